Source: an optimization exercise on an open RTL-to-GDS flow (aim: small area). Production flows keep margins and buffers that such runs may drop. At most, simulation tests tie the RTL to the original design; equivalence was not proved. Order is by start time. A run may have started before the one above it ended, and the first run may already hold edits. The series may have gaps, and a smaller design here may also do less where the tests do not look. The RTL of runs 2, 7, 10 to 13 and 21 was laid out without a check of its function.

**flow/run.sh**
```bash
#!/bin/bash
# synth_recipe.tcl (not shown) runs the flow's synth.tcl, then flattens the netlist and writes it again
# the make line also repeats each setting of config.mk as NAME=value (left out here)
make -C /OpenROAD-flow-scripts/flow DESIGN_CONFIG=/design/flow/config.mk WORK_HOME=/design/flow/orfs CLKGATE_MAP_FILE= SYNTH_SCRIPT=/design/flow/synth_recipe.tcl finish
```
**flow/config.mk**
```make
export PLATFORM = sky130hd
export DESIGN_NAME = idct_stage1_top
export DESIGN_NICKNAME = idct_stage1_top
export VERILOG_FILES = /design/flow/design.v
export SDC_FILE = /design/flow/constraint.sdc
export NUM_CORES = 4
export LEC_CHECK = 0
export CAP_MARGIN = 20
export CORE_MARGIN = 2
export CORE_UTILIZATION = 40
export SLEW_MARGIN = 20
```
**flow/constraint.sdc**
```tcl
create_clock -name core_clock -period 12.0 [get_ports {CLOCK}]
set_input_delay 2.4000 -clock core_clock [delete_from_list [all_inputs] [get_ports {CLOCK}]]
set_output_delay 2.4000 -clock core_clock [all_outputs]
set_load 0.01 [all_outputs]
```
**flow/design.v**
```verilog
package dct_pkg;
    typedef logic signed [15:0] coef_t;
    typedef logic signed [15:0] sample_t;
    localparam int PROD_SHIFT = 8;   
    function automatic coef_t dct_coef(input logic [2:0] k, input logic [2:0] j);
        case ({k, j})
            6'o00: dct_coef = 16'sd1448;
            6'o01: dct_coef = 16'sd2008;
            6'o02: dct_coef = 16'sd1892;
            6'o03: dct_coef = 16'sd1702;
            6'o04: dct_coef = 16'sd1448;
            6'o05: dct_coef = 16'sd1137;
            6'o06: dct_coef = 16'sd783;
            6'o07: dct_coef = 16'sd399;
            6'o10: dct_coef = 16'sd1448;
            6'o11: dct_coef = 16'sd1702;
            6'o12: dct_coef = 16'sd783;
            6'o13: dct_coef = -16'sd399;
            6'o14: dct_coef = -16'sd1448;
            6'o15: dct_coef = -16'sd2008;
            6'o16: dct_coef = -16'sd1892;
            6'o17: dct_coef = -16'sd1137;
            6'o20: dct_coef = 16'sd1448;
            6'o21: dct_coef = 16'sd1137;
            6'o22: dct_coef = -16'sd783;
            6'o23: dct_coef = -16'sd2008;
            6'o24: dct_coef = -16'sd1448;
            6'o25: dct_coef = 16'sd399;
            6'o26: dct_coef = 16'sd1892;
            6'o27: dct_coef = 16'sd1702;
            6'o30: dct_coef = 16'sd1448;
            6'o31: dct_coef = 16'sd399;
            6'o32: dct_coef = -16'sd1892;
            6'o33: dct_coef = -16'sd1137;
            6'o34: dct_coef = 16'sd1448;
            6'o35: dct_coef = 16'sd1702;
            6'o36: dct_coef = -16'sd783;
            6'o37: dct_coef = -16'sd2008;
            6'o40: dct_coef = 16'sd1448;
            6'o41: dct_coef = -16'sd399;
            6'o42: dct_coef = -16'sd1892;
            6'o43: dct_coef = 16'sd1137;
            6'o44: dct_coef = 16'sd1448;
            6'o45: dct_coef = -16'sd1702;
            6'o46: dct_coef = -16'sd783;
            6'o47: dct_coef = 16'sd2008;
            6'o50: dct_coef = 16'sd1448;
            6'o51: dct_coef = -16'sd1137;
            6'o52: dct_coef = -16'sd783;
            6'o53: dct_coef = 16'sd2008;
            6'o54: dct_coef = -16'sd1448;
            6'o55: dct_coef = -16'sd399;
            6'o56: dct_coef = 16'sd1892;
            6'o57: dct_coef = -16'sd1702;
            6'o60: dct_coef = 16'sd1448;
            6'o61: dct_coef = -16'sd1702;
            6'o62: dct_coef = 16'sd783;
            6'o63: dct_coef = 16'sd399;
            6'o64: dct_coef = -16'sd1448;
            6'o65: dct_coef = 16'sd2008;
            6'o66: dct_coef = -16'sd1892;
            6'o67: dct_coef = 16'sd1137;
            6'o70: dct_coef = 16'sd1448;
            6'o71: dct_coef = -16'sd2008;
            6'o72: dct_coef = 16'sd1892;
            6'o73: dct_coef = -16'sd1702;
            6'o74: dct_coef = 16'sd1448;
            6'o75: dct_coef = -16'sd1137;
            6'o76: dct_coef = 16'sd783;
            6'o77: dct_coef = -16'sd399;
            default: dct_coef = '0;
        endcase
    endfunction
    function automatic logic [6:0] csd_step(input logic [2:0] k, input logic [2:0] j,
                                            input logic [2:0] t);
        case ({k, j, t})
            9'o000: csd_step = 7'h0b;
            9'o001: csd_step = 7'h19;
            9'o002: csd_step = 7'h17;
            9'o003: csd_step = 7'h45;
            9'o004: csd_step = 7'h63;
            9'o010: csd_step = 7'h0b;
            9'o011: csd_step = 7'h55;
            9'o012: csd_step = 7'h73;
            9'o020: csd_step = 7'h0b;
            9'o021: csd_step = 7'h17;
            9'o022: csd_step = 7'h55;
            9'o023: csd_step = 7'h62;
            9'o030: csd_step = 7'h0b;
            9'o031: csd_step = 7'h19;
            9'o032: csd_step = 7'h07;
            9'o033: csd_step = 7'h05;
            9'o034: csd_step = 7'h43;
            9'o035: csd_step = 7'h71;
            9'o040: csd_step = 7'h0b;
            9'o041: csd_step = 7'h19;
            9'o042: csd_step = 7'h17;
            9'o043: csd_step = 7'h45;
            9'o044: csd_step = 7'h63;
            9'o050: csd_step = 7'h0a;
            9'o051: csd_step = 7'h07;
            9'o052: csd_step = 7'h54;
            9'o053: csd_step = 7'h60;
            9'o060: csd_step = 7'h0a;
            9'o061: csd_step = 7'h18;
            9'o062: csd_step = 7'h44;
            9'o063: csd_step = 7'h70;
            9'o070: csd_step = 7'h09;
            9'o071: csd_step = 7'h17;
            9'o072: csd_step = 7'h44;
            9'o073: csd_step = 7'h70;
            9'o100: csd_step = 7'h0b;
            9'o101: csd_step = 7'h19;
            9'o102: csd_step = 7'h17;
            9'o103: csd_step = 7'h45;
            9'o104: csd_step = 7'h63;
            9'o110: csd_step = 7'h0b;
            9'o111: csd_step = 7'h19;
            9'o112: csd_step = 7'h07;
            9'o113: csd_step = 7'h05;
            9'o114: csd_step = 7'h43;
            9'o115: csd_step = 7'h71;
            9'o120: csd_step = 7'h0a;
            9'o121: csd_step = 7'h18;
            9'o122: csd_step = 7'h44;
            9'o123: csd_step = 7'h70;
            9'o130: csd_step = 7'h19;
            9'o131: csd_step = 7'h07;
            9'o132: csd_step = 7'h54;
            9'o133: csd_step = 7'h60;
            9'o140: csd_step = 7'h1b;
            9'o141: csd_step = 7'h09;
            9'o142: csd_step = 7'h07;
            9'o143: csd_step = 7'h55;
            9'o144: csd_step = 7'h73;
            9'o150: csd_step = 7'h1b;
            9'o151: csd_step = 7'h45;
            9'o152: csd_step = 7'h63;
            9'o160: csd_step = 7'h1b;
            9'o161: csd_step = 7'h07;
            9'o162: csd_step = 7'h45;
            9'o163: csd_step = 7'h72;
            9'o170: csd_step = 7'h1a;
            9'o171: csd_step = 7'h17;
            9'o172: csd_step = 7'h44;
            9'o173: csd_step = 7'h70;
            9'o200: csd_step = 7'h0b;
            9'o201: csd_step = 7'h19;
            9'o202: csd_step = 7'h17;
            9'o203: csd_step = 7'h45;
            9'o204: csd_step = 7'h63;
            9'o210: csd_step = 7'h0a;
            9'o211: csd_step = 7'h07;
            9'o212: csd_step = 7'h54;
            9'o213: csd_step = 7'h60;
            9'o220: csd_step = 7'h1a;
            9'o221: csd_step = 7'h08;
            9'o222: csd_step = 7'h54;
            9'o223: csd_step = 7'h60;
            9'o230: csd_step = 7'h1b;
            9'o231: csd_step = 7'h45;
            9'o232: csd_step = 7'h63;
            9'o240: csd_step = 7'h1b;
            9'o241: csd_step = 7'h09;
            9'o242: csd_step = 7'h07;
            9'o243: csd_step = 7'h55;
            9'o244: csd_step = 7'h73;
            9'o250: csd_step = 7'h09;
            9'o251: csd_step = 7'h17;
            9'o252: csd_step = 7'h44;
            9'o253: csd_step = 7'h70;
            9'o260: csd_step = 7'h0b;
            9'o261: csd_step = 7'h17;
            9'o262: csd_step = 7'h55;
            9'o263: csd_step = 7'h62;
            9'o270: csd_step = 7'h0b;
            9'o271: csd_step = 7'h19;
            9'o272: csd_step = 7'h07;
            9'o273: csd_step = 7'h05;
            9'o274: csd_step = 7'h43;
            9'o275: csd_step = 7'h71;
            9'o300: csd_step = 7'h0b;
            9'o301: csd_step = 7'h19;
            9'o302: csd_step = 7'h17;
            9'o303: csd_step = 7'h45;
            9'o304: csd_step = 7'h63;
            9'o310: csd_step = 7'h09;
            9'o311: csd_step = 7'h17;
            9'o312: csd_step = 7'h44;
            9'o313: csd_step = 7'h70;
            9'o320: csd_step = 7'h1b;
            9'o321: csd_step = 7'h07;
            9'o322: csd_step = 7'h45;
            9'o323: csd_step = 7'h72;
            9'o330: csd_step = 7'h1a;
            9'o331: csd_step = 7'h17;
            9'o332: csd_step = 7'h44;
            9'o333: csd_step = 7'h70;
            9'o340: csd_step = 7'h0b;
            9'o341: csd_step = 7'h19;
            9'o342: csd_step = 7'h17;
            9'o343: csd_step = 7'h45;
            9'o344: csd_step = 7'h63;
            9'o350: csd_step = 7'h0b;
            9'o351: csd_step = 7'h19;
            9'o352: csd_step = 7'h07;
            9'o353: csd_step = 7'h05;
            9'o354: csd_step = 7'h43;
            9'o355: csd_step = 7'h71;
            9'o360: csd_step = 7'h1a;
            9'o361: csd_step = 7'h08;
            9'o362: csd_step = 7'h54;
            9'o363: csd_step = 7'h60;
            9'o370: csd_step = 7'h1b;
            9'o371: csd_step = 7'h45;
            9'o372: csd_step = 7'h63;
            9'o400: csd_step = 7'h0b;
            9'o401: csd_step = 7'h19;
            9'o402: csd_step = 7'h17;
            9'o403: csd_step = 7'h45;
            9'o404: csd_step = 7'h63;
            9'o410: csd_step = 7'h19;
            9'o411: csd_step = 7'h07;
            9'o412: csd_step = 7'h54;
            9'o413: csd_step = 7'h60;
            9'o420: csd_step = 7'h1b;
            9'o421: csd_step = 7'h07;
            9'o422: csd_step = 7'h45;
            9'o423: csd_step = 7'h72;
            9'o430: csd_step = 7'h0a;
            9'o431: csd_step = 7'h07;
            9'o432: csd_step = 7'h54;
            9'o433: csd_step = 7'h60;
            9'o440: csd_step = 7'h0b;
            9'o441: csd_step = 7'h19;
            9'o442: csd_step = 7'h17;
            9'o443: csd_step = 7'h45;
            9'o444: csd_step = 7'h63;
            9'o450: csd_step = 7'h1b;
            9'o451: csd_step = 7'h09;
            9'o452: csd_step = 7'h17;
            9'o453: csd_step = 7'h15;
            9'o454: csd_step = 7'h53;
            9'o455: csd_step = 7'h61;
            9'o460: csd_step = 7'h1a;
            9'o461: csd_step = 7'h08;
            9'o462: csd_step = 7'h54;
            9'o463: csd_step = 7'h60;
            9'o470: csd_step = 7'h0b;
            9'o471: csd_step = 7'h55;
            9'o472: csd_step = 7'h73;
            9'o500: csd_step = 7'h0b;
            9'o501: csd_step = 7'h19;
            9'o502: csd_step = 7'h17;
            9'o503: csd_step = 7'h45;
            9'o504: csd_step = 7'h63;
            9'o510: csd_step = 7'h1a;
            9'o511: csd_step = 7'h17;
            9'o512: csd_step = 7'h44;
            9'o513: csd_step = 7'h70;
            9'o520: csd_step = 7'h1a;
            9'o521: csd_step = 7'h08;
            9'o522: csd_step = 7'h54;
            9'o523: csd_step = 7'h60;
            9'o530: csd_step = 7'h0b;
            9'o531: csd_step = 7'h55;
            9'o532: csd_step = 7'h73;
            9'o540: csd_step = 7'h1b;
            9'o541: csd_step = 7'h09;
            9'o542: csd_step = 7'h07;
            9'o543: csd_step = 7'h55;
            9'o544: csd_step = 7'h73;
            9'o550: csd_step = 7'h19;
            9'o551: csd_step = 7'h07;
            9'o552: csd_step = 7'h54;
            9'o553: csd_step = 7'h60;
            9'o560: csd_step = 7'h0b;
            9'o561: csd_step = 7'h17;
            9'o562: csd_step = 7'h55;
            9'o563: csd_step = 7'h62;
            9'o570: csd_step = 7'h1b;
            9'o571: csd_step = 7'h09;
            9'o572: csd_step = 7'h17;
            9'o573: csd_step = 7'h15;
            9'o574: csd_step = 7'h53;
            9'o575: csd_step = 7'h61;
            9'o600: csd_step = 7'h0b;
            9'o601: csd_step = 7'h19;
            9'o602: csd_step = 7'h17;
            9'o603: csd_step = 7'h45;
            9'o604: csd_step = 7'h63;
            9'o610: csd_step = 7'h1b;
            9'o611: csd_step = 7'h09;
            9'o612: csd_step = 7'h17;
            9'o613: csd_step = 7'h15;
            9'o614: csd_step = 7'h53;
            9'o615: csd_step = 7'h61;
            9'o620: csd_step = 7'h0a;
            9'o621: csd_step = 7'h18;
            9'o622: csd_step = 7'h44;
            9'o623: csd_step = 7'h70;
            9'o630: csd_step = 7'h09;
            9'o631: csd_step = 7'h17;
            9'o632: csd_step = 7'h44;
            9'o633: csd_step = 7'h70;
            9'o640: csd_step = 7'h1b;
            9'o641: csd_step = 7'h09;
            9'o642: csd_step = 7'h07;
            9'o643: csd_step = 7'h55;
            9'o644: csd_step = 7'h73;
            9'o650: csd_step = 7'h0b;
            9'o651: csd_step = 7'h55;
            9'o652: csd_step = 7'h73;
            9'o660: csd_step = 7'h1b;
            9'o661: csd_step = 7'h07;
            9'o662: csd_step = 7'h45;
            9'o663: csd_step = 7'h72;
            9'o670: csd_step = 7'h0a;
            9'o671: csd_step = 7'h07;
            9'o672: csd_step = 7'h54;
            9'o673: csd_step = 7'h60;
            9'o700: csd_step = 7'h0b;
            9'o701: csd_step = 7'h19;
            9'o702: csd_step = 7'h17;
            9'o703: csd_step = 7'h45;
            9'o704: csd_step = 7'h63;
            9'o710: csd_step = 7'h1b;
            9'o711: csd_step = 7'h45;
            9'o712: csd_step = 7'h63;
            9'o720: csd_step = 7'h0b;
            9'o721: csd_step = 7'h17;
            9'o722: csd_step = 7'h55;
            9'o723: csd_step = 7'h62;
            9'o730: csd_step = 7'h1b;
            9'o731: csd_step = 7'h09;
            9'o732: csd_step = 7'h17;
            9'o733: csd_step = 7'h15;
            9'o734: csd_step = 7'h53;
            9'o735: csd_step = 7'h61;
            9'o740: csd_step = 7'h0b;
            9'o741: csd_step = 7'h19;
            9'o742: csd_step = 7'h17;
            9'o743: csd_step = 7'h45;
            9'o744: csd_step = 7'h63;
            9'o750: csd_step = 7'h1a;
            9'o751: csd_step = 7'h17;
            9'o752: csd_step = 7'h44;
            9'o753: csd_step = 7'h70;
            9'o760: csd_step = 7'h0a;
            9'o761: csd_step = 7'h18;
            9'o762: csd_step = 7'h44;
            9'o763: csd_step = 7'h70;
            9'o770: csd_step = 7'h19;
            9'o771: csd_step = 7'h07;
            9'o772: csd_step = 7'h54;
            9'o773: csd_step = 7'h60;
            default: csd_step = 7'h00;
        endcase
    endfunction
endpackage
package sram_map_pkg;
    typedef logic [17:0] sram_addr_t;
    typedef logic [15:0] sram_data_t;
    localparam int BLOCK_DIM = 8;
    localparam int BLOCK_SIZE = 64;
    localparam int SRAM_READ_LATENCY = 2;    
    typedef logic [6:0] buf_addr_t;   
    function automatic sram_addr_t pixel_addr(input logic [31:0] width,
                                              input sram_addr_t prow,
                                              input sram_addr_t pcol);
        sram_addr_t addr;
        addr = pcol;
        for (int b = 0; b < 18; b++) begin
            if (width[b])
                addr = addr + (prow << b);
        end
        pixel_addr = addr;
    endfunction
endpackage
`timescale 1ns/1ps
module idct_stage1_top #(
    parameter int BLOCK_COLS = 40,
    parameter int BLOCK_ROWS = 30,
    parameter int RESULT_BASE = 76800
) (
    input  logic       CLOCK,
    input  logic       Resetn,
    input  logic       start,
    input  sram_map_pkg::sram_data_t sram_read_data,
    output sram_map_pkg::sram_addr_t sram_address,
    output sram_map_pkg::sram_data_t sram_write_data,
    output logic       sram_we_n,
    output logic       busy,
    output logic       done
);
    localparam int NSEG = BLOCK_COLS * BLOCK_ROWS * sram_map_pkg::BLOCK_DIM;   
    localparam int RES_SEG = RESULT_BASE / sram_map_pkg::BLOCK_DIM;
    logic        run;        
    logic [13:0] seg;        
    logic [2:0]  j;          
    logic [2:0]  k;          
    logic [2:0]  t;          
    logic        tail;       
    logic [29:0] acc;        
    logic [6:0]  step;
    logic [3:0]  e;
    logic        neg, last, adv;
    logic        first, wcyc, lastout, start_go;
    logic [2:0]  ka;
    assign step = dct_pkg::csd_step(k, j, t);
    assign e    = step[3:0];
    assign neg  = step[4];
    assign last = step[5];
    assign adv  = step[6] & !tail;
    assign first   = !tail && k == 3'd0 && t == 3'd0;
    assign wcyc    = tail && t == 3'd0;
    assign lastout = seg == 14'(NSEG - 1) && j == 3'd7;
    assign done      = run && wcyc && lastout;
    assign busy      = run && !(wcyc && lastout);
    assign sram_we_n = !(run && wcyc);
    assign start_go  = start && !busy;
    assign ka = k + 3'(adv);
    assign sram_address = wcyc ? {15'(seg) + 15'(RES_SEG), j} : {1'b0, seg, ka};
    logic        ovf;
    assign ovf = !(&acc[29:23] || !(|acc[29:23]));
    assign sram_write_data = ovf ? {acc[29], {15{!acc[29]}}} : acc[23:8];
    logic [15:0] sx;
    logic [29:0] addend;
    logic [29:0] acc_in;
    logic [29:0] sum;
    assign sx     = sram_read_data ^ {16{neg}};
    assign addend = ({{14{sx[15]}}, sx} << e) | ({30{neg}} & ~({30{1'b1}} << e));
    assign acc_in = first ? 30'd0 : acc;
    assign sum    = acc_in + addend + 30'(neg);
    always_ff @(posedge CLOCK) begin
        acc <= {sum[29:8], sum[7:0] & {8{!last}}};
    end
    always_ff @(posedge CLOCK or negedge Resetn) begin
        if (!Resetn) begin
            run <= 1'b0;
        end else if (start_go) begin
            run <= 1'b1;
        end else if (wcyc && lastout) begin
            run <= 1'b0;
        end
    end
    always_ff @(posedge CLOCK) begin
        if (start_go) begin
            seg  <= '0;
            j    <= '0;
            k    <= '0;
            t    <= 3'd1;
            tail <= 1'b1;
        end else if (!tail) begin
            if (last) begin
                t <= '0;
                k <= k + 3'd1;
                if (k == 3'd7)
                    tail <= 1'b1;
            end else begin
                t <= t + 3'd1;
            end
        end else begin
            if (t == 3'd2) begin
                t <= '0;
                tail <= 1'b0;
            end else begin
                t <= t + 3'd1;
            end
            if (t == 3'd0) begin
                j <= j + 3'd1;
                if (j == 3'd7)
                    seg <= seg + 14'd1;
            end
        end
    end
endmodule
```
==> impl_metrics.py, run 1 <==
metrics = {
    "timing": {
        "fmax_ghz": 0.139,
        "worst_pin_slew_ns": 0.870,
        "fin_tns_setup_ns": 0,
        "hold_viol_final": 0,
        "slew_viol_final": 0,
        "skew_ns": 0.00988,
        "setup_viol": 0,
        "post-route-period-util_pct": 59.9,
        "rsz0062_at_grt": "no",
        "finalCriticalPeriod_ns": 7.18,
        "slew_headroom_pct": 42.0,
        "whs_ns": 0.560,
    },
    "clock_network": {
        "clock_sinks": 55,
        "cts_made_buffers": 5,
        "cts.reportedPaths.clkPinSlew_ns": 0.08,
        "ctsResizeCount": 0,
        "cts_hold_buffers": 0,
        "cts_tree": "built",
        "clockBufferDepth": 2,
        "clk_latency_ns": 0.30,
        "htreeDepth": 2,
        "post-cts-setup-buffer-count": 0,
        "ctsRootBufferMaster": "clkbuf_16",
    },
    "layout": {
        "n_antenna_cell": 0,
        "syn_to_final_growth_pct": 7.97,
        "fin_cells": 1227,
        "fillers": 1902,
        "drive_gt1_share_pct": 6.24,
        "nets": 1058,
    },
    "route": {
        "viasPerCell": 5.89,
        "antenna_left": 0,
        "drcViolationCount": 0,
        "drt_iter0_drc": 696,
        "routedWlPerCell_um": 17.3,
        "via_count": 7222,
        "drt-total-wl_mm": 21.3,
        "dr.pass1.iters": 5,
    },
    "critical_path": {
        "r2r_setup_slack_ns": 4.88,
        "worstPathMaxFanout": 21,
        "r2r_end": "acc[29]",
        "crit_type": "reg -> out",
        "cp.required_ns": 9.60,
        "critical_path_arrival_ns": 4.78,
        "worstSetupEndpointType": "output port",
        "crit_path_start_kind": "register",
        "worstReg2RegStart": "t[1]",
        "r2r_cells": 22,
    },
    "logic_synthesis": {
        "syn_nets": 1072,
        "ys_ff_latch": 55,
        "yosysMostFrequentCell": "nor2_1",
        "synth_cell_type_count": 89,
        "synthFlopType": "dfxtp_1",
        "synthCells": 1006,
        "ys.warnings.count": 1,
        "synth_area_leader_cell": "dfxtp_1",
        "netlist_area_um2": 7550,
        "synth_edf_count": 0,
        "netlist.area_leader.share_pct": 14.3,
        "ys_async_sr_fraction_pct": 1.82,
        "avgSynthCellArea_um2": 7.50,
        "synth.area.top_cells": "dfxtp_1 (14%), ha_1 (7.5%), mux2i_1 (7.3%)",
        "yosys-top-cells-count": "nor2_1 (86), nand2_1 (82), a21oi_1 (71)",
        "seq_area_frac_synth_pct": 14.7,
    },
    "die": {
        "num_rows": 50,
        "dieArea_um2": 20000,
        "initial_core_util_pct": 40.6,
        "ioPinCount": 56,
        "dieWidth_um": 141,
        "core-area_um2": 18600,
        "fp.dieH_um": 141,
    },
    "grt": {
        "overflow": 0,
        "grt_pass1_vias": 6969,
        "globalRouteTotalUtil_pct": 20.9,
        "grt_max_degree": 71,
        "grt_antenna_before_repair": 0,
        "grt_pass1_wl_mm": 34.7,
    },
    "job": {
        "maxCapViolations": 0,
    },
    "placement": {
        "gp_congestion": 0.908,
        "dpl.hpwl_mm": 15.3,
        "numPortBuffers": 55,
        "dp_cells": 1219,
    },
    "worst_hold_path": {
        "hold_class": "reg -> reg",
        "hold_path_end": "run",
        "holdPathStages": 2,
        "min_from": "run",
    },
    "outcome": {
        "status": "no timing/DRC/antenna violations",
    },
}
## through the flow
stage	utilization, %	setup WS, ns	cell area, µm²
floorplan	-	6.23	7550
global placement	43.0	4.92	8000
detailed placement	43.0	4.70	8000
CTS	43.9	4.69	8150
global route	43.9	4.24	8150
finish	43.9	4.82	8150
## worst max path at each step
stage / from / end / slack [ns]
CTS: t[1] / acc[29] / 4.69
floorplan: t[1] / acc[28] / 6.23
finish: t[1] / sram_address[2] / 4.82
detailed placement: t[1] / acc[29] / 4.70
global route: t[1] / acc[29] / 4.24
global placement: t[1] / acc[29] / 4.92
## critical path, stage by stage, from the launching register on
cell,delay (ns)
dfxtp_1,0.80
inv_1,0.25
ha_1,0.50
and2_0,0.37
nor2_1,0.23
o21ai_0,0.21
a21oi_1,0.19
a21oi_1,0.08
mux4_2,0.48
nand2_1,0.08
a21oi_1,0.08
ha_1,0.20
ha_1,0.18
xor2_1,0.15
nand2_1,0.06
o21ai_0,0.08
clkdlybuf4s50_1,0.56
## cell usage in the layout (no fill, tap or decap), types with 4 or more instances in the layout
cell type	instances
nor2_1	85
nand2_1	82
a21oi_1	71
xnor2_1	57
mux2i_1	55
clkdlybuf4s50_1	55
o21ai_0	54
nor2b_1	53
dfxtp_1	52
ha_1	45
nand3_1	28
a211oi_1	23
inv_1	22
a21o_1	19
nand2b_1	17
xor2_1	17
nand4_1	15
nor3_1	15
and2_1	14
a31oi_1	13
o211ai_1	12
buf_4	12
mux2_2	11
and3_1	11
a221oi_1	7
o21a_1	7
nor4_1	6
mux4_2	5
a2111oi_0	5
o31ai_1	5
o22ai_1	5
o21bai_1	5
or3_1	5
clkbuf_16	5
nor3b_1	4
a21boi_0	4
o21ai_1	4
a221o_1	4
## cell type report
| class | count | area (µm²) | area share (%) |
|---|---|---|---|
| clock buffer | 5 | 125 | 1.54 |
| inverter | 25 | 93.8 | 1.15 |
| sequential | 55 | 1110 | 13.6 |
| tap | 234 | 293 | 3.59 |
| timing repair buffer | 67 | 641 | 7.86 |
| clock inverter | 3 | 25.0 | 0.307 |
| multi-input combinational | 838 | 5860 | 72.0 |
## state kept, by name, summed over array words and instances (netlist names)
| name | flops |
|---|---|
| seg | 14 |
| j | 3 |
| tail | 1 |
| acc | 30 |
| t | 3 |
| run | 1 |
| k | 3 |
## kinds of logic after synthesis
| group | after synthesis | share of synthesized area (%) |
|---|---|---|
| simple gates | 364 | 24.7 |
| compound gates | 278 | 25.2 |
| buf+inv | 113 | 7.77 |
| xor+xnor | 74 | 8.59 |
| mux | 74 | 11.0 |
| flops | 55 | 14.7 |
| fa+ha+maj | 48 | 8.12 |
## metal layers
layer  up-vias  global-route usage [%]  wire length (µm)
met5         -                       0                 0
met4         0                    7.53               692
met3        60                    2.77              1070
met2       230                    35.9             10100
met1      3326                    26.7              9420
li1       3606                       -                 -
Power of run 1 is not shown: the default activity estimate is doubtful for this run.
==> inputs of run 2 (changes only) <==
==> flow/design.v (replaced) <==
package dct_pkg;
    typedef logic signed [15:0] coef_t;
    typedef logic signed [15:0] sample_t;
    localparam int PROD_SHIFT = 8;   
    function automatic coef_t dct_coef(input logic [2:0] k, input logic [2:0] j);
        case ({k, j})
            6'o00: dct_coef = 16'sd1448;
            6'o01: dct_coef = 16'sd2008;
            6'o02: dct_coef = 16'sd1892;
            6'o03: dct_coef = 16'sd1702;
            6'o04: dct_coef = 16'sd1448;
            6'o05: dct_coef = 16'sd1137;
            6'o06: dct_coef = 16'sd783;
            6'o07: dct_coef = 16'sd399;
            6'o10: dct_coef = 16'sd1448;
            6'o11: dct_coef = 16'sd1702;
            6'o12: dct_coef = 16'sd783;
            6'o13: dct_coef = -16'sd399;
            6'o14: dct_coef = -16'sd1448;
            6'o15: dct_coef = -16'sd2008;
            6'o16: dct_coef = -16'sd1892;
            6'o17: dct_coef = -16'sd1137;
            6'o20: dct_coef = 16'sd1448;
            6'o21: dct_coef = 16'sd1137;
            6'o22: dct_coef = -16'sd783;
            6'o23: dct_coef = -16'sd2008;
            6'o24: dct_coef = -16'sd1448;
            6'o25: dct_coef = 16'sd399;
            6'o26: dct_coef = 16'sd1892;
            6'o27: dct_coef = 16'sd1702;
            6'o30: dct_coef = 16'sd1448;
            6'o31: dct_coef = 16'sd399;
            6'o32: dct_coef = -16'sd1892;
            6'o33: dct_coef = -16'sd1137;
            6'o34: dct_coef = 16'sd1448;
            6'o35: dct_coef = 16'sd1702;
            6'o36: dct_coef = -16'sd783;
            6'o37: dct_coef = -16'sd2008;
            6'o40: dct_coef = 16'sd1448;
            6'o41: dct_coef = -16'sd399;
            6'o42: dct_coef = -16'sd1892;
            6'o43: dct_coef = 16'sd1137;
            6'o44: dct_coef = 16'sd1448;
            6'o45: dct_coef = -16'sd1702;
            6'o46: dct_coef = -16'sd783;
            6'o47: dct_coef = 16'sd2008;
            6'o50: dct_coef = 16'sd1448;
            6'o51: dct_coef = -16'sd1137;
            6'o52: dct_coef = -16'sd783;
            6'o53: dct_coef = 16'sd2008;
            6'o54: dct_coef = -16'sd1448;
            6'o55: dct_coef = -16'sd399;
            6'o56: dct_coef = 16'sd1892;
            6'o57: dct_coef = -16'sd1702;
            6'o60: dct_coef = 16'sd1448;
            6'o61: dct_coef = -16'sd1702;
            6'o62: dct_coef = 16'sd783;
            6'o63: dct_coef = 16'sd399;
            6'o64: dct_coef = -16'sd1448;
            6'o65: dct_coef = 16'sd2008;
            6'o66: dct_coef = -16'sd1892;
            6'o67: dct_coef = 16'sd1137;
            6'o70: dct_coef = 16'sd1448;
            6'o71: dct_coef = -16'sd2008;
            6'o72: dct_coef = 16'sd1892;
            6'o73: dct_coef = -16'sd1702;
            6'o74: dct_coef = 16'sd1448;
            6'o75: dct_coef = -16'sd1137;
            6'o76: dct_coef = 16'sd783;
            6'o77: dct_coef = -16'sd399;
            default: dct_coef = '0;
        endcase
    endfunction
    function automatic logic [3:0] csd_mag(input logic [2:0] k, input logic [2:0] j);
        case ({k, j})
            6'o00: csd_mag = 4'h4;
            6'o01: csd_mag = 4'h1;
            6'o02: csd_mag = 4'h2;
            6'o03: csd_mag = 4'h3;
            6'o04: csd_mag = 4'h4;
            6'o05: csd_mag = 4'h5;
            6'o06: csd_mag = 4'h6;
            6'o07: csd_mag = 4'h7;
            6'o10: csd_mag = 4'h4;
            6'o11: csd_mag = 4'h3;
            6'o12: csd_mag = 4'h6;
            6'o13: csd_mag = 4'hf;
            6'o14: csd_mag = 4'hc;
            6'o15: csd_mag = 4'h9;
            6'o16: csd_mag = 4'ha;
            6'o17: csd_mag = 4'hd;
            6'o20: csd_mag = 4'h4;
            6'o21: csd_mag = 4'h5;
            6'o22: csd_mag = 4'he;
            6'o23: csd_mag = 4'h9;
            6'o24: csd_mag = 4'hc;
            6'o25: csd_mag = 4'h7;
            6'o26: csd_mag = 4'h2;
            6'o27: csd_mag = 4'h3;
            6'o30: csd_mag = 4'h4;
            6'o31: csd_mag = 4'h7;
            6'o32: csd_mag = 4'ha;
            6'o33: csd_mag = 4'hd;
            6'o34: csd_mag = 4'h4;
            6'o35: csd_mag = 4'h3;
            6'o36: csd_mag = 4'he;
            6'o37: csd_mag = 4'h9;
            6'o40: csd_mag = 4'h4;
            6'o41: csd_mag = 4'hf;
            6'o42: csd_mag = 4'ha;
            6'o43: csd_mag = 4'h5;
            6'o44: csd_mag = 4'h4;
            6'o45: csd_mag = 4'hb;
            6'o46: csd_mag = 4'he;
            6'o47: csd_mag = 4'h1;
            6'o50: csd_mag = 4'h4;
            6'o51: csd_mag = 4'hd;
            6'o52: csd_mag = 4'he;
            6'o53: csd_mag = 4'h1;
            6'o54: csd_mag = 4'hc;
            6'o55: csd_mag = 4'hf;
            6'o56: csd_mag = 4'h2;
            6'o57: csd_mag = 4'hb;
            6'o60: csd_mag = 4'h4;
            6'o61: csd_mag = 4'hb;
            6'o62: csd_mag = 4'h6;
            6'o63: csd_mag = 4'h7;
            6'o64: csd_mag = 4'hc;
            6'o65: csd_mag = 4'h1;
            6'o66: csd_mag = 4'ha;
            6'o67: csd_mag = 4'h5;
            6'o70: csd_mag = 4'h4;
            6'o71: csd_mag = 4'h9;
            6'o72: csd_mag = 4'h2;
            6'o73: csd_mag = 4'hb;
            6'o74: csd_mag = 4'h4;
            6'o75: csd_mag = 4'hd;
            6'o76: csd_mag = 4'h6;
            6'o77: csd_mag = 4'hf;
            default: csd_mag = 4'h0;
        endcase
    endfunction
    function automatic logic [6:0] csd_step(input logic [2:0] m, input logic [2:0] t);
        case ({m, t})
            6'o10: csd_step = 7'h0b;
            6'o11: csd_step = 7'h55;
            6'o12: csd_step = 7'h73;
            6'o20: csd_step = 7'h0b;
            6'o21: csd_step = 7'h17;
            6'o22: csd_step = 7'h55;
            6'o23: csd_step = 7'h62;
            6'o30: csd_step = 7'h0b;
            6'o31: csd_step = 7'h19;
            6'o32: csd_step = 7'h07;
            6'o33: csd_step = 7'h05;
            6'o34: csd_step = 7'h43;
            6'o35: csd_step = 7'h71;
            6'o40: csd_step = 7'h0b;
            6'o41: csd_step = 7'h19;
            6'o42: csd_step = 7'h17;
            6'o43: csd_step = 7'h45;
            6'o44: csd_step = 7'h63;
            6'o50: csd_step = 7'h0a;
            6'o51: csd_step = 7'h07;
            6'o52: csd_step = 7'h54;
            6'o53: csd_step = 7'h60;
            6'o60: csd_step = 7'h0a;
            6'o61: csd_step = 7'h18;
            6'o62: csd_step = 7'h44;
            6'o63: csd_step = 7'h70;
            6'o70: csd_step = 7'h09;
            6'o71: csd_step = 7'h17;
            6'o72: csd_step = 7'h44;
            6'o73: csd_step = 7'h70;
            default: csd_step = 7'h00;
        endcase
    endfunction
endpackage
package sram_map_pkg;
    typedef logic [17:0] sram_addr_t;
    typedef logic [15:0] sram_data_t;
    localparam int BLOCK_DIM = 8;
    localparam int BLOCK_SIZE = 64;
    localparam int SRAM_READ_LATENCY = 2;    
    typedef logic [6:0] buf_addr_t;   
    function automatic sram_addr_t pixel_addr(input logic [31:0] width,
                                              input sram_addr_t prow,
                                              input sram_addr_t pcol);
        sram_addr_t addr;
        addr = pcol;
        for (int b = 0; b < 18; b++) begin
            if (width[b])
                addr = addr + (prow << b);
        end
        pixel_addr = addr;
    endfunction
endpackage
`timescale 1ns/1ps
module idct_stage1_top #(
    parameter int BLOCK_COLS = 40,
    parameter int BLOCK_ROWS = 30,
    parameter int RESULT_BASE = 76800
) (
    input  logic       CLOCK,
    input  logic       Resetn,
    input  logic       start,
    input  sram_map_pkg::sram_data_t sram_read_data,
    output sram_map_pkg::sram_addr_t sram_address,
    output sram_map_pkg::sram_data_t sram_write_data,
    output logic       sram_we_n,
    output logic       busy,
    output logic       done
);
    localparam int NSEG = BLOCK_COLS * BLOCK_ROWS * sram_map_pkg::BLOCK_DIM;   
    localparam int RES_SEG = RESULT_BASE / sram_map_pkg::BLOCK_DIM;
    logic        run;        
    logic [13:0] seg;        
    logic [2:0]  j;          
    logic [2:0]  k;          
    logic [2:0]  t;          
    logic        tail;       
    logic [29:0] acc;        
    logic [6:0]  step;
    logic [3:0]  mag;
    logic [3:0]  e;
    logic        neg, last, adv;
    logic        first, wcyc, lastout, start_go;
    logic [2:0]  ka;
    assign mag  = dct_pkg::csd_mag(k, j);
    assign step = dct_pkg::csd_step(mag[2:0], t);
    assign e    = step[3:0];
    assign neg  = step[4] ^ mag[3];
    assign last = step[5];
    assign adv  = step[6] & !tail;
    assign first   = !tail && k == 3'd0 && t == 3'd0;
    assign wcyc    = tail && t == 3'd0;
    assign lastout = seg == 14'(NSEG - 1) && j == 3'd7;
    assign done      = run && wcyc && lastout;
    assign busy      = run && !(wcyc && lastout);
    assign sram_we_n = !(run && wcyc);
    assign start_go  = start && !busy;
    assign ka = k + 3'(adv);
    assign sram_address = wcyc ? {15'(seg) + 15'(RES_SEG), j} : {1'b0, seg, ka};
    logic        ovf;
    assign ovf = !(&acc[29:23] || !(|acc[29:23]));
    assign sram_write_data = ovf ? {acc[29], {15{!acc[29]}}} : acc[23:8];
    logic [15:0] sx;
    logic [29:0] addend;
    logic [29:0] acc_in;
    logic [29:0] sum;
    assign sx     = sram_read_data ^ {16{neg}};
    assign addend = ({{14{sx[15]}}, sx} << e) | ({30{neg}} & ~({30{1'b1}} << e));
    assign acc_in = first ? 30'd0 : acc;
    logic [30:0] cy;
    assign cy[0] = neg;
    for (genvar i = 0; i < 30; i++) begin : g_add
        assign sum[i]  = acc_in[i] ^ addend[i] ^ cy[i];
        assign cy[i+1] = (acc_in[i] & addend[i]) | (cy[i] & (acc_in[i] ^ addend[i]));
    end
    always_ff @(posedge CLOCK) begin
        acc <= {sum[29:8], sum[7:0] & {8{!last}}};
    end
    always_ff @(posedge CLOCK or negedge Resetn) begin
        if (!Resetn) begin
            run <= 1'b0;
        end else if (start_go) begin
            run <= 1'b1;
        end else if (wcyc && lastout) begin
            run <= 1'b0;
        end
    end
    always_ff @(posedge CLOCK) begin
        if (start_go) begin
            seg  <= '0;
            j    <= '0;
            k    <= '0;
            t    <= 3'd1;
            tail <= 1'b1;
        end else if (!tail) begin
            if (last) begin
                t <= '0;
                k <= k + 3'd1;
                if (k == 3'd7)
                    tail <= 1'b1;
            end else begin
                t <= t + 3'd1;
            end
        end else begin
            if (t == 3'd2) begin
                t <= '0;
                tail <= 1'b0;
            end else begin
                t <= t + 3'd1;
            end
            if (t == 3'd0) begin
                j <= j + 3'd1;
                if (j == 3'd7)
                    seg <= seg + 14'd1;
            end
        end
    end
endmodule
==> impl_metrics.py, run 2 <==
metrics = {
    "outcome": {
        "status": "no timing/DRC/antenna violations",
    },
    "layout": {
        "most-common-layout-cells": "nand2_1 (71), mux2i_1 (63), dfxtp_1 (52), clkdlybuf4s50_1 (52), buf_4 (46)",
        "n_antenna_cell": 0,
        "syn_to_final_growth_pct": 23.3,
        "fillers": 1307,
        "nets": 765,
        "top_regs": "acc (30), seg (14)",
        "multi_input_area_um2": 3980,
        "drive_gt1_share_pct": 16.4,
        "layout_commonest_cell": "nand2_1",
        "largest_register_ffs": 30,
        "fin_cells": 873,
        "ff_latch_area_um2": 1110,
        "regMostFlops": "acc",
    },
    "timing": {
        "fmax_ghz": 0.0860,
        "skew_ns": 0.0102,
        "fin_ws_ns": 0.371,
        "slew_headroom_pct": 44.1,
        "post-route-period-util_pct": 96.9,
        "setup_viol": 0,
        "finalCriticalPeriod_ns": 11.63,
        "worst_pin_slew_ns": 0.838,
        "hold_viol_final": 0,
        "slew_viol_final": 0,
        "whs_ns": 0.538,
    },
    "logic_synthesis": {
        "yosysMostFrequentCell": "nand2_1",
        "synth_cell_type_count": 67,
        "netlist.area_leader.share_pct": 20.3,
        "synth.area.top_cells": "dfxtp_1 (20%), mux2i_1 (12%), fa_1 (11%)",
        "ys_ff_latch": 55,
        "synth_edf_count": 0,
        "syn_nets": 708,
        "ys_async_sr_fraction_pct": 1.82,
        "netlist_area_um2": 5330,
        "synth_area_leader_cell": "dfxtp_1",
        "synthCells": 639,
        "avgSynthCellArea_um2": 8.34,
        "synthFlopType": "dfxtp_1",
        "ys.warnings.count": 1,
        "seq_area_frac_synth_pct": 20.7,
        "yosys-top-cells-count": "nand2_1 (73), mux2i_1 (66), dfxtp_1 (54)",
    },
    "grt": {
        "grt_pass1_vias": 4626,
        "grt_max_degree": 35,
        "overflow": 0,
        "globalRouteTotalUtil_pct": 19.2,
        "grt_pass1_wl_mm": 22.5,
        "grt_antenna_before_repair": 0,
    },
    "die": {
        "ioPinCount": 56,
        "dieWidth_um": 119,
        "initial_core_util_pct": 40.6,
        "core-area_um2": 13100,
        "num_rows": 42,
        "fp.dieH_um": 119,
        "dieArea_um2": 14300,
    },
    "placement": {
        "numPortBuffers": 55,
        "dp_slack_ns": -0.461,
        "dpl.hpwl_mm": 10.2,
        "gp_congestion": 0.907,
        "dp_cells": 848,
    },
    "clock_network": {
        "ctsRootBufferMaster": "clkbuf_16",
        "cts_made_buffers": 5,
        "clk_latency_ns": 0.30,
        "cts.reportedPaths.clkPinSlew_ns": 0.07,
        "clockBufferDepth": 2,
        "htreeDepth": 2,
        "clock_sinks": 55,
        "cts_tree": "built",
    },
    "route": {
        "routedWlPerCell_um": 15.5,
        "viasPerCell": 5.22,
        "drcViolationCount": 0,
        "drt_iter0_drc": 242,
        "dr.pass1.iters": 5,
        "antenna_left": 0,
        "drt-total-wl_mm": 13.5,
        "via_count": 4559,
    },
    "critical_path": {
        "path_common_cell": "fa_2",
        "cp_slowest_cell": "fa_1",
        "crit_type": "in -> reg",
        "max_stage_delay_ns": 0.39,
        "crit_path_start_kind": "input port",
        "worstPathMaxFanout": 3,
        "critical_path_arrival_ns": 11.86,
        "worstSetupEndpointType": "register",
        "cp.required_ns": 12.23,
    },
    "worst_hold_path": {
        "hold_class": "reg -> reg",
    },
    "job": {
        "maxCapViolations": 0,
    },
}
[run 2: changes by cell type in the layout (fill, tap and decap cells not counted), moves of 24 or more]
cell	change
a21oi_1	-39
buf_4	+34
xnor2_1	-24
ha_1	-26
nor2_1	-40
o21ai_0	-24
nor2b_1	-44
[run 2: repair_timing]
action,in CTS,in global routing
hold buffers,0,0
setup buffers,4,12
resized for setup,18,34
endpoints found under the hold margin,0,0
gates cloned,0,1
setup endpoints to repair,2,4
pin swaps,7,15
[run 2: area by class of cell]
cell class / count / area share (%)
multi-input cells: 490 / 60.6
flip-flops and latches: 55 / 16.9
repair buffers: 107 / 14.8
well taps: 176 / 3.35
inverters: 37 / 2.13
clock buffers: 5 / 1.90
clock inverters: 3 / 0.286
[run 2: cells by family (layout without fill, tap and decap cells)]
kind of cell,count (synthesis),after routing,synth area share [%]
flops,55,55,20.7
simple gates,202,202,18.2
mux,76,77,15.4
fa+ha+maj,50,50,15.8
compound gates,106,106,13.0
xor+xnor,55,55,9.04
buf+inv,95,152,7.79
[run 2: metrics by stage]
| step | utilization [%] | setup TNS (ns) | area [µm²] |
|---|---|---|---|
| 2_1_floorplan | - | 0 | 5340 |
| 3_3_place_gp | 46.6 | -0.405 | 6120 |
| 3_5_place_dp | 46.6 | -0.888 | 6120 |
| 4_1_cts | 48.2 | 0 | 6330 |
| 5_1_grt | 50.0 | -0.0849 | 6570 |
| 6_report | 50.0 | 0 | 6570 |
[run 2: final timing paths]
kind | from | endpoint | slack, ns | cells after the start
max | sram_read_data[0] | acc[29] | 0.37 | 40
min | seg[1] | seg[1] | 0.54 | 2
max reg2reg | j[0] | acc[29] | 0.44 | 47
min reg2reg | seg[1] | seg[1] | 0.54 | 2
max in group asynchronous | Resetn | run | 9.67 | 1
min in group asynchronous | Resetn | run | 2.24 | 1
[run 2: layer usage]
layer	global-route usage [%]	vias to the layer above	share of wire, %
li1	-	2276	-
met1	26.0	2158	46
met2	31.3	110	47
met3	4.12	15	5.2
met4	4.85	0	1.2
met5	0	-	0
[run 2: critical path: cells and delay by family]
kind	cells	cell delay [ns]
AND/OR/NAND/NOR	2	0.27
buffers and inverters	5	0.51
adder cells (fa/ha/maj)	29	8.05
XOR/XNOR	4	0.64
Power of run 2 is not shown: the default activity estimate is doubtful for this run.
==> inputs of run 3 (changes only) <==
--- a/flow/design.v
+++ b/flow/design.v
@@ -222,2 +222,3 @@
     logic [29:0] acc;        
+    logic        cr;         
     logic [6:0]  step;
@@ -235,3 +236,3 @@
     assign first   = !tail && k == 3'd0 && t == 3'd0;
-    assign wcyc    = tail && t == 3'd0;
+    assign wcyc    = tail && t == 3'd1;
     assign lastout = seg == 14'(NSEG - 1) && j == 3'd7;
@@ -246,2 +247,3 @@
     assign sram_write_data = ovf ? {acc[29], {15{!acc[29]}}} : acc[23:8];
+    logic        nt;
     logic [15:0] sx;
@@ -250,10 +252,15 @@
     logic [29:0] sum;
-    assign sx     = sram_read_data ^ {16{neg}};
-    assign addend = ({{14{sx[15]}}, sx} << e) | ({30{neg}} & ~({30{1'b1}} << e));
+    assign nt     = neg && !tail;
+    assign sx     = (sram_read_data & {16{!tail}}) ^ {16{nt}};
+    assign addend = ({{14{sx[15]}}, sx} << e) | ({30{nt}} & ~({30{1'b1}} << e));
     assign acc_in = first ? 30'd0 : acc;
     logic [30:0] cy;
-    assign cy[0] = neg;
+    logic [29:0] hs;
+    assign cy[0]  = nt;
+    assign cy[15] = cr && !first;
     for (genvar i = 0; i < 30; i++) begin : g_add
-        assign sum[i]  = acc_in[i] ^ addend[i] ^ cy[i];
-        assign cy[i+1] = (acc_in[i] & addend[i]) | (cy[i] & (acc_in[i] ^ addend[i]));
+        assign hs[i]  = acc_in[i] ^ addend[i];
+        assign sum[i] = hs[i] ^ cy[i];
+        if (i != 14)
+            assign cy[i+1] = (acc_in[i] & addend[i]) | (cy[i] & hs[i]);
     end
@@ -261,2 +268,3 @@
         acc <= {sum[29:8], sum[7:0] & {8{!last}}};
+        cr  <= (acc_in[14] & addend[14]) | (cy[14] & hs[14]);
     end
@@ -276,3 +284,3 @@
             k    <= '0;
-            t    <= 3'd1;
+            t    <= 3'd2;
             tail <= 1'b1;
@@ -288,3 +296,3 @@
         end else begin
-            if (t == 3'd2) begin
+            if (t == 3'd3) begin
                 t <= '0;
@@ -294,3 +302,3 @@
             end
-            if (t == 3'd0) begin
+            if (t == 3'd1) begin
                 j <= j + 3'd1;
==> impl_metrics.py, run 3 <==
metrics = {
    "layout": {
        "fin_cells": 940,
        "n_antenna_cell": 0,
        "postLayoutCellArea_um2": 6500,
        "top_regs": "acc (30), seg (14)",
        "largest_register_ffs": 30,
        "nets": 826,
        "drive_gt1_share_pct": 5.95,
        "most-common-layout-cells": "nand2_1 (88), nor2_1 (62), dfxtp_1 (55), clkdlybuf4s50_1 (55), nand3_1 (49)",
        "layout_commonest_cell": "nand2_1",
        "syn_to_final_growth_pct": 11.9,
        "regMostFlops": "acc",
    },
    "timing": {
        "finalCriticalPeriod_ns": 10.52,
        "worst_pin_slew_ns": 1.03,
        "fin_tns_setup_ns": 0,
        "post-route-period-util_pct": 87.6,
        "rsz0062_at_grt": "no",
        "fmax_ghz": 0.0951,
        "slew_viol_final": 0,
        "slew_headroom_pct": 30.9,
        "setup_viol": 0,
        "whs_ns": 0.555,
        "hold_viol_final": 0,
        "skew_ns": 0.0137,
    },
    "logic_synthesis": {
        "netlist_area_um2": 5820,
        "yosys-top-cells-count": "nand2_1 (88), nor2_1 (62), dfxtp_1 (55)",
        "ys.warnings.count": 1,
        "synth_area_leader_cell": "dfxtp_1",
        "seq_area_frac_synth_pct": 19.4,
        "netlist.area_leader.share_pct": 18.9,
        "syn_nets": 817,
        "synth_edf_count": 0,
        "synthFlopType": "dfxtp_1",
        "synth.area.top_cells": "dfxtp_1 (19%), fa_1 (10%), nand2_1 (5.7%)",
        "yosysMostFrequentCell": "nand2_1",
        "avgSynthCellArea_um2": 7.80,
        "ys_async_sr_fraction_pct": 1.79,
        "ys_ff_latch": 56,
        "synth_cell_type_count": 83,
        "synthCells": 746,
    },
    "critical_path": {
        "worstSetupEndpointType": "register",
        "r2r_cells": 28,
        "critical_path_arrival_ns": 10.74,
        "path_common_cell": "fa_1",
        "crit_type": "reg -> reg",
        "cp_slowest_cell": "dfxtp_1",
        "max_stage_delay_ns": 1.01,
        "worstPathMaxFanout": 29,
        "cp.required_ns": 12.23,
        "crit_path_start_kind": "register",
    },
    "job": {
        "maxCapViolations": 0,
    },
    "die": {
        "dieWidth_um": 125,
        "core-area_um2": 14400,
        "fp.dieH_um": 125,
        "initial_core_util_pct": 40.5,
        "num_rows": 44,
        "ioPinCount": 56,
        "dieArea_um2": 15500,
    },
    "route": {
        "dr.pass1.iters": 5,
        "drt_iter0_drc": 406,
        "antenna_left": 0,
        "via_count": 5389,
        "drcViolationCount": 0,
        "viasPerCell": 5.73,
        "drt-total-wl_mm": 16.0,
        "routedWlPerCell_um": 17.0,
    },
    "grt": {
        "grt_antenna_before_repair": 0,
        "grt_max_degree": 33,
        "overflow": 0,
        "grt_pass1_vias": 5149,
        "grt_pass1_wl_mm": 26.9,
        "globalRouteTotalUtil_pct": 20.7,
    },
    "placement": {
        "gp_congestion": 0.978,
        "dpl.hpwl_mm": 12.2,
        "dp_cells": 932,
        "placed_area_um2": 6350,
        "numPortBuffers": 55,
    },
    "clock_network": {
        "clk_latency_ns": 0.31,
        "cts.reportedPaths.clkPinSlew_ns": 0.08,
        "clock_sinks": 56,
        "cts_made_buffers": 5,
        "cts_hold_buffers": 0,
        "ctsResizeCount": 0,
        "ctsRootBufferMaster": "clkbuf_16",
        "cts_tree": "built",
        "post-cts-setup-buffer-count": 0,
        "htreeDepth": 2,
        "clockBufferDepth": 2,
    },
    "worst_hold_path": {
        "holdPathStages": 2,
        "hold_class": "reg -> reg",
    },
    "outcome": {
        "status": "no timing/DRC/antenna violations",
    },
}
## run 3: changes by cell type after synthesis, sizes merged, moves of 8 or more
cell	before	now
mux2i	68	24
nand3	14	50
o21ai	31	49
nand2	73	89
nor2	46	62
and3	2	14
and2	18	29
a31oi	4	12
xor2	21	13
## run 3: layer usage
layer  up-vias  wire length [µm]  global-route usage (%)
met5         -                 0                       0
met4         0               298                    6.01
met3        20               736                    2.66
met2       149              7500                    32.8
met1      2573              7470                    29.7
li1       2647                 -                       -
## run 3: kinds of logic (layout without fill, tap and decap cells)
logic type               Yosys count  after routing  share of synthesized area [%]
AND/OR/NAND/NOR                  311            311                           26.5
AO/OA/AOI/OAI                    161            161                           19.1
buffers and inverters             93            103                           7.53
flip-flops                        56             56                           19.4
adder cells (fa/ha/maj)           52             52                           14.9
XOR/XNOR                          40             40                           6.15
multiplexers                      33             33                           6.39
## run 3: per-stage QoR
stage | worst slack (ns) | utilization, %
3_5_place_dp | 1.69 | 44.2
4_1_cts | 1.67 | 45.2
5_1_grt | 0.812 | 45.3
6_report | 1.48 | 45.3
3_3_place_gp | 1.88 | 44.2
2_1_floorplan | 3.45 | -
## run 3: cell type report
cell class | instances | area [µm²]
Clock inverter | 3 | 28.8
Inverter | 32 | 120
Clock buffer | 5 | 125
Sequential cell | 56 | 1130
Fill cell | 1468 | 7860
Multi-Input combinational cell | 597 | 4260
Tap cell | 184 | 230
Timing Repair Buffer | 63 | 611
## run 3: critical path: cells and delay by family (launching register included)
family,cells,cell delay (ns)
AO/OA/AOI/OAI,6,2.76
XOR/XNOR,2,0.34
adder cells (fa/ha/maj),15,5.21
buffers and inverters,2,0.53
flip-flops,1,1.01
multiplexers,2,0.50
AND/OR/NAND/NOR,1,0.07
## run 3: worst paths after layout
kind	from	end	slack (ns)
worst max-delay path	j[0]	acc[29]	1.48
worst min-delay path	run	run	0.55
worst max register to register	j[0]	acc[29]	1.48
worst min register to register	run	run	0.55
max in group asynchronous	Resetn	run	9.68
min in group asynchronous	Resetn	run	2.23
Power of run 3 is not shown: the default activity estimate is doubtful for this run.
==> inputs of run 4 (changes only) <==
==> flow/flow/run.sh (new file) <==
#!/bin/bash
# Layout flow: the standard flow (standard.sh), with one change: Yosys's
# technology mapping step runs ABC with flow/abc_map.script (area-oriented
# mapping, no delay-driven buffering or upsizing) instead of ORFS's
# abc_speed.script. Everything else, including the synthesis script
# synth_recipe.tcl, the registers it makes, floorplan, power grid, placement,
# CTS and routing, is the standard flow's.
set -euo pipefail
cd "$(dirname "$0")/.."
W=$PWD
rm -rf "$W/scripts_mod"
cp -r "$FLOW_HOME/scripts" "$W/scripts_mod"
cp "$W/flow/abc_map.script" "$W/scripts_mod/abc_speed.script"
# standard.sh with ORFS's scripts folder pointed at the copy
sed "s|^make -C |make SCRIPTS_DIR=$W/scripts_mod -C |" standard.sh > standard_mod.sh
grep -q "SCRIPTS_DIR=" standard_mod.sh
bash standard_mod.sh finish > "$W/flow_make.log" 2>&1
test -s "$W/out/final.def"
==> flow/flow/abc_map.script (new file) <==
strash
dc2
&get -n
&dch -f
&nf -R 1000 -p
&put
==> flow/standard.sh (new file) <==
#!/bin/bash
# synth_recipe.tcl (not shown) runs the flow's synth.tcl, then flattens the netlist and writes it again
# the make line also repeats each setting of config.mk as NAME=value (left out here)
make -C /OpenROAD-flow-scripts/flow DESIGN_CONFIG=/design/flow/config.mk WORK_HOME=/design/flow/orfs CLKGATE_MAP_FILE= SYNTH_SCRIPT=/design/flow/synth_recipe.tcl "${@:-finish}"
removed: flow/run.sh
==> impl_metrics.py, run 4 <==
metrics = {
    "clock_network": {
        "post-cts-setup-buffer-count": 0,
        "cts_hold_buffers": 0,
        "cts_made_buffers": 5,
        "clock_sinks": 56,
        "ctsResizeCount": 0,
        "cts_tree": "built",
        "htreeDepth": 2,
        "clockBufferDepth": 2,
        "ctsRootBufferMaster": "clkbuf_16",
        "clk_latency_ns": 0.30,
        "cts.reportedPaths.clkPinSlew_ns": 0.07,
    },
    "layout": {
        "most-common-layout-cells": "nand2_1 (76), a21oi_1 (75), dfxtp_1 (55), clkdlybuf4s50_1 (55), o21ai_0 (51)",
        "largest_register_ffs": 30,
        "drive_gt1_share_pct": 3.25,
        "top_regs": "acc (30), seg (14)",
        "regMostFlops": "acc",
        "n_antenna_cell": 0,
        "syn_to_final_growth_pct": 19.4,
        "nets": 717,
        "fillers": 1090,
        "layout_commonest_cell": "nand2_1",
    },
    "logic_synthesis": {
        "synthCells": 585,
        "netlist.area_leader.share_pct": 23.4,
        "netlist_area_um2": 4700,
        "ys_async_sr_fraction_pct": 1.79,
        "ys_ff_latch": 56,
        "synthFlopType": "dfxtp_1",
        "synth_cell_type_count": 50,
        "syn_nets": 656,
        "synth.area.top_cells": "dfxtp_1 (23%), fa_1 (12%), mux2i_1 (8.9%)",
        "synth_area_leader_cell": "dfxtp_1",
        "seq_area_frac_synth_pct": 23.9,
        "ys.warnings.count": 1,
        "avgSynthCellArea_um2": 8.04,
        "yosysMostFrequentCell": "a21oi_1",
        "synth_edf_count": 0,
        "yosys-top-cells-count": "a21oi_1 (77), nand2_1 (76), dfxtp_1 (55)",
    },
    "critical_path": {
        "worstPathMaxFanout": 23,
        "critical_path_arrival_ns": 10.69,
        "crit_type": "reg -> reg",
        "r2r_setup_slack_ns": 1.50,
        "cp-startpoint": "j[0]",
        "r2r_end": "acc[29]",
        "r2r_cells": 33,
        "worstSetupEndpointType": "register",
        "path_buf_inv": 4,
        "max_stage_delay_ns": 0.70,
        "crit_family": "adder cells",
        "cp.required_ns": 12.18,
        "path_common_cell": "fa_1",
        "worstReg2RegStart": "j[0]",
        "cp_slowest_cell": "dfxtp_1",
        "crit_path_start_kind": "register",
    },
    "placement": {
        "numPortBuffers": 55,
        "gp_congestion": 0.908,
        "dpl.hpwl_mm": 9.19,
    },
    "die": {
        "ioPinCount": 56,
        "fp.dieH_um": 112,
        "num_rows": 39,
        "core-area_um2": 11500,
        "dieWidth_um": 112,
        "initial_core_util_pct": 41.0,
        "dieArea_um2": 12600,
    },
    "route": {
        "met3_length_um": 421,
        "drt_iter0_drc": 267,
        "dr.pass1.iters": 5,
        "routedWlPerCell_um": 15.1,
        "wl_met1_mm": 5.86,
        "drcViolationCount": 0,
        "antenna_left": 0,
        "viasPerCell": 5.49,
        "wl_met2_mm": 5.45,
        "via_count": 4338,
        "highest_layer": "met4",
        "drt-total-wl_mm": 11.9,
    },
    "job": {
        "maxCapViolations": 0,
    },
    "grt": {
        "overflow": 0,
        "grt_max_degree": 32,
        "grt_pass1_wl_mm": 20.3,
        "grt_pass1_vias": 4191,
        "grt_antenna_before_repair": 0,
        "globalRouteTotalUtil_pct": 19.3,
    },
    "worst_hold_path": {
        "min_from": "seg[1]",
        "hold_class": "reg -> reg",
        "hold_path_end": "seg[1]",
        "holdPathStages": 2,
    },
    "timing": {
        "post-route-period-util_pct": 87.5,
        "slew_viol_final": 0,
        "worst_pin_slew_ns": 0.763,
        "rsz0062_at_grt": "no",
        "fin_tns_setup_ns": 0,
        "finalCriticalPeriod_ns": 10.50,
        "fmax_ghz": 0.0952,
        "setup_viol": 0,
        "skew_ns": 0.00768,
        "slew_headroom_pct": 47.7,
        "hold_viol_final": 0,
    },
    "outcome": {
        "status": "no timing/DRC/antenna violations",
    },
}
run 4: changes by cell type after synthesis, sizes merged, moves of 23 or more:
| cell | delta |
|---|---|
| a21oi | +52 |
| clkinv | +35 |
| nand3 | -38 |
| buf | -24 |
| nor2 | -23 |
| inv | -31 |
| clkbuf | -29 |
run 4: worst max-delay path by stage:
stage | slack, ns | end | cells after the start
2_1_floorplan | 1.59 | acc[29] | 32
4_1_cts | 1.58 | acc[29] | 33
3_5_place_dp | 1.66 | acc[29] | 33
5_1_grt | 0.71 | acc[29] | 33
3_3_place_gp | 2.03 | acc[29] | 33
6_report | 1.50 | acc[29] | 33
run 4: worst min-delay path, cell delays in order, from the launching register on:
cell and delay, ns:
dfxtp_1 0.34, nand2_1 0.07, a21oi_1 0.05
run 4: area by class of cell:
cell class / instances / area, µm² / area share (%)
Multi-Input combinational cell: 485 / 3410 / 60.6
Inverter: 36 / 135 / 2.41
Sequential cell: 56 / 1130 / 20.0
Clock buffer: 5 / 125 / 2.23
Tap cell: 143 / 179 / 3.19
Clock inverter: 3 / 42.5 / 0.757
Timing Repair Buffer: 62 / 603 / 10.7
run 4: cells by family after synthesis:
kind of cell | Yosys count | synth area share [%]
XOR/XNOR | 11 | 2.05
AND/OR/NAND/NOR | 206 | 20.7
flip-flops | 56 | 23.9
AO/OA/AOI/OAI | 168 | 20.0
buffers and inverters | 44 | 4.07
multiplexers | 48 | 10.9
adder cells (fa/ha/maj) | 52 | 18.5
run 4: layer usage:
layer,vias up,GRT usage (%)
li1,2177,-
met3,10,2.27
met4,0,4.80
met5,-,0
met1,2068,28.1
met2,83,30.8
run 4: per-stage QoR:
stage / setup WS, ns / instance area (µm²) / util (%) / hold WS, ns / cells
after floorplan: 1.59 / 4700 / - / 0.462 / 585
after global placement: 2.03 / 5450 / 47.5 / 0.484 / 782
after detailed placement: 1.66 / 5450 / 47.5 / 0.500 / 782
after CTS: 1.58 / 5620 / 49.0 / 0.519 / 790
after global routing: 0.707 / 5620 / 49.0 / 0.529 / 790
final: 1.50 / 5620 / 49.0 / 0.503 / 790
Power of run 4 is not shown: the default activity estimate is doubtful for this run.
==> inputs of run 5 (changes only) <==
--- a/flow/config.mk
+++ b/flow/config.mk
@@ -7,5 +7,6 @@
 export LEC_CHECK = 0
-export CAP_MARGIN = 20
+export CAP_MARGIN = 5
 export CORE_MARGIN = 2
 export CORE_UTILIZATION = 40
-export SLEW_MARGIN = 20
+export CTS_BUF_LIST = sky130_fd_sc_hd__clkbuf_8
+export SLEW_MARGIN = 5
==> impl_metrics.py, run 5 <==
metrics = {
    "critical_path": {
        "cp-startpoint": "j[0]",
        "path_buf_inv": 4,
        "path_common_cell": "fa_1",
        "critical_path_arrival_ns": 10.67,
        "crit_type": "reg -> reg",
        "worstSetupEndpointType": "register",
        "max_stage_delay_ns": 0.68,
        "crit_family": "adder cells",
        "cp_slowest_cell": "dfxtp_1",
        "cp.required_ns": 12.21,
        "worstPathMaxFanout": 23,
        "worstReg2RegStart": "j[0]",
        "crit_path_start_kind": "register",
    },
    "logic_synthesis": {
        "ys.warnings.count": 1,
        "seq_area_frac_synth_pct": 23.9,
        "synth_area_leader_cell": "dfxtp_1",
        "synth_cell_type_count": 50,
        "ys_ff_latch": 56,
        "synth_edf_count": 0,
        "netlist_area_um2": 4700,
        "syn_nets": 656,
        "synth.area.top_cells": "dfxtp_1 (23%), fa_1 (12%), mux2i_1 (8.9%)",
        "avgSynthCellArea_um2": 8.04,
        "synthCells": 585,
        "synthFlopType": "dfxtp_1",
        "netlist.area_leader.share_pct": 23.4,
        "yosys-top-cells-count": "a21oi_1 (77), nand2_1 (76), dfxtp_1 (55)",
        "ys_async_sr_fraction_pct": 1.79,
        "yosysMostFrequentCell": "a21oi_1",
    },
    "timing": {
        "hold_viol_final": 0,
        "worst_pin_slew_ns": 1.12,
        "slew_headroom_pct": 25.2,
        "finalCriticalPeriod_ns": 10.46,
        "skew_ns": 0.00801,
        "fmax_ghz": 0.0956,
        "fin_tns_setup_ns": 0,
        "post-route-period-util_pct": 87.2,
        "rsz0062_at_grt": "no",
        "slew_viol_final": 0,
        "setup_viol": 0,
    },
    "route": {
        "antenna_left": 0,
        "routedWlPerCell_um": 14.8,
        "drt_iter0_drc": 258,
        "viasPerCell": 5.50,
        "drcViolationCount": 0,
        "dr.pass1.iters": 5,
        "via_count": 4342,
        "drt-total-wl_mm": 11.7,
    },
    "layout": {
        "top_regs": "acc (30), seg (14)",
        "fillers": 1103,
        "largest_register_ffs": 30,
        "fin_cells": 790,
        "regMostFlops": "acc",
        "most-common-layout-cells": "nand2_1 (76), a21oi_1 (75), dfxtp_1 (55), clkdlybuf4s50_1 (55), o21ai_0 (52)",
        "ff_latch_area_um2": 1130,
        "layout_commonest_cell": "nand2_1",
        "n_antenna_cell": 0,
        "postLayoutCellArea_um2": 5560,
        "drive_gt1_share_pct": 3.25,
        "nets": 717,
        "syn_to_final_growth_pct": 18.2,
        "multi_input_area_um2": 3410,
    },
    "die": {
        "initial_core_util_pct": 41.0,
        "dieArea_um2": 12600,
        "ioPinCount": 56,
        "dieWidth_um": 112,
        "num_rows": 39,
        "fp.dieH_um": 112,
        "core-area_um2": 11500,
    },
    "grt": {
        "grt_antenna_before_repair": 0,
        "grt_pass1_vias": 4163,
        "globalRouteTotalUtil_pct": 19.3,
        "overflow": 0,
        "grt_max_degree": 32,
        "grt_pass1_wl_mm": 20.2,
    },
    "placement": {
        "placed_area_um2": 5450,
        "numPortBuffers": 55,
        "dp_cells": 782,
        "gp_congestion": 0.908,
        "dpl.hpwl_mm": 9.19,
    },
    "clock_network": {
        "cts_tree": "built",
        "ctsResizeCount": 0,
        "clock_sinks": 56,
        "ctsRootBufferMaster": "clkbuf_8",
        "clockBufferDepth": 2,
        "cts_hold_buffers": 0,
        "cts_made_buffers": 5,
        "htreeDepth": 2,
        "clk_latency_ns": 0.32,
        "cts.reportedPaths.clkPinSlew_ns": 0.10,
        "post-cts-setup-buffer-count": 0,
    },
    "outcome": {
        "status": "no timing/DRC/antenna violations",
    },
    "worst_hold_path": {
        "hold_class": "reg -> reg",
        "min_from": "seg[1]",
    },
    "job": {
        "maxCapViolations": 0,
    },
}
## run 5: cell types whose count changed in the layout (fill, tap and decap cells not counted)
cell       previous run  this run
clkbuf_8              0         5
and2_1                1         0
o21ai_0              51        52
o21ai_1               2         1
clkbuf_16             5         0
and2_0               28        29
## run 5: kinds of logic (layout without fill, tap and decap cells)
kind of cell	after synthesis	in the layout	share of synthesized area, %
AOI/OAI and AO/OA	168	168	20.0
adders and majority gates	52	52	18.5
muxes	48	48	10.9
xor gates and xnor gates	11	11	2.05
and+or+nand+nor	206	206	20.7
buffers and inverters	44	106	4.07
DFF	56	56	23.9
## run 5: final cells by class
cell class	instances	share of cell area (%)
Sequential cell	56	20.3
Multi-Input combinational cell	485	61.3
Timing Repair Buffer	62	10.8
Clock buffer	5	1.24
Inverter	36	2.43
Tap cell	143	3.22
Clock inverter	3	0.765
## run 5: worst register-to-register path, delay by kind of cell, from the launching register on
kind / cells / cell delay, ns
buffers and inverters: 4 / 1.24
xor gates and xnor gates: 2 / 0.31
AOI/OAI and AO/OA: 7 / 1.23
DFF: 1 / 0.68
muxes: 5 / 1.71
adders and majority gates: 15 / 5.20
## run 5: final timing paths
check | cells after the start | to | slack (ns)
setup / recovery | 33 | acc[29] | 1.54
hold / removal | 2 | seg[1] | 0.51
setup reg to reg | 33 | acc[29] | 1.54
hold reg to reg | 2 | seg[1] | 0.51
max in group asynchronous | 1 | run | 9.69
min in group asynchronous | 1 | run | 2.21
## run 5: through the flow
step / utilization (%) / hold WS, ns / setup WS, ns
6_report: 48.5 / 0.507 / 1.54
5_1_grt: 48.5 / 0.534 / 0.721
4_1_cts: 48.5 / 0.523 / 1.59
3_5_place_dp: 47.5 / 0.500 / 1.66
3_3_place_gp: 47.5 / 0.484 / 2.03
2_1_floorplan: - / 0.462 / 1.59
## run 5: routing by layer
layer | GRT usage [%] | wire length (µm) | vias up
met1 | 28.1 | 5680 | 2059
met3 | 2.43 | 511 | 10
li1 | - | - | 2176
met4 | 4.72 | 185 | 0
met2 | 30.8 | 5330 | 97
met5 | 0 | 0 | -
Power of run 5 is not shown: the default activity estimate is doubtful for this run.
==> inputs of run 6 (changes only) <==
==> flow/flow/run.sh (replaced) <==
#!/bin/bash
# Layout flow: the standard flow (standard.sh), with two changes:
# - Yosys's technology mapping step runs ABC with flow/abc_map.script
#   (area-oriented mapping, no delay-driven buffering or upsizing) instead of
#   ORFS's abc_speed.script;
# - every input and output port still gets its own buffer, but a
#   sky130_fd_sc_hd__buf_1 (buffer_ports -buffer_cell).
# Everything else, including the synthesis script synth_recipe.tcl, the
# registers it makes, floorplan, power grid, placement, CTS and routing, is the
# standard flow's.
set -euo pipefail
cd "$(dirname "$0")/.."
W=$PWD
rm -rf "$W/scripts_mod"
cp -r "$FLOW_HOME/scripts" "$W/scripts_mod"
cp "$W/flow/abc_map.script" "$W/scripts_mod/abc_speed.script"
# standard.sh with ORFS's scripts folder pointed at the copy
sed "s|^make -C |make SCRIPTS_DIR=$W/scripts_mod BUFFER_PORTS_ARGS='-buffer_cell sky130_fd_sc_hd__buf_1' -C |" standard.sh > standard_mod.sh
grep -q "SCRIPTS_DIR=" standard_mod.sh
bash standard_mod.sh finish > "$W/flow_make.log" 2>&1
test -s "$W/out/final.def"
==> impl_metrics.py, run 6 <==
metrics = {
    "timing": {
        "finalCriticalPeriod_ns": 10.36,
        "post-route-period-util_pct": 86.3,
        "fin_tns_setup_ns": 0,
        "setup_viol": 0,
        "slew_headroom_pct": 21.6,
        "worst_pin_slew_ns": 1.17,
        "fmax_ghz": 0.0966,
        "skew_ns": 0.00751,
        "rsz0062_at_grt": "no",
        "hold_viol_final": 0,
        "slew_viol_final": 0,
    },
    "die": {
        "dieWidth_um": 112,
        "fp.dieH_um": 112,
        "num_rows": 39,
        "ioPinCount": 56,
        "initial_core_util_pct": 41.0,
        "dieArea_um2": 12600,
        "core-area_um2": 11500,
    },
    "clock_network": {
        "post-cts-setup-buffer-count": 0,
        "cts_tree": "built",
        "ctsResizeCount": 0,
        "cts_made_buffers": 5,
        "cts_hold_buffers": 0,
        "clock_sinks": 56,
        "htreeDepth": 2,
        "clockBufferDepth": 2,
        "clk_latency_ns": 0.32,
        "cts.reportedPaths.clkPinSlew_ns": 0.11,
        "ctsRootBufferMaster": "clkbuf_8",
    },
    "layout": {
        "largest_register_ffs": 30,
        "layout_commonest_cell": "nand2_1",
        "regMostFlops": "acc",
        "n_antenna_cell": 0,
        "most-common-layout-cells": "nand2_1 (76), a21oi_1 (75), dfxtp_1 (55), buf_1 (55), o21ai_0 (52)",
        "post-route-util_pct": 45.6,
        "drive_gt1_share_pct": 3.40,
        "syn_to_final_growth_pct": 11.1,
        "top_regs": "acc (30), seg (14)",
        "nets": 718,
    },
    "logic_synthesis": {
        "synthFlopType": "dfxtp_1",
        "ys.warnings.count": 1,
        "netlist_area_um2": 4700,
        "yosys-top-cells-count": "a21oi_1 (77), nand2_1 (76), dfxtp_1 (55)",
        "synth_edf_count": 0,
        "synthCells": 585,
        "syn_nets": 656,
        "synth.area.top_cells": "dfxtp_1 (23%), fa_1 (12%), mux2i_1 (8.9%)",
        "synth_area_leader_cell": "dfxtp_1",
        "ys_async_sr_fraction_pct": 1.79,
        "netlist.area_leader.share_pct": 23.4,
        "avgSynthCellArea_um2": 8.04,
        "seq_area_frac_synth_pct": 23.9,
        "ys_ff_latch": 56,
        "synth_cell_type_count": 50,
        "yosysMostFrequentCell": "a21oi_1",
    },
    "critical_path": {
        "crit_type": "reg -> reg",
        "crit_path_start_kind": "register",
        "path_common_cell": "fa_1",
        "cp.required_ns": 12.22,
        "cp-startpoint": "j[0]",
        "critical_path_arrival_ns": 10.57,
        "worstPathMaxFanout": 23,
        "worstSetupEndpointType": "register",
        "worstReg2RegStart": "j[0]",
        "max_stage_delay_ns": 0.68,
        "cp_slowest_cell": "dfxtp_1",
    },
    "route": {
        "viasPerCell": 5.64,
        "drt_iter0_drc": 230,
        "via_count": 4464,
        "antenna_left": 0,
        "drcViolationCount": 0,
        "drt-total-wl_mm": 11.9,
        "dr.pass1.iters": 5,
        "routedWlPerCell_um": 15.0,
    },
    "worst_hold_path": {
        "hold_class": "reg -> reg",
        "min_from": "seg[1]",
    },
    "placement": {
        "numPortBuffers": 55,
        "gp_congestion": 0.967,
        "dpl.hpwl_mm": 9.03,
    },
    "grt": {
        "grt_pass1_wl_mm": 20.1,
        "grt_pass1_vias": 4182,
        "globalRouteTotalUtil_pct": 19.2,
        "overflow": 0,
        "grt_antenna_before_repair": 0,
        "grt_max_degree": 32,
    },
    "job": {
        "maxCapViolations": 0,
    },
    "outcome": {
        "status": "no timing/DRC/antenna violations",
    },
}
## run 6: final timing paths
kind / end / slack [ns] / cells past startpoint
min: seg[1] / 0.51 / 2
max reg2reg: acc[29] / 1.64 / 33
max: acc[29] / 1.64 / 33
max in group asynchronous: run / 10.09 / 1
min reg2reg: seg[1] / 0.51 / 2
min in group asynchronous: run / 1.82 / 1
## run 6: layout make-up
type                            instances  area, µm²
Fill cell                            1120       6240
Multi-Input combinational cell        485       3410
Sequential cell                        56       1130
Timing Repair Buffer                   63        267
Tap cell                              143        179
Inverter                               36        135
Clock buffer                            5       68.8
Clock inverter                          3       42.5
## run 6: metrics by stage
stage	setup WS (ns)	hold slack (ns)	area, µm²	std cells
detailed placement	1.68	0.495	5110	783
global placement	2.11	0.477	5110	783
floorplan	1.59	0.462	4700	585
global route	0.980	0.549	5220	791
CTS	1.70	0.511	5220	791
finish	1.64	0.507	5220	791
## run 6: kinds of logic (layout without fill, tap and decap cells)
family                     after synthesis  after routing  share of synthesized area [%]
AOI/OAI and AO/OA                      168            168                           20.0
adders and majority gates               52             52                           18.5
DFF                                     56             56                           23.9
muxes                                   48             48                           10.9
xor gates and xnor gates                11             11                           2.05
buffers and inverters                   44            107                           4.07
and+or+nand+nor                        206            206                           20.7
## run 6: layer usage
metal	track usage [%]	routed length (µm)	vias up
met4	6.34	272	0
met3	2.70	526	23
met5	0	0	-
met2	30.7	5410	126
met1	27.0	5660	2141
li1	-	-	2174
## run 6: critical path: cells and delay by family (launching register included)
family          cells  cell delay (ns)
xor+xnor            2             0.30
buf+inv             4             1.23
flops               1             0.68
compound gates      7             1.21
fa+ha+maj          15             5.15
mux                 5             1.67
Power of run 6 is not shown: the default activity estimate is doubtful for this run.
==> inputs of run 7 (changes only) <==
--- a/flow/design.v
+++ b/flow/design.v
@@ -144,32 +144,32 @@
         case ({m, t})
-            6'o10: csd_step = 7'h0b;
+            6'o10: csd_step = 7'h13;
             6'o11: csd_step = 7'h55;
-            6'o12: csd_step = 7'h73;
-            6'o20: csd_step = 7'h0b;
-            6'o21: csd_step = 7'h17;
-            6'o22: csd_step = 7'h55;
-            6'o23: csd_step = 7'h62;
-            6'o30: csd_step = 7'h0b;
-            6'o31: csd_step = 7'h19;
-            6'o32: csd_step = 7'h07;
-            6'o33: csd_step = 7'h05;
-            6'o34: csd_step = 7'h43;
-            6'o35: csd_step = 7'h71;
-            6'o40: csd_step = 7'h0b;
-            6'o41: csd_step = 7'h19;
+            6'o12: csd_step = 7'h6b;
+            6'o20: csd_step = 7'h02;
+            6'o21: csd_step = 7'h15;
+            6'o22: csd_step = 7'h57;
+            6'o23: csd_step = 7'h6b;
+            6'o30: csd_step = 7'h11;
+            6'o31: csd_step = 7'h03;
+            6'o32: csd_step = 7'h05;
+            6'o33: csd_step = 7'h07;
+            6'o34: csd_step = 7'h59;
+            6'o35: csd_step = 7'h6b;
+            6'o40: csd_step = 7'h03;
+            6'o41: csd_step = 7'h05;
             6'o42: csd_step = 7'h17;
-            6'o43: csd_step = 7'h45;
-            6'o44: csd_step = 7'h63;
-            6'o50: csd_step = 7'h0a;
-            6'o51: csd_step = 7'h07;
-            6'o52: csd_step = 7'h54;
-            6'o53: csd_step = 7'h60;
-            6'o60: csd_step = 7'h0a;
-            6'o61: csd_step = 7'h18;
-            6'o62: csd_step = 7'h44;
-            6'o63: csd_step = 7'h70;
-            6'o70: csd_step = 7'h09;
-            6'o71: csd_step = 7'h17;
-            6'o72: csd_step = 7'h44;
-            6'o73: csd_step = 7'h70;
+            6'o43: csd_step = 7'h59;
+            6'o44: csd_step = 7'h6b;
+            6'o50: csd_step = 7'h00;
+            6'o51: csd_step = 7'h14;
+            6'o52: csd_step = 7'h47;
+            6'o53: csd_step = 7'h6a;
+            6'o60: csd_step = 7'h10;
+            6'o61: csd_step = 7'h04;
+            6'o62: csd_step = 7'h58;
+            6'o63: csd_step = 7'h6a;
+            6'o70: csd_step = 7'h10;
+            6'o71: csd_step = 7'h04;
+            6'o72: csd_step = 7'h57;
+            6'o73: csd_step = 7'h69;
             default: csd_step = 7'h00;
@@ -215,2 +215,3 @@
     localparam int RES_SEG = RESULT_BASE / sram_map_pkg::BLOCK_DIM;
+    localparam int SPLIT = 9;    
     logic        run;        
@@ -227,3 +228,3 @@
     logic        neg, last, adv;
-    logic        first, wcyc, lastout, start_go;
+    logic        clr, wcyc, lastout, start_go;
     logic [2:0]  ka;
@@ -235,4 +236,4 @@
     assign adv  = step[6] & !tail;
-    assign first   = !tail && k == 3'd0 && t == 3'd0;
-    assign wcyc    = tail && t == 3'd1;
+    assign clr     = tail && t == 3'd2;    
+    assign wcyc    = tail && t == 3'd0;
     assign lastout = seg == 14'(NSEG - 1) && j == 3'd7;
@@ -247,24 +248,20 @@
     assign sram_write_data = ovf ? {acc[29], {15{!acc[29]}}} : acc[23:8];
-    logic        nt;
     logic [15:0] sx;
     logic [29:0] addend;
-    logic [29:0] acc_in;
     logic [29:0] sum;
-    assign nt     = neg && !tail;
-    assign sx     = (sram_read_data & {16{!tail}}) ^ {16{nt}};
-    assign addend = ({{14{sx[15]}}, sx} << e) | ({30{nt}} & ~({30{1'b1}} << e));
-    assign acc_in = first ? 30'd0 : acc;
+    assign sx     = sram_read_data ^ {16{neg}};
+    assign addend = ({{14{sx[15]}}, sx} << e) | ({30{neg}} & ~({30{1'b1}} << e));
     logic [30:0] cy;
     logic [29:0] hs;
-    assign cy[0]  = nt;
-    assign cy[15] = cr && !first;
+    assign cy[0]     = neg;
+    assign cy[SPLIT] = cr;
     for (genvar i = 0; i < 30; i++) begin : g_add
-        assign hs[i]  = acc_in[i] ^ addend[i];
+        assign hs[i]  = acc[i] ^ addend[i];
         assign sum[i] = hs[i] ^ cy[i];
-        if (i != 14)
-            assign cy[i+1] = (acc_in[i] & addend[i]) | (cy[i] & hs[i]);
+        if (i != SPLIT - 1)
+            assign cy[i+1] = (acc[i] & addend[i]) | (cy[i] & hs[i]);
     end
     always_ff @(posedge CLOCK) begin
-        acc <= {sum[29:8], sum[7:0] & {8{!last}}};
-        cr  <= (acc_in[14] & addend[14]) | (cy[14] & hs[14]);
+        acc <= {sum[29:8] & {22{!clr}}, sum[7:0] & {8{!(last || clr)}}};
+        cr  <= ((acc[SPLIT-1] & addend[SPLIT-1]) | (cy[SPLIT-1] & hs[SPLIT-1])) && !clr;
     end
@@ -283,4 +280,4 @@
             j    <= '0;
-            k    <= '0;
-            t    <= 3'd2;
+            k    <= 3'd1;
+            t    <= 3'd1;
             tail <= 1'b1;
@@ -290,3 +287,3 @@
                 k <= k + 3'd1;
-                if (k == 3'd7)
+                if (k == 3'd0)
                     tail <= 1'b1;
@@ -296,3 +293,3 @@
         end else begin
-            if (t == 3'd3) begin
+            if (t == 3'd2) begin
                 t <= '0;
@@ -302,3 +299,3 @@
             end
-            if (t == 3'd1) begin
+            if (t == 3'd0) begin
                 j <= j + 3'd1;
==> impl_metrics.py, run 7 <==
metrics = {
    "grt": {
        "use_met2_pct": 30.8,
        "met3_usage_pct": 2.45,
        "busiest_layer": "met2",
        "grt_antenna_before_repair": 0,
        "grt_pass1_wl_mm": 19.8,
        "overflow": 0,
        "grt_pass1_vias": 4170,
        "grt_max_degree": 33,
        "globalRouteTotalUtil_pct": 18.9,
        "grt_use_met1_pct": 25.7,
    },
    "logic_synthesis": {
        "synth_area_leader_cell": "dfxtp_1",
        "synth.area.top_cells": "dfxtp_1 (24%), fa_1 (13%), o21ai_0 (6.9%)",
        "seq_area_frac_synth_pct": 24.3,
        "netlist_area_um2": 4630,
        "syn_nets": 650,
        "synthCells": 580,
        "avgSynthCellArea_um2": 7.98,
        "ys.warnings.count": 1,
        "synth_cell_type_count": 45,
        "yosysMostFrequentCell": "nand2_1",
        "yosys-top-cells-count": "nand2_1 (84), o21ai_0 (64), dfxtp_1 (55)",
        "synth_edf_count": 0,
        "netlist.area_leader.share_pct": 23.8,
        "synthFlopType": "dfxtp_1",
        "ys_async_sr_fraction_pct": 1.79,
        "ys_ff_latch": 56,
    },
    "route": {
        "drt-total-wl_mm": 11.8,
        "drt_iter0_drc": 211,
        "viasPerCell": 5.47,
        "dr.pass1.iters": 5,
        "via_count": 4350,
        "drcViolationCount": 0,
        "antenna_left": 0,
        "routedWlPerCell_um": 14.9,
    },
    "outcome": {
        "status": "no timing/DRC/antenna violations",
    },
    "critical_path": {
        "cp.required_ns": 12.26,
        "path_common_cell": "fa_1",
        "worstSetupEndpointType": "register",
        "max_stage_delay_ns": 0.42,
        "critical_path_arrival_ns": 11.67,
        "crit_family": "adder cells",
        "crit_path_start_kind": "register",
        "path_buf_inv": 4,
        "crit_type": "reg -> reg",
        "worstPathMaxFanout": 28,
        "cp_slowest_cell": "fa_1",
    },
    "die": {
        "fp.dieH_um": 112,
        "dieArea_um2": 12400,
        "dieWidth_um": 112,
        "core-area_um2": 11400,
        "num_rows": 39,
        "initial_core_util_pct": 40.7,
        "ioPinCount": 56,
    },
    "timing": {
        "slew_headroom_pct": 22.8,
        "setup_viol": 0,
        "fin_tns_setup_ns": 0,
        "skew_ns": 0.00907,
        "finalCriticalPeriod_ns": 11.41,
        "post-route-period-util_pct": 95.1,
        "hold_viol_final": 0,
        "slew_viol_final": 0,
        "worst_pin_slew_ns": 1.16,
        "fmax_ghz": 0.0877,
        "rsz0062_at_grt": "no",
    },
    "clock_network": {
        "clk_latency_ns": 0.33,
        "ctsRootBufferMaster": "clkbuf_8",
        "cts_made_buffers": 5,
        "cts_tree": "built",
        "cts_hold_buffers": 0,
        "clock_sinks": 56,
        "cts.reportedPaths.clkPinSlew_ns": 0.11,
        "clockBufferDepth": 2,
        "htreeDepth": 2,
    },
    "job": {
        "maxCapViolations": 0,
    },
    "layout": {
        "fillers": 1116,
        "syn_to_final_growth_pct": 14.4,
        "nets": 721,
        "postLayoutCellArea_um2": 5290,
        "drive_gt1_share_pct": 5.67,
        "top_regs": "acc (30), seg (14)",
        "regMostFlops": "acc",
        "most-common-layout-cells": "nand2_1 (84), o21ai_0 (61), buf_1 (55), dfxtp_1 (54), nor2_1 (53)",
        "largest_register_ffs": 30,
        "n_antenna_cell": 0,
        "layout_commonest_cell": "nand2_1",
    },
    "placement": {
        "dpl.hpwl_mm": 8.82,
        "numPortBuffers": 55,
        "placed_area_um2": 5060,
        "gp_congestion": 0.915,
    },
    "worst_hold_path": {
        "hold_class": "reg -> reg",
    },
}
[run 7: worst min-delay path: stages, from the launching register on]
cell and delay [ns]:
dfxtp_2 0.37, nand2_1 0.07, a21oi_1 0.05
[run 7: logic make-up (layout without fill, tap and decap cells)]
| group | after synthesis | in the layout | share of synthesized area (%) |
|---|---|---|---|
| multiplexers | 31 | 31 | 6.73 |
| AO/OA/AOI/OAI | 150 | 150 | 18.5 |
| flip-flops | 56 | 56 | 24.3 |
| XOR/XNOR | 30 | 32 | 5.68 |
| AND/OR/NAND/NOR | 226 | 226 | 22.8 |
| adder cells (fa/ha/maj) | 51 | 51 | 18.5 |
| buffers and inverters | 36 | 106 | 3.49 |
[run 7: layout make-up]
| cell class | instances | area (µm²) | share of cell area (%) |
|---|---|---|---|
| Tap cell | 143 | 179 | 3.38 |
| Timing Repair Buffer | 70 | 319 | 6.03 |
| Clock buffer | 5 | 68.8 | 1.30 |
| Multi-Input combinational cell | 490 | 3470 | 65.6 |
| Inverter | 28 | 106 | 2.01 |
| Clock inverter | 3 | 22.5 | 0.426 |
| Sequential cell | 56 | 1130 | 21.3 |
[run 7: per-layer routing]
metal / vias up / part of all wire [%]
met2: 97 / 47
met4: 0 / 2.9
met5: - / 0
met3: 24 / 4.1
li1: 2169 / -
met1: 2060 / 46
[run 7: what timing repair did]
action / 4_1_cts / 5_1_grt
setup buffers: 0 / 6
resized for setup: 0 / 9
endpoints found under the setup margin: 0 / 3
[run 7: worst paths after layout]
check	from	end	slack [ns]	depth (start not counted)
min in group asynchronous	Resetn	run	1.81	1
hold / removal	j[1]	j[1]	0.52	2
setup reg to reg	j[0]	acc[29]	0.59	41
setup / recovery	j[0]	acc[29]	0.59	41
hold reg to reg	j[1]	j[1]	0.52	2
max in group asynchronous	Resetn	run	10.09	1
[run 7: per-stage QoR]
stage / utilization, % / setup slack (ns) / instances / hold slack (ns)
final: 46.6 / 0.593 / 795 / 0.522
after global routing: 46.6 / 0.0425 / 795 / 0.549
after CTS: 45.3 / 0.204 / 787 / 0.549
after detailed placement: 44.5 / 0.246 / 779 / 0.525
after global placement: 44.5 / 0.508 / 779 / 0.507
after floorplan: - / 0.0402 / 580 / 0.479
Power of run 7 is not shown: the default activity estimate is doubtful for this run.
==> inputs of run 8 (changes only) <==
--- a/flow/design.v
+++ b/flow/design.v
@@ -144,32 +144,32 @@
         case ({m, t})
-            6'o10: csd_step = 7'h13;
+            6'o10: csd_step = 7'h0b;
             6'o11: csd_step = 7'h55;
-            6'o12: csd_step = 7'h6b;
-            6'o20: csd_step = 7'h02;
-            6'o21: csd_step = 7'h15;
-            6'o22: csd_step = 7'h57;
-            6'o23: csd_step = 7'h6b;
-            6'o30: csd_step = 7'h11;
-            6'o31: csd_step = 7'h03;
-            6'o32: csd_step = 7'h05;
-            6'o33: csd_step = 7'h07;
-            6'o34: csd_step = 7'h59;
-            6'o35: csd_step = 7'h6b;
-            6'o40: csd_step = 7'h03;
-            6'o41: csd_step = 7'h05;
+            6'o12: csd_step = 7'h73;
+            6'o20: csd_step = 7'h0b;
+            6'o21: csd_step = 7'h17;
+            6'o22: csd_step = 7'h55;
+            6'o23: csd_step = 7'h62;
+            6'o30: csd_step = 7'h0b;
+            6'o31: csd_step = 7'h19;
+            6'o32: csd_step = 7'h07;
+            6'o33: csd_step = 7'h05;
+            6'o34: csd_step = 7'h43;
+            6'o35: csd_step = 7'h71;
+            6'o40: csd_step = 7'h0b;
+            6'o41: csd_step = 7'h19;
             6'o42: csd_step = 7'h17;
-            6'o43: csd_step = 7'h59;
-            6'o44: csd_step = 7'h6b;
-            6'o50: csd_step = 7'h00;
-            6'o51: csd_step = 7'h14;
-            6'o52: csd_step = 7'h47;
-            6'o53: csd_step = 7'h6a;
-            6'o60: csd_step = 7'h10;
-            6'o61: csd_step = 7'h04;
-            6'o62: csd_step = 7'h58;
-            6'o63: csd_step = 7'h6a;
-            6'o70: csd_step = 7'h10;
-            6'o71: csd_step = 7'h04;
-            6'o72: csd_step = 7'h57;
-            6'o73: csd_step = 7'h69;
+            6'o43: csd_step = 7'h45;
+            6'o44: csd_step = 7'h63;
+            6'o50: csd_step = 7'h0a;
+            6'o51: csd_step = 7'h07;
+            6'o52: csd_step = 7'h54;
+            6'o53: csd_step = 7'h60;
+            6'o60: csd_step = 7'h0a;
+            6'o61: csd_step = 7'h18;
+            6'o62: csd_step = 7'h44;
+            6'o63: csd_step = 7'h70;
+            6'o70: csd_step = 7'h09;
+            6'o71: csd_step = 7'h17;
+            6'o72: csd_step = 7'h44;
+            6'o73: csd_step = 7'h70;
             default: csd_step = 7'h00;
@@ -215,3 +215,2 @@
     localparam int RES_SEG = RESULT_BASE / sram_map_pkg::BLOCK_DIM;
-    localparam int SPLIT = 9;    
     logic        run;        
@@ -236,4 +235,4 @@
     assign adv  = step[6] & !tail;
-    assign clr     = tail && t == 3'd2;    
-    assign wcyc    = tail && t == 3'd0;
+    assign clr     = tail && t == 3'd3;    
+    assign wcyc    = tail && t == 3'd1;
     assign lastout = seg == 14'(NSEG - 1) && j == 3'd7;
@@ -248,16 +247,20 @@
     assign sram_write_data = ovf ? {acc[29], {15{!acc[29]}}} : acc[23:8];
+    logic        nt;
     logic [15:0] sx;
     logic [29:0] addend;
+    logic [29:0] acc_in;
     logic [29:0] sum;
-    assign sx     = sram_read_data ^ {16{neg}};
-    assign addend = ({{14{sx[15]}}, sx} << e) | ({30{neg}} & ~({30{1'b1}} << e));
+    assign nt     = neg && !tail;
+    assign sx     = (sram_read_data & {16{!tail}}) ^ {16{nt}};
+    assign addend = ({{14{sx[15]}}, sx} << e) | ({30{nt}} & ~({30{1'b1}} << e));
+    assign acc_in = acc;
     logic [30:0] cy;
     logic [29:0] hs;
-    assign cy[0]     = neg;
-    assign cy[SPLIT] = cr;
+    assign cy[0]  = nt;
+    assign cy[15] = cr;
     for (genvar i = 0; i < 30; i++) begin : g_add
-        assign hs[i]  = acc[i] ^ addend[i];
+        assign hs[i]  = acc_in[i] ^ addend[i];
         assign sum[i] = hs[i] ^ cy[i];
-        if (i != SPLIT - 1)
-            assign cy[i+1] = (acc[i] & addend[i]) | (cy[i] & hs[i]);
+        if (i != 14)
+            assign cy[i+1] = (acc_in[i] & addend[i]) | (cy[i] & hs[i]);
     end
@@ -265,3 +268,3 @@
         acc <= {sum[29:8] & {22{!clr}}, sum[7:0] & {8{!(last || clr)}}};
-        cr  <= ((acc[SPLIT-1] & addend[SPLIT-1]) | (cy[SPLIT-1] & hs[SPLIT-1])) && !clr;
+        cr  <= ((acc_in[14] & addend[14]) | (cy[14] & hs[14])) && !clr;
     end
@@ -280,4 +283,4 @@
             j    <= '0;
-            k    <= 3'd1;
-            t    <= 3'd1;
+            k    <= '0;
+            t    <= 3'd2;
             tail <= 1'b1;
@@ -287,3 +290,3 @@
                 k <= k + 3'd1;
-                if (k == 3'd0)
+                if (k == 3'd7)
                     tail <= 1'b1;
@@ -293,3 +296,3 @@
         end else begin
-            if (t == 3'd2) begin
+            if (t == 3'd3) begin
                 t <= '0;
@@ -299,3 +302,3 @@
             end
-            if (t == 3'd0) begin
+            if (t == 3'd1) begin
                 j <= j + 3'd1;
==> impl_metrics.py, run 8 <==
metrics = {
    "critical_path": {
        "path_common_cell": "fa_1",
        "max_stage_delay_ns": 0.68,
        "cp_slowest_cell": "dfxtp_1",
        "cp-startpoint": "j[0]",
        "r2r_setup_slack_ns": 1.69,
        "cp-endpoint": "acc[29]",
        "r2r_end": "acc[29]",
        "crit_type": "reg -> reg",
        "crit_path_start_kind": "register",
        "worstSetupEndpointType": "register",
        "worstPathMaxFanout": 35,
        "r2r_cells": 37,
        "cp.required_ns": 12.26,
        "critical_path_arrival_ns": 10.57,
        "worstReg2RegStart": "j[0]",
    },
    "logic_synthesis": {
        "synthCells": 564,
        "synth.area.top_cells": "dfxtp_1 (24%), fa_1 (13%), mux2i_1 (11%)",
        "synth_edf_count": 0,
        "ys_ff_latch": 56,
        "syn_nets": 634,
        "synthFlopType": "dfxtp_1",
        "avgSynthCellArea_um2": 8.20,
        "ys.warnings.count": 1,
        "seq_area_frac_synth_pct": 24.3,
        "netlist_area_um2": 4630,
        "netlist.area_leader.share_pct": 23.8,
        "ys_async_sr_fraction_pct": 1.79,
        "yosys-top-cells-count": "nand2_1 (64), o21ai_0 (64), a21oi_1 (57)",
        "synth_area_leader_cell": "dfxtp_1",
        "synth_cell_type_count": 44,
    },
    "layout": {
        "top_regs": "acc (30), seg (14)",
        "syn_to_final_growth_pct": 10.7,
        "regMostFlops": "acc",
        "nets": 696,
        "fillers": 1136,
        "n_antenna_cell": 0,
        "drive_gt1_share_pct": 2.87,
        "largest_register_ffs": 30,
        "post-route-util_pct": 45.1,
        "most-common-layout-cells": "nand2_1 (64), o21ai_0 (62), a21oi_1 (57), dfxtp_1 (55), buf_1 (55)",
        "layout_commonest_cell": "nand2_1",
    },
    "timing": {
        "skew_ns": 0.00941,
        "fmax_ghz": 0.0970,
        "hold_viol_final": 0,
        "fin_tns_setup_ns": 0,
        "whs_ns": 0.512,
        "setup_viol": 0,
        "finalCriticalPeriod_ns": 10.31,
        "worst_pin_slew_ns": 1.13,
        "slew_viol_final": 0,
        "rsz0062_at_grt": "no",
        "slew_headroom_pct": 23.9,
        "post-route-period-util_pct": 85.9,
    },
    "clock_network": {
        "cts_tree": "built",
        "cts_hold_buffers": 0,
        "htreeDepth": 2,
        "ctsRootBufferMaster": "clkbuf_8",
        "cts_made_buffers": 5,
        "post-cts-setup-buffer-count": 0,
        "clockBufferDepth": 2,
        "clk_latency_ns": 0.32,
        "ctsResizeCount": 0,
        "cts.reportedPaths.clkPinSlew_ns": 0.11,
        "clock_sinks": 56,
    },
    "grt": {
        "globalRouteTotalUtil_pct": 18.0,
        "grt_antenna_before_repair": 0,
        "grt_max_degree": 36,
        "grt_pass1_wl_mm": 18.8,
        "grt_pass1_vias": 3854,
        "overflow": 0,
    },
    "route": {
        "dr.pass1.iters": 5,
        "drcViolationCount": 0,
        "via_count": 4247,
        "antenna_left": 0,
        "routedWlPerCell_um": 14.4,
        "drt-total-wl_mm": 11.1,
        "viasPerCell": 5.52,
        "drt_iter0_drc": 200,
    },
    "worst_hold_path": {
        "hold_class": "reg -> reg",
        "min_from": "seg[1]",
    },
    "placement": {
        "gp_congestion": 0.928,
        "numPortBuffers": 55,
        "dpl.hpwl_mm": 8.47,
    },
    "die": {
        "dieArea_um2": 12400,
        "dieWidth_um": 112,
        "ioPinCount": 56,
        "num_rows": 39,
        "core-area_um2": 11400,
        "initial_core_util_pct": 40.7,
        "fp.dieH_um": 112,
    },
    "job": {
        "maxCapViolations": 0,
    },
    "outcome": {
        "status": "no timing/DRC/antenna violations",
    },
}
run 8: cell count changes after synthesis, sizes merged, moves of 3 or more:
| cell | delta |
|---|---|
| a21oi | +8 |
| clkinv | -8 |
| xnor2 | -17 |
| nor3 | -4 |
| mux2i | +19 |
| a32oi | -3 |
| and3 | +4 |
| nand3 | +20 |
| nand2 | -20 |
| nor2 | -15 |
run 8: area by class of cell:
class,count,area (µm²),area share (%)
clock buffers,6,82.6,1.61
well taps,143,179,3.49
flip-flops and latches,56,1130,22.0
clock inverters,2,11.3,0.220
multi-input cells,480,3380,66.0
inverters,20,75.1,1.47
repair buffers,63,267,5.20
run 8: stage by stage:
| stage | worst slack [ns] | area, µm² | std cells |
|---|---|---|---|
| 4_1_cts | 1.71 | 5120 | 770 |
| 3_3_place_gp | 2.11 | 5030 | 762 |
| 2_1_floorplan | 0.800 | 4630 | 564 |
| 3_5_place_dp | 1.77 | 5030 | 762 |
| 5_1_grt | 0.880 | 5120 | 770 |
| 6_report | 1.69 | 5120 | 770 |
run 8: logic make-up after synthesis:
group	Yosys count	share of synthesized area, %
AO/OA/AOI/OAI	154	18.5
AND/OR/NAND/NOR	211	22.2
adder cells (fa/ha/maj)	51	18.5
flip-flops	56	24.3
XOR/XNOR	12	2.27
buffers and inverters	28	2.84
multiplexers	52	11.3
run 8: per-layer routing:
metal,GRT usage (%),part of all wire (%),up-vias
met2,28.9,47,107
met4,4.53,1.5,0
met3,2.29,3.6,16
met5,0,0,-
li1,-,-,2136
met1,26.0,48,1988
run 8: critical path: cells and delay by family, from the launching register on:
kind	cells	cell delay, ns
XOR/XNOR	1	0.13
buffers and inverters	5	1.20
flip-flops	1	0.68
AO/OA/AOI/OAI	9	1.47
AND/OR/NAND/NOR	2	0.22
adder cells (fa/ha/maj)	15	5.52
multiplexers	5	0.99
run 8: how the worst min path moves through the flow:
stage | endpoint | cells after the start
floorplan | seg[1] | 2
global placement | seg[1] | 2
finish | seg[1] | 2
detailed placement | seg[1] | 2
global route | seg[1] | 2
CTS | seg[1] | 2
Power of run 8 is not shown: default switching activity piles up to over one toggle a cycle in this logic, so the estimate is an artifact.
==> inputs of run 9 (changes only) <==
--- a/flow/flow/run.sh
+++ b/flow/flow/run.sh
@@ -1,3 +1,3 @@
 #!/bin/bash
-# Layout flow: the standard flow (standard.sh), with two changes:
+# Layout flow: the standard flow (standard.sh), with three changes:
 # - Yosys's technology mapping step runs ABC with flow/abc_map.script
@@ -6,3 +6,4 @@
 # - every input and output port still gets its own buffer, but a
-#   sky130_fd_sc_hd__buf_1 (buffer_ports -buffer_cell).
+#   sky130_fd_sc_hd__buf_1 (buffer_ports -buffer_cell);
+# - clock tree synthesis with larger sink clusters and no dummy loads.
 # Everything else, including the synthesis script synth_recipe.tcl, the
@@ -17,3 +18,4 @@
 # standard.sh with ORFS's scripts folder pointed at the copy
-sed "s|^make -C |make SCRIPTS_DIR=$W/scripts_mod BUFFER_PORTS_ARGS='-buffer_cell sky130_fd_sc_hd__buf_1' -C |" standard.sh > standard_mod.sh
+CTS="-sink_clustering_enable -repair_clock_nets -buf_list sky130_fd_sc_hd__clkbuf_8 -sink_clustering_size 30 -sink_clustering_max_diameter 150 -dont_use_dummy_load"
+sed "s|^make -C |make SCRIPTS_DIR=$W/scripts_mod BUFFER_PORTS_ARGS='-buffer_cell sky130_fd_sc_hd__buf_1' CTS_ARGS='$CTS' -C |" standard.sh > standard_mod.sh
 grep -q "SCRIPTS_DIR=" standard_mod.sh
==> impl_metrics.py, run 9 <==
metrics = {
    "grt": {
        "overflow": 0,
        "grt_max_degree": 36,
        "grt_pass1_wl_mm": 18.8,
        "grt_pass1_vias": 3847,
        "grt_antenna_before_repair": 0,
        "globalRouteTotalUtil_pct": 18.0,
    },
    "logic_synthesis": {
        "netlist_area_um2": 4630,
        "synth_edf_count": 0,
        "ys_async_sr_fraction_pct": 1.79,
        "synth_cell_type_count": 44,
        "netlist.area_leader.share_pct": 23.8,
        "synth.area.top_cells": "dfxtp_1 (24%), fa_1 (13%), mux2i_1 (11%)",
        "yosys-top-cells-count": "nand2_1 (64), o21ai_0 (64), a21oi_1 (57)",
        "synthFlopType": "dfxtp_1",
        "seq_area_frac_synth_pct": 24.3,
        "synthCells": 564,
        "syn_nets": 634,
        "ys_ff_latch": 56,
        "ys.warnings.count": 1,
        "synth_area_leader_cell": "dfxtp_1",
        "avgSynthCellArea_um2": 8.20,
    },
    "layout": {
        "fillers": 1141,
        "top_regs": "acc (30), seg (14)",
        "most-common-layout-cells": "nand2_1 (64), o21ai_0 (62), a21oi_1 (57), dfxtp_1 (55), buf_1 (55)",
        "syn_to_final_growth_pct": 10.2,
        "multi_input_area_um2": 3380,
        "nets": 696,
        "drive_gt1_share_pct": 2.56,
        "postLayoutCellArea_um2": 5100,
        "n_antenna_cell": 0,
        "regMostFlops": "acc",
        "largest_register_ffs": 30,
        "layout_commonest_cell": "nand2_1",
        "ff_latch_area_um2": 1130,
    },
    "placement": {
        "numPortBuffers": 55,
        "dp_slack_ns": 1.77,
        "placed_area_um2": 5030,
        "dpl.hpwl_mm": 8.47,
        "gp_congestion": 0.928,
    },
    "critical_path": {
        "cp-endpoint": "acc[29]",
        "critical_path_arrival_ns": 10.58,
        "cp.required_ns": 12.25,
        "crit_path_start_kind": "register",
        "path_common_cell": "fa_1",
        "worstPathMaxFanout": 35,
        "max_stage_delay_ns": 0.69,
        "cp_slowest_cell": "dfxtp_1",
        "r2r_end": "acc[29]",
        "r2r_cells": 37,
        "worstSetupEndpointType": "register",
        "r2r_setup_slack_ns": 1.67,
        "cp-startpoint": "j[0]",
        "worstReg2RegStart": "j[0]",
        "crit_type": "reg -> reg",
    },
    "timing": {
        "fin_tns_setup_ns": 0,
        "slew_headroom_pct": 24.1,
        "post-route-period-util_pct": 86.1,
        "rsz0062_at_grt": "no",
        "slew_viol_final": 0,
        "setup_viol": 0,
        "fin_ws_ns": 1.67,
        "worst_pin_slew_ns": 1.13,
        "skew_ns": 0.0177,
        "fmax_ghz": 0.0968,
        "finalCriticalPeriod_ns": 10.33,
        "hold_viol_final": 0,
    },
    "route": {
        "routedWlPerCell_um": 14.5,
        "via_count": 4217,
        "drt-total-wl_mm": 11.1,
        "drcViolationCount": 0,
        "antenna_left": 0,
        "viasPerCell": 5.50,
        "drt_iter0_drc": 173,
        "dr.pass1.iters": 5,
    },
    "die": {
        "dieArea_um2": 12400,
        "ioPinCount": 56,
        "num_rows": 39,
        "dieWidth_um": 112,
        "initial_core_util_pct": 40.7,
        "core-area_um2": 11400,
        "fp.dieH_um": 112,
    },
    "outcome": {
        "status": "no timing/DRC/antenna violations",
    },
    "job": {
        "maxCapViolations": 0,
    },
    "clock_network": {
        "cts_tree": "built",
        "ctsRootBufferMaster": "clkbuf_8",
        "ctsResizeCount": 0,
        "cts_made_buffers": 5,
        "post-cts-setup-buffer-count": 0,
        "htreeDepth": 2,
        "cts_hold_buffers": 0,
        "clk_latency_ns": 0.32,
        "clockBufferDepth": 2,
        "clock_sinks": 56,
        "cts.reportedPaths.clkPinSlew_ns": 0.10,
    },
    "worst_hold_path": {
        "hold_class": "reg -> reg",
    },
}
[run 9: layout make-up]
class                      instances  share of cell area, %
clock buffer                       5                   1.35
inverter                          20                   1.47
multi-input combinational        480                   66.4
sequential                        56                   22.1
tap                              143                   3.51
timing repair buffer              63                   5.23
[run 9: logic make-up (layout without fill, tap and decap cells)]
group / after synthesis / in the layout / synth area share (%)
flops: 56 / 56 / 24.3
compound gates: 154 / 154 / 18.5
buf+inv: 28 / 88 / 2.84
fa+ha+maj: 51 / 51 / 18.5
mux: 52 / 52 / 11.3
xor+xnor: 12 / 12 / 2.27
simple gates: 211 / 211 / 22.2
[run 9: how the worst min path moves through the flow]
stage / startpoint / endpoint / slack (ns) / cells past startpoint
after CTS: seg[1] / seg[1] / 0.52 / 2
after floorplan: seg[1] / seg[1] / 0.46 / 2
after global placement: seg[1] / seg[1] / 0.48 / 2
after global routing: seg[1] / seg[1] / 0.53 / 2
final: seg[1] / seg[1] / 0.51 / 2
after detailed placement: seg[1] / seg[1] / 0.50 / 2
[run 9: critical path: cells and delay by family (launching register included)]
family / cells / cell delay (ns)
simple gates: 2 / 0.22
buf+inv: 5 / 1.22
fa+ha+maj: 15 / 5.53
flops: 1 / 0.69
mux: 5 / 0.99
compound gates: 9 / 1.47
xor+xnor: 1 / 0.13
[run 9: metrics by stage]
stage	hold WS (ns)	utilization (%)	cells
2_1_floorplan	0.462	-	564
3_3_place_gp	0.476	44.2	762
3_5_place_dp	0.497	44.2	762
4_1_cts	0.515	44.8	767
5_1_grt	0.533	44.8	767
6_report	0.511	44.8	767
[run 9: routing by layer]
layer	vias to the layer above	wire length, µm	track usage, %
met1	1976	5330	25.9
met3	10	414	2.29
met2	99	5200	28.9
met5	-	0	0
li1	2132	-	-
met4	0	143	4.53
Power of run 9 is left out for the same reason.
==> inputs of run 10 (changes only) <==
--- a/flow/design.v
+++ b/flow/design.v
@@ -74,69 +74,41 @@
     function automatic logic [3:0] csd_mag(input logic [2:0] k, input logic [2:0] j);
-        case ({k, j})
-            6'o00: csd_mag = 4'h4;
-            6'o01: csd_mag = 4'h1;
-            6'o02: csd_mag = 4'h2;
-            6'o03: csd_mag = 4'h3;
-            6'o04: csd_mag = 4'h4;
-            6'o05: csd_mag = 4'h5;
-            6'o06: csd_mag = 4'h6;
-            6'o07: csd_mag = 4'h7;
-            6'o10: csd_mag = 4'h4;
-            6'o11: csd_mag = 4'h3;
-            6'o12: csd_mag = 4'h6;
-            6'o13: csd_mag = 4'hf;
-            6'o14: csd_mag = 4'hc;
-            6'o15: csd_mag = 4'h9;
-            6'o16: csd_mag = 4'ha;
-            6'o17: csd_mag = 4'hd;
-            6'o20: csd_mag = 4'h4;
-            6'o21: csd_mag = 4'h5;
-            6'o22: csd_mag = 4'he;
-            6'o23: csd_mag = 4'h9;
-            6'o24: csd_mag = 4'hc;
-            6'o25: csd_mag = 4'h7;
-            6'o26: csd_mag = 4'h2;
-            6'o27: csd_mag = 4'h3;
-            6'o30: csd_mag = 4'h4;
-            6'o31: csd_mag = 4'h7;
-            6'o32: csd_mag = 4'ha;
-            6'o33: csd_mag = 4'hd;
-            6'o34: csd_mag = 4'h4;
-            6'o35: csd_mag = 4'h3;
-            6'o36: csd_mag = 4'he;
-            6'o37: csd_mag = 4'h9;
-            6'o40: csd_mag = 4'h4;
-            6'o41: csd_mag = 4'hf;
-            6'o42: csd_mag = 4'ha;
-            6'o43: csd_mag = 4'h5;
-            6'o44: csd_mag = 4'h4;
-            6'o45: csd_mag = 4'hb;
-            6'o46: csd_mag = 4'he;
-            6'o47: csd_mag = 4'h1;
-            6'o50: csd_mag = 4'h4;
-            6'o51: csd_mag = 4'hd;
-            6'o52: csd_mag = 4'he;
-            6'o53: csd_mag = 4'h1;
-            6'o54: csd_mag = 4'hc;
-            6'o55: csd_mag = 4'hf;
-            6'o56: csd_mag = 4'h2;
-            6'o57: csd_mag = 4'hb;
-            6'o60: csd_mag = 4'h4;
-            6'o61: csd_mag = 4'hb;
-            6'o62: csd_mag = 4'h6;
-            6'o63: csd_mag = 4'h7;
-            6'o64: csd_mag = 4'hc;
-            6'o65: csd_mag = 4'h1;
-            6'o66: csd_mag = 4'ha;
-            6'o67: csd_mag = 4'h5;
-            6'o70: csd_mag = 4'h4;
-            6'o71: csd_mag = 4'h9;
-            6'o72: csd_mag = 4'h2;
-            6'o73: csd_mag = 4'hb;
-            6'o74: csd_mag = 4'h4;
-            6'o75: csd_mag = 4'hd;
-            6'o76: csd_mag = 4'h6;
-            6'o77: csd_mag = 4'hf;
-            default: csd_mag = 4'h0;
+        logic [1:0] kk;
+        logic [3:0] v;
+        kk = k[2] ? ~k[1:0] : k[1:0];
+        case ({kk, j})
+            5'o00: v = 4'h4;
+            5'o01: v = 4'h1;
+            5'o02: v = 4'h2;
+            5'o03: v = 4'h3;
+            5'o04: v = 4'h4;
+            5'o05: v = 4'h5;
+            5'o06: v = 4'h6;
+            5'o07: v = 4'h7;
+            5'o10: v = 4'h4;
+            5'o11: v = 4'h3;
+            5'o12: v = 4'h6;
+            5'o13: v = 4'hf;
+            5'o14: v = 4'hc;
+            5'o15: v = 4'h9;
+            5'o16: v = 4'ha;
+            5'o17: v = 4'hd;
+            5'o20: v = 4'h4;
+            5'o21: v = 4'h5;
+            5'o22: v = 4'he;
+            5'o23: v = 4'h9;
+            5'o24: v = 4'hc;
+            5'o25: v = 4'h7;
+            5'o26: v = 4'h2;
+            5'o27: v = 4'h3;
+            5'o30: v = 4'h4;
+            5'o31: v = 4'h7;
+            5'o32: v = 4'ha;
+            5'o33: v = 4'hd;
+            5'o34: v = 4'h4;
+            5'o35: v = 4'h3;
+            5'o36: v = 4'he;
+            5'o37: v = 4'h9;
+            default: v = 4'h0;
         endcase
+        csd_mag = {v[3] ^ (k[2] & j[0]), v[2:0]};
     endfunction
--- a/flow/flow/run.sh
+++ b/flow/flow/run.sh
@@ -18,3 +18,3 @@
 # standard.sh with ORFS's scripts folder pointed at the copy
-CTS="-sink_clustering_enable -repair_clock_nets -buf_list sky130_fd_sc_hd__clkbuf_8 -sink_clustering_size 30 -sink_clustering_max_diameter 150 -dont_use_dummy_load"
+CTS="-sink_clustering_enable -repair_clock_nets -buf_list sky130_fd_sc_hd__clkbuf_16 -sink_clustering_size 60 -sink_clustering_max_diameter 500 -dont_use_dummy_load"
 sed "s|^make -C |make SCRIPTS_DIR=$W/scripts_mod BUFFER_PORTS_ARGS='-buffer_cell sky130_fd_sc_hd__buf_1' CTS_ARGS='$CTS' -C |" standard.sh > standard_mod.sh
==> impl_metrics.py, run 10 <==
metrics = {
    "outcome": {
        "status": "no timing/DRC/antenna violations",
    },
    "critical_path": {
        "path_common_cell": "fa_1",
        "worstPathMaxFanout": 21,
        "critical_path_arrival_ns": 10.51,
        "worstSetupEndpointType": "register",
        "max_stage_delay_ns": 0.90,
        "crit_type": "reg -> reg",
        "crit_path_start_kind": "register",
        "cp_slowest_cell": "a32o_1",
        "cp.required_ns": 12.18,
    },
    "logic_synthesis": {
        "seq_area_frac_synth_pct": 24.6,
        "yosys-top-cells-count": "o21ai_0 (61), a21oi_1 (57), nand2_1 (56)",
        "synthFlopType": "dfxtp_1",
        "syn_nets": 616,
        "synth.area.top_cells": "dfxtp_1 (24%), fa_1 (13%), mux2i_1 (11%)",
        "netlist.area_leader.share_pct": 24.1,
        "ys.warnings.count": 1,
        "yosysMostFrequentCell": "o21ai_0",
        "synth_edf_count": 0,
        "ys_ff_latch": 56,
        "synth_area_leader_cell": "dfxtp_1",
        "ys_async_sr_fraction_pct": 1.79,
        "netlist_area_um2": 4580,
        "synthCells": 547,
        "avgSynthCellArea_um2": 8.36,
        "synth_cell_type_count": 50,
    },
    "placement": {
        "dpl.hpwl_mm": 8.61,
        "numPortBuffers": 55,
        "gp_congestion": 0.896,
    },
    "layout": {
        "most-common-layout-cells": "o21ai_0 (60), a21oi_1 (57), nand2_1 (56), dfxtp_1 (55), buf_1 (55)",
        "layout_commonest_cell": "o21ai_0",
        "syn_to_final_growth_pct": 10.8,
        "nets": 675,
        "n_antenna_cell": 0,
        "top_regs": "acc (30), seg (14)",
        "drive_gt1_share_pct": 1.82,
        "regMostFlops": "acc",
        "largest_register_ffs": 30,
        "fillers": 1130,
    },
    "route": {
        "viasPerCell": 5.49,
        "routedWlPerCell_um": 14.9,
        "dr.pass1.iters": 5,
        "antenna_left": 0,
        "drt-total-wl_mm": 11.1,
        "via_count": 4104,
        "drt_iter0_drc": 221,
        "drcViolationCount": 0,
    },
    "timing": {
        "slew_headroom_pct": 26.5,
        "slew_viol_final": 0,
        "finalCriticalPeriod_ns": 10.33,
        "fmax_ghz": 0.0968,
        "setup_viol": 0,
        "skew_ns": 0.0198,
        "hold_viol_final": 0,
        "whs_ns": 0.512,
        "rsz0062_at_grt": "no",
        "worst_pin_slew_ns": 1.10,
        "post-route-period-util_pct": 86.1,
        "fin_tns_setup_ns": 0,
    },
    "clock_network": {
        "clock_sinks": 56,
        "ctsRootBufferMaster": "clkbuf_16",
        "cts_tree": "built",
        "cts_hold_buffers": 0,
        "cts.reportedPaths.clkPinSlew_ns": 0.08,
        "htreeDepth": 2,
        "clockBufferDepth": 2,
        "clk_latency_ns": 0.31,
        "ctsResizeCount": 0,
        "post-cts-setup-buffer-count": 0,
        "cts_made_buffers": 5,
    },
    "job": {
        "maxCapViolations": 0,
    },
    "die": {
        "initial_core_util_pct": 40.6,
        "dieWidth_um": 111,
        "dieArea_um2": 12300,
        "fp.dieH_um": 111,
        "num_rows": 39,
        "core-area_um2": 11300,
        "ioPinCount": 56,
    },
    "worst_hold_path": {
        "hold_class": "reg -> reg",
    },
    "grt": {
        "globalRouteTotalUtil_pct": 18.4,
        "overflow": 0,
        "grt_pass1_wl_mm": 18.7,
        "grt_max_degree": 27,
        "grt_antenna_before_repair": 0,
        "grt_pass1_vias": 3933,
    },
}
run 10: changes by cell type after synthesis, sizes merged, moves of 4 or more:
| cell | change |
|---|---|
| nand3b | +5 |
| and2 | +4 |
| nand2 | -8 |
| nor2 | +7 |
| nand3 | -17 |
| and3 | -12 |
run 10: per-layer routing:
layer,up-vias,routed length [µm],GRT usage (%)
li1,2065,-,-
met1,1909,5490,25.6
met2,114,4780,27.9
met3,16,581,3.72
met4,0,276,7.50
met5,-,0,0
run 10: path summary, 6_finish.rpt:
kind,from,to,slack (ns),cells after the start
min,seg[13],seg[13],0.51,1
min in group asynchronous,Resetn,run,1.84,1
max reg2reg,j[0],acc[14],1.67,29
min reg2reg,seg[13],seg[13],0.51,1
max in group asynchronous,Resetn,run,10.07,1
max,j[0],acc[14],1.67,29
run 10: final cells by class:
| cell class | count | area (µm²) | area share, % |
|---|---|---|---|
| Timing Repair Buffer | 60 | 244 | 4.81 |
| Clock buffer | 5 | 125 | 2.47 |
| Inverter | 22 | 82.6 | 1.63 |
| Multi-Input combinational cell | 461 | 3310 | 65.4 |
| Sequential cell | 56 | 1130 | 22.2 |
| Tap cell | 143 | 179 | 3.53 |
run 10: cell families (layout without fill, tap and decap cells):
| family | Yosys count | count (layout) | share of synthesized area [%] |
|---|---|---|---|
| fa+ha+maj | 50 | 50 | 18.4 |
| xor+xnor | 17 | 17 | 3.25 |
| buf+inv | 30 | 87 | 3.04 |
| simple gates | 187 | 187 | 20.0 |
| compound gates | 154 | 154 | 19.0 |
| flops | 56 | 56 | 24.6 |
| mux | 53 | 53 | 11.7 |
run 10: worst max-delay path: cells and delay by family, from the launching register on:
kind	cells	cell delay, ns
mux	1	0.36
buf+inv	4	0.77
compound gates	4	1.33
fa+ha+maj	16	6.13
flops	1	0.74
simple gates	4	0.88
run 10: through the flow:
step	cells	setup slack, ns	cell area [µm²]	util, %
final	747	1.67	5070	45.0
after detailed placement	742	1.83	4950	43.9
after CTS	747	1.76	5070	45.0
after global routing	747	1.15	5070	45.0
after global placement	742	1.92	4950	43.9
after floorplan	547	1.07	4580	-
Power of run 10 is not shown: the default activity estimate is doubtful for this run.
==> inputs of run 11 (changes only) <==
--- a/flow/flow/run.sh
+++ b/flow/flow/run.sh
@@ -18,3 +18,3 @@
 # standard.sh with ORFS's scripts folder pointed at the copy
-CTS="-sink_clustering_enable -repair_clock_nets -buf_list sky130_fd_sc_hd__clkbuf_16 -sink_clustering_size 60 -sink_clustering_max_diameter 500 -dont_use_dummy_load"
+CTS="-repair_clock_nets -buf_list sky130_fd_sc_hd__clkbuf_8 -dont_use_dummy_load"
 sed "s|^make -C |make SCRIPTS_DIR=$W/scripts_mod BUFFER_PORTS_ARGS='-buffer_cell sky130_fd_sc_hd__buf_1' CTS_ARGS='$CTS' -C |" standard.sh > standard_mod.sh
==> impl_metrics.py, run 11 <==
metrics = {
    "layout": {
        "regMostFlops": "acc",
        "nets": 675,
        "n_antenna_cell": 0,
        "largest_register_ffs": 30,
        "most-common-layout-cells": "o21ai_0 (60), a21oi_1 (57), nand2_1 (56), dfxtp_1 (55), buf_1 (55)",
        "syn_to_final_growth_pct": 9.60,
        "top_regs": "acc (30), seg (14)",
        "fillers": 1134,
        "layout_commonest_cell": "o21ai_0",
        "drive_gt1_share_pct": 1.82,
    },
    "logic_synthesis": {
        "avgSynthCellArea_um2": 8.36,
        "netlist.area_leader.share_pct": 24.1,
        "yosys.area_share.simple_pct": 20.0,
        "yosys-top-cells-count": "o21ai_0 (61), a21oi_1 (57), nand2_1 (56)",
        "synth_comb_area_leader": "simple AND/OR/NAND/NOR gates",
        "synth_cell_type_count": 50,
        "synth_edf_count": 0,
        "synth-compound-area-share_pct": 19.0,
        "ys_async_sr_fraction_pct": 1.79,
        "yosysMostFrequentCell": "o21ai_0",
        "synthMuxAreaShare_pct": 11.7,
        "syn_nets": 616,
        "netlist_area_um2": 4580,
        "seq_area_frac_synth_pct": 24.6,
        "synth_area_leader_cell": "dfxtp_1",
        "synth-adder-area-share_pct": 18.4,
        "ys_ff_latch": 56,
        "yosys.area_share.xor_xnor_pct": 3.25,
        "ys.warnings.count": 1,
        "synthFlopType": "dfxtp_1",
        "synthCells": 547,
        "synth.area.top_cells": "dfxtp_1 (24%), fa_1 (13%), mux2i_1 (11%)",
    },
    "route": {
        "viasPerCell": 5.51,
        "drcViolationCount": 0,
        "antenna_left": 0,
        "drt-total-wl_mm": 11.1,
        "routedWlPerCell_um": 14.9,
        "via_count": 4118,
        "drt_iter0_drc": 285,
        "dr.pass1.iters": 4,
    },
    "clock_network": {
        "clock_sinks": 56,
        "cts_tree": "built",
        "htreeDepth": 2,
        "post-cts-setup-buffer-count": 0,
        "cts.reportedPaths.clkPinSlew_ns": 0.11,
        "ctsResizeCount": 0,
        "cts_hold_buffers": 0,
        "cts_made_buffers": 5,
        "clockBufferDepth": 2,
        "ctsRootBufferMaster": "clkbuf_8",
        "clk_latency_ns": 0.34,
    },
    "die": {
        "ioPinCount": 56,
        "dieArea_um2": 12300,
        "dieWidth_um": 111,
        "core-area_um2": 11300,
        "num_rows": 39,
        "initial_core_util_pct": 40.6,
        "fp.dieH_um": 111,
    },
    "worst_hold_path": {
        "hold_class": "reg -> reg",
    },
    "timing": {
        "worst_pin_slew_ns": 1.09,
        "hold_viol_final": 0,
        "skew_ns": 0.0313,
        "post-route-period-util_pct": 86.0,
        "fmax_ghz": 0.0969,
        "finalCriticalPeriod_ns": 10.32,
        "fin_tns_setup_ns": 0,
        "rsz0062_at_grt": "no",
        "setup_viol": 0,
        "slew_viol_final": 0,
        "slew_headroom_pct": 27.4,
    },
    "grt": {
        "overflow": 0,
        "grt_antenna_before_repair": 0,
        "grt_max_degree": 27,
        "globalRouteTotalUtil_pct": 18.4,
        "grt_pass1_vias": 3937,
        "grt_pass1_wl_mm": 18.7,
    },
    "critical_path": {
        "worstPathMaxFanout": 21,
        "r2r_setup_slack_ns": 1.68,
        "crit_family": "adder cells",
        "cp.required_ns": 12.21,
        "critical_path_arrival_ns": 10.53,
        "max_stage_delay_ns": 0.89,
        "path_buf_inv": 4,
        "cp_slowest_cell": "a32o_1",
        "worstSetupEndpointType": "register",
        "path_common_cell": "fa_1",
        "crit_type": "reg -> reg",
        "crit_path_start_kind": "register",
    },
    "job": {
        "maxCapViolations": 0,
    },
    "outcome": {
        "status": "no timing/DRC/antenna violations",
    },
    "placement": {
        "numPortBuffers": 55,
        "dpl.hpwl_mm": 8.61,
        "gp_congestion": 0.896,
    },
}
==> run 11: cell counts after synthesis <==
No cell type changed its count.
==> run 11: logic make-up after synthesis <==
| logic type | Yosys count |
|---|---|
| xor gates and xnor gates | 17 |
| DFF | 56 |
| buffers and inverters | 30 |
| AOI/OAI and AO/OA | 154 |
| adders and majority gates | 50 |
| muxes | 53 |
| and+or+nand+nor | 187 |
==> run 11: area by class of cell <==
| cell class | instances | area (µm²) | share of cell area [%] |
|---|---|---|---|
| inverters | 22 | 82.6 | 1.65 |
| flip-flops and latches | 56 | 1130 | 22.5 |
| well taps | 143 | 179 | 3.57 |
| repair buffers | 60 | 244 | 4.87 |
| clock buffers | 5 | 68.8 | 1.37 |
| multi-input cells | 461 | 3310 | 66.1 |
==> run 11: path summary, 6_finish.rpt <==
path / from / endpoint / cells after the start
min in group asynchronous: Resetn / run / 1
max reg2reg: j[0] / acc[14] / 29
min: seg[13] / seg[13] / 1
max: j[0] / acc[14] / 29
max in group asynchronous: Resetn / run / 1
min reg2reg: seg[13] / seg[13] / 1
==> run 11: stage by stage <==
stage	utilization, %	setup WS, ns	area [µm²]	hold slack [ns]	cells
6_report	44.5	1.68	5010	0.516	747
2_1_floorplan	-	1.07	4580	0.462	547
5_1_grt	44.5	1.13	5010	0.536	747
3_5_place_dp	43.9	1.83	4950	0.496	742
4_1_cts	44.5	1.74	5010	0.523	747
3_3_place_gp	43.9	1.92	4950	0.488	742
==> run 11: per-layer routing <==
| metal | track usage, % | wire length, µm | share of wire, % |
|---|---|---|---|
| met2 | 27.9 | 4770 | 43 |
| met3 | 3.72 | 534 | 4.8 |
| met5 | 0 | 0 | 0 |
| met1 | 25.6 | 5540 | 50 |
| met4 | 8.00 | 310 | 2.8 |
Power of run 11 is not shown: the default activity estimate is doubtful for this run.
==> inputs of run 12 (changes only) <==
--- a/flow/config.mk
+++ b/flow/config.mk
@@ -10,3 +10,4 @@
 export CORE_UTILIZATION = 40
-export CTS_BUF_LIST = sky130_fd_sc_hd__clkbuf_8
+export GPL_ROUTABILITY_DRIVEN = 0
+export GPL_TIMING_DRIVEN = 0
 export SLEW_MARGIN = 5
==> impl_metrics.py, run 12 <==
metrics = {
    "layout": {
        "layout_commonest_cell": "o21ai_0",
        "most-common-layout-cells": "o21ai_0 (60), a21oi_1 (57), nand2_1 (56), buf_1 (56), dfxtp_1 (55)",
        "regMostFlops": "acc",
        "drive_gt1_share_pct": 3.11,
        "n_antenna_cell": 0,
        "nets": 682,
        "top_regs": "acc (30), seg (14)",
        "syn_to_final_growth_pct": 11.1,
        "largest_register_ffs": 30,
    },
    "timing": {
        "hold_viol_final": 0,
        "finalCriticalPeriod_ns": 11.02,
        "slew_headroom_pct": 28.2,
        "slew_viol_final": 0,
        "rsz0062_at_grt": "no",
        "skew_ns": 0.0250,
        "fmax_ghz": 0.0907,
        "setup_viol": 0,
        "fin_ws_ns": 0.980,
        "post-route-period-util_pct": 91.8,
        "worst_pin_slew_ns": 1.08,
    },
    "critical_path": {
        "path_buf_inv": 4,
        "worstSetupEndpointType": "register",
        "critical_path_arrival_ns": 11.28,
        "cp_slowest_cell": "dfxtp_1",
        "worstPathMaxFanout": 20,
        "cp-startpoint": "j[0]",
        "cp.required_ns": 12.26,
        "path_common_cell": "fa_1",
        "crit_type": "reg -> reg",
        "crit_family": "adder cells",
        "max_stage_delay_ns": 0.77,
        "r2r_setup_slack_ns": 0.98,
        "worstReg2RegStart": "j[0]",
        "crit_path_start_kind": "register",
    },
    "logic_synthesis": {
        "synth_area_leader_cell": "dfxtp_1",
        "synth-compound-area-share_pct": 19.0,
        "ys_ff_latch": 56,
        "yosys.area_share.xor_xnor_pct": 3.25,
        "synth-adder-area-share_pct": 18.4,
        "synthMuxAreaShare_pct": 11.7,
        "synth_edf_count": 0,
        "ys.warnings.count": 1,
        "netlist.area_leader.share_pct": 24.1,
        "synthCells": 547,
        "yosys.area_share.simple_pct": 20.0,
        "ys_async_sr_fraction_pct": 1.79,
        "synth_cell_type_count": 50,
        "yosys-top-cells-count": "o21ai_0 (61), a21oi_1 (57), nand2_1 (56)",
        "yosysMostFrequentCell": "o21ai_0",
        "synthFlopType": "dfxtp_1",
        "synth_comb_area_leader": "simple AND/OR/NAND/NOR gates",
        "synth.area.top_cells": "dfxtp_1 (24%), fa_1 (13%), mux2i_1 (11%)",
        "avgSynthCellArea_um2": 8.36,
        "netlist_area_um2": 4580,
        "seq_area_frac_synth_pct": 24.6,
        "syn_nets": 616,
    },
    "grt": {
        "globalRouteTotalUtil_pct": 18.6,
        "overflow": 0,
        "grt_pass1_vias": 3979,
        "grt_antenna_before_repair": 0,
        "grt_max_degree": 22,
        "grt_pass1_wl_mm": 19.1,
    },
    "clock_network": {
        "ctsResizeCount": 0,
        "ctsRootBufferMaster": "clkbuf_8",
        "clockBufferDepth": 2,
        "cts.reportedPaths.clkPinSlew_ns": 0.11,
        "cts_tree": "built",
        "htreeDepth": 2,
        "cts_hold_buffers": 0,
        "post-cts-setup-buffer-count": 0,
        "cts_made_buffers": 5,
        "clk_latency_ns": 0.33,
        "clock_sinks": 56,
    },
    "die": {
        "dieArea_um2": 12300,
        "ioPinCount": 56,
        "num_rows": 39,
        "initial_core_util_pct": 40.6,
        "dieWidth_um": 111,
        "core-area_um2": 11300,
        "fp.dieH_um": 111,
    },
    "route": {
        "drt_iter0_drc": 240,
        "antenna_left": 0,
        "routedWlPerCell_um": 14.6,
        "drt-total-wl_mm": 11.0,
        "drcViolationCount": 0,
        "dr.pass1.iters": 5,
        "via_count": 4165,
        "viasPerCell": 5.52,
    },
    "worst_hold_path": {
        "min_from": "seg[1]",
        "hold_class": "reg -> reg",
    },
    "placement": {
        "dpl.hpwl_mm": 8.44,
        "dp_slack_ns": 0.627,
        "numPortBuffers": 55,
    },
    "job": {
        "maxCapViolations": 0,
    },
    "outcome": {
        "status": "no timing/DRC/antenna violations",
    },
}
-- run 12: area by class of cell --
cell class              count  area [µm²]
clock buffers               5        68.8
inverters                  22        82.6
flip-flops and latches     56        1130
fillers                  1128        6190
multi-input cells         461        3330
plain buffers               8        56.3
well taps                 143         179
repair buffers             59         244
-- run 12: worst register-to-register path, delay by kind of cell, from the launching register on --
family | cells | cell delay (ns)
and+or+nand+nor | 1 | 0.25
muxes | 4 | 0.95
AOI/OAI and AO/OA | 9 | 2.09
DFF | 1 | 0.77
adders and majority gates | 15 | 5.55
buffers and inverters | 4 | 1.20
xor gates and xnor gates | 1 | 0.14
-- run 12: worst paths after layout --
check                           to  cells after the start
setup / recovery           acc[29]                     34
hold / removal              seg[1]                      2
setup reg to reg           acc[29]                     34
hold reg to reg             seg[1]                      2
max in group asynchronous      run                      1
min in group asynchronous      run                      1
-- run 12: metrics by stage --
| step | instances | hold WS (ns) | utilization (%) | cell area [µm²] | TNS, ns |
|---|---|---|---|---|---|
| floorplan | 547 | 0.462 | - | 4580 | 0 |
| global placement | 745 | 0.494 | 44.0 | 4960 | -4.43 |
| detailed placement | 748 | 0.505 | 44.4 | 5010 | 0 |
| CTS | 753 | 0.522 | 45.0 | 5080 | 0 |
| global route | 754 | 0.548 | 45.1 | 5080 | 0 |
| finish | 754 | 0.527 | 45.1 | 5080 | 0 |
-- run 12: layer usage --
| layer | up-vias | wire, µm | track usage [%] | share of wire (%) |
|---|---|---|---|---|
| met2 | 111 | 4830 | 28.5 | 44 |
| met3 | 12 | 564 | 4.05 | 5.1 |
| met4 | 0 | 160 | 5.33 | 1.5 |
| li1 | 2074 | - | - | - |
| met5 | - | 0 | 0 | 0 |
| met1 | 1968 | 5440 | 26.6 | 49 |
-- run 12: cell families after synthesis --
family / Yosys count
compound gates: 154
xor+xnor: 17
fa+ha+maj: 50
buf+inv: 30
flops: 56
mux: 53
simple gates: 187
Power of run 12 is not shown: the default activity estimate is doubtful for this run.
==> inputs of run 13 (changes only) <==
--- a/flow/config.mk
+++ b/flow/config.mk
@@ -7,7 +7,5 @@
 export LEC_CHECK = 0
-export CAP_MARGIN = 5
+export CAP_MARGIN = 0
 export CORE_MARGIN = 2
-export CORE_UTILIZATION = 40
-export GPL_ROUTABILITY_DRIVEN = 0
-export GPL_TIMING_DRIVEN = 0
-export SLEW_MARGIN = 5
+export CORE_UTILIZATION = 60
+export SLEW_MARGIN = 0
==> impl_metrics.py, run 13 <==
metrics = {
    "critical_path": {
        "worstSetupEndpointType": "register",
        "crit_path_start_kind": "register",
        "worstReg2RegStart": "j[0]",
        "crit_type": "reg -> reg",
        "cp_slowest_cell": "dfxtp_1",
        "crit_family": "adder cells",
        "cp.required_ns": 12.25,
        "path_buf_inv": 5,
        "worstPathMaxFanout": 21,
        "critical_path_arrival_ns": 10.53,
        "r2r_setup_slack_ns": 1.71,
        "max_stage_delay_ns": 0.75,
        "r2r_end": "acc[29]",
        "r2r_cells": 35,
        "path_common_cell": "fa_1",
    },
    "timing": {
        "hold_viol_final": 0,
        "worst_pin_slew_ns": 1.14,
        "slew_headroom_pct": 24.3,
        "fmax_ghz": 0.0972,
        "finalCriticalPeriod_ns": 10.29,
        "skew_ns": 0.0173,
        "rsz0062_at_grt": "no",
        "post-route-period-util_pct": 85.7,
        "slew_viol_final": 0,
        "fin_tns_setup_ns": 0,
        "setup_viol": 0,
    },
    "die": {
        "ioPinCount": 56,
        "core-area_um2": 7330,
        "dieWidth_um": 91.3,
        "dieArea_um2": 8340,
        "initial_core_util_pct": 62.4,
        "fp.dieH_um": 91.3,
        "num_rows": 31,
    },
    "logic_synthesis": {
        "synth.area.top_cells": "dfxtp_1 (24%), fa_1 (13%), mux2i_1 (11%)",
        "synth_edf_count": 0,
        "ys_async_sr_fraction_pct": 1.79,
        "synthCells": 547,
        "yosysMostFrequentCell": "o21ai_0",
        "yosys-top-cells-count": "o21ai_0 (61), a21oi_1 (57), nand2_1 (56)",
        "avgSynthCellArea_um2": 8.36,
        "netlist_area_um2": 4580,
        "synth_cell_type_count": 50,
        "ys.warnings.count": 1,
        "ys_ff_latch": 56,
        "seq_area_frac_synth_pct": 24.6,
        "netlist.area_leader.share_pct": 24.1,
        "synthFlopType": "dfxtp_1",
        "synth_area_leader_cell": "dfxtp_1",
        "syn_nets": 616,
    },
    "outcome": {
        "status": "no timing/DRC/antenna violations",
    },
    "job": {
        "maxCapViolations": 0,
    },
    "route": {
        "dr.pass1.iters": 6,
        "drt_iter0_drc": 368,
        "via_count": 4202,
        "antenna_left": 0,
        "routedWlPerCell_um": 15.9,
        "viasPerCell": 5.98,
        "drcViolationCount": 0,
        "drt-total-wl_mm": 11.2,
    },
    "worst_hold_path": {
        "hold_class": "reg -> reg",
        "hold_path_end": "seg[1]",
        "min_from": "seg[1]",
        "holdPathStages": 2,
    },
    "grt": {
        "busiest_layer": "met2",
        "met3_usage_pct": 3.73,
        "grt_antenna_before_repair": 0,
        "globalRouteTotalUtil_pct": 27.4,
        "grt_max_degree": 27,
        "grt_pass1_vias": 3915,
        "grt_use_met1_pct": 40.0,
        "overflow": 0,
        "use_met2_pct": 44.4,
        "grt_pass1_wl_mm": 18.7,
    },
    "clock_network": {
        "ctsResizeCount": 0,
        "cts.reportedPaths.clkPinSlew_ns": 0.11,
        "cts_hold_buffers": 0,
        "clockBufferDepth": 2,
        "htreeDepth": 2,
        "clk_latency_ns": 0.31,
        "post-cts-setup-buffer-count": 0,
        "ctsRootBufferMaster": "clkbuf_8",
        "cts_made_buffers": 5,
        "cts_tree": "built",
        "clock_sinks": 56,
    },
    "layout": {
        "most-common-layout-cells": "o21ai_0 (60), a21oi_1 (57), nand2_1 (56), dfxtp_1 (55), buf_1 (55)",
        "drive_gt1_share_pct": 1.82,
        "fillers": 628,
        "fin_cells": 703,
        "layout_commonest_cell": "o21ai_0",
        "post-route-util_pct": 67.7,
        "regMostFlops": "acc",
        "nets": 675,
        "postLayoutCellArea_um2": 4960,
        "n_antenna_cell": 0,
        "top_regs": "acc (30), seg (14)",
        "syn_to_final_growth_pct": 8.39,
        "largest_register_ffs": 30,
    },
    "placement": {
        "dp_cells": 698,
        "gp_congestion": 0.891,
        "placed_area_um2": 4890,
        "dpl.hpwl_mm": 8.46,
        "numPortBuffers": 55,
    },
}
==> run 13: cell counts after synthesis <==
Identical to the previous run, type by type.
==> run 13: worst max-delay path by stage <==
stage / slack [ns] / end / cells past startpoint / startpoint
2_1_floorplan: 1.07 / acc[14] / 30 / j[0]
3_3_place_gp: 2.11 / acc[14] / 29 / j[0]
3_5_place_dp: 1.91 / acc[14] / 29 / j[0]
4_1_cts: 1.85 / acc[29] / 35 / j[0]
5_1_grt: 1.04 / acc[29] / 35 / j[0]
6_report: 1.71 / acc[29] / 35 / j[0]
==> run 13: cells by family (layout without fill, tap and decap cells) <==
| logic type | after synthesis | in the layout | synth area share [%] |
|---|---|---|---|
| flip-flops | 56 | 56 | 24.6 |
| buffers and inverters | 30 | 87 | 3.04 |
| AND/OR/NAND/NOR | 187 | 187 | 20.0 |
| XOR/XNOR | 17 | 17 | 3.25 |
| AO/OA/AOI/OAI | 154 | 154 | 19.0 |
| multiplexers | 53 | 53 | 11.7 |
| adder cells (fa/ha/maj) | 50 | 50 | 18.4 |
==> run 13: routing by layer <==
layer | wire (µm) | part of all wire, %
met1 | 5200 | 47
met2 | 5140 | 46
met3 | 765 | 6.8
met4 | 76 | 0.68
met5 | 0 | 0
==> run 13: worst reg2reg max path: cells and delay by family, from the launching register on <==
kind / cells / cell delay (ns)
adders and majority gates: 15 / 5.54
and+or+nand+nor: 1 / 0.20
muxes: 4 / 0.96
xor gates and xnor gates: 1 / 0.14
DFF: 1 / 0.75
buffers and inverters: 5 / 1.35
AOI/OAI and AO/OA: 9 / 1.31
==> run 13: cell type report <==
class / instances / area (µm²) / area share [%]
Inverter: 22 / 82.6 / 1.66
Multi-Input combinational cell: 461 / 3310 / 66.8
Sequential cell: 56 / 1130 / 22.7
Tap cell: 99 / 124 / 2.50
Clock buffer: 5 / 68.8 / 1.39
Timing Repair Buffer: 60 / 244 / 4.92
==> run 13: through the flow <==
stage                     hold WS [ns]  setup slack, ns
after floorplan                  0.462             1.07
after global placement           0.491             2.11
after detailed placement         0.501             1.91
after CTS                        0.523             1.85
after global routing             0.566             1.04
final                            0.525             1.71
Power of run 13 is not shown: the default activity estimate is doubtful for this run.
==> inputs of run 14 (changes only) <==
--- a/flow/design.v
+++ b/flow/design.v
@@ -78,34 +78,34 @@
         case ({kk, j})
-            5'o00: v = 4'h4;
-            5'o01: v = 4'h1;
-            5'o02: v = 4'h2;
-            5'o03: v = 4'h3;
-            5'o04: v = 4'h4;
+            5'o00: v = 4'h2;
+            5'o01: v = 4'h6;
+            5'o02: v = 4'h0;
+            5'o03: v = 4'h7;
+            5'o04: v = 4'h2;
             5'o05: v = 4'h5;
-            5'o06: v = 4'h6;
-            5'o07: v = 4'h7;
-            5'o10: v = 4'h4;
-            5'o11: v = 4'h3;
-            5'o12: v = 4'h6;
-            5'o13: v = 4'hf;
-            5'o14: v = 4'hc;
-            5'o15: v = 4'h9;
-            5'o16: v = 4'ha;
+            5'o06: v = 4'h1;
+            5'o07: v = 4'h4;
+            5'o10: v = 4'h2;
+            5'o11: v = 4'h7;
+            5'o12: v = 4'h1;
+            5'o13: v = 4'hc;
+            5'o14: v = 4'ha;
+            5'o15: v = 4'he;
+            5'o16: v = 4'h8;
             5'o17: v = 4'hd;
-            5'o20: v = 4'h4;
+            5'o20: v = 4'h2;
             5'o21: v = 4'h5;
-            5'o22: v = 4'he;
-            5'o23: v = 4'h9;
-            5'o24: v = 4'hc;
-            5'o25: v = 4'h7;
-            5'o26: v = 4'h2;
-            5'o27: v = 4'h3;
-            5'o30: v = 4'h4;
-            5'o31: v = 4'h7;
-            5'o32: v = 4'ha;
+            5'o22: v = 4'h9;
+            5'o23: v = 4'he;
+            5'o24: v = 4'ha;
+            5'o25: v = 4'h4;
+            5'o26: v = 4'h0;
+            5'o27: v = 4'h7;
+            5'o30: v = 4'h2;
+            5'o31: v = 4'h4;
+            5'o32: v = 4'h8;
             5'o33: v = 4'hd;
-            5'o34: v = 4'h4;
-            5'o35: v = 4'h3;
-            5'o36: v = 4'he;
-            5'o37: v = 4'h9;
+            5'o34: v = 4'h2;
+            5'o35: v = 4'h7;
+            5'o36: v = 4'h9;
+            5'o37: v = 4'he;
             default: v = 4'h0;
@@ -116,32 +116,32 @@
         case ({m, t})
-            6'o10: csd_step = 7'h0b;
-            6'o11: csd_step = 7'h55;
-            6'o12: csd_step = 7'h73;
-            6'o20: csd_step = 7'h0b;
-            6'o21: csd_step = 7'h17;
-            6'o22: csd_step = 7'h55;
-            6'o23: csd_step = 7'h62;
-            6'o30: csd_step = 7'h0b;
-            6'o31: csd_step = 7'h19;
-            6'o32: csd_step = 7'h07;
-            6'o33: csd_step = 7'h05;
-            6'o34: csd_step = 7'h43;
-            6'o35: csd_step = 7'h71;
-            6'o40: csd_step = 7'h0b;
-            6'o41: csd_step = 7'h19;
-            6'o42: csd_step = 7'h17;
-            6'o43: csd_step = 7'h45;
-            6'o44: csd_step = 7'h63;
-            6'o50: csd_step = 7'h0a;
-            6'o51: csd_step = 7'h07;
-            6'o52: csd_step = 7'h54;
-            6'o53: csd_step = 7'h60;
-            6'o60: csd_step = 7'h0a;
-            6'o61: csd_step = 7'h18;
-            6'o62: csd_step = 7'h44;
-            6'o63: csd_step = 7'h70;
-            6'o70: csd_step = 7'h09;
-            6'o71: csd_step = 7'h17;
-            6'o72: csd_step = 7'h44;
-            6'o73: csd_step = 7'h70;
+            6'o00: csd_step = 7'h15;
+            6'o01: csd_step = 7'h17;
+            6'o02: csd_step = 7'h4b;
+            6'o03: csd_step = 7'h62;
+            6'o10: csd_step = 7'h09;
+            6'o11: csd_step = 7'h08;
+            6'o12: csd_step = 7'h44;
+            6'o13: csd_step = 7'h70;
+            6'o20: csd_step = 7'h05;
+            6'o21: csd_step = 7'h07;
+            6'o22: csd_step = 7'h03;
+            6'o23: csd_step = 7'h4a;
+            6'o24: csd_step = 7'h68;
+            6'o40: csd_step = 7'h17;
+            6'o41: csd_step = 7'h10;
+            6'o42: csd_step = 7'h49;
+            6'o43: csd_step = 7'h64;
+            6'o50: csd_step = 7'h07;
+            6'o51: csd_step = 7'h0a;
+            6'o52: csd_step = 7'h40;
+            6'o53: csd_step = 7'h74;
+            6'o60: csd_step = 7'h0b;
+            6'o61: csd_step = 7'h55;
+            6'o62: csd_step = 7'h73;
+            6'o70: csd_step = 7'h05;
+            6'o71: csd_step = 7'h19;
+            6'o72: csd_step = 7'h07;
+            6'o73: csd_step = 7'h11;
+            6'o74: csd_step = 7'h43;
+            6'o75: csd_step = 7'h6b;
             default: csd_step = 7'h00;
--- a/flow/config.mk
+++ b/flow/config.mk
@@ -7,5 +7,6 @@
 export LEC_CHECK = 0
-export CAP_MARGIN = 0
+export CAP_MARGIN = 5
 export CORE_MARGIN = 2
-export CORE_UTILIZATION = 60
-export SLEW_MARGIN = 0
+export CORE_UTILIZATION = 40
+export CTS_BUF_LIST = sky130_fd_sc_hd__clkbuf_8
+export SLEW_MARGIN = 5
==> impl_metrics.py, run 14 <==
metrics = {
    "logic_synthesis": {
        "syn_nets": 603,
        "netlist_area_um2": 4410,
        "ys_async_sr_fraction_pct": 1.79,
        "yosysMostFrequentCell": "o21ai_0",
        "ys_ff_latch": 56,
        "yosys-top-cells-count": "o21ai_0 (68), nand2_1 (56), dfxtp_1 (55)",
        "netlist.area_leader.share_pct": 24.9,
        "seq_area_frac_synth_pct": 25.5,
        "synth.area.top_cells": "dfxtp_1 (25%), fa_1 (13%), mux2i_1 (11%)",
        "synthCells": 537,
        "synth_area_leader_cell": "dfxtp_1",
        "synth_edf_count": 0,
        "avgSynthCellArea_um2": 8.22,
        "synthFlopType": "dfxtp_1",
        "synth_cell_type_count": 37,
        "ys.warnings.count": 1,
    },
    "critical_path": {
        "r2r_end": "acc[29]",
        "crit_path_start_kind": "register",
        "critical_path_arrival_ns": 10.22,
        "cp-startpoint": "j[0]",
        "r2r_cells": 33,
        "cp.required_ns": 12.27,
        "worst-path-stages": 33,
        "path_buf_inv": 2,
        "max_stage_delay_ns": 0.86,
        "crit_type": "reg -> reg",
        "path_common_cell": "fa_1",
        "r2r_setup_slack_ns": 2.06,
        "worstSetupEndpointType": "register",
        "worstReg2RegStart": "j[0]",
        "worstPathMaxFanout": 33,
        "crit_family": "adder cells",
        "cp-endpoint": "acc[29]",
        "cp_slowest_cell": "o21ai_2",
    },
    "timing": {
        "rsz0062_at_grt": "no",
        "skew_ns": 0.0256,
        "fin_ws_ns": 2.06,
        "slew_headroom_pct": 22.2,
        "whs_ns": 0.516,
        "fin_tns_setup_ns": 0,
        "finalCriticalPeriod_ns": 9.94,
        "hold_viol_final": 0,
        "setup_viol": 0,
        "fmax_ghz": 0.101,
        "post-route-period-util_pct": 82.9,
        "slew_viol_final": 0,
        "worst_pin_slew_ns": 1.17,
    },
    "clock_network": {
        "clk_latency_ns": 0.33,
        "post-cts-setup-buffer-count": 0,
        "cts_made_buffers": 5,
        "clock_sinks": 56,
        "ctsRootBufferMaster": "clkbuf_8",
        "ctsResizeCount": 0,
        "cts.reportedPaths.clkPinSlew_ns": 0.12,
        "cts_tree": "built",
        "cts_hold_buffers": 0,
        "htreeDepth": 2,
        "clockBufferDepth": 2,
    },
    "route": {
        "dr.pass1.iters": 4,
        "drcViolationCount": 0,
        "via_count": 3973,
        "antenna_left": 0,
        "routedWlPerCell_um": 14.5,
        "drt-total-wl_mm": 10.6,
        "drt_iter0_drc": 200,
        "viasPerCell": 5.41,
    },
    "layout": {
        "largest_register_ffs": 30,
        "most-common-layout-cells": "o21ai_0 (67), nand2_1 (56), dfxtp_1 (55), buf_1 (55), mux2i_1 (49)",
        "top_regs": "acc (30), seg (14)",
        "nets": 663,
        "multi_input_area_um2": 3150,
        "post-route-util_pct": 45.1,
        "drive_gt1_share_pct": 2.35,
        "regMostFlops": "acc",
        "syn_to_final_growth_pct": 10.3,
        "fillers": 1118,
        "layout_commonest_cell": "o21ai_0",
        "ff_latch_area_um2": 1130,
        "n_antenna_cell": 0,
    },
    "die": {
        "ioPinCount": 56,
        "num_rows": 38,
        "dieWidth_um": 109,
        "dieArea_um2": 11900,
        "fp.dieH_um": 109,
        "initial_core_util_pct": 40.9,
        "core-area_um2": 10800,
    },
    "grt": {
        "use_met2_pct": 31.9,
        "grt_max_degree": 34,
        "met3_usage_pct": 4.30,
        "grt_antenna_before_repair": 0,
        "overflow": 0,
        "grt_use_met1_pct": 24.2,
        "grt_pass1_vias": 3746,
        "grt_pass1_wl_mm": 18.0,
        "busiest_layer": "met2",
        "globalRouteTotalUtil_pct": 18.8,
    },
    "placement": {
        "dpl.hpwl_mm": 8.27,
        "gp_congestion": 0.844,
        "dp_slack_ns": 2.10,
        "numPortBuffers": 55,
    },
    "job": {
        "maxCapViolations": 0,
    },
    "worst_hold_path": {
        "min_from": "seg[13]",
        "hold_class": "reg -> reg",
    },
    "outcome": {
        "status": "no timing/DRC/antenna violations",
    },
}
-- run 14: worst min path at each step --
stage,to,slack [ns],cells past startpoint
2_1_floorplan,seg[13],0.47,1
3_3_place_gp,seg[13],0.49,1
3_5_place_dp,seg[13],0.50,1
4_1_cts,seg[13],0.52,1
5_1_grt,j[1],0.56,2
6_report,seg[13],0.52,1
-- run 14: cells by family (layout without fill, tap and decap cells) --
family,Yosys count,count (layout),share of synthesized area [%]
and+or+nand+nor,197,197,21.4
muxes,49,49,11.1
buffers and inverters,33,91,3.40
xor gates and xnor gates,16,16,3.17
AOI/OAI and AO/OA,139,139,17.1
adders and majority gates,47,47,18.3
DFF,56,56,25.5
-- run 14: routing by layer --
layer / up-vias / share of wire, %
met1: 1845 / 45
met3: 13 / 6.2
met4: 0 / 1.1
met2: 95 / 48
li1: 2020 / -
met5: - / 0
-- run 14: layout make-up --
type | instances | share of cell area (%)
Timing Repair Buffer | 61 | 5.17
Multi-Input combinational cell | 448 | 64.8
Clock buffer | 5 | 1.41
Tap cell | 140 | 3.60
Sequential cell | 56 | 23.1
Inverter | 25 | 1.93
-- run 14: stage by stage --
| stage | cells | area (µm²) |
|---|---|---|
| floorplan | 537 | 4410 |
| global placement | 730 | 4800 |
| detailed placement | 730 | 4800 |
| CTS | 735 | 4870 |
| global route | 735 | 4870 |
| finish | 735 | 4870 |
Power of run 14 is not shown: the default activity estimate is doubtful for this run.
==> inputs of run 15 (changes only) <==
--- a/flow/flow/run.sh
+++ b/flow/flow/run.sh
@@ -18,3 +18,3 @@
 # standard.sh with ORFS's scripts folder pointed at the copy
-CTS="-repair_clock_nets -buf_list sky130_fd_sc_hd__clkbuf_8 -dont_use_dummy_load"
+CTS="-sink_clustering_enable -sink_clustering_size 28 -sink_clustering_max_diameter 400 -sink_clustering_levels 1 -repair_clock_nets -buf_list sky130_fd_sc_hd__clkbuf_8 -dont_use_dummy_load"
 sed "s|^make -C |make SCRIPTS_DIR=$W/scripts_mod BUFFER_PORTS_ARGS='-buffer_cell sky130_fd_sc_hd__buf_1' CTS_ARGS='$CTS' -C |" standard.sh > standard_mod.sh
==> impl_metrics.py, run 15 <==
metrics = {
    "critical_path": {
        "worstPathMaxFanout": 33,
        "max_stage_delay_ns": 0.86,
        "cp.required_ns": 12.27,
        "worstSetupEndpointType": "register",
        "critical_path_arrival_ns": 10.22,
        "crit_path_start_kind": "register",
        "path_buf_inv": 2,
        "crit_type": "reg -> reg",
        "path_common_cell": "fa_1",
        "crit_family": "adder cells",
        "cp_slowest_cell": "o21ai_2",
    },
    "clock_network": {
        "clock_sinks": 56,
        "cts.reportedPaths.clkPinSlew_ns": 0.12,
        "cts_made_buffers": 5,
        "cts_hold_buffers": 0,
        "cts_tree": "built",
        "ctsResizeCount": 0,
        "clk_latency_ns": 0.33,
        "htreeDepth": 2,
        "post-cts-setup-buffer-count": 0,
        "ctsRootBufferMaster": "clkbuf_8",
        "clockBufferDepth": 2,
    },
    "layout": {
        "drive_gt1_share_pct": 2.35,
        "multi_input_area_um2": 3150,
        "post-route-util_pct": 45.1,
        "most-common-layout-cells": "o21ai_0 (67), nand2_1 (56), dfxtp_1 (55), buf_1 (55), mux2i_1 (49)",
        "regMostFlops": "acc",
        "nets": 663,
        "n_antenna_cell": 0,
        "postLayoutCellArea_um2": 4870,
        "largest_register_ffs": 30,
        "ff_latch_area_um2": 1130,
        "top_regs": "acc (30), seg (14)",
        "layout_commonest_cell": "o21ai_0",
        "fillers": 1118,
        "syn_to_final_growth_pct": 10.3,
        "fin_cells": 735,
    },
    "logic_synthesis": {
        "ys.warnings.count": 1,
        "synth_comb_area_leader": "simple AND/OR/NAND/NOR gates",
        "synthFlopType": "dfxtp_1",
        "netlist_area_um2": 4410,
        "seq_area_frac_synth_pct": 25.5,
        "synth.area.top_cells": "dfxtp_1 (25%), fa_1 (13%), mux2i_1 (11%)",
        "synth_cell_type_count": 37,
        "synthMuxAreaShare_pct": 11.1,
        "avgSynthCellArea_um2": 8.22,
        "synth-adder-area-share_pct": 18.3,
        "yosys-top-cells-count": "o21ai_0 (68), nand2_1 (56), dfxtp_1 (55)",
        "synthCells": 537,
        "ys_async_sr_fraction_pct": 1.79,
        "syn_nets": 603,
        "yosys.area_share.simple_pct": 21.4,
        "synth-compound-area-share_pct": 17.1,
        "yosysMostFrequentCell": "o21ai_0",
        "netlist.area_leader.share_pct": 24.9,
        "yosys.area_share.xor_xnor_pct": 3.17,
        "synth_area_leader_cell": "dfxtp_1",
        "synth_edf_count": 0,
        "ys_ff_latch": 56,
    },
    "timing": {
        "slew_viol_final": 0,
        "post-route-period-util_pct": 82.9,
        "fmax_ghz": 0.101,
        "worst_pin_slew_ns": 1.17,
        "fin_tns_setup_ns": 0,
        "slew_headroom_pct": 22.2,
        "setup_viol": 0,
        "finalCriticalPeriod_ns": 9.94,
        "rsz0062_at_grt": "no",
        "skew_ns": 0.0256,
        "hold_viol_final": 0,
    },
    "die": {
        "num_rows": 38,
        "core-area_um2": 10800,
        "initial_core_util_pct": 40.9,
        "dieWidth_um": 109,
        "ioPinCount": 56,
        "dieArea_um2": 11900,
        "fp.dieH_um": 109,
    },
    "placement": {
        "dpl.hpwl_mm": 8.27,
        "dp_cells": 730,
        "numPortBuffers": 55,
        "placed_area_um2": 4800,
        "gp_congestion": 0.844,
    },
    "grt": {
        "grt_max_degree": 34,
        "grt_antenna_before_repair": 0,
        "overflow": 0,
        "grt_pass1_vias": 3746,
        "globalRouteTotalUtil_pct": 18.8,
        "grt_pass1_wl_mm": 18.0,
    },
    "route": {
        "drcViolationCount": 0,
        "via_count": 3973,
        "dr.pass1.iters": 4,
        "drt_iter0_drc": 200,
        "antenna_left": 0,
        "drt-total-wl_mm": 10.6,
        "viasPerCell": 5.41,
        "routedWlPerCell_um": 14.5,
    },
    "worst_hold_path": {
        "hold_class": "reg -> reg",
    },
    "outcome": {
        "status": "no timing/DRC/antenna violations",
    },
    "job": {
        "maxCapViolations": 0,
    },
}
==> run 15: cell type report <==
cell class	instances	share of cell area [%]
Clock buffer	5	1.41
Inverter	25	1.93
Multi-Input combinational cell	448	64.8
Sequential cell	56	23.1
Tap cell	140	3.60
Timing Repair Buffer	61	5.17
==> run 15: routing by layer <==
layer | track usage, % | up-vias | wire, µm
met5 | 0 | - | 0
met4 | 4.58 | 0 | 113
met3 | 4.30 | 13 | 664
met2 | 31.9 | 95 | 5070
met1 | 24.2 | 1845 | 4780
li1 | - | 2020 | -
==> run 15: final timing paths <==
kind / start / endpoint / slack, ns / cells past startpoint
max in group asynchronous: Resetn / run / 10.07 / 1
min reg2reg: seg[13] / seg[13] / 0.52 / 1
max reg2reg: j[0] / acc[29] / 2.06 / 33
max: j[0] / acc[29] / 2.06 / 33
min in group asynchronous: Resetn / run / 1.83 / 1
min: seg[13] / seg[13] / 0.52 / 1
==> run 15: stage by stage <==
step | worst slack (ns) | hold WS [ns]
after detailed placement | 2.10 | 0.499
after global placement | 2.38 | 0.489
after global routing | 1.30 | 0.556
final | 2.06 | 0.516
after CTS | 2.08 | 0.517
after floorplan | 2.02 | 0.466
==> run 15: worst register-to-register path, delay by kind of cell, from the launching register on <==
family | cells | cell delay, ns
fa+ha+maj | 15 | 5.44
compound gates | 9 | 2.46
mux | 3 | 0.65
flops | 1 | 0.59
buf+inv | 2 | 0.37
simple gates | 3 | 0.28
xor+xnor | 1 | 0.13
==> run 15: cell families (layout without fill, tap and decap cells) <==
kind of cell / after synthesis / count (layout)
fa+ha+maj: 47 / 47
flops: 56 / 56
compound gates: 139 / 139
buf+inv: 33 / 91
simple gates: 197 / 197
xor+xnor: 16 / 16
mux: 49 / 49
Power of run 15 is not shown: the default activity estimate is doubtful for this run.
==> inputs of run 16 (changes only) <==
--- a/flow/flow/run.sh
+++ b/flow/flow/run.sh
@@ -18,3 +18,3 @@
 # standard.sh with ORFS's scripts folder pointed at the copy
-CTS="-sink_clustering_enable -sink_clustering_size 28 -sink_clustering_max_diameter 400 -sink_clustering_levels 1 -repair_clock_nets -buf_list sky130_fd_sc_hd__clkbuf_8 -dont_use_dummy_load"
+CTS="-repair_clock_nets -root_buf sky130_fd_sc_hd__clkbuf_16 -buf_list sky130_fd_sc_hd__clkbuf_16 -dont_use_dummy_load"
 sed "s|^make -C |make SCRIPTS_DIR=$W/scripts_mod BUFFER_PORTS_ARGS='-buffer_cell sky130_fd_sc_hd__buf_1' CTS_ARGS='$CTS' -C |" standard.sh > standard_mod.sh
==> impl_metrics.py, run 16 <==
metrics = {
    "layout": {
        "drive_gt1_share_pct": 2.35,
        "most-common-layout-cells": "o21ai_0 (67), nand2_1 (56), dfxtp_1 (55), buf_1 (55), mux2i_1 (49)",
        "fin_cells": 735,
        "largest_register_ffs": 30,
        "syn_to_final_growth_pct": 11.6,
        "nets": 663,
        "n_antenna_cell": 0,
        "layout_commonest_cell": "o21ai_0",
        "regMostFlops": "acc",
        "top_regs": "acc (30), seg (14)",
    },
    "route": {
        "viasPerCell": 5.33,
        "dr.pass1.iters": 4,
        "via_count": 3918,
        "drt_iter0_drc": 169,
        "routedWlPerCell_um": 14.5,
        "drcViolationCount": 0,
        "drt-total-wl_mm": 10.6,
        "antenna_left": 0,
    },
    "die": {
        "initial_core_util_pct": 40.9,
        "dieWidth_um": 109,
        "num_rows": 38,
        "dieArea_um2": 11900,
        "core-area_um2": 10800,
        "ioPinCount": 56,
        "fp.dieH_um": 109,
    },
    "timing": {
        "finalCriticalPeriod_ns": 9.98,
        "fmax_ghz": 0.100,
        "post-route-period-util_pct": 83.1,
        "hold_viol_final": 0,
        "whs_ns": 0.510,
        "rsz0062_at_grt": "no",
        "slew_viol_final": 0,
        "worst_pin_slew_ns": 1.14,
        "setup_viol": 0,
        "slew_headroom_pct": 24.3,
        "fin_tns_setup_ns": 0,
        "skew_ns": 0.0171,
    },
    "grt": {
        "grt_antenna_before_repair": 0,
        "grt_max_degree": 34,
        "globalRouteTotalUtil_pct": 19.0,
        "overflow": 0,
        "grt_pass1_vias": 3734,
        "grt_pass1_wl_mm": 18.0,
    },
    "logic_synthesis": {
        "synth_cell_type_count": 37,
        "avgSynthCellArea_um2": 8.22,
        "synth.area.top_cells": "dfxtp_1 (25%), fa_1 (13%), mux2i_1 (11%)",
        "synth_area_leader_cell": "dfxtp_1",
        "synthCells": 537,
        "netlist_area_um2": 4410,
        "seq_area_frac_synth_pct": 25.5,
        "ys.warnings.count": 1,
        "netlist.area_leader.share_pct": 24.9,
        "ys_async_sr_fraction_pct": 1.79,
        "yosys-top-cells-count": "o21ai_0 (68), nand2_1 (56), dfxtp_1 (55)",
        "synth_edf_count": 0,
        "syn_nets": 603,
        "synthFlopType": "dfxtp_1",
        "ys_ff_latch": 56,
        "yosysMostFrequentCell": "o21ai_0",
    },
    "clock_network": {
        "post-cts-setup-buffer-count": 0,
        "htreeDepth": 2,
        "ctsResizeCount": 0,
        "cts_hold_buffers": 0,
        "cts_made_buffers": 5,
        "clock_sinks": 56,
        "clk_latency_ns": 0.30,
        "cts.reportedPaths.clkPinSlew_ns": 0.08,
        "ctsRootBufferMaster": "clkbuf_16",
        "cts_tree": "built",
        "clockBufferDepth": 2,
    },
    "critical_path": {
        "worstSetupEndpointType": "register",
        "cp.required_ns": 12.24,
        "cp_slowest_cell": "o21ai_2",
        "path_common_cell": "fa_1",
        "crit_path_start_kind": "register",
        "critical_path_arrival_ns": 10.22,
        "worstPathMaxFanout": 33,
        "crit_type": "reg -> reg",
        "max_stage_delay_ns": 0.84,
    },
    "outcome": {
        "status": "no timing/DRC/antenna violations",
    },
    "job": {
        "maxCapViolations": 0,
    },
    "placement": {
        "dpl.hpwl_mm": 8.27,
        "numPortBuffers": 55,
        "dp_cells": 730,
        "gp_congestion": 0.844,
    },
    "worst_hold_path": {
        "hold_class": "reg -> reg",
    },
}
[run 16: cell counts after synthesis]
No cell type changed its count.
[run 16: worst paths after layout]
check	from	end	slack [ns]	cells after the start
setup reg to reg	j[0]	acc[29]	2.02	33
hold reg to reg	seg[13]	seg[13]	0.51	1
setup / recovery	j[0]	acc[29]	2.02	33
max in group asynchronous	Resetn	run	10.05	1
min in group asynchronous	Resetn	run	1.85	1
hold / removal	seg[13]	seg[13]	0.51	1
[run 16: area by class of cell]
type                       count  area (µm²)
fill                        1114        5870
multi-input combinational    448        3150
sequential                    56        1130
timing repair buffer          61         251
tap                          140         175
clock buffer                   5         125
inverter                      25        93.8
[run 16: layer usage]
| layer | global-route usage, % | share of wire, % | vias up |
|---|---|---|---|
| li1 | - | - | 2015 |
| met1 | 24.0 | 45 | 1821 |
| met2 | 32.0 | 48 | 74 |
| met3 | 4.42 | 5.9 | 8 |
| met4 | 6.23 | 1.1 | 0 |
| met5 | 0 | 0 | - |
[run 16: worst max-delay path, delay by kind of cell, from the launching register on]
| kind | cells | cell delay (ns) |
|---|---|---|
| compound gates | 9 | 2.43 |
| mux | 3 | 0.65 |
| buf+inv | 2 | 0.38 |
| flops | 1 | 0.59 |
| fa+ha+maj | 15 | 5.45 |
| simple gates | 3 | 0.28 |
| xor+xnor | 1 | 0.13 |
[run 16: stage by stage]
step | setup WS, ns | util [%] | area (µm²)
floorplan | 2.02 | - | 4410
global placement | 2.38 | 44.5 | 4800
detailed placement | 2.10 | 44.5 | 4800
CTS | 2.08 | 45.6 | 4920
global route | 1.30 | 45.6 | 4920
finish | 2.02 | 45.6 | 4920
[run 16: cell families (layout without fill, tap and decap cells)]
| group | count (synthesis) | after routing | share of synthesized area, % |
|---|---|---|---|
| flip-flops | 56 | 56 | 25.5 |
| buffers and inverters | 33 | 91 | 3.40 |
| AND/OR/NAND/NOR | 197 | 197 | 21.4 |
| adder cells (fa/ha/maj) | 47 | 47 | 18.3 |
| AO/OA/AOI/OAI | 139 | 139 | 17.1 |
| XOR/XNOR | 16 | 16 | 3.17 |
| multiplexers | 49 | 49 | 11.1 |
Power of run 16 is not shown: the default activity estimate is doubtful for this run.
==> inputs of run 17 (changes only) <==
--- a/flow/design.v
+++ b/flow/design.v
@@ -78,3 +78,3 @@
         case ({kk, j})
-            5'o00: v = 4'h2;
+            5'o00: v = 4'h3;
             5'o01: v = 4'h6;
@@ -82,3 +82,3 @@
             5'o03: v = 4'h7;
-            5'o04: v = 4'h2;
+            5'o04: v = 4'h3;
             5'o05: v = 4'h5;
@@ -86,3 +86,3 @@
             5'o07: v = 4'h4;
-            5'o10: v = 4'h2;
+            5'o10: v = 4'h3;
             5'o11: v = 4'h7;
@@ -90,3 +90,3 @@
             5'o13: v = 4'hc;
-            5'o14: v = 4'ha;
+            5'o14: v = 4'hb;
             5'o15: v = 4'he;
@@ -94,3 +94,3 @@
             5'o17: v = 4'hd;
-            5'o20: v = 4'h2;
+            5'o20: v = 4'h3;
             5'o21: v = 4'h5;
@@ -98,3 +98,3 @@
             5'o23: v = 4'he;
-            5'o24: v = 4'ha;
+            5'o24: v = 4'hb;
             5'o25: v = 4'h4;
@@ -102,3 +102,3 @@
             5'o27: v = 4'h7;
-            5'o30: v = 4'h2;
+            5'o30: v = 4'h3;
             5'o31: v = 4'h4;
@@ -106,3 +106,3 @@
             5'o33: v = 4'hd;
-            5'o34: v = 4'h2;
+            5'o34: v = 4'h3;
             5'o35: v = 4'h7;
@@ -124,7 +124,7 @@
             6'o13: csd_step = 7'h70;
-            6'o20: csd_step = 7'h05;
-            6'o21: csd_step = 7'h07;
-            6'o22: csd_step = 7'h03;
-            6'o23: csd_step = 7'h4a;
-            6'o24: csd_step = 7'h68;
+            6'o30: csd_step = 7'h05;
+            6'o31: csd_step = 7'h07;
+            6'o32: csd_step = 7'h03;
+            6'o33: csd_step = 7'h4a;
+            6'o34: csd_step = 7'h68;
             6'o40: csd_step = 7'h17;
@@ -137,5 +137,5 @@
             6'o53: csd_step = 7'h74;
-            6'o60: csd_step = 7'h0b;
-            6'o61: csd_step = 7'h55;
-            6'o62: csd_step = 7'h73;
+            6'o60: csd_step = 7'h15;
+            6'o61: csd_step = 7'h53;
+            6'o62: csd_step = 7'h6b;
             6'o70: csd_step = 7'h05;
--- a/flow/flow/run.sh
+++ b/flow/flow/run.sh
@@ -18,3 +18,3 @@
 # standard.sh with ORFS's scripts folder pointed at the copy
-CTS="-repair_clock_nets -root_buf sky130_fd_sc_hd__clkbuf_16 -buf_list sky130_fd_sc_hd__clkbuf_16 -dont_use_dummy_load"
+CTS="-repair_clock_nets -buf_list sky130_fd_sc_hd__clkbuf_8 -dont_use_dummy_load"
 sed "s|^make -C |make SCRIPTS_DIR=$W/scripts_mod BUFFER_PORTS_ARGS='-buffer_cell sky130_fd_sc_hd__buf_1' CTS_ARGS='$CTS' -C |" standard.sh > standard_mod.sh
==> impl_metrics.py, run 17 <==
metrics = {
    "timing": {
        "post-route-period-util_pct": 88.5,
        "finalCriticalPeriod_ns": 10.63,
        "skew_ns": 0.0143,
        "rsz0062_at_grt": "no",
        "slew_headroom_pct": 22.1,
        "fmax_ghz": 0.0941,
        "worst_pin_slew_ns": 1.17,
        "hold_viol_final": 0,
        "fin_tns_setup_ns": 0,
        "setup_viol": 0,
        "slew_viol_final": 0,
    },
    "clock_network": {
        "cts_made_buffers": 5,
        "cts_hold_buffers": 0,
        "htreeDepth": 2,
        "ctsResizeCount": 0,
        "post-cts-setup-buffer-count": 0,
        "clk_latency_ns": 0.32,
        "clock_sinks": 56,
        "cts_tree": "built",
        "ctsRootBufferMaster": "clkbuf_8",
        "cts.reportedPaths.clkPinSlew_ns": 0.10,
        "clockBufferDepth": 2,
    },
    "critical_path": {
        "path_buf_inv": 4,
        "worstPathMaxFanout": 23,
        "crit_type": "reg -> reg",
        "crit_family": "adder cells",
        "critical_path_arrival_ns": 10.83,
        "crit_path_start_kind": "register",
        "r2r_end": "acc[14]",
        "r2r_setup_slack_ns": 1.37,
        "worstSetupEndpointType": "register",
        "worstReg2RegStart": "j[0]",
        "r2r_cells": 28,
        "max_stage_delay_ns": 0.90,
        "cp-startpoint": "j[0]",
        "path_common_cell": "fa_1",
        "cp.required_ns": 12.20,
        "cp_slowest_cell": "a21oi_1",
    },
    "logic_synthesis": {
        "ys.warnings.count": 1,
        "synth_edf_count": 0,
        "synth_area_leader_cell": "dfxtp_1",
        "yosys-top-cells-count": "o21ai_0 (67), dfxtp_1 (55), mux2i_1 (46)",
        "ys_async_sr_fraction_pct": 1.79,
        "syn_nets": 587,
        "synth_cell_type_count": 46,
        "synthFlopType": "dfxtp_1",
        "synth.area.top_cells": "dfxtp_1 (25%), fa_1 (13%), mux2i_1 (10%)",
        "netlist_area_um2": 4390,
        "synthCells": 520,
        "ys_ff_latch": 56,
        "seq_area_frac_synth_pct": 25.6,
        "netlist.area_leader.share_pct": 25.1,
        "avgSynthCellArea_um2": 8.45,
        "yosysMostFrequentCell": "o21ai_0",
    },
    "die": {
        "num_rows": 38,
        "dieArea_um2": 11800,
        "core-area_um2": 10800,
        "dieWidth_um": 109,
        "fp.dieH_um": 109,
        "initial_core_util_pct": 40.7,
        "ioPinCount": 56,
    },
    "worst_hold_path": {
        "min_from": "seg[1]",
        "hold_class": "reg -> reg",
        "hold_path_end": "seg[1]",
        "holdPathStages": 2,
    },
    "grt": {
        "grt_pass1_vias": 3552,
        "grt_antenna_before_repair": 0,
        "overflow": 0,
        "globalRouteTotalUtil_pct": 18.2,
        "grt_pass1_wl_mm": 17.3,
        "grt_max_degree": 42,
    },
    "layout": {
        "ff_latch_area_um2": 1130,
        "post-route-util_pct": 44.9,
        "regMostFlops": "acc",
        "layout_commonest_cell": "o21ai_0",
        "postLayoutCellArea_um2": 4850,
        "syn_to_final_growth_pct": 10.3,
        "most-common-layout-cells": "o21ai_0 (66), dfxtp_1 (55), buf_1 (55), mux2i_1 (46), nand2_1 (44)",
        "n_antenna_cell": 0,
        "drive_gt1_share_pct": 2.43,
        "nets": 646,
        "multi_input_area_um2": 3150,
        "largest_register_ffs": 30,
        "fillers": 1089,
        "top_regs": "acc (30), seg (14)",
    },
    "route": {
        "dr.pass1.iters": 5,
        "antenna_left": 0,
        "drt-total-wl_mm": 10.3,
        "routedWlPerCell_um": 14.3,
        "drcViolationCount": 0,
        "drt_iter0_drc": 268,
        "via_count": 3926,
        "viasPerCell": 5.48,
    },
    "placement": {
        "numPortBuffers": 55,
        "gp_congestion": 0.879,
        "dpl.hpwl_mm": 7.76,
        "placed_area_um2": 4780,
    },
    "job": {
        "maxCapViolations": 0,
    },
    "outcome": {
        "status": "no timing/DRC/antenna violations",
    },
}
## run 17: changes by cell type after synthesis, sizes merged, moves of 4 or more
cell,previous run,this run
a21oi,47,38
a31oi,3,8
nand2,56,44
nand3,20,28
nor2,43,38
nor2b,5,1
nor3,18,10
## run 17: cell type report
class                      count  area share (%)
clock buffer                   5            1.42
multi-input combinational    433            64.9
tap                          140            3.61
timing repair buffer          60            5.03
inverter                      23            1.78
sequential                    56            23.2
## run 17: routing by layer
metal	part of all wire (%)	global-route usage [%]	vias up	routed length [µm]
met5	0	0	-	0
met4	1.8	5.59	0	184
met3	3.6	2.93	14	368
met2	48	29.2	86	4900
met1	47	25.2	1848	4800
li1	-	-	1978	-
## run 17: how the worst max path moves through the flow
stage / end / slack, ns / depth (start not counted)
after CTS: acc[14] / 1.45 / 30
after global placement: acc[14] / 1.81 / 30
after detailed placement: acc[14] / 1.49 / 30
final: acc[14] / 1.37 / 28
after floorplan: acc[14] / 0.78 / 26
after global routing: acc[14] / 0.60 / 30
## run 17: cell families after synthesis
group,Yosys count,share of synthesized area (%)
compound gates,141,18.1
xor+xnor,17,3.39
fa+ha+maj,48,18.6
buf+inv,31,3.25
flops,56,25.6
mux,47,10.7
simple gates,180,20.3
## run 17: tightest hold or removal path, delay by kind of cell, from the launching register on
family             cells  cell delay, ns
DFF                    1            0.36
AOI/OAI and AO/OA      1            0.05
and+or+nand+nor        1            0.07
## run 17: through the flow
stage,std cells,worst slack (ns),hold slack [ns]
after floorplan,520,0.778,0.456
after global placement,712,1.81,0.487
after detailed placement,712,1.49,0.498
after CTS,717,1.45,0.519
after global routing,717,0.598,0.550
final,717,1.37,0.519
Power of run 17 is not shown: the default activity estimate is doubtful for this run.
==> inputs of run 18 (changes only) <==
--- a/flow/flow/run.sh
+++ b/flow/flow/run.sh
@@ -7,6 +7,8 @@
 #   sky130_fd_sc_hd__buf_1 (buffer_ports -buffer_cell);
-# - clock tree synthesis with larger sink clusters and no dummy loads.
+# - clock tree synthesis with sky130_fd_sc_hd__clkbuf_8 buffers only, without
+#   sink clustering and without dummy loads.
 # Everything else, including the synthesis script synth_recipe.tcl, the
-# registers it makes, floorplan, power grid, placement, CTS and routing, is the
-# standard flow's.
+# registers it makes, floorplan, power grid, placement, timing repair and
+# routing, is the standard flow's. make's output goes to flow_make.log; each
+# ORFS step keeps its own log under orfs/logs/.
 set -euo pipefail
==> impl_metrics.py, run 18 <==
metrics = {
    "outcome": {
        "status": "no timing/DRC/antenna violations",
    },
    "grt": {
        "globalRouteTotalUtil_pct": 18.2,
        "overflow": 0,
        "grt_max_degree": 42,
        "grt_pass1_wl_mm": 17.3,
        "grt_antenna_before_repair": 0,
        "grt_pass1_vias": 3552,
    },
    "logic_synthesis": {
        "syn_nets": 587,
        "synth.area.top_cells": "dfxtp_1 (25%), fa_1 (13%), mux2i_1 (10%)",
        "synthFlopType": "dfxtp_1",
        "synth_cell_type_count": 46,
        "netlist.area_leader.share_pct": 25.1,
        "synthCells": 520,
        "ys_ff_latch": 56,
        "seq_area_frac_synth_pct": 25.6,
        "yosysMostFrequentCell": "o21ai_0",
        "synth_area_leader_cell": "dfxtp_1",
        "avgSynthCellArea_um2": 8.45,
        "ys_async_sr_fraction_pct": 1.79,
        "yosys-top-cells-count": "o21ai_0 (67), dfxtp_1 (55), mux2i_1 (46)",
        "ys.warnings.count": 1,
        "synth_edf_count": 0,
        "netlist_area_um2": 4390,
    },
    "layout": {
        "drive_gt1_share_pct": 2.43,
        "most-common-layout-cells": "o21ai_0 (66), dfxtp_1 (55), buf_1 (55), mux2i_1 (46), nand2_1 (44)",
        "top_regs": "acc (30), seg (14)",
        "syn_to_final_growth_pct": 10.3,
        "regMostFlops": "acc",
        "largest_register_ffs": 30,
        "layout_commonest_cell": "o21ai_0",
        "n_antenna_cell": 0,
        "nets": 646,
    },
    "route": {
        "antenna_left": 0,
        "routedWlPerCell_um": 14.3,
        "viasPerCell": 5.48,
        "via_count": 3926,
        "drt-total-wl_mm": 10.3,
        "drcViolationCount": 0,
        "dr.pass1.iters": 5,
        "drt_iter0_drc": 268,
    },
    "die": {
        "dieArea_um2": 11800,
        "ioPinCount": 56,
        "fp.dieH_um": 109,
        "num_rows": 38,
        "dieWidth_um": 109,
        "initial_core_util_pct": 40.7,
        "core-area_um2": 10800,
    },
    "job": {
        "maxCapViolations": 0,
    },
    "critical_path": {
        "path_common_cell": "fa_1",
        "critical_path_arrival_ns": 10.83,
        "crit_path_start_kind": "register",
        "max_stage_delay_ns": 0.90,
        "cp.required_ns": 12.20,
        "worstPathMaxFanout": 23,
        "worstSetupEndpointType": "register",
        "cp_slowest_cell": "a21oi_1",
        "crit_type": "reg -> reg",
    },
    "placement": {
        "dpl.hpwl_mm": 7.76,
        "gp_congestion": 0.879,
        "numPortBuffers": 55,
    },
    "clock_network": {
        "htreeDepth": 2,
        "cts_hold_buffers": 0,
        "cts_tree": "built",
        "clockBufferDepth": 2,
        "ctsRootBufferMaster": "clkbuf_8",
        "post-cts-setup-buffer-count": 0,
        "clk_latency_ns": 0.32,
        "cts_made_buffers": 5,
        "clock_sinks": 56,
        "cts.reportedPaths.clkPinSlew_ns": 0.10,
        "ctsResizeCount": 0,
    },
    "timing": {
        "fin_tns_setup_ns": 0,
        "setup_viol": 0,
        "fmax_ghz": 0.0941,
        "worst_pin_slew_ns": 1.17,
        "post-route-period-util_pct": 88.5,
        "rsz0062_at_grt": "no",
        "skew_ns": 0.0143,
        "finalCriticalPeriod_ns": 10.63,
        "hold_viol_final": 0,
        "slew_headroom_pct": 22.1,
        "slew_viol_final": 0,
    },
    "worst_hold_path": {
        "hold_class": "reg -> reg",
    },
}
-- run 18: cell counts after synthesis --
Identical to the previous run, type by type.
-- run 18: path summary, 6_finish.rpt --
kind                        start      end  slack [ns]  depth (start not counted)
max                          j[0]  acc[14]        1.37                         28
min                        seg[1]   seg[1]        0.52                          2
max reg2reg                  j[0]  acc[14]        1.37                         28
min reg2reg                seg[1]   seg[1]        0.52                          2
max in group asynchronous  Resetn      run       10.08                          1
min in group asynchronous  Resetn      run        1.82                          1
-- run 18: worst max-delay path, delay by kind of cell, from the launching register on --
kind	cells	cell delay, ns
AO/OA/AOI/OAI	5	2.24
buffers and inverters	4	0.96
AND/OR/NAND/NOR	3	0.66
adder cells (fa/ha/maj)	16	5.99
flip-flops	1	0.64
-- run 18: per-layer routing --
layer  vias to the layer above  routed length [µm]  global-route usage (%)
met5                         -                   0                       0
met4                         0                 184                    5.59
met3                        14                 368                    2.93
met2                        86                4900                    29.2
met1                      1848                4800                    25.2
li1                       1978                   -                       -
-- run 18: cells by family (layout without fill, tap and decap cells) --
| group | count (synthesis) | count (layout) | synth area share (%) |
|---|---|---|---|
| fa+ha+maj | 48 | 48 | 18.6 |
| xor+xnor | 17 | 17 | 3.39 |
| mux | 47 | 47 | 10.7 |
| buf+inv | 31 | 88 | 3.25 |
| flops | 56 | 56 | 25.6 |
| simple gates | 180 | 180 | 20.3 |
| compound gates | 141 | 141 | 18.1 |
-- run 18: area by class of cell --
class,instances,area (µm²)
inverter,23,86.3
sequential,56,1130
fill,1089,5950
multi-input combinational,433,3150
timing repair buffer,60,244
tap,140,175
clock buffer,5,68.8
-- run 18: stage by stage --
step / util, % / hold slack, ns / cells / area (µm²) / worst slack (ns)
floorplan: - / 0.456 / 520 / 4390 / 0.778
global placement: 44.3 / 0.487 / 712 / 4780 / 1.81
detailed placement: 44.3 / 0.498 / 712 / 4780 / 1.49
CTS: 44.9 / 0.519 / 717 / 4850 / 1.45
global route: 44.9 / 0.550 / 717 / 4850 / 0.598
finish: 44.9 / 0.519 / 717 / 4850 / 1.37
Power of run 18 is not shown: the default activity estimate is doubtful for this run.
==> inputs of run 19 (changes only) <==
--- a/flow/design.v
+++ b/flow/design.v
@@ -261,5 +261,3 @@
                 t <= '0;
-                k <= k + 3'd1;
-                if (k == 3'd7)
-                    tail <= 1'b1;
+                {tail, k} <= {1'b0, k} + 4'd1;
             end else begin
--- a/flow/flow/run.sh
+++ b/flow/flow/run.sh
@@ -20,3 +20,3 @@
 # standard.sh with ORFS's scripts folder pointed at the copy
-CTS="-repair_clock_nets -buf_list sky130_fd_sc_hd__clkbuf_8 -dont_use_dummy_load"
+CTS="-repair_clock_nets -buf_list sky130_fd_sc_hd__clkbuf_8 -dont_use_dummy_load -sink_clustering_enable -sink_clustering_size 60 -sink_clustering_max_diameter 1000 -distance_between_buffers 1000"
 sed "s|^make -C |make SCRIPTS_DIR=$W/scripts_mod BUFFER_PORTS_ARGS='-buffer_cell sky130_fd_sc_hd__buf_1' CTS_ARGS='$CTS' -C |" standard.sh > standard_mod.sh
==> impl_metrics.py, run 19 <==
metrics = {
    "outcome": {
        "status": "no timing/DRC/antenna violations",
    },
    "die": {
        "core-area_um2": 10700,
        "dieArea_um2": 11800,
        "fp.dieH_um": 109,
        "ioPinCount": 56,
        "dieWidth_um": 109,
        "num_rows": 38,
        "initial_core_util_pct": 40.8,
    },
    "clock_network": {
        "cts_hold_buffers": 0,
        "cts.reportedPaths.clkPinSlew_ns": 0.10,
        "ctsRootBufferMaster": "clkbuf_8",
        "clockBufferDepth": 2,
        "cts_made_buffers": 5,
        "post-cts-setup-buffer-count": 0,
        "clock_sinks": 56,
        "cts_tree": "built",
        "ctsResizeCount": 0,
        "htreeDepth": 2,
        "clk_latency_ns": 0.32,
    },
    "grt": {
        "grt_pass1_wl_mm": 18.1,
        "grt_antenna_before_repair": 0,
        "overflow": 0,
        "grt_pass1_vias": 3722,
        "globalRouteTotalUtil_pct": 19.3,
        "grt_max_degree": 38,
    },
    "critical_path": {
        "crit_type": "reg -> reg",
        "cp_slowest_cell": "o21ai_2",
        "path_common_cell": "fa_1",
        "crit_family": "adder cells",
        "max_stage_delay_ns": 0.99,
        "critical_path_arrival_ns": 10.97,
        "path_buf_inv": 2,
        "cp.required_ns": 12.25,
        "crit_path_start_kind": "register",
        "worstPathMaxFanout": 37,
        "worstSetupEndpointType": "register",
    },
    "route": {
        "drt-total-wl_mm": 10.7,
        "drt_iter0_drc": 302,
        "via_count": 3880,
        "viasPerCell": 5.40,
        "antenna_left": 0,
        "drcViolationCount": 0,
        "routedWlPerCell_um": 14.8,
        "dr.pass1.iters": 5,
    },
    "logic_synthesis": {
        "synth_cell_type_count": 43,
        "ys.warnings.count": 1,
        "synth_edf_count": 0,
        "synthFlopType": "dfxtp_1",
        "netlist_area_um2": 4380,
        "ys_ff_latch": 56,
        "yosysMostFrequentCell": "o21ai_0",
        "synthCells": 522,
        "syn_nets": 588,
        "synth.area.top_cells": "dfxtp_1 (25%), fa_1 (13%), mux2i_1 (11%)",
        "ys_async_sr_fraction_pct": 1.79,
        "seq_area_frac_synth_pct": 25.7,
        "yosys-top-cells-count": "o21ai_0 (58), dfxtp_1 (55), mux2i_1 (47)",
        "avgSynthCellArea_um2": 8.39,
        "netlist.area_leader.share_pct": 25.1,
        "synth_area_leader_cell": "dfxtp_1",
    },
    "timing": {
        "fin_tns_setup_ns": 0,
        "hold_viol_final": 0,
        "finalCriticalPeriod_ns": 10.72,
        "post-route-period-util_pct": 89.3,
        "fmax_ghz": 0.0933,
        "rsz0062_at_grt": "no",
        "slew_viol_final": 0,
        "slew_headroom_pct": 21.1,
        "skew_ns": 0.0226,
        "whs_ns": 0.516,
        "worst_pin_slew_ns": 1.18,
        "setup_viol": 0,
    },
    "layout": {
        "drive_gt1_share_pct": 2.25,
        "regMostFlops": "acc",
        "syn_to_final_growth_pct": 10.1,
        "n_antenna_cell": 0,
        "most-common-layout-cells": "o21ai_0 (56), dfxtp_1 (55), buf_1 (55), mux2i_1 (47), nand2_1 (46)",
        "fillers": 1090,
        "top_regs": "acc (30), seg (14)",
        "nets": 646,
        "largest_register_ffs": 30,
        "postLayoutCellArea_um2": 4820,
        "layout_commonest_cell": "o21ai_0",
    },
    "placement": {
        "dpl.hpwl_mm": 8.28,
        "gp_congestion": 0.935,
        "numPortBuffers": 55,
        "placed_area_um2": 4750,
    },
    "job": {
        "maxCapViolations": 0,
    },
    "worst_hold_path": {
        "hold_class": "reg -> reg",
    },
}
[run 19: cell types whose count changed in the layout (fill, tap and decap cells not counted), sizes merged, moves of 2 or more]
cell	before	now
a311oi	2	0
o22ai	5	0
nor3	10	15
and2	23	25
a221oi	0	2
xnor2	12	10
and4	3	1
and3	15	17
nand2	44	46
a31oi	8	6
a21oi	38	44
a221o	0	2
nand3	28	32
o21ai	67	58
[run 19: cell families (layout without fill, tap and decap cells)]
family | after synthesis | after routing | synth area share, %
buffers and inverters | 32 | 88 | 3.34
XOR/XNOR | 15 | 15 | 3.00
multiplexers | 48 | 48 | 11.0
AO/OA/AOI/OAI | 131 | 131 | 16.9
AND/OR/NAND/NOR | 193 | 193 | 21.7
adder cells (fa/ha/maj) | 47 | 47 | 18.4
flip-flops | 56 | 56 | 25.7
[run 19: final cells by class]
cell class                 instances  area, µm²  area share, %
sequential                        56       1130           23.4
clock buffer                       5       68.8           1.43
inverter                          24       90.1           1.87
timing repair buffer              59        236           4.91
multi-input combinational        434       3120           64.8
tap                              140        175           3.63
[run 19: routing by layer]
layer  share of wire [%]  up-vias  GRT usage, %  wire length [µm]
met4                 1.7        0          4.58               186
li1                    -     1986             -                 -
met1                  46     1755          24.7              4860
met2                  46      121          33.3              4940
met5                   0        -             0                 0
met3                 6.4       18          4.18               677
[run 19: through the flow]
step | setup WS, ns | instances | utilization (%)
floorplan | 1.51 | 522 | -
global placement | 1.81 | 713 | 44.2
detailed placement | 1.38 | 713 | 44.2
CTS | 1.35 | 718 | 44.9
global route | 0.477 | 718 | 44.9
finish | 1.28 | 718 | 44.9
[run 19: worst register-to-register path, delay by kind of cell, from the launching register on]
family / cells / cell delay (ns)
xor+xnor: 1 / 0.13
fa+ha+maj: 15 / 5.47
mux: 4 / 1.01
buf+inv: 2 / 0.36
flops: 1 / 0.66
compound gates: 8 / 3.01
[run 19: final timing paths]
| path | start | endpoint | slack, ns | cells past startpoint |
|---|---|---|---|---|
| max in group asynchronous | Resetn | run | 10.07 | 1 |
| worst max register to register | j[0] | acc[29] | 1.28 | 30 |
| min in group asynchronous | Resetn | run | 1.83 | 1 |
| worst max-delay path | j[0] | acc[29] | 1.28 | 30 |
| worst min register to register | seg[1] | seg[1] | 0.52 | 2 |
| worst min-delay path | seg[1] | seg[1] | 0.52 | 2 |
Power of run 19 is not shown: the default activity estimate is doubtful for this run.
==> inputs of run 20 (changes only) <==
--- a/flow/flow/run.sh
+++ b/flow/flow/run.sh
@@ -20,3 +20,3 @@
 # standard.sh with ORFS's scripts folder pointed at the copy
-CTS="-repair_clock_nets -buf_list sky130_fd_sc_hd__clkbuf_8 -dont_use_dummy_load -sink_clustering_enable -sink_clustering_size 60 -sink_clustering_max_diameter 1000 -distance_between_buffers 1000"
+CTS="-repair_clock_nets -buf_list sky130_fd_sc_hd__clkbuf_8 -dont_use_dummy_load"
 sed "s|^make -C |make SCRIPTS_DIR=$W/scripts_mod BUFFER_PORTS_ARGS='-buffer_cell sky130_fd_sc_hd__buf_1' CTS_ARGS='$CTS' -C |" standard.sh > standard_mod.sh
==> impl_metrics.py, run 20 <==
metrics = {
    "outcome": {
        "status": "no timing/DRC/antenna violations",
    },
    "clock_network": {
        "cts.reportedPaths.clkPinSlew_ns": 0.10,
        "clk_latency_ns": 0.32,
        "ctsResizeCount": 0,
        "ctsRootBufferMaster": "clkbuf_8",
        "htreeDepth": 2,
        "post-cts-setup-buffer-count": 0,
        "clockBufferDepth": 2,
        "clock_sinks": 56,
        "cts_hold_buffers": 0,
        "cts_made_buffers": 5,
        "cts_tree": "built",
    },
    "timing": {
        "setup_viol": 0,
        "post-route-period-util_pct": 89.3,
        "fmax_ghz": 0.0933,
        "finalCriticalPeriod_ns": 10.72,
        "whs_ns": 0.516,
        "slew_viol_final": 0,
        "worst_pin_slew_ns": 1.18,
        "hold_viol_final": 0,
        "rsz0062_at_grt": "no",
        "fin_tns_setup_ns": 0,
        "slew_headroom_pct": 21.1,
        "skew_ns": 0.0226,
    },
    "grt": {
        "grt_pass1_wl_mm": 18.1,
        "grt_antenna_before_repair": 0,
        "overflow": 0,
        "grt_max_degree": 38,
        "grt_pass1_vias": 3722,
        "globalRouteTotalUtil_pct": 19.3,
    },
    "layout": {
        "largest_register_ffs": 30,
        "syn_to_final_growth_pct": 10.1,
        "top_regs": "acc (30), seg (14)",
        "nets": 646,
        "fin_cells": 718,
        "most-common-layout-cells": "o21ai_0 (56), dfxtp_1 (55), buf_1 (55), mux2i_1 (47), nand2_1 (46)",
        "fillers": 1090,
        "drive_gt1_share_pct": 2.25,
        "layout_commonest_cell": "o21ai_0",
        "regMostFlops": "acc",
        "n_antenna_cell": 0,
    },
    "logic_synthesis": {
        "seq_area_frac_synth_pct": 25.7,
        "synth_cell_type_count": 43,
        "synthCells": 522,
        "ys.warnings.count": 1,
        "avgSynthCellArea_um2": 8.39,
        "yosys-top-cells-count": "o21ai_0 (58), dfxtp_1 (55), mux2i_1 (47)",
        "ys_ff_latch": 56,
        "syn_nets": 588,
        "ys_async_sr_fraction_pct": 1.79,
        "netlist_area_um2": 4380,
        "yosysMostFrequentCell": "o21ai_0",
        "synthFlopType": "dfxtp_1",
        "netlist.area_leader.share_pct": 25.1,
        "synth.area.top_cells": "dfxtp_1 (25%), fa_1 (13%), mux2i_1 (11%)",
        "synth_edf_count": 0,
        "synth_area_leader_cell": "dfxtp_1",
    },
    "placement": {
        "numPortBuffers": 55,
        "gp_congestion": 0.935,
        "dpl.hpwl_mm": 8.28,
        "dp_cells": 713,
    },
    "critical_path": {
        "crit_path_start_kind": "register",
        "crit_family": "adder cells",
        "path_buf_inv": 2,
        "worstSetupEndpointType": "register",
        "worstReg2RegStart": "j[0]",
        "cp.required_ns": 12.25,
        "critical_path_arrival_ns": 10.97,
        "r2r_setup_slack_ns": 1.28,
        "cp_slowest_cell": "o21ai_2",
        "path_common_cell": "fa_1",
        "max_stage_delay_ns": 0.99,
        "cp-endpoint": "acc[29]",
        "worstPathMaxFanout": 37,
        "r2r_cells": 30,
        "crit_type": "reg -> reg",
        "cp-startpoint": "j[0]",
        "worst-path-stages": 30,
        "r2r_end": "acc[29]",
    },
    "die": {
        "ioPinCount": 56,
        "initial_core_util_pct": 40.8,
        "dieWidth_um": 109,
        "fp.dieH_um": 109,
        "core-area_um2": 10700,
        "num_rows": 38,
        "dieArea_um2": 11800,
    },
    "route": {
        "met3_length_um": 677,
        "drcViolationCount": 0,
        "highest_layer": "met4",
        "dr.pass1.iters": 5,
        "antenna_left": 0,
        "via_count": 3880,
        "drt_iter0_drc": 302,
        "wl_met2_mm": 4.94,
        "routedWlPerCell_um": 14.8,
        "wl_met1_mm": 4.86,
        "viasPerCell": 5.40,
        "drt-total-wl_mm": 10.7,
    },
    "job": {
        "maxCapViolations": 0,
    },
    "worst_hold_path": {
        "holdPathStages": 2,
        "hold_class": "reg -> reg",
    },
}
## run 20: worst min path at each step
stage,slack (ns),end,start
2_1_floorplan,0.46,seg[13],seg[13]
3_3_place_gp,0.49,seg[13],seg[13]
4_1_cts,0.52,seg[1],seg[1]
6_report,0.52,seg[1],seg[1]
5_1_grt,0.56,seg[13],seg[13]
3_5_place_dp,0.49,seg[13],seg[13]
## run 20: cell families after synthesis
| kind of cell | synth area share (%) |
|---|---|
| simple gates | 21.7 |
| mux | 11.0 |
| flops | 25.7 |
| compound gates | 16.9 |
| xor+xnor | 3.00 |
| buf+inv | 3.34 |
| fa+ha+maj | 18.4 |
## run 20: cell type report
class,count,area [µm²],area share (%)
multi-input cells,434,3120,64.8
well taps,140,175,3.63
flip-flops and latches,56,1130,23.4
inverters,24,90.1,1.87
clock buffers,5,68.8,1.43
repair buffers,59,236,4.91
## run 20: per-layer routing
metal,vias up,global-route usage [%]
met5,-,0
met3,18,4.18
met4,0,4.58
li1,1986,-
met2,121,33.3
met1,1755,24.7
## run 20: tightest hold or removal path, stage by stage (launching register included)
cell	delay [ns]
dfxtp_1	0.36
nand2_1	0.07
a21oi_1	0.05
## run 20: metrics by stage
step           util, %  worst slack (ns)  instance area (µm²)
2_1_floorplan        -              1.51                 4380
3_3_place_gp      44.2              1.81                 4750
3_5_place_dp      44.2              1.38                 4750
4_1_cts           44.9              1.35                 4820
5_1_grt           44.9             0.477                 4820
6_report          44.9              1.28                 4820
Power of run 20 is not shown: the default activity estimate is doubtful for this run.
==> inputs of run 21 (changes only) <==
--- a/flow/design.v
+++ b/flow/design.v
@@ -226,3 +226,7 @@
     assign sx     = (sram_read_data & {16{!tail}}) ^ {16{nt}};
-    assign addend = ({{14{sx[15]}}, sx} << e) | ({30{nt}} & ~({30{1'b1}} << e));
+    logic [29:0] s1;
+    assign s1     = ({{14{sx[15]}}, sx} << e[1:0]) | ({30{nt}} & ~({30{1'b1}} << e[1:0]));
+    assign addend = ({30{e[3]}} & {s1[21:0], {8{nt}}})
+                  | ({30{e[2]}} & {s1[25:0], {4{nt}}})
+                  | ({30{!e[3] && !e[2]}} & s1);
     assign acc_in = acc;
==> impl_metrics.py, run 21 <==
metrics = {
    "timing": {
        "slew_headroom_pct": 18.9,
        "fmax_ghz": 0.0944,
        "post-route-period-util_pct": 88.3,
        "finalCriticalPeriod_ns": 10.59,
        "rsz0062_at_grt": "no",
        "skew_ns": 0.0316,
        "fin_tns_setup_ns": 0,
        "slew_viol_final": 0,
        "setup_viol": 0,
        "hold_viol_final": 0,
        "worst_pin_slew_ns": 1.22,
    },
    "logic_synthesis": {
        "synth_cell_type_count": 47,
        "ys_ff_latch": 56,
        "yosys.area_share.xor_xnor_pct": 3.32,
        "avgSynthCellArea_um2": 8.35,
        "synth-compound-area-share_pct": 19.0,
        "yosysMostFrequentCell": "o21ai_0",
        "synth_comb_area_leader": "simple AND/OR/NAND/NOR gates",
        "synthMuxAreaShare_pct": 6.37,
        "netlist_area_um2": 4220,
        "yosys.area_share.simple_pct": 21.7,
        "synthFlopType": "dfxtp_1",
        "synth_edf_count": 0,
        "synthCells": 506,
        "synth-adder-area-share_pct": 19.1,
        "seq_area_frac_synth_pct": 26.7,
        "syn_nets": 572,
        "synth_area_leader_cell": "dfxtp_1",
        "netlist.area_leader.share_pct": 26.1,
        "yosys-top-cells-count": "o21ai_0 (60), dfxtp_1 (55), nand2_1 (55)",
        "ys.warnings.count": 1,
        "synth.area.top_cells": "dfxtp_1 (26%), fa_1 (14%), o21ai_0 (7.1%)",
        "ys_async_sr_fraction_pct": 1.79,
    },
    "route": {
        "routedWlPerCell_um": 13.9,
        "via_count": 3812,
        "antenna_left": 0,
        "drt-total-wl_mm": 9.75,
        "drt_iter0_drc": 249,
        "dr.pass1.iters": 6,
        "viasPerCell": 5.45,
        "drcViolationCount": 0,
    },
    "die": {
        "initial_core_util_pct": 41.1,
        "fp.dieH_um": 107,
        "dieWidth_um": 107,
        "dieArea_um2": 11400,
        "num_rows": 37,
        "core-area_um2": 10300,
        "ioPinCount": 56,
    },
    "layout": {
        "nets": 632,
        "drive_gt1_share_pct": 2.48,
        "fillers": 1048,
        "top_regs": "acc (30), seg (14)",
        "n_antenna_cell": 0,
        "regMostFlops": "acc",
        "syn_to_final_growth_pct": 10.7,
        "largest_register_ffs": 30,
        "most-common-layout-cells": "o21ai_0 (59), nand2_1 (55), dfxtp_1 (55), buf_1 (55), a21oi_1 (36)",
        "post-route-util_pct": 45.5,
        "layout_commonest_cell": "o21ai_0",
    },
    "critical_path": {
        "cp_slowest_cell": "o21ai_2",
        "path_common_cell": "fa_1",
        "cp.required_ns": 12.16,
        "crit_path_start_kind": "register",
        "crit_type": "reg -> reg",
        "worstPathMaxFanout": 36,
        "path_buf_inv": 3,
        "critical_path_arrival_ns": 10.75,
        "crit_family": "adder cells",
        "worstSetupEndpointType": "register",
        "max_stage_delay_ns": 0.98,
    },
    "grt": {
        "grt_pass1_vias": 3455,
        "grt_max_degree": 37,
        "grt_pass1_wl_mm": 16.4,
        "grt_antenna_before_repair": 0,
        "globalRouteTotalUtil_pct": 17.2,
        "overflow": 0,
    },
    "clock_network": {
        "htreeDepth": 2,
        "clockBufferDepth": 2,
        "clock_sinks": 56,
        "cts.reportedPaths.clkPinSlew_ns": 0.11,
        "cts_tree": "built",
        "cts_hold_buffers": 0,
        "cts_made_buffers": 5,
        "clk_latency_ns": 0.31,
        "ctsResizeCount": 0,
        "ctsRootBufferMaster": "clkbuf_8",
        "post-cts-setup-buffer-count": 0,
    },
    "placement": {
        "gp_congestion": 0.928,
        "numPortBuffers": 55,
        "dpl.hpwl_mm": 7.43,
    },
    "job": {
        "maxCapViolations": 0,
    },
    "outcome": {
        "status": "no timing/DRC/antenna violations",
    },
    "worst_hold_path": {
        "hold_class": "reg -> reg",
    },
}
run 21: cell count changes in the layout (fill, tap and decap cells not counted), moves of 5 or more:
cell      previous run  this run
nor3_1              14         9
clkinv_1            24        29
a21oi_1             43        36
mux2i_1             47        19
o221ai_1             1         6
mux2_1               1         7
nand2_1             46        55
run 21: routing by layer:
layer | up-vias | share of wire, % | GRT usage, % | routed length, µm
li1 | 1925 | - | - | -
met1 | 1781 | 51 | 25.8 | 4930
met2 | 93 | 45 | 26.9 | 4380
met5 | - | 0 | 0 | 0
met3 | 13 | 3.5 | 2.01 | 340
met4 | 0 | 0.95 | 2.97 | 93
run 21: worst min-delay path: cells and delay by family, from the launching register on:
family	cells	cell delay, ns
and+or+nand+nor	1	0.06
DFF	1	0.35
AOI/OAI and AO/OA	1	0.05
run 21: cell families after synthesis:
family	Yosys count
buffers and inverters	37
AOI/OAI and AO/OA	136
DFF	56
xor gates and xnor gates	16
adders and majority gates	47
muxes	26
and+or+nand+nor	188
run 21: metrics by stage:
stage	setup slack [ns]	cells	instance area [µm²]	hold slack [ns]
2_1_floorplan	0.752	506	4220	0.455
3_3_place_gp	1.79	695	4610	0.464
3_5_place_dp	1.55	695	4610	0.478
4_1_cts	1.49	700	4670	0.493
5_1_grt	0.737	700	4670	0.525
6_report	1.41	700	4670	0.489
run 21: worst paths after layout:
path	startpoint	end	slack (ns)	cells past startpoint
setup / recovery	j[0]	acc[29]	1.41	31
hold / removal	seg[1]	seg[1]	0.49	2
setup reg to reg	j[0]	acc[29]	1.41	31
hold reg to reg	seg[1]	seg[1]	0.49	2
max in group asynchronous	Resetn	run	10.08	1
min in group asynchronous	Resetn	run	1.83	1
run 21: final cells by class:
| class | count | area, µm² | area share [%] |
|---|---|---|---|
| clock buffers | 5 | 68.8 | 1.47 |
| flip-flops and latches | 56 | 1130 | 24.1 |
| inverters | 29 | 109 | 2.33 |
| multi-input cells | 413 | 2950 | 63.1 |
| well taps | 136 | 170 | 3.64 |
| repair buffers | 61 | 251 | 5.38 |
Power of run 21 is not shown: the default activity estimate is doubtful for this run.
==> inputs of run 22 (changes only) <==
--- a/flow/design.v
+++ b/flow/design.v
@@ -225,8 +225,12 @@
     assign nt     = neg && !tail;
-    assign sx     = (sram_read_data & {16{!tail}}) ^ {16{nt}};
+    assign sx     = sram_read_data ^ {16{nt}};
     logic [29:0] s1;
+    logic        h0, h4, h8;
+    assign h8     = e[3] && !tail;
+    assign h4     = e[2] && !tail;
+    assign h0     = !e[3] && !e[2] && !tail;
     assign s1     = ({{14{sx[15]}}, sx} << e[1:0]) | ({30{nt}} & ~({30{1'b1}} << e[1:0]));
-    assign addend = ({30{e[3]}} & {s1[21:0], {8{nt}}})
-                  | ({30{e[2]}} & {s1[25:0], {4{nt}}})
-                  | ({30{!e[3] && !e[2]}} & s1);
+    assign addend = ({30{h8}} & {s1[21:0], {8{nt}}})
+                  | ({30{h4}} & {s1[25:0], {4{nt}}})
+                  | ({30{h0}} & s1);
     assign acc_in = acc;
==> impl_metrics.py, run 22 <==
metrics = {
    "die": {
        "core-area_um2": 10300,
        "initial_core_util_pct": 41.0,
        "fp.dieH_um": 107,
        "dieArea_um2": 11400,
        "ioPinCount": 56,
        "dieWidth_um": 107,
        "num_rows": 37,
    },
    "logic_synthesis": {
        "synth_edf_count": 0,
        "synthFlopType": "dfxtp_1",
        "ys_async_sr_fraction_pct": 1.79,
        "netlist.area_leader.share_pct": 26.1,
        "yosys-top-cells-count": "dfxtp_1 (55), o21ai_0 (54), nor2_1 (44)",
        "synth.area.top_cells": "dfxtp_1 (26%), fa_1 (14%), mux2i_1 (7.6%)",
        "ys_ff_latch": 56,
        "ys.warnings.count": 1,
        "syn_nets": 557,
        "netlist_area_um2": 4210,
        "synth_cell_type_count": 42,
        "yosysMostFrequentCell": "dfxtp_1",
        "synthCells": 491,
        "synth_area_leader_cell": "dfxtp_1",
        "seq_area_frac_synth_pct": 26.7,
        "avgSynthCellArea_um2": 8.58,
    },
    "timing": {
        "worst_pin_slew_ns": 1.07,
        "rsz0062_at_grt": "no",
        "slew_viol_final": 0,
        "fin_ws_ns": 1.54,
        "setup_viol": 0,
        "fin_tns_setup_ns": 0,
        "whs_ns": 0.518,
        "finalCriticalPeriod_ns": 10.46,
        "skew_ns": 0.0173,
        "hold_viol_final": 0,
        "fmax_ghz": 0.0956,
        "slew_headroom_pct": 28.4,
        "post-route-period-util_pct": 87.2,
    },
    "route": {
        "antenna_left": 0,
        "drt_iter0_drc": 249,
        "via_count": 3649,
        "drcViolationCount": 0,
        "routedWlPerCell_um": 14.3,
        "drt-total-wl_mm": 9.76,
        "dr.pass1.iters": 4,
        "viasPerCell": 5.34,
    },
    "critical_path": {
        "path_common_cell": "fa_1",
        "critical_path_arrival_ns": 10.63,
        "worstPathMaxFanout": 16,
        "worstSetupEndpointType": "register",
        "cp.required_ns": 12.17,
        "cp_slowest_cell": "a21oi_2",
        "crit_family": "adder cells",
        "crit_type": "reg -> reg",
        "max_stage_delay_ns": 0.80,
        "crit_path_start_kind": "register",
        "path_buf_inv": 4,
    },
    "clock_network": {
        "clk_latency_ns": 0.30,
        "post-cts-setup-buffer-count": 0,
        "clockBufferDepth": 2,
        "ctsResizeCount": 0,
        "cts_made_buffers": 5,
        "clock_sinks": 56,
        "cts.reportedPaths.clkPinSlew_ns": 0.10,
        "cts_hold_buffers": 0,
        "htreeDepth": 2,
        "cts_tree": "built",
        "ctsRootBufferMaster": "clkbuf_8",
    },
    "grt": {
        "grt_pass1_wl_mm": 17.2,
        "grt_antenna_before_repair": 0,
        "globalRouteTotalUtil_pct": 18.2,
        "overflow": 0,
        "grt_pass1_vias": 3581,
        "grt_max_degree": 27,
    },
    "placement": {
        "dpl.hpwl_mm": 7.42,
        "dp_cells": 678,
        "gp_congestion": 0.888,
        "dp_slack_ns": 1.62,
        "numPortBuffers": 55,
    },
    "layout": {
        "largest_register_ffs": 30,
        "top_regs": "acc (30), seg (14)",
        "most-common-layout-cells": "dfxtp_1 (55), buf_1 (55), o21ai_0 (53), nor2_1 (44), nand2_1 (43)",
        "nets": 615,
        "drive_gt1_share_pct": 2.19,
        "syn_to_final_growth_pct": 10.2,
        "n_antenna_cell": 0,
        "fin_cells": 683,
        "regMostFlops": "acc",
    },
    "job": {
        "maxCapViolations": 0,
    },
    "worst_hold_path": {
        "hold_class": "reg -> reg",
    },
    "outcome": {
        "status": "no timing/DRC/antenna violations",
    },
}
run 22: final cells by class:
type | instances | area, µm²
Timing Repair Buffer | 59 | 236
Tap cell | 136 | 170
Fill cell | 1058 | 5630
Sequential cell | 56 | 1130
Multi-Input combinational cell | 396 | 2930
Clock buffer | 5 | 68.8
Inverter | 31 | 116
run 22: cells by family (layout without fill, tap and decap cells):
| family | count (synthesis) | after routing | share of synthesized area [%] |
|---|---|---|---|
| AOI/OAI and AO/OA | 122 | 122 | 17.0 |
| xor gates and xnor gates | 29 | 29 | 6.03 |
| adders and majority gates | 47 | 47 | 19.1 |
| buffers and inverters | 39 | 95 | 4.10 |
| DFF | 56 | 56 | 26.7 |
| muxes | 33 | 33 | 7.87 |
| and+or+nand+nor | 165 | 165 | 19.1 |
run 22: worst paths after layout:
path | slack (ns) | start | cells after the start | end
worst min-delay path | 0.52 | seg[13] | 1 | seg[13]
worst max-delay path | 1.54 | j[0] | 32 | acc[29]
worst min register to register | 0.52 | seg[13] | 1 | seg[13]
worst max register to register | 1.54 | j[0] | 32 | acc[29]
min in group asynchronous | 1.83 | Resetn | 1 | run
max in group asynchronous | 10.07 | Resetn | 1 | run
run 22: through the flow:
stage | utilization [%] | instance area, µm²
after global routing | 45.2 | 4640
after detailed placement | 44.5 | 4570
final | 45.2 | 4640
after global placement | 44.5 | 4570
after CTS | 45.2 | 4640
after floorplan | - | 4210
run 22: layer usage:
layer	routed length, µm	track usage, %	up-vias	part of all wire, %
met1	4840	25.9	1738	50
met3	372	2.61	6	3.8
met2	4460	29.2	76	46
met4	90	4.36	0	0.92
met5	0	0	-	0
li1	-	-	1829	-
run 22: worst register-to-register path, delay by kind of cell (launching register included):
| family | cells | cell delay [ns] |
|---|---|---|
| compound gates | 8 | 2.25 |
| xor+xnor | 1 | 0.16 |
| fa+ha+maj | 15 | 5.60 |
| buf+inv | 4 | 0.74 |
| flops | 1 | 0.65 |
| mux | 2 | 0.58 |
| simple gates | 2 | 0.35 |
Power of run 22 is not shown: the default activity estimate is doubtful for this run.
==> inputs of run 23 (changes only) <==
--- a/flow/flow/run.sh
+++ b/flow/flow/run.sh
@@ -20,3 +20,3 @@
 # standard.sh with ORFS's scripts folder pointed at the copy
-CTS="-repair_clock_nets -buf_list sky130_fd_sc_hd__clkbuf_8 -dont_use_dummy_load"
+CTS="-repair_clock_nets -root_buf sky130_fd_sc_hd__clkbuf_8 -buf_list sky130_fd_sc_hd__clkbuf_4 -dont_use_dummy_load"
 sed "s|^make -C |make SCRIPTS_DIR=$W/scripts_mod BUFFER_PORTS_ARGS='-buffer_cell sky130_fd_sc_hd__buf_1' CTS_ARGS='$CTS' -C |" standard.sh > standard_mod.sh
==> impl_metrics.py, run 23 <==
metrics = {
    "clock_network": {
        "ctsResizeCount": 0,
        "cts_hold_buffers": 0,
        "htreeDepth": 2,
        "cts_made_buffers": 5,
        "ctsRootBufferMaster": "clkbuf_8",
        "cts_tree": "built",
        "clock_sinks": 56,
        "clk_latency_ns": 0.30,
        "clockBufferDepth": 2,
        "post-cts-setup-buffer-count": 0,
        "cts.reportedPaths.clkPinSlew_ns": 0.10,
    },
    "timing": {
        "finalCriticalPeriod_ns": 10.46,
        "rsz0062_at_grt": "no",
        "fmax_ghz": 0.0956,
        "post-route-period-util_pct": 87.2,
        "slew_viol_final": 0,
        "fin_tns_setup_ns": 0,
        "setup_viol": 0,
        "slew_headroom_pct": 28.4,
        "worst_pin_slew_ns": 1.07,
        "skew_ns": 0.0173,
        "hold_viol_final": 0,
    },
    "logic_synthesis": {
        "avgSynthCellArea_um2": 8.58,
        "yosysMostFrequentCell": "dfxtp_1",
        "netlist_area_um2": 4210,
        "ys.warnings.count": 1,
        "synth_area_leader_cell": "dfxtp_1",
        "ys_ff_latch": 56,
        "synth_cell_type_count": 42,
        "synthFlopType": "dfxtp_1",
        "ys_async_sr_fraction_pct": 1.79,
        "yosys-top-cells-count": "dfxtp_1 (55), o21ai_0 (54), nor2_1 (44)",
        "synthCells": 491,
        "seq_area_frac_synth_pct": 26.7,
        "netlist.area_leader.share_pct": 26.1,
        "synth.area.top_cells": "dfxtp_1 (26%), fa_1 (14%), mux2i_1 (7.6%)",
        "synth_edf_count": 0,
        "syn_nets": 557,
    },
    "route": {
        "drcViolationCount": 0,
        "drt-total-wl_mm": 9.76,
        "antenna_left": 0,
        "drt_iter0_drc": 249,
        "via_count": 3649,
        "viasPerCell": 5.34,
        "routedWlPerCell_um": 14.3,
        "dr.pass1.iters": 4,
    },
    "critical_path": {
        "critical_path_arrival_ns": 10.63,
        "cp-startpoint": "j[0]",
        "cp.required_ns": 12.17,
        "worstSetupEndpointType": "register",
        "cp_slowest_cell": "a21oi_2",
        "crit_type": "reg -> reg",
        "path_common_cell": "fa_1",
        "worstPathMaxFanout": 16,
        "crit_path_start_kind": "register",
        "max_stage_delay_ns": 0.80,
        "worstReg2RegStart": "j[0]",
    },
    "layout": {
        "syn_to_final_growth_pct": 10.2,
        "drive_gt1_share_pct": 2.19,
        "top_regs": "acc (30), seg (14)",
        "n_antenna_cell": 0,
        "fillers": 1058,
        "nets": 615,
        "most-common-layout-cells": "dfxtp_1 (55), buf_1 (55), o21ai_0 (53), nor2_1 (44), nand2_1 (43)",
        "regMostFlops": "acc",
        "largest_register_ffs": 30,
    },
    "grt": {
        "grt_pass1_wl_mm": 17.2,
        "grt_use_met1_pct": 25.9,
        "busiest_layer": "met2",
        "use_met2_pct": 29.2,
        "met3_usage_pct": 2.61,
        "grt_antenna_before_repair": 0,
        "overflow": 0,
        "grt_max_degree": 27,
        "grt_pass1_vias": 3581,
        "globalRouteTotalUtil_pct": 18.2,
    },
    "placement": {
        "gp_congestion": 0.888,
        "dpl.hpwl_mm": 7.42,
        "numPortBuffers": 55,
    },
    "die": {
        "num_rows": 37,
        "dieArea_um2": 11400,
        "ioPinCount": 56,
        "core-area_um2": 10300,
        "fp.dieH_um": 107,
        "initial_core_util_pct": 41.0,
        "dieWidth_um": 107,
    },
    "job": {
        "maxCapViolations": 0,
    },
    "worst_hold_path": {
        "min_from": "seg[13]",
        "hold_class": "reg -> reg",
    },
    "outcome": {
        "status": "no timing/DRC/antenna violations",
    },
}
-- run 23: cell type report --
class	count	area (µm²)	area share [%]
clock buffers	5	68.8	1.48
inverters	31	116	2.51
multi-input cells	396	2930	63.0
flip-flops and latches	56	1130	24.3
well taps	136	170	3.66
repair buffers	59	236	5.09
-- run 23: per-layer routing --
metal | vias to the layer above | share of wire [%]
met5 | - | 0
li1 | 1829 | -
met4 | 0 | 0.92
met2 | 76 | 46
met1 | 1738 | 50
met3 | 6 | 3.8
-- run 23: per-stage QoR --
| stage | cell area (µm²) | setup WS [ns] | instances | util (%) | hold WS (ns) |
|---|---|---|---|---|---|
| 6_report | 4640 | 1.54 | 683 | 45.2 | 0.518 |
| 5_1_grt | 4640 | 0.810 | 683 | 45.2 | 0.543 |
| 4_1_cts | 4640 | 1.61 | 683 | 45.2 | 0.515 |
| 3_5_place_dp | 4570 | 1.62 | 678 | 44.5 | 0.489 |
| 3_3_place_gp | 4570 | 1.98 | 678 | 44.5 | 0.490 |
| 2_1_floorplan | 4210 | 1.47 | 491 | - | 0.461 |
-- run 23: path summary, 6_finish.rpt --
| kind | end | slack (ns) | cells after the start |
|---|---|---|---|
| max | acc[29] | 1.54 | 32 |
| min | seg[13] | 0.52 | 1 |
| max reg2reg | acc[29] | 1.54 | 32 |
| min reg2reg | seg[13] | 0.52 | 1 |
| max in group asynchronous | run | 10.07 | 1 |
| min in group asynchronous | run | 1.83 | 1 |
-- run 23: critical path: cells and delay by family (launching register included) --
kind | cells | cell delay (ns)
buffers and inverters | 4 | 0.74
multiplexers | 2 | 0.57
flip-flops | 1 | 0.65
XOR/XNOR | 1 | 0.16
AND/OR/NAND/NOR | 2 | 0.34
adder cells (fa/ha/maj) | 15 | 5.60
AO/OA/AOI/OAI | 8 | 2.25
-- run 23: cells by family (layout without fill, tap and decap cells) --
kind of cell / count (synthesis) / count (layout) / share of synthesized area [%]
AND/OR/NAND/NOR: 165 / 165 / 19.1
flip-flops: 56 / 56 / 26.7
multiplexers: 33 / 33 / 7.87
XOR/XNOR: 29 / 29 / 6.03
adder cells (fa/ha/maj): 47 / 47 / 19.1
AO/OA/AOI/OAI: 122 / 122 / 17.0
buffers and inverters: 39 / 95 / 4.10
Power of run 23 is not shown: the default activity estimate is doubtful for this run.
==> inputs of run 24 (changes only) <==
--- a/flow/flow/run.sh
+++ b/flow/flow/run.sh
@@ -20,3 +20,3 @@
 # standard.sh with ORFS's scripts folder pointed at the copy
-CTS="-repair_clock_nets -root_buf sky130_fd_sc_hd__clkbuf_8 -buf_list sky130_fd_sc_hd__clkbuf_4 -dont_use_dummy_load"
+CTS="-repair_clock_nets -buf_list sky130_fd_sc_hd__clkbuf_8 -dont_use_dummy_load"
 sed "s|^make -C |make SCRIPTS_DIR=$W/scripts_mod BUFFER_PORTS_ARGS='-buffer_cell sky130_fd_sc_hd__buf_1' CTS_ARGS='$CTS' -C |" standard.sh > standard_mod.sh
==> flow/flow/abc_map.script (replaced) <==
strash
dc2
dch -f
dc2
&get -n
&dch -f
&nf -R 1000 -p -C 32
&put
==> impl_metrics.py, run 24 <==
metrics = {
    "outcome": {
        "status": "no timing/DRC/antenna violations",
    },
    "critical_path": {
        "crit_type": "reg -> reg",
        "worstSetupEndpointType": "register",
        "cp_slowest_cell": "nor2_2",
        "cp.required_ns": 12.18,
        "max_stage_delay_ns": 0.76,
        "crit_path_start_kind": "register",
        "path_common_cell": "fa_1",
        "worstPathMaxFanout": 17,
        "critical_path_arrival_ns": 10.36,
    },
    "logic_synthesis": {
        "synth.area.top_cells": "dfxtp_1 (26%), fa_1 (14%), mux2i_1 (7.2%)",
        "synthFlopType": "dfxtp_1",
        "ys.warnings.count": 1,
        "netlist.area_leader.share_pct": 26.3,
        "netlist_area_um2": 4190,
        "yosysMostFrequentCell": "dfxtp_1",
        "seq_area_frac_synth_pct": 26.8,
        "ys_ff_latch": 56,
        "avgSynthCellArea_um2": 8.52,
        "synth_area_leader_cell": "dfxtp_1",
        "syn_nets": 558,
        "synth_edf_count": 0,
        "ys_async_sr_fraction_pct": 1.79,
        "synthCells": 492,
        "yosys-top-cells-count": "dfxtp_1 (55), nand2_1 (50), o21ai_0 (47)",
        "synth_cell_type_count": 40,
    },
    "die": {
        "initial_core_util_pct": 41.0,
        "ioPinCount": 56,
        "dieArea_um2": 11300,
        "core-area_um2": 10200,
        "dieWidth_um": 106,
        "num_rows": 37,
        "fp.dieH_um": 106,
    },
    "timing": {
        "slew_headroom_pct": 22.9,
        "rsz0062_at_grt": "no",
        "post-route-period-util_pct": 84.8,
        "skew_ns": 0.0118,
        "setup_viol": 0,
        "hold_viol_final": 0,
        "slew_viol_final": 0,
        "worst_pin_slew_ns": 1.16,
        "fmax_ghz": 0.0982,
        "fin_tns_setup_ns": 0,
        "finalCriticalPeriod_ns": 10.18,
    },
    "clock_network": {
        "clockBufferDepth": 2,
        "cts.reportedPaths.clkPinSlew_ns": 0.10,
        "cts_hold_buffers": 0,
        "clock_sinks": 56,
        "post-cts-setup-buffer-count": 0,
        "cts_made_buffers": 5,
        "cts_tree": "built",
        "htreeDepth": 2,
        "ctsResizeCount": 0,
        "clk_latency_ns": 0.31,
        "ctsRootBufferMaster": "clkbuf_8",
    },
    "route": {
        "dr.pass1.iters": 5,
        "routedWlPerCell_um": 14.9,
        "viasPerCell": 5.41,
        "via_count": 3693,
        "drt-total-wl_mm": 10.2,
        "drt_iter0_drc": 211,
        "drcViolationCount": 0,
        "antenna_left": 0,
    },
    "grt": {
        "grt_pass1_wl_mm": 17.0,
        "grt_pass1_vias": 3409,
        "grt_max_degree": 27,
        "grt_antenna_before_repair": 0,
        "globalRouteTotalUtil_pct": 18.6,
        "overflow": 0,
    },
    "layout": {
        "syn_to_final_growth_pct": 10.1,
        "most-common-layout-cells": "dfxtp_1 (55), buf_1 (55), nand2_1 (50), o21ai_0 (46), nor2_1 (42)",
        "drive_gt1_share_pct": 2.01,
        "regMostFlops": "acc",
        "top_regs": "acc (30), seg (14)",
        "n_antenna_cell": 0,
        "largest_register_ffs": 30,
        "nets": 615,
    },
    "placement": {
        "numPortBuffers": 55,
        "gp_congestion": 0.864,
        "dpl.hpwl_mm": 7.71,
    },
    "worst_hold_path": {
        "hold_class": "reg -> reg",
    },
    "job": {
        "maxCapViolations": 0,
    },
}
## run 24: cell count changes after synthesis, moves of 2 or more
cell | before | now
nand2_1 | 43 | 50
o21ai_0 | 54 | 47
a21oi_1 | 27 | 33
nand3_1 | 7 | 11
o221ai_1 | 2 | 6
and2_0 | 24 | 21
or2_0 | 0 | 3
a211oi_1 | 4 | 2
a22oi_1 | 3 | 1
and3_1 | 13 | 15
mux2i_1 | 32 | 30
nand2b_1 | 7 | 5
nor3b_1 | 2 | 0
o22a_1 | 8 | 6
## run 24: kinds of logic (layout without fill, tap and decap cells)
| group | Yosys count | in the layout | share of synthesized area (%) |
|---|---|---|---|
| xor gates and xnor gates | 31 | 31 | 6.47 |
| DFF | 56 | 56 | 26.8 |
| buffers and inverters | 38 | 93 | 4.03 |
| muxes | 30 | 30 | 7.16 |
| and+or+nand+nor | 172 | 172 | 19.7 |
| adders and majority gates | 47 | 47 | 19.2 |
| AOI/OAI and AO/OA | 118 | 118 | 16.6 |
## run 24: critical path, delay by kind of cell (launching register included)
family	cells	cell delay, ns
adder cells (fa/ha/maj)	15	5.59
AO/OA/AOI/OAI	9	1.70
AND/OR/NAND/NOR	1	0.76
flip-flops	1	0.63
multiplexers	2	0.56
buffers and inverters	3	0.41
XOR/XNOR	2	0.37
## run 24: final timing paths
| check | startpoint | to | slack (ns) | depth (start not counted) |
|---|---|---|---|---|
| min in group asynchronous | Resetn | run | 1.83 | 1 |
| worst max register to register | j[0] | acc[29] | 1.82 | 32 |
| max in group asynchronous | Resetn | run | 10.08 | 1 |
| worst min-delay path | seg[13] | seg[13] | 0.51 | 1 |
| worst min register to register | seg[13] | seg[13] | 0.51 | 1 |
| worst max-delay path | j[0] | acc[29] | 1.82 | 32 |
## run 24: area by class of cell
type                       instances  area [µm²]
clock buffer                       5        68.8
fill                            1016        5610
multi-input combinational        398        2910
sequential                        56        1130
timing repair buffer              58         229
tap                              136         170
inverter                          30         113
## run 24: metal layers
metal	up-vias	track usage, %	wire (µm)
met1	1743	26.8	5040
li1	1835	-	-
met3	14	3.07	462
met2	101	29.1	4570
met5	-	0	0
met4	0	4.14	125
## run 24: per-stage QoR
step | std cells | setup slack, ns | hold WS, ns | instance area [µm²] | util [%]
final | 683 | 1.82 | 0.511 | 4620 | 45.1
after global routing | 683 | 1.09 | 0.554 | 4620 | 45.1
after detailed placement | 678 | 1.83 | 0.500 | 4550 | 44.5
after floorplan | 492 | 1.52 | 0.461 | 4190 | -
after CTS | 683 | 1.87 | 0.520 | 4620 | 45.1
after global placement | 678 | 2.14 | 0.492 | 4550 | 44.5
Power of run 24 is not shown: the default activity estimate is doubtful for this run.

afterwards: timing with drivers on the ports:
Ports are ideal in the flow. The routed layouts listed here were re-timed in OpenROAD.
Step 1, drivers: a clkbuf_16 drives CLOCK and a buf_2 each remaining input, both assumed.
Step 2, shift: input delay + t, output delay - t, t = (earliest + latest rising clock arrival at the registers) / 2. This alone moves slack from input paths to output paths.
Slacks: ideal ports / drivers / drivers and shift; pairs: ideal ports / drivers.
| run | t (ns) | setup WS [ns] | worst register clock-pin slew, ns |
|---|---|---|---|
| run 1 | 0.333 | 4.816 / 4.778 / 4.879 | 0.08 / 0.08 |
| run 2 | 0.331 | 0.371 / 0.385 / 0.054 | 0.08 / 0.08 |
| run 3 | 0.341 | 1.483 / 1.483 / 1.483 | 0.08 / 0.08 |
| run 4 | 0.332 | 1.496 / 1.496 / 1.496 | 0.08 / 0.08 |
| run 5 | 0.348 | 1.539 / 1.539 / 1.539 | 0.11 / 0.11 |
| run 6 | 0.350 | 1.643 / 1.643 / 1.643 | 0.11 / 0.11 |
| run 7 | 0.351 | 0.593 / 0.593 / 0.593 | 0.11 / 0.11 |
| run 8 | 0.350 | 1.693 / 1.693 / 1.693 | 0.11 / 0.11 |
| run 9 | 0.340 | 1.673 / 1.673 / 1.673 | 0.10 / 0.10 |
| run 10 | 0.337 | 1.674 / 1.674 / 1.674 | 0.08 / 0.08 |
| run 11 | 0.360 | 1.684 / 1.684 / 1.684 | 0.11 / 0.11 |
| run 12 | 0.357 | 0.980 / 0.980 / 0.980 | 0.11 / 0.11 |
| run 13 | 0.332 | 1.715 / 1.715 / 1.715 | 0.11 / 0.11 |
| run 14 | 0.344 | 2.056 / 2.056 / 2.056 | 0.12 / 0.12 |
| run 15 | 0.344 | 2.056 / 2.056 / 2.056 | 0.12 / 0.12 |
| run 16 | 0.332 | 2.024 / 2.024 / 2.024 | 0.08 / 0.08 |
| run 17 | 0.344 | 1.374 / 1.374 / 1.374 | 0.10 / 0.10 |
| run 18 | 0.344 | 1.374 / 1.374 / 1.374 | 0.10 / 0.10 |
| run 19 | 0.334 | 1.283 / 1.283 / 1.283 | 0.10 / 0.10 |
| run 20 | 0.334 | 1.283 / 1.283 / 1.283 | 0.10 / 0.10 |
| run 21 | 0.326 | 1.408 / 1.408 / 1.408 | 0.11 / 0.11 |
| run 22 | 0.325 | 1.539 / 1.539 / 1.539 | 0.10 / 0.10 |
| run 23 | 0.325 | 1.539 / 1.539 / 1.539 | 0.10 / 0.10 |
| run 24 | 0.340 | 1.819 / 1.819 / 1.819 | 0.10 / 0.10 |
After both steps every run listed still meets setup and hold. The setup slack of run 2, which loses most, moves by +0.014 ns with the drivers and by -0.317 ns with both steps.
